Context: an optimization exercise on an open-source flow, tuned for small area, a short achievable clock period and few clock cycles per item. The choices shown serve that exercise and are no tape-out recipe. Only simulation tests tie the RTL to the original design; equivalence was not proved. Order is by start time. A run may have started before the one above it ended, and the first run may already hold edits. The series may have gaps, and a smaller design here may also do less where the tests do not look. Power is estimated from default activity; no workload was simulated.

==> flow/design.v <==
`timescale 1ns/1ps
package seg_pkg;
    typedef enum logic [3:0] {
        seg_i,
        seg_w_q, seg_bias_q, seg_m_q, seg_e_q,
        seg_w_k, seg_bias_k, seg_m_k, seg_e_k,
        seg_w_v, seg_bias_v, seg_m_v, seg_e_v,
        seg_m_c,
        seg_e_c
    } seg_t;
    typedef logic [7-1:0] seg_addr_t;
    function automatic logic [7-1:0] seg_len(input logic [3:0] kind);
        case (kind)
            seg_pkg::seg_i: seg_len = 2 * 2;
            seg_pkg::seg_w_q, seg_pkg::seg_w_k, seg_pkg::seg_w_v: seg_len = 2 * 2;
            seg_pkg::seg_m_c, seg_pkg::seg_e_c: seg_len = 1;    
            default: seg_len = 2;
        endcase
    endfunction
endpackage
`timescale 1ns/1ps
package host_pkg;
    typedef enum logic {
        reg_ctrl   = 1'b0,
        reg_status = 1'b1
    } host_reg_t;
    typedef logic [3-1:0] head_cnt_t;
    localparam int HOST_SEL_BIT    = 8 - 1;    
    localparam int CTRL_START_BIT  = 0;
    localparam int CTRL_COUNT_LSB  = 1;
    localparam int CTRL_COUNT_MSB  = CTRL_COUNT_LSB + 3 - 1;
    localparam int STATUS_BUSY_BIT = 0;
    localparam int STATUS_DONE_BIT = 1;
endpackage
`timescale 1ns/1ps
module tensor_store (
    input  logic                    clk,
    input  logic                    we,
    input  logic [7-1:0] waddr,
    input  logic [32-1:0]      wdata,
    input  logic                    rd_en,
    input  logic [7-1:0] rd_addr,
    output logic [32-1:0]      rd_data
);
    localparam int DEPTH = 1 << 7;
    logic [32-1:0] mem [DEPTH];
    always_ff @(posedge clk) begin
        if (we) begin
            mem[waddr] <= wdata;
        end
    end
    always_ff @(posedge clk) begin
        if (rd_en) begin
            rd_data <= mem[rd_addr];    
        end
    end
endmodule
`timescale 1ns/1ps
module wb_host_regs (
    input  logic                      clk,
    input  logic                      rst,
    input  logic                      wb_cyc,
    input  logic                      wb_stb,
    input  logic                      wb_we,
    input  logic [8-1:0] wb_adr,
    input  logic [32-1:0]        wb_dat_w,
    output logic [32-1:0]        wb_dat_r,
    output logic                      wb_ack,
    output logic                      st_we,
    output logic [7-1:0]   st_waddr,
    output logic [32-1:0]        st_wdata,
    output logic                      start,
    output host_pkg::head_cnt_t       head_count,
    input  logic                      busy,
    input  logic                      done
);
    logic      req;
    logic      reg_sel;
    logic      reg_idx;
    assign req     = wb_cyc && wb_stb && !wb_ack;    
    assign reg_sel = wb_adr[host_pkg::HOST_SEL_BIT];
    assign reg_idx = wb_adr[0];
    assign st_we    = req && wb_we && !reg_sel;
    assign st_waddr = wb_adr[7-1:0];
    assign st_wdata = wb_dat_w;
    always_ff @(posedge clk) begin
        if (rst) begin
            wb_ack     <= 1'b0;
            start      <= 1'b0;
            head_count <= '0;
        end else begin
            wb_ack <= req;
            start  <= 1'b0;
            if (req && wb_we && reg_sel && reg_idx == host_pkg::reg_ctrl) begin
                head_count <= wb_dat_w[host_pkg::CTRL_COUNT_MSB:host_pkg::CTRL_COUNT_LSB];
                start      <= wb_dat_w[host_pkg::CTRL_START_BIT];    
            end
        end
    end
    always_ff @(posedge clk) begin
        if (req) begin
            wb_dat_r <= '0;
            if (reg_sel && reg_idx == host_pkg::reg_status) begin
                wb_dat_r[host_pkg::STATUS_BUSY_BIT] <= busy;
                wb_dat_r[host_pkg::STATUS_DONE_BIT] <= done;
            end else if (reg_sel) begin
                wb_dat_r[host_pkg::CTRL_COUNT_MSB:host_pkg::CTRL_COUNT_LSB] <= head_count;
            end
        end
    end
endmodule
`timescale 1ns/1ps
module segment_sequencer (
    input  logic                    clk,
    input  logic                    rst,
    input  logic                    start,
    input  logic [3-1:0]  head_count,
    input  logic                    seg_busy,
    input  logic                    seg_done,
    output logic                    seg_start,
    output logic [7-1:0] seg_base,
    output seg_pkg::seg_t           seg_kind,
    output logic                    busy,
    output logic                    done
);
    localparam int KEEP_W = $clog2(2 + 1);
    localparam int CNT_W  = 3;
    typedef enum logic [1:0] {
        S_IDLE,
        S_ISSUE,
        S_WAIT
    } state_t;
    state_t            state;
    seg_pkg::seg_t              cur;
    logic [CNT_W-1:0]  head;
    logic [CNT_W-1:0]  last_head;
    logic [KEEP_W-1:0] keep_cnt;     
    seg_pkg::seg_addr_t         in_ptr;
    seg_pkg::seg_addr_t         head_ptr;
    logic              count_ok;
    logic              keep_wrap;
    assign count_ok  = head_count != '0 && head_count <= CNT_W'(2);
    assign keep_wrap = keep_cnt == KEEP_W'(2 - 1);
    assign seg_start = state == S_ISSUE;
    assign seg_kind  = cur;
    assign seg_base  = (cur == seg_pkg::seg_i) ? in_ptr : head_ptr;
    assign busy      = state != S_IDLE;
    always_ff @(posedge clk) begin
        if (rst) begin
            state     <= S_IDLE;
            done      <= 1'b0;
            cur       <= seg_pkg::seg_i;
            head      <= '0;
            last_head <= '0;
            keep_cnt  <= '0;
            in_ptr    <= '0;
            head_ptr  <= '0;
        end else begin
            case (state)
                S_IDLE: begin
                    if (start && count_ok) begin
                        state     <= S_ISSUE;
                        done      <= 1'b0;
                        cur       <= seg_pkg::seg_i;
                        head      <= '0;
                        last_head <= head_count - 1'b1;
                        keep_cnt  <= '0;
                        in_ptr    <= '0;
                        head_ptr  <= seg_pkg::seg_addr_t'((2 * 2 * (2 / 2)));
                    end
                end
                S_ISSUE: begin
                    state <= S_WAIT;
                    if (cur == seg_pkg::seg_i) begin
                        in_ptr <= in_ptr + seg_pkg::seg_len(cur);
                    end else begin
                        head_ptr <= head_ptr + seg_pkg::seg_len(cur);
                    end
                end
                S_WAIT: begin
                    if (seg_done) begin
                        state <= S_ISSUE;
                        if (cur != seg_pkg::seg_e_c) begin
                            cur <= seg_pkg::seg_t'(cur + 1'b1);
                        end else if (head == last_head) begin
                            state <= S_IDLE;
                            done  <= 1'b1;
                        end else begin
                            head     <= head + 1'b1;
                            keep_cnt <= keep_wrap ? '0 : keep_cnt + 1'b1;
                            cur      <= keep_wrap ? seg_pkg::seg_i : seg_pkg::seg_w_q;    
                        end
                    end
                end
                default: state <= S_IDLE;
            endcase
        end
    end
endmodule
`timescale 1ns/1ps
module stream_reader (
    input  logic                    clk,
    input  logic                    rst,
    input  logic                    seg_start,
    input  logic [7-1:0] seg_base,
    input  seg_pkg::seg_t           seg_kind,
    output logic                    rd_en,
    output logic [7-1:0] rd_addr,
    input  logic [32-1:0]      rd_data,
    output logic                    seg_busy,
    output logic                    seg_done,
    output logic                    m_valid,
    output logic [32-1:0]      m_data,
    output logic                    m_last,
    output seg_pkg::seg_t           m_seg,
    input  logic                    ready
);
    seg_pkg::seg_addr_t          rd_left;      
    logic               rd_pend;      
    logic               pend_last;
    logic [32-1:0] buf_data [2];
    logic               buf_last [2];
    logic               wr_ptr;
    logic               rd_ptr;
    logic [1:0]         buf_cnt;
    logic               push;
    logic               pop;
    seg_pkg::seg_t               kind;
    assign m_valid  = buf_cnt != 2'd0;
    assign m_data   = buf_data[rd_ptr];
    assign m_last   = buf_last[rd_ptr];
    assign m_seg    = kind;
    assign push     = rd_pend;
    assign pop      = m_valid && ready;
    assign seg_done = pop && m_last;
    assign rd_en = seg_busy && rd_left != '0 &&
                   ((buf_cnt + {1'b0, rd_pend}) < 2'd2 || pop);
    always_ff @(posedge clk) begin
        if (rst) begin
            seg_busy <= 1'b0;
            rd_left  <= '0;
            rd_pend  <= 1'b0;
            wr_ptr   <= 1'b0;
            rd_ptr   <= 1'b0;
            buf_cnt  <= 2'd0;
        end else begin
            rd_pend <= rd_en;
            if (seg_start) begin
                seg_busy <= 1'b1;
                rd_left  <= seg_pkg::seg_len(seg_kind);
            end else if (rd_en) begin
                rd_left <= rd_left - 1'b1;
            end
            if (seg_done) begin
                seg_busy <= 1'b0;
            end
            if (push) begin
                wr_ptr <= !wr_ptr;
            end
            if (pop) begin
                rd_ptr <= !rd_ptr;
            end
            buf_cnt <= buf_cnt + {1'b0, push} - {1'b0, pop};
        end
    end
    always_ff @(posedge clk) begin
        if (seg_start) begin
            rd_addr <= seg_base;
            kind    <= seg_kind;
        end else if (rd_en) begin
            rd_addr <= rd_addr + 1'b1;
        end
        if (rd_en) begin
            pend_last <= rd_left == seg_pkg::seg_addr_t'(1);
        end
        if (push) begin
            buf_data[wr_ptr] <= rd_data;
            buf_last[wr_ptr] <= pend_last;
        end
    end
endmodule
`timescale 1ns/1ps
module attn_loader_top (
    input  logic                      clk,
    input  logic                      rst,
    input  logic                      wb_cyc,
    input  logic                      wb_stb,
    input  logic                      wb_we,
    input  logic [8-1:0] wb_adr,
    input  logic [32-1:0]        wb_dat_w,
    output logic [32-1:0]        wb_dat_r,
    output logic                      wb_ack,
    output logic                      m_valid,
    output logic [32-1:0]        m_data,
    output logic                      m_last,
    output logic [3:0]                m_seg,
    input  logic                      ready
);
    logic                    st_we;
    logic [7-1:0] st_waddr;
    logic [32-1:0]      st_wdata;
    logic                    rd_en;
    logic [7-1:0] rd_addr;
    logic [32-1:0]      rd_data;
    logic      start;
    host_pkg::head_cnt_t head_count;
    logic      busy;
    logic      done;
    logic      seg_start;
    seg_pkg::seg_addr_t seg_base;
    seg_pkg::seg_t      seg_kind;
    logic      seg_busy;
    logic      seg_done;
    wb_host_regs u_host (
        .clk        (clk),
        .rst        (rst),
        .wb_cyc     (wb_cyc),
        .wb_stb     (wb_stb),
        .wb_we      (wb_we),
        .wb_adr     (wb_adr),
        .wb_dat_w   (wb_dat_w),
        .wb_dat_r   (wb_dat_r),
        .wb_ack     (wb_ack),
        .st_we      (st_we),
        .st_waddr   (st_waddr),
        .st_wdata   (st_wdata),
        .start      (start),
        .head_count (head_count),
        .busy       (busy),
        .done       (done)
    );
    tensor_store u_store (
        .clk     (clk),
        .we      (st_we),
        .waddr   (st_waddr),
        .wdata   (st_wdata),
        .rd_en   (rd_en),
        .rd_addr (rd_addr),
        .rd_data (rd_data)
    );
    segment_sequencer u_seq (
        .clk        (clk),
        .rst        (rst),
        .start      (start),
        .head_count (head_count),
        .seg_busy   (seg_busy),
        .seg_done   (seg_done),
        .seg_start  (seg_start),
        .seg_base   (seg_base),
        .seg_kind   (seg_kind),
        .busy       (busy),
        .done       (done)
    );
    stream_reader u_reader (
        .clk       (clk),
        .rst       (rst),
        .seg_start (seg_start),
        .seg_base  (seg_base),
        .seg_kind  (seg_kind),
        .rd_en     (rd_en),
        .rd_addr   (rd_addr),
        .rd_data   (rd_data),
        .seg_busy  (seg_busy),
        .seg_done  (seg_done),
        .m_valid   (m_valid),
        .m_data    (m_data),
        .m_last    (m_last),
        .m_seg     (m_seg),
        .ready     (ready)
    );
endmodule
==> flow/constraint.sdc <==
create_clock -name core_clock -period 5.0 [get_ports {clk}]
set_input_delay 1.0000 -clock core_clock [delete_from_list [all_inputs] [get_ports {clk}]]
set_output_delay 1.0000 -clock core_clock [all_outputs]
set_load 0.01 [all_outputs]
==> flow/config.mk <==
export PLATFORM = sky130hd
export DESIGN_NAME = attn_loader_top
export DESIGN_NICKNAME = attn_loader_top
export VERILOG_FILES = /design/flow/design.v
export SDC_FILE = /design/flow/constraint.sdc
export NUM_CORES = 4
export LEC_CHECK = 0
export CAP_MARGIN = 20
export CORE_MARGIN = 2
export CORE_UTILIZATION = 40
export SLEW_MARGIN = 20
==> flow/run.sh <==
#!/bin/bash
# synth_recipe.tcl (not shown) runs the flow's synth.tcl, then flattens the netlist and writes it again
# the make line also repeats each setting of config.mk as NAME=value (left out here)
make -C /OpenROAD-flow-scripts/flow DESIGN_CONFIG=/design/flow/config.mk WORK_HOME=/design/flow/orfs CLKGATE_MAP_FILE= SYNTH_SCRIPT=/design/flow/synth_recipe.tcl finish
==> qor.txt, run 1 <==
Synthesis-to-layout area growth: 14.7%
WHS Endpoint: u_seq.keep_cnt[1]
Post-DRT Antenna Nets: 0
Port bufs: 88
CP endpoint kind: register
Most common cell after layout, fill and taps aside: edfxtp_1
CTS Buffer Depth: 4
Most used DFF post-synth: edfxtp_1
Die Y: 645 um
Post-CTS sizing: 0
Startpoint types: register
Ports: 117
Clock latency (worst-skew pair): 0.98 ns
RR Startpoint: u_reader.rd_addr[2]
Mapped Area: 0.164 sq mm
Leak Pwr: 60.0 nW
Worst Min Path Start: u_seq.keep_cnt[1]
WL per Instance: 34.2 um
Power, Total: 0.0714 W
Die width: 645 um
Gr usage total: 0.230
Xor and xnor fraction of the mapped netlist area: 0.00139
Largest family of logic cells by synthesized area: multiplexers
Routed vias: 85300
Compound-Gate Fraction of Synth Area: 0.0441
Layout cell share with drive strength beyond 1: 0.237
Asr flop ratio synth: 0
Worst Hold Class: register to register
Hold Violations, Final: 0
Crit path arrival time: 4.91 ns
Post-Route Setup TNS: 0 ns
CTS Hold Bufs: 0
Simple-gate share of the synthesized area: 0.0159
Synth warn: 4
Setup Slack @ Placement: 0.362 ns
Core Region: 0.409 sq mm
Fin crit share: 0.859
Largest net degree at the start of global routing: 130
Most frequent cells in the layout: edfxtp_1, mux2i_1, mux4_2
Final setup margin: 0.703 ns
Post-synthesis sequential area ratio: 0.775
Flop and latch count out of synthesis: 4256
Cell count after synthesis: 7918
Std cell rows: 235
Global-route wire length before repair: 669000 um
EDFF count, synth: 4210
Initial DRC count: 14100
DRC violations left: 0
H-Tree Depth: 5
Initial antenna violation count: 55
Routability Congestion: 0.899
Vias per cell: 5.98
Tmin final: 4.30 ns
First-pass DRT Iterations: 11
CTS Sinks: 4256
Post-synthesis mux area share: 0.144
WHS Path Cells: 2
CTS tree: built
Post-CTS setup buffers: 0
CP Data Required Time: 5.61 ns
Starting Density: 0.401
Slew at the pin closest to its max-slew limit: 1.38 ns
Max Cap Viol: 0
FF+latch area: 0.127 sq mm
Skew final: 0.0520 ns
Crit-path max FO: 23
RSZ-0062 raised after global routing: false
Reg clk slew, reported paths: 0.06 ns
FILL cells: 33900
Slew Limit Headroom: 0.0812
Post-synthesis adder-cell area fraction: 0.00111
Post-synth cell types: 70
CP Class: register to register
Multi-input gate area: 0.0352 sq mm
CTS Buf Count: 417
Final wirelength: 489000 um
R2R Path End: u_store.rd_data[19]
Top achievable clock speed: 233 MHz
PwrDens: 379 mW/mm^2
Clock root cell: clkbuf_16
R2r setup slk: 0.70 ns
Syn avg cell area: 20.8 sq um
Fin nets: 8529
Max Slew Vio Count: 0
Outcome: no timing/DRC/antenna violations
DP HPWL: 300000 um
R2R cell count: 8
Total gr overflow: 0
Maximum vdd drop: 0.339 mV
Endpoints failing setup: 0
Vias in the first global route: 82100
Die ar.: 0.416 sq mm
-- how the worst max path moves through the flow --
| stage | to | start | cells past startpoint |
|---|---|---|---|
| after floorplan | u_store.mem[127][0] | wb_cyc | 7 |
| after global placement | u_store.mem[7][21] | wb_cyc | 9 |
| after detailed placement | u_store.mem[7][21] | wb_cyc | 9 |
| after CTS | u_store.rd_data[19] | u_reader.rd_addr[0] | 7 |
| after global routing | u_store.rd_data[19] | u_reader.rd_addr[0] | 7 |
| final | u_store.rd_data[19] | u_reader.rd_addr[2] | 8 |
-- synthesized netlist by cell type, drive strengths merged, types with 9 or more instances --
cell type,number,area (sq um)
a31oi,16,100
mux4,643,14500
xnor2,17,149
nand2b,12,75.1
and2,10,62.6
a21boi,41,308
nor2b,46,288
o21ai,79,395
mux2,143,1610
o2111ai,34,298
inv,15,56.3
o22ai,67,419
nor3,35,175
clkbuf,149,562
a22o,44,385
nand4,10,62.6
a211oi,92,691
nor2,220,833
a32oi,9,78.8
nand2,120,450
a221oi,57,518
o22a,12,105
ha,13,163
xor2,9,78.8
nand3,88,440
mux2i,763,7640
a22oi,212,1590
buf,332,2370
o32a,17,170
o221ai,59,517
a2111oi,49,454
o211ai,19,143
a21oi,173,866
dfxtp,46,921
edfxtp,4210,126000
-- critical path, stage by stage (launching register included) --
cell       delay (ns)
edfxtp_1         0.67
buf_8            0.26
buf_4            0.47
and2_2           0.74
nand2_1          0.13
nand3_1          0.19
o211ai_1         0.24
a21oi_1          0.75
a2bb2oi_1        0.44
-- report_power, final --
group / total (W) / switching [W] / internal (W) / leakage, nW
clock: 0.0310 / 0.0134 / 0.0176 / 6.53
combinational: 0.00116 / 0.000961 / 0.000198 / 15.3
sequential: 0.0392 / 0.0000292 / 0.0392 / 38.2
total: 0.0714 / 0.0144 / 0.0570 / 60.0
-- layout make-up --
cell class / instances / area share
Sequential cell: 4256 / 0.675
Clock buffer: 507 / 0.0579
Tap cell: 5451 / 0.0362
Clock inverter: 249 / 0.0127
Inverter: 16 / 0.000319
Antenna cell: 19 / 0.000252
Multi-Input combinational cell: 3192 / 0.187
Timing Repair Buffer: 586 / 0.0303
-- flip-flops by register name, summed over array words and instances, names as in the netlist, 3 cells and up, named ones only --
signal and flops:
u_seq.head 3, u_seq.last_head 3, u_reader.rd_left 7, u_seq.in_ptr 5
u_reader.rd_addr 7, u_host.head_count 3, u_seq.cur 4, u_reader.buf_data 64
u_store.mem 4096, u_reader.kind 4, u_store.rd_data 32, u_seq.head_ptr 7
u_host.wb_dat_r 4
-- cells by family after synthesis --
| logic type | Yosys count |
|---|---|
| other | 1 |
| adders and majority gates | 14 |
| xor gates and xnor gates | 26 |
| AOI/OAI and AO/OA | 1004 |
| DFF | 4256 |
| and+or+nand+nor | 571 |
| buffers and inverters | 497 |
| muxes | 1549 |
-- routing by layer --
metal	vias up	global-route usage	part of all wire
met5	-	0	0.00020
met4	14	0.0860	0.041
met3	720	0.0457	0.11
met2	5026	0.348	0.45
met1	45400	0.329	0.40
li1	34200	-	-
-- metrics by stage --
step / std cells / cell area (sq um) / util / hold WS, ns
final: 14300 / 189000 / 0.461 / 0.443
after global routing: 14300 / 189000 / 0.461 / 0.464
after CTS: 14300 / 188000 / 0.461 / 0.447
after detailed placement: 13500 / 175000 / 0.428 / 0.437
after global placement: 13500 / 175000 / 0.428 / 0.427
after floorplan: 7945 / 164000 / - / 0.406
Testbench counts, summed over its fixed seeds: cycles 16,914, words 7,328.
==> run 2: changes to the inputs <==
==> flow/design.v (replaced) <==
`timescale 1ns/1ps
package seg_pkg;
    typedef enum logic [3:0] {
        seg_i,
        seg_w_q, seg_bias_q, seg_m_q, seg_e_q,
        seg_w_k, seg_bias_k, seg_m_k, seg_e_k,
        seg_w_v, seg_bias_v, seg_m_v, seg_e_v,
        seg_m_c,
        seg_e_c
    } seg_t;
    typedef logic [7-1:0] seg_addr_t;
    function automatic logic [3:0] word_seg(input logic [7-1:0] a);
        logic [4:0] o;
        o = 5'(a - 7'((2 * 2 * (2 / 2))));    
        if (a < 7'((2 * 2 * (2 / 2)))) word_seg = seg_pkg::seg_i;
        else if (o < 5'd4)  word_seg = seg_pkg::seg_w_q;
        else if (o < 5'd6)  word_seg = seg_pkg::seg_bias_q;
        else if (o < 5'd8)  word_seg = seg_pkg::seg_m_q;
        else if (o < 5'd10) word_seg = seg_pkg::seg_e_q;
        else if (o < 5'd14) word_seg = seg_pkg::seg_w_k;
        else if (o < 5'd16) word_seg = seg_pkg::seg_bias_k;
        else if (o < 5'd18) word_seg = seg_pkg::seg_m_k;
        else if (o < 5'd20) word_seg = seg_pkg::seg_e_k;
        else if (o < 5'd24) word_seg = seg_pkg::seg_w_v;
        else if (o < 5'd26) word_seg = seg_pkg::seg_bias_v;
        else if (o < 5'd28) word_seg = seg_pkg::seg_m_v;
        else if (o < 5'd30) word_seg = seg_pkg::seg_e_v;
        else if (o < 5'd31) word_seg = seg_pkg::seg_m_c;
        else                word_seg = seg_pkg::seg_e_c;
    endfunction
    function automatic logic word_last(input logic [7-1:0] a);
        logic [4:0] o;
        o = 5'(a - 7'((2 * 2 * (2 / 2))));
        if (a < 7'((2 * 2 * (2 / 2)))) word_last = a == 7'((2 * 2 * (2 / 2)) - 1);
        else case (o)
            5'd3, 5'd5, 5'd7, 5'd9, 5'd13, 5'd15, 5'd17, 5'd19,
            5'd23, 5'd25, 5'd27, 5'd29, 5'd30, 5'd31: word_last = 1'b1;
            default: word_last = 1'b0;
        endcase
    endfunction
endpackage
`timescale 1ns/1ps
package host_pkg;
    typedef enum logic {
        reg_ctrl   = 1'b0,
        reg_status = 1'b1
    } host_reg_t;
    typedef logic [3-1:0] head_cnt_t;
    localparam int HOST_SEL_BIT    = 8 - 1;    
    localparam int CTRL_START_BIT  = 0;
    localparam int CTRL_COUNT_LSB  = 1;
    localparam int CTRL_COUNT_MSB  = CTRL_COUNT_LSB + 3 - 1;
    localparam int STATUS_BUSY_BIT = 0;
    localparam int STATUS_DONE_BIT = 1;
endpackage
`timescale 1ns/1ps
module tensor_store (
    input  logic                    clk,
    input  logic                    we,
    input  logic [7-1:0] waddr,
    input  logic [32-1:0]      wdata,
    input  logic [7-1:0] rd_addr,
    output logic [32-1:0]      rd_data
);
    localparam int DEPTH = ((2 * 2 * (2 / 2)) + 2 * (3 * (2 * 2 + 3 * 2) + 2));
    logic [32-1:0] mem [DEPTH];
    for (genvar i = 0; i < DEPTH; i++) begin : g_word
        always_ff @(posedge clk) begin
            if (we && waddr == 7'(i)) begin
                mem[i] <= wdata;
            end
        end
    end
    always_comb begin
        rd_data = '0;
        for (int i = 0; i < DEPTH; i++) begin
            if (rd_addr == 7'(i)) rd_data = mem[i];
        end
    end
endmodule
`timescale 1ns/1ps
module wb_host_regs (
    input  logic                      clk,
    input  logic                      rst,
    input  logic                      wb_cyc,
    input  logic                      wb_stb,
    input  logic                      wb_we,
    input  logic [8-1:0] wb_adr,
    input  logic [32-1:0]        wb_dat_w,
    output logic [32-1:0]        wb_dat_r,
    output logic                      wb_ack,
    output logic                      st_we,
    output logic [7-1:0]   st_waddr,
    output logic [32-1:0]        st_wdata,
    output logic                      start,
    output host_pkg::head_cnt_t       head_count,
    input  logic                      busy,
    input  logic                      done
);
    logic      req;
    logic      reg_sel;
    logic      reg_idx;
    logic      ctrl_wr;
    host_pkg::head_cnt_t wr_count;
    assign req     = wb_cyc && wb_stb && !wb_ack;    
    assign reg_sel = wb_adr[host_pkg::HOST_SEL_BIT];
    assign reg_idx = wb_adr[0];
    assign ctrl_wr = req && wb_we && reg_sel && reg_idx == host_pkg::reg_ctrl;
    assign wr_count = wb_dat_w[host_pkg::CTRL_COUNT_MSB:host_pkg::CTRL_COUNT_LSB];
    assign st_we    = req && wb_we && !reg_sel;
    assign st_waddr = wb_adr[7-1:0];
    assign st_wdata = wb_dat_w;
    assign start = ctrl_wr && wb_dat_w[host_pkg::CTRL_START_BIT] && !busy &&
                   wr_count != '0 && wr_count <= host_pkg::head_cnt_t'(2);
    always_ff @(posedge clk) begin
        if (rst) begin
            wb_ack     <= 1'b0;
            head_count <= '0;
        end else begin
            wb_ack <= req;
            if (ctrl_wr) begin
                head_count <= wr_count;
            end
        end
    end
    always_ff @(posedge clk) begin
        wb_dat_r <= '0;
        if (reg_sel && reg_idx == host_pkg::reg_status) begin
            wb_dat_r[host_pkg::STATUS_BUSY_BIT] <= busy;
            wb_dat_r[host_pkg::STATUS_DONE_BIT] <= done;
        end else if (reg_sel) begin
            wb_dat_r[host_pkg::CTRL_COUNT_MSB:host_pkg::CTRL_COUNT_LSB] <= head_count;
        end
    end
endmodule
`timescale 1ns/1ps
module segment_sequencer (
    input  logic                    clk,
    input  logic                    rst,
    input  logic                    start,
    input  logic [3-1:0]  head_count,
    input  logic                    pop,
    input  logic                    out_final,
    output logic [7-1:0] rd_addr,
    output logic                    rd_final,
    output logic                    busy,
    output logic                    done
);
    localparam seg_pkg::seg_addr_t LAST_ONE = (2 * 2 * (2 / 2)) + (3 * (2 * 2 + 3 * 2) + 2) - 1;
    localparam seg_pkg::seg_addr_t LAST_TWO = (2 * 2 * (2 / 2)) + 2 * (3 * (2 * 2 + 3 * 2) + 2) - 1;
    logic two;     
    logic finish;
    assign rd_final = rd_addr == (two ? LAST_TWO : LAST_ONE);
    assign finish   = pop && out_final;
    always_ff @(posedge clk) begin
        if (rst) begin
            busy    <= 1'b0;
            done    <= 1'b0;
            rd_addr <= '0;
        end else if (!busy) begin
            if (start) begin
                busy    <= 1'b1;
                done    <= 1'b0;
                rd_addr <= seg_pkg::seg_addr_t'(1);
            end
        end else if (finish) begin
            busy    <= 1'b0;
            done    <= 1'b1;
            rd_addr <= '0;
        end else if (pop) begin
            rd_addr <= rd_addr + 1'b1;
        end
    end
    always_ff @(posedge clk) begin
        if (start) begin
            two <= head_count == 3'd2;
        end
    end
endmodule
`timescale 1ns/1ps
module stream_reader (
    input  logic                    clk,
    input  logic                    busy,
    input  logic [7-1:0] rd_addr,
    input  logic                    rd_final,
    input  logic [32-1:0]      rd_data,
    output logic                    pop,
    output logic                    out_final,
    output logic                    m_valid,
    output logic [32-1:0]      m_data,
    output logic                    m_last,
    output seg_pkg::seg_t           m_seg,
    input  logic                    ready
);
    logic load;
    assign m_valid = busy;
    assign pop     = busy && ready;
    assign load    = !busy || ready;
    always_ff @(posedge clk) begin
        if (load) begin
            m_data    <= rd_data;
            m_last    <= seg_pkg::word_last(rd_addr);
            m_seg     <= seg_pkg::seg_t'(seg_pkg::word_seg(rd_addr));
            out_final <= rd_final;
        end
    end
endmodule
`timescale 1ns/1ps
module attn_loader_top (
    input  logic                      clk,
    input  logic                      rst,
    input  logic                      wb_cyc,
    input  logic                      wb_stb,
    input  logic                      wb_we,
    input  logic [8-1:0] wb_adr,
    input  logic [32-1:0]        wb_dat_w,
    output logic [32-1:0]        wb_dat_r,
    output logic                      wb_ack,
    output logic                      m_valid,
    output logic [32-1:0]        m_data,
    output logic                      m_last,
    output logic [3:0]                m_seg,
    input  logic                      ready
);
    logic                    st_we;
    logic [7-1:0] st_waddr;
    logic [32-1:0]      st_wdata;
    logic [7-1:0] rd_addr;
    logic [32-1:0]      rd_data;
    logic                    rd_final;
    logic      start;
    host_pkg::head_cnt_t head_count;
    logic      busy;
    logic      done;
    logic      pop;
    logic      out_final;
    wb_host_regs u_host (
        .clk        (clk),
        .rst        (rst),
        .wb_cyc     (wb_cyc),
        .wb_stb     (wb_stb),
        .wb_we      (wb_we),
        .wb_adr     (wb_adr),
        .wb_dat_w   (wb_dat_w),
        .wb_dat_r   (wb_dat_r),
        .wb_ack     (wb_ack),
        .st_we      (st_we),
        .st_waddr   (st_waddr),
        .st_wdata   (st_wdata),
        .start      (start),
        .head_count (head_count),
        .busy       (busy),
        .done       (done)
    );
    tensor_store u_store (
        .clk     (clk),
        .we      (st_we),
        .waddr   (st_waddr),
        .wdata   (st_wdata),
        .rd_addr (rd_addr),
        .rd_data (rd_data)
    );
    segment_sequencer u_seq (
        .clk        (clk),
        .rst        (rst),
        .start      (start),
        .head_count (st_wdata[host_pkg::CTRL_COUNT_MSB:host_pkg::CTRL_COUNT_LSB]),
        .pop        (pop),
        .out_final  (out_final),
        .rd_addr    (rd_addr),
        .rd_final   (rd_final),
        .busy       (busy),
        .done       (done)
    );
    stream_reader u_reader (
        .clk       (clk),
        .busy      (busy),
        .rd_addr   (rd_addr),
        .rd_final  (rd_final),
        .rd_data   (rd_data),
        .pop       (pop),
        .out_final (out_final),
        .m_valid   (m_valid),
        .m_data    (m_data),
        .m_last    (m_last),
        .m_seg     (m_seg),
        .ready     (ready)
    );
endmodule
==> qor.txt, run 2 <==
Endpoints failing setup: 9 (+9)
Post-synth top cells: edfxtp_1, nor2_1, nand2_1, o21ai_0, a21oi_1
Routed vias: 66700 (-22%)
Worst Hold Class: register to register
Gr usage total: 0.347 (+0.117)
Slew Limit Headroom: 0.156 (+0.0751)
Global-route wire length before repair: 538000 um (-20%)
P_int: 0.0302 W (-47%)
Largest net degree at the start of global routing: 69 (-47%)
Max Slew Vio Count: 0 (unchanged)
Crit path arrival time: 5.75 ns (+0.84 ns)
Flop and latch count out of synthesis: 2232 (-48%)
Post-route cell area: 0.105 sq mm (-44%)
CP endpoint kind: register
Outcome: complete, but fails checks
R2R Path End: u_reader.m_data[25]
Max FFs per register: 2176 (-47%)
WL per Instance: 41.4 um (+21%)
Post-DRT Antenna Nets: 0 (unchanged)
Port bufs: 88 (unchanged)
Sequential power share: 0.535 (-0.014)
Total gr overflow: 0 (unchanged)
Most used DFF post-synth: edfxtp_1
CTS Buffer Depth: 3 (-1)
CTS Hold Bufs: 0 (unchanged)
Syn avg cell area: 15.0 sq um (-28%)
Non-filler cells, final: 9803 (-31%)
Cell count after synthesis: 5954 (-25%)
Clock power share: 0.447 (+0.013)
Power, Total: 0.0384 W (-46%)
Biggest regs: u_store.mem: 2176 flops, u_reader.m_data: 32 flops, u_seq.rd_addr: 7 flops
Starting Density: 0.402 (+0.000505)
PwrDens: 365 mW/mm^2 (-3.7%)
Switch Pwr: 0.00818 W (-43%)
Initial DRC count: 14600 (+3.8%)
Fin nets: 6686 (-22%)
Reg clk slew, reported paths: 0.06 ns (about the same)
Die ar.: 0.227 sq mm (-45%)
Ports: 117 (unchanged)
Max incr delay on CP: 0.57 ns (-0.18 ns)
Clock root cell: clkbuf_16
CTS tree: built
Most used cell, CP: buf_4
Tmin final: 5.11 ns (+0.813 ns)
First-pass DRT Iterations: 9 (-2)
CP Class: register to register
R2R cell count: 15 (+7)
Vias in the first global route: 60300 (-27%)
DRC violations left: 0 (unchanged)
RSZ-0062 raised after global routing: false
Most frequent cells in the layout: edfxtp_1, buf_4, nor2_1
Top achievable clock speed: 196 MHz (-16%)
Skew final: 0.0689 ns (+0.0170 ns)
H-Tree Depth: 4 (-1)
Crit-path max FO: 11 (-52%)
Post-Route Setup TNS: -0.488 ns (-0.488 ns)
CTS Buf Count: 226 (-46%)
Std cell rows: 173 (-26%)
Synth warn: 5 (+1)
Mapped Area: 0.0892 sq mm (-46%)
Area after DPL: 0.0978 sq mm (-44%)
Leak Pwr: 34.1 nW (-43%)
DP HPWL: 286000 um (-4.7%)
Post-synthesis sequential area ratio: 0.750 (-0.0254)
Routability Congestion: 1.03 (+14%)
Startpoint types: register
Switching share of power: 0.213 (+0.0112)
Initial antenna violation count: 45 (-18%)
Asr flop ratio synth: 0 (unchanged)
Synthesis-to-layout area growth: 18.1%
Most frequent cell after synthesis: edfxtp_1
Die width: 476 um (-26%)
EDFF count, synth: 2215 (-47%)
Post-synth cell types: 120 (+71%)
Clock latency (worst-skew pair): 0.92 ns (-0.06 ns)
Final Util: 0.475 (+0.0142)
Maximum vdd drop: 0.364 mV (+7.3%)
R2r setup slk: -0.11 ns (-0.81 ns)
Vias per cell: 6.81 (+14%)
CTS Sinks: 2232 (-48%)
Critical path cell sequence: inv_1 > ha_1 > nand2b_2 > nor2_1 > buf_4 > a221o_1 > a311oi_1 > o31ai_1 > buf_4 > a21boi_1 > o21ai_0 > buf_4 > a31oi_1 > buf_4 > o311ai_1
Area contributors post-synth: edfxtp_1, nor2_1, a221oi_1
Die Y: 476 um (-26%)
CP Data Required Time: 5.64 ns (+0.03 ns)
Hold Violations, Final: 0 (unchanged)
Biggest register: u_store.mem
Cell taking the most area after synthesis: edfxtp_1
Placed instance count: 9376 (-31%)
Max Cap Viol: 0 (unchanged)
Yosys top cell area share: 0.746 (-0.0236)
Layout check faults: setup timing
Final wirelength: 406000 um (-17%)
Setup crit start: u_seq.rd_addr[3]
FILL cells: 19200 (-43%)
Critical path destination: u_reader.m_data[25]
Slew at the pin closest to its max-slew limit: 1.25 ns (-0.126 ns)
RR Startpoint: u_seq.rd_addr[3]
Combinational power share: 0.017 (about the same)
Layout cell share with drive strength beyond 1: 0.183 (-0.0544)
Fin crit share: 1.02 (+0.163)
Final setup margin: -0.110 ns (-0.813 ns)
Core Region: 0.222 sq mm (-46%)
Most common cell after layout, fill and taps aside: edfxtp_1
CP max stage cell: a311oi_1
-- run 2: cell types whose count changed after synthesis, moves of 96 or more --
cell      delta
edfxtp_1  -1995
mux2i_1    -755
mux4_2     -643
nor2_1     +315
nand2_1    +283
o21ai_0    +210
o22ai_1    +174
mux2_2     -143
a221oi_1   +134
nor3_1      +96
-- run 2: worst min-delay path by stage --
stage	from	endpoint	slack, ns	cells after the start
after detailed placement	u_host.wb_ack	u_host.wb_ack	0.45	1
after CTS	u_host.wb_ack	u_host.wb_ack	0.46	1
after global routing	u_host.wb_ack	u_host.wb_ack	0.47	1
final	u_host.wb_ack	u_host.wb_ack	0.45	1
after floorplan	u_host.head_count[1]	u_host.head_count[1]	0.45	2
after global placement	u_host.wb_ack	u_host.wb_ack	0.44	1
-- run 2: kinds of logic (layout without fill, tap and decap cells) --
group,count (synthesis),count (layout),synth area share
compound gates,1835,1835,0.147
other cells,1,38,0.0000420
flops,2232,2232,0.750
simple gates,1511,1511,0.0811
buf+inv,354,1191,0.0199
xor+xnor,4,4,0.000393
mux,8,8,0.000898
fa+ha+maj,9,9,0.00126
-- run 2: power groups by stage --
| stage | combinational, W | sequential [W] | clock [W] |
|---|---|---|---|
| global route | 0.000652 | 0.0206 | 0.0179 |
| finish | 0.000671 | 0.0206 | 0.0172 |
| global placement | 0.000626 | 0.0210 | 0 |
| floorplan | 0.0000574 | 0.0210 | 0 |
| CTS | 0.000641 | 0.0206 | 0.0172 |
| detailed placement | 0.000642 | 0.0210 | 0 |
-- run 2: final cells by class --
| cell class | count | area, sq um | area share |
|---|---|---|---|
| sequential | 2232 | 66900 | 0.634 |
| multi-input combinational | 3395 | 21400 | 0.203 |
| clock inverter | 145 | 1550 | 0.0147 |
| timing repair buffer | 755 | 5910 | 0.0561 |
| inverter | 21 | 78.8 | 0.000748 |
| antenna | 10 | 25.0 | 0.000237 |
| tap | 2975 | 3720 | 0.0353 |
| clock buffer | 270 | 5860 | 0.0556 |
-- run 2: worst max-delay path: cells and delay by family (launching register included) --
kind	cells	cell delay (ns)
compound gates	7	2.32
fa+ha+maj	1	0.38
buf+inv	5	1.04
flops	1	0.46
simple gates	2	0.63
-- run 2: layer usage --
metal,track usage,up-vias,share of wire
met5,0,-,0.00039
met4,0.166,24,0.059
met3,0.107,921,0.15
met2,0.496,6093,0.42
met1,0.480,34000,0.37
li1,-,25700,-
-- run 2: what timing repair did --
action	CTS	global route
gates resized for setup	5	13
setup endpoints to repair	4	10
setup buffers	0	1
pin swaps	0	1
-- run 2: metrics by stage --
step / worst slack [ns] / hold slack, ns
floorplan: 1.35 / 0.453
global placement: -0.934 / 0.444
detailed placement: -0.197 / 0.450
CTS: 0.00521 / 0.458
global route: 0.00625 / 0.470
finish: -0.110 / 0.455
Testbench counts for the RTL of run 2, summed over its fixed seeds: cycles 7,456, words 7,328.
==> run 3: changes to the inputs <==
--- a/flow/design.v
+++ b/flow/design.v
@@ -56,25 +56,62 @@
 `timescale 1ns/1ps
 module tensor_store (
     input  logic                    clk,
+    input  logic                    rst,
     input  logic                    we,
     input  logic [7-1:0] waddr,
     input  logic [32-1:0]      wdata,
-    input  logic [7-1:0] rd_addr,
+    output logic                    ph,
+    input  logic [((2 * 2 * (2 / 2)) + 2 * (3 * (2 * 2 + 3 * 2) + 2))/2-1:0] rd_pair,    
     output logic [32-1:0]      rd_data
 );
     localparam int DEPTH = ((2 * 2 * (2 / 2)) + 2 * (3 * (2 * 2 + 3 * 2) + 2));
-    logic [32-1:0] mem [DEPTH];
-    for (genvar i = 0; i < DEPTH; i++) begin : g_word
+    localparam int PAIRS = DEPTH / 2;
+    localparam int PAIR_W = 7 - 1;
+    logic [32-1:0] s0 [PAIRS];
+    logic [32-1:0] s1 [PAIRS];
+    logic               live;
+    logic               now;
+    logic               pend;
+    logic [PAIR_W-1:0]  pend_pair;
+    logic [32-1:0] pend_data;
+    logic               bus_en;
+    logic [PAIR_W-1:0]  bus_pair;
+    logic [32-1:0] bus_data;
+    assign live     = we && waddr < 7'(DEPTH);
+    assign now      = waddr[0] ^ ph;    
+    assign bus_en   = pend || (live && now);
+    assign bus_pair = pend ? pend_pair : waddr[7-1:1];
+    assign bus_data = pend ? pend_data : wdata;
+    always_ff @(posedge clk) begin
+        if (rst) begin
+            ph   <= 1'b0;
+            pend <= 1'b0;
+        end else begin
+            ph   <= !ph;
+            pend <= live && !now;
+        end
+    end
+    always_ff @(posedge clk) begin
+        pend_pair <= waddr[7-1:1];
+        pend_data <= wdata;
+    end
+    for (genvar k = 0; k < PAIRS; k++) begin : g_pair
         always_ff @(posedge clk) begin
-            if (we && waddr == 7'(i)) begin
-                mem[i] <= wdata;
+            s1[k] <= s0[k];
+            if (bus_en && bus_pair == PAIR_W'(k)) begin
+                s0[k] <= bus_data;
+            end else begin
+                s0[k] <= s1[k];
             end
         end
     end
     always_comb begin
-        rd_data = '0;
-        for (int i = 0; i < DEPTH; i++) begin
-            if (rd_addr == 7'(i)) rd_data = mem[i];
+        for (int b = 0; b < 32; b++) begin
+            logic [PAIRS-1:0] hit;
+            for (int k = 0; k < PAIRS; k++) begin
+                hit[k] = rd_pair[k] && s1[k][b];
+            end
+            rd_data[b] = |hit;
         end
     end
 endmodule
@@ -139,36 +176,51 @@
     input  logic                    rst,
     input  logic                    start,
     input  logic [3-1:0]  head_count,
-    input  logic                    pop,
-    input  logic                    out_final,
+    input  logic                    ph,
+    input  logic                    room,         
+    input  logic                    finish,       
+    output logic                    ld,           
     output logic [7-1:0] rd_addr,
+    output logic [((2 * 2 * (2 / 2)) + 2 * (3 * (2 * 2 + 3 * 2) + 2))/2-1:0] rd_pair,
     output logic                    rd_final,
     output logic                    busy,
     output logic                    done
 );
+    localparam int PAIRS = ((2 * 2 * (2 / 2)) + 2 * (3 * (2 * 2 + 3 * 2) + 2)) / 2;
     localparam seg_pkg::seg_addr_t LAST_ONE = (2 * 2 * (2 / 2)) + (3 * (2 * 2 + 3 * 2) + 2) - 1;
     localparam seg_pkg::seg_addr_t LAST_TWO = (2 * 2 * (2 / 2)) + 2 * (3 * (2 * 2 + 3 * 2) + 2) - 1;
-    logic two;     
-    logic finish;
+    logic two;         
+    logic all_read;    
+    logic want;
     assign rd_final = rd_addr == (two ? LAST_TWO : LAST_ONE);
-    assign finish   = pop && out_final;
+    assign want     = busy ? !all_read : start;
+    assign ld       = want && room && (rd_addr[0] ^ ph);
     always_ff @(posedge clk) begin
         if (rst) begin
-            busy    <= 1'b0;
-            done    <= 1'b0;
-            rd_addr <= '0;
-        end else if (!busy) begin
+            busy     <= 1'b0;
+            done     <= 1'b0;
+            all_read <= 1'b0;
+            rd_addr  <= '0;
+            rd_pair  <= PAIRS'(1);
+        end else begin
             if (start) begin
-                busy    <= 1'b1;
-                done    <= 1'b0;
-                rd_addr <= seg_pkg::seg_addr_t'(1);
-            end
-        end else if (finish) begin
-            busy    <= 1'b0;
-            done    <= 1'b1;
-            rd_addr <= '0;
-        end else if (pop) begin
-            rd_addr <= rd_addr + 1'b1;
+                busy <= 1'b1;
+                done <= 1'b0;
+            end
+            if (ld) begin
+                all_read <= rd_final;
+                rd_addr  <= rd_addr + 1'b1;
+                if (rd_addr[0]) begin
+                    rd_pair <= {rd_pair[PAIRS-2:0], 1'b0};
+                end
+            end
+            if (finish) begin
+                busy     <= 1'b0;
+                done     <= 1'b1;
+                all_read <= 1'b0;
+                rd_addr  <= '0;
+                rd_pair  <= PAIRS'(1);
+            end
         end
     end
     always_ff @(posedge clk) begin
@@ -180,24 +232,31 @@
 `timescale 1ns/1ps
 module stream_reader (
     input  logic                    clk,
-    input  logic                    busy,
+    input  logic                    rst,
+    input  logic                    ld,
     input  logic [7-1:0] rd_addr,
     input  logic                    rd_final,
     input  logic [32-1:0]      rd_data,
-    output logic                    pop,
-    output logic                    out_final,
+    output logic                    room,
+    output logic                    finish,
     output logic                    m_valid,
     output logic [32-1:0]      m_data,
     output logic                    m_last,
     output seg_pkg::seg_t           m_seg,
     input  logic                    ready
 );
-    logic load;
-    assign m_valid = busy;
-    assign pop     = busy && ready;
-    assign load    = !busy || ready;
+    logic out_final;
+    assign room   = !m_valid || ready;
+    assign finish = m_valid && ready && out_final;
+    always_ff @(posedge clk) begin
+        if (rst) begin
+            m_valid <= 1'b0;
+        end else if (room) begin
+            m_valid <= ld;
+        end
+    end
     always_ff @(posedge clk) begin
-        if (load) begin
+        if (room) begin
             m_data    <= rd_data;
             m_last    <= seg_pkg::word_last(rd_addr);
             m_seg     <= seg_pkg::seg_t'(seg_pkg::word_seg(rd_addr));
@@ -226,14 +285,17 @@
     logic [7-1:0] st_waddr;
     logic [32-1:0]      st_wdata;
     logic [7-1:0] rd_addr;
+    logic [((2 * 2 * (2 / 2)) + 2 * (3 * (2 * 2 + 3 * 2) + 2))/2-1:0] rd_pair;
     logic [32-1:0]      rd_data;
     logic                    rd_final;
+    logic                    ph;
     logic      start;
     host_pkg::head_cnt_t head_count;
     logic      busy;
     logic      done;
-    logic      pop;
-    logic      out_final;
+    logic      ld;
+    logic      room;
+    logic      finish;
     wb_host_regs u_host (
         .clk        (clk),
         .rst        (rst),
@@ -254,10 +316,12 @@
     );
     tensor_store u_store (
         .clk     (clk),
+        .rst     (rst),
         .we      (st_we),
         .waddr   (st_waddr),
         .wdata   (st_wdata),
-        .rd_addr (rd_addr),
+        .ph      (ph),
+        .rd_pair (rd_pair),
         .rd_data (rd_data)
     );
     segment_sequencer u_seq (
@@ -265,25 +329,29 @@
         .rst        (rst),
         .start      (start),
         .head_count (st_wdata[host_pkg::CTRL_COUNT_MSB:host_pkg::CTRL_COUNT_LSB]),
-        .pop        (pop),
-        .out_final  (out_final),
+        .ph         (ph),
+        .room       (room),
+        .finish     (finish),
+        .ld         (ld),
         .rd_addr    (rd_addr),
+        .rd_pair    (rd_pair),
         .rd_final   (rd_final),
         .busy       (busy),
         .done       (done)
     );
     stream_reader u_reader (
-        .clk       (clk),
-        .busy      (busy),
-        .rd_addr   (rd_addr),
-        .rd_final  (rd_final),
-        .rd_data   (rd_data),
-        .pop       (pop),
-        .out_final (out_final),
-        .m_valid   (m_valid),
-        .m_data    (m_data),
-        .m_last    (m_last),
-        .m_seg     (m_seg),
-        .ready     (ready)
+        .clk      (clk),
+        .rst      (rst),
+        .ld       (ld),
+        .rd_addr  (rd_addr),
+        .rd_final (rd_final),
+        .rd_data  (rd_data),
+        .room     (room),
+        .finish   (finish),
+        .m_valid  (m_valid),
+        .m_data   (m_data),
+        .m_last   (m_last),
+        .m_seg    (m_seg),
+        .ready    (ready)
     );
 endmodule
--- a/flow/config.mk
+++ b/flow/config.mk
@@ -7,5 +7,7 @@
 export LEC_CHECK = 0
 export CAP_MARGIN = 20
 export CORE_MARGIN = 2
-export CORE_UTILIZATION = 40
+export CORE_UTILIZATION = 60
+export PLACE_DENSITY = 0.7
+export SETUP_SLACK_MARGIN = 2.6
 export SLEW_MARGIN = 20
==> qor.txt, run 3 <==
Outcome: no timing/DRC/antenna violations
Worst Hold Class: register to register
Yosys top cell area share: 0.670 (-0.0762)
Initial DRC count: 4007 (-73%)
DP HPWL: 102000 um (-64%)
Mapped Area: 0.0678 sq mm (-24%)
Maximum vdd drop: 0.345 mV (-5.2%)
Port bufs: 88 (unchanged)
Fin crit share: 0.498 (-0.524)
Global routing's busiest layer: met2
Clock latency (worst-skew pair): 0.80 ns (-0.12 ns)
Top achievable clock speed: 401 MHz (+110%)
Tmin final: 2.49 ns (-2.62 ns)
CTS Buffer Depth: 3 (unchanged)
Total gr overflow: 0 (unchanged)
Die Y: 340 um (-29%)
CTS Hold Bufs: 0 (unchanged)
Cell count after synthesis: 4812 (-19%)
Ports: 117 (unchanged)
Switch Pwr: 0.00714 W (-13%)
Gr usage total: 0.340 (-0.00707)
Startpoint types: input port
Routed vias: 40300 (-40%)
Starting Density: 0.604 (+0.202)
Met3 Usage GRT: 0.0569 (-0.0506)
Post-synth top cells: dfxtp_1, mux2_2, a22oi_1, clkbuf_1, nand4_1
Synthesis-to-layout area growth: 16.3%
Core Region: 0.112 sq mm (-49%)
Diode count: 0 (-10)
Met2 global-route usage: 0.533 (+0.0366)
Slew at the pin closest to its max-slew limit: 1.01 ns (-0.242 ns)
Switching share of power: 0.204 (-0.00865)
Hold Violations, Final: 0 (unchanged)
R2R cell count: 8 (-7)
WL per Instance: 30.9 um (-25%)
CP Data Required Time: 5.67 ns (+0.03 ns)
Max Slew Vio Count: 0 (unchanged)
H-Tree Depth: 4 (unchanged)
Crit-path max FO: 32 (+21)
Die width: 340 um (-29%)
Post-synthesis sequential area ratio: 0.687 (-0.0627)
Most common cell after layout, fill and taps aside: dfxtp_1
Post-Route Setup TNS: 0 ns (+0.488 ns)
Synth warn: 6 (+1)
PwrDens: 443 mW/mm^2 (+22%)
Most frequent cells in the layout: dfxtp_1, mux2_2, a22oi_1
CTS Buf Count: 207 (-8.4%)
Global-route wire length before repair: 284000 um (-47%)
Endpoints failing setup: 0 (-9)
First-pass DRT Iterations: 5 (-4)
Final wirelength: 204000 um (-50%)
Power, Total: 0.0350 W (-9.0%)
Asr flop ratio synth: 0 (unchanged)
Largest net degree at the start of global routing: 35 (-49%)
Layout cell share with drive strength beyond 1: 0.346 (+0.163)
Most frequent cell after synthesis: dfxtp_1
P_int: 0.0278 W (-8.0%)
Fin nets: 4976 (-26%)
Clock root cell: clkbuf_16
WHS Path Cells: 0 (-1)
Combinational power share: 0.013 (-0.004)
DRC violations left: 0 (unchanged)
Leak Pwr: 32.1 nW (-6.0%)
Post-synth cell types: 56 (-53%)
Slew Limit Headroom: 0.327 (+0.170)
Clock power share: 0.451 (+0.004)
Placed instance count: 6139 (-35%)
Most used DFF post-synth: dfxtp_1
Initial antenna violation count: 5 (-89%)
Die ar.: 0.116 sq mm (-49%)
RSZ-0062 raised after global routing: true
Crit path arrival time: 3.17 ns (-2.58 ns)
Area contributors post-synth: dfxtp_1, mux2_2, a22oi_1
Vias per cell: 6.11 (-10%)
Non-filler cells, final: 6593 (-33%)
CP Class: input port to register
Sequential power share: 0.535 (about the same)
Met1 usage: 0.464 (-0.0159)
Area after DPL: 0.0707 sq mm (-28%)
Reg clk slew, reported paths: 0.06 ns (about the same)
Cell taking the most area after synthesis: dfxtp_1
Syn avg cell area: 14.1 sq um (-5.9%)
Post-route cell area: 0.0789 sq mm (-25%)
EDFF count, synth: 39 (-98%)
CTS Sinks: 2308 (+3.4%)
Routability Congestion: 0.809 (-21%)
CTS tree: built
Vias in the first global route: 39100 (-35%)
FILL cells: 7694 (-60%)
Std cell rows: 123 (-29%)
Biggest regs: u_store.s0: 1088 flops, u_store.s1: 1088 flops, u_seq.rd_pair: 34 flops
Flop and latch count out of synthesis: 2308 (+3.4%)
Skew final: 0.0250 ns (-0.0440 ns)
CP endpoint kind: register
Worst hold slack: 0.311 ns (-0.144 ns)
Post-DRT Antenna Nets: 0 (unchanged)
Max Cap Viol: 0 (unchanged)
run 3: cell count changes after synthesis, sizes merged, moves of 98 or more:
cell	before	now
nor3	136	25
a221oi	189	0
nand3	142	7
a22oi	135	544
o21ai	298	4
nand2	409	85
mux2	0	1120
o221ai	106	0
o22ai	245	6
dfxtp	17	2269
o211ai	98	0
a21oi	253	14
nor2	563	13
edfxtp	2215	39
run 3: worst max-delay path: stages:
cell and delay, ns:
dlygate4sd2_1 0.41, nor3b_4 0.33, o22ai_2 0.26, nor3_4 0.33
buf_12 0.39, mux2_2 0.39
run 3: what timing repair did:
item,4_1_cts,5_1_grt
gates cloned,11,4
endpoints found under the setup margin,1177,751
setup buffers,39,22
pin swaps,19,16
resized for setup,284,66
run 3: cells by family after synthesis:
group           count (synthesis)  share of synthesized area
simple gates                  334                     0.0271
flops                        2308                      0.687
mux                          1166                      0.193
fa+ha+maj                       6                    0.00111
buf+inv                       396                     0.0255
compound gates                596                     0.0659
xor+xnor                        5                   0.000756
other cells                     1                  0.0000553
run 3: final timing paths:
path                     start           endpoint  slack, ns
max reg2reg       u_store.pend  u_store.s0[2][12]       2.57
max                  wb_adr[1]  u_store.s0[5][19]       2.51
min          u_store.s0[30][6]  u_store.s1[30][6]       0.31
min reg2reg  u_store.s0[30][6]  u_store.s1[30][6]       0.31
run 3: metrics by stage:
stage	setup WS [ns]	utilization
after global placement	0.735	0.629
final	2.51	0.702
after detailed placement	0.912	0.629
after global routing	2.53	0.702
after floorplan	2.25	-
after CTS	2.50	0.698
run 3: power groups by stage:
stage | Clock (W) | Sequential (W) | Combinational, W
final | 0.0158 | 0.0187 | 0.000464
after global routing | 0.0166 | 0.0187 | 0.000493
after detailed placement | 0 | 0.0191 | 0.000416
after CTS | 0.0158 | 0.0187 | 0.000438
after global placement | 0 | 0.0191 | 0.000411
after floorplan | 0 | 0.0191 | 0.000292
run 3: per-layer routing:
layer,share of wire,vias to the layer above
met4,0.047,6
met3,0.076,508
met2,0.46,1824
met5,0.00022,-
li1,-,17400
met1,0.42,20600
run 3: final cells by class:
class	instances	area [sq um]	share of cell area
Tap cell	1500	1880	0.0238
Clock inverter	59	571	0.00723
Multi-Input combinational cell	2136	20400	0.259
Timing Repair Buffer	261	3090	0.0391
Inverter	10	41.3	0.000523
Sequential cell	2308	46700	0.592
Clock buffer	319	6230	0.0789
Testbench counts for the RTL of run 3, summed over its fixed seeds: cycles 7,582, words 7,328.
==> run 4: changes to the inputs <==
--- a/flow/config.mk
+++ b/flow/config.mk
@@ -7,7 +7,6 @@
 export LEC_CHECK = 0
 export CAP_MARGIN = 20
 export CORE_MARGIN = 2
-export CORE_UTILIZATION = 60
-export PLACE_DENSITY = 0.7
-export SETUP_SLACK_MARGIN = 2.6
+export CORE_UTILIZATION = 50
+export SETUP_SLACK_MARGIN = 2.9
 export SLEW_MARGIN = 20
==> qor.txt, run 4 <==
Setup Slack @ Placement: 0.831 ns (-0.0808 ns)
Crit path arrival time: 3.30 ns (+0.13 ns)
Maximum vdd drop: 0.342 mV (-0.62%)
Reg clk slew, reported paths: 0.06 ns (about the same)
Flop and latch count out of synthesis: 2308 (unchanged)
Post-Route Setup TNS: 0 ns (unchanged)
Max Cap Viol: 0 (unchanged)
Post-synth cell types: 56 (unchanged)
Startpoint types: register
Clock root cell: clkbuf_16
CTS Hold Bufs: 0 (unchanged)
Most common cell after layout, fill and taps aside: dfxtp_1
Initial DRC count: 5445 (+36%)
Leak Pwr: 36.4 nW (+13%)
First-pass DRT Iterations: 5 (unchanged)
Final wirelength: 266000 um (+31%)
CTS tree: built
Post-synthesis sequential area ratio: 0.687 (unchanged)
CTS Buf Count: 216 (+4.3%)
Std cell rows: 135 (+9.8%)
Most used DFF post-synth: dfxtp_1
WL per Instance: 36.8 um (+19%)
Vias in the first global route: 42200 (+7.9%)
Global-route wire length before repair: 351000 um (+24%)
Hold Violations, Final: 0 (unchanged)
Crit-path max FO: 8 (-75%)
Worst Hold Class: register to register
Largest net degree at the start of global routing: 35 (unchanged)
CTS Buffer Depth: 3 (unchanged)
Tmin final: 2.59 ns (+0.0945 ns)
Core Region: 0.135 sq mm (+20%)
DP HPWL: 107000 um (+4.4%)
Final setup margin: 2.41 ns (-0.0945 ns)
CTS Sinks: 2308 (unchanged)
Cell count after synthesis: 4812 (unchanged)
Fin nets: 5311 (+6.7%)
Biggest regs: u_store.s0: 1088 flops, u_store.s1: 1088 flops, u_seq.rd_pair: 34 flops
Vias per cell: 6.11 (about the same)
Die ar.: 0.139 sq mm (+20%)
Most frequent cell after synthesis: dfxtp_1
Slew Limit Headroom: 0.446 (+0.120)
Power, Total: 0.0365 W (+4.3%)
Port bufs: 88 (unchanged)
Cell taking the most area after synthesis: dfxtp_1
Most frequent cells in the layout: dfxtp_1, mux2_4, a22oi_1
FILL cells: 9330 (+21%)
PwrDens: 407 mW/mm^2 (-8.1%)
Die width: 372 um (+9.4%)
Synth warn: 6 (unchanged)
Max Slew Vio Count: 0 (unchanged)
Synthesis-to-layout area growth: 32.1%
Outcome: no timing/DRC/antenna violations
Post-synth top cells: dfxtp_1, mux2_2, a22oi_1, clkbuf_1, nand4_1
Top achievable clock speed: 387 MHz (-3.7%)
Layout cell share with drive strength beyond 1: 0.401 (+0.0553)
EDFF count, synth: 39 (unchanged)
Starting Density: 0.502 (-0.102)
Area after DPL: 0.0712 sq mm (+0.74%)
Routability Congestion: 0.783 (-3.2%)
Post-route cell area: 0.0896 sq mm (+14%)
RSZ-0062 raised after global routing: true
Gr usage total: 0.368 (+0.0284)
Routed vias: 44100 (+9.5%)
Fin crit share: 0.517 (+0.0189)
Post-DRT Antenna Nets: 0 (unchanged)
Mapped Area: 0.0678 sq mm (unchanged)
CP endpoint kind: register
Yosys top cell area share: 0.670 (unchanged)
Ports: 117 (unchanged)
Final Util: 0.663 (-0.0393)
Syn avg cell area: 14.1 sq um (unchanged)
Total gr overflow: 0 (unchanged)
Die Y: 372 um (+9.4%)
CP Class: register to register
Slew at the pin closest to its max-slew limit: 0.830 ns (-0.180 ns)
H-Tree Depth: 4 (unchanged)
Initial antenna violation count: 4 (-1)
Clock latency (worst-skew pair): 0.86 ns (+0.06 ns)
Area contributors post-synth: dfxtp_1, mux2_2, a22oi_1
CP Data Required Time: 5.71 ns (+0.04 ns)
Asr flop ratio synth: 0 (unchanged)
DRC violations left: 0 (unchanged)
Skew final: 0.0421 ns (+0.0171 ns)
Endpoints failing setup: 0 (unchanged)
-- run 4: path summary, 6_finish.rpt --
path | depth (start not counted) | start | slack (ns) | end
min reg2reg | 0 | u_store.s0[3][22] | 0.31 | u_store.s1[3][22]
min | 0 | u_store.s0[3][22] | 0.31 | u_store.s1[3][22]
max reg2reg | 11 | u_host.wb_ack | 2.41 | u_store.s0[8][17]
max | 11 | u_host.wb_ack | 2.41 | u_store.s0[8][17]
-- run 4: cell type report --
cell class | count | area (sq um) | area share
well taps | 1781 | 2230 | 0.0249
clock inverters | 77 | 825 | 0.00920
repair inverters | 1 | 7.51 | 0.0000838
repair buffers | 577 | 9200 | 0.103
multi-input cells | 2145 | 23900 | 0.267
diodes | 1 | 2.50 | 0.0000279
inverters | 10 | 41.3 | 0.000461
clock buffers | 322 | 6640 | 0.0741
flip-flops and latches | 2308 | 46700 | 0.522
-- run 4: report_power, final --
| group | leakage (nW) | total [W] | internal [W] | switching [W] |
|---|---|---|---|---|
| registers | 18.8 | 0.0187 | 0.0186 | 0.000105 |
| logic | 13.8 | 0.000630 | 0.000292 | 0.000338 |
| clock network | 3.72 | 0.0171 | 0.00988 | 0.00724 |
-- run 4: metal layers --
metal / GRT usage / part of all wire
met1: 0.489 / 0.41
met5: 0 / 0.000064
met4: 0.220 / 0.070
met3: 0.0915 / 0.096
met2: 0.542 / 0.42
-- run 4: timing repair --
action,in CTS,in global routing
setup buffers,215,56
setup endpoints to repair,1248,1185
endpoints found under the hold margin,0,0
gates resized for setup,1207,343
pin swaps,57,50
gates cloned,115,9
-- run 4: stage by stage --
step / std cells / hold WS [ns]
after floorplan: 4839 / 0.310
after global placement: 6427 / 0.309
after detailed placement: 6427 / 0.312
after CTS: 7156 / 0.313
after global routing: 7221 / 0.323
final: 7222 / 0.314
-- run 4: worst max-delay path, cell delays in order, from the launching register on --
cell     delay (ns)
dfxtp_4        0.36
and4b_2        0.26
buf_4          0.15
buf_6          0.11
buf_6          0.12
a21oi_4        0.32
buf_6          0.20
nor3_4         0.05
buf_6          0.14
buf_12         0.14
buf_16         0.16
mux2_4         0.35
-- run 4: kinds of logic (layout without fill, tap and decap cells) --
kind of cell / count (synthesis) / after routing / synth area share
compound gates: 596 / 597 / 0.0659
xor+xnor: 5 / 5 / 0.000756
fa+ha+maj: 6 / 6 / 0.00111
buf+inv: 396 / 987 / 0.0255
flops: 2308 / 2308 / 0.687
mux: 1166 / 1172 / 0.193
other cells: 1 / 29 / 0.0000553
simple gates: 334 / 337 / 0.0271
==> run 5: changes to the inputs <==
--- a/flow/design.v
+++ b/flow/design.v
@@ -58,9 +58,11 @@
     input  logic                    clk,
     input  logic                    rst,
     input  logic                    we,
+    input  logic                    load,        
     input  logic [7-1:0] waddr,
     input  logic [32-1:0]      wdata,
     output logic                    ph,
+    output logic                    wr_busy,     
     input  logic [((2 * 2 * (2 / 2)) + 2 * (3 * (2 * 2 + 3 * 2) + 2))/2-1:0] rd_pair,    
     output logic [32-1:0]      rd_data
 );
@@ -69,37 +71,38 @@
     localparam int PAIR_W = 7 - 1;
     logic [32-1:0] s0 [PAIRS];
     logic [32-1:0] s1 [PAIRS];
-    logic               live;
-    logic               now;
-    logic               pend;
-    logic [PAIR_W-1:0]  pend_pair;
-    logic [32-1:0] pend_data;
-    logic               bus_en;
-    logic [PAIR_W-1:0]  bus_pair;
-    logic [32-1:0] bus_data;
-    assign live     = we && waddr < 7'(DEPTH);
-    assign now      = waddr[0] ^ ph;    
-    assign bus_en   = pend || (live && now);
-    assign bus_pair = pend ? pend_pair : waddr[7-1:1];
-    assign bus_data = pend ? pend_data : wdata;
+    logic               w_pend;
+    logic               w_b;
+    logic [PAIR_W-1:0]  w_pair;
+    logic [32-1:0] w_data;
+    logic               w_now;
+    assign w_now   = w_pend && (w_b ^ ph);    
+    assign wr_busy = w_pend;
     always_ff @(posedge clk) begin
         if (rst) begin
-            ph   <= 1'b0;
-            pend <= 1'b0;
+            ph     <= 1'b0;
+            w_pend <= 1'b0;
         end else begin
-            ph   <= !ph;
-            pend <= live && !now;
+            ph <= !ph;
+            if (we) begin
+                w_pend <= waddr < 7'(DEPTH);
+            end else if (w_now) begin
+                w_pend <= 1'b0;
+            end
         end
     end
     always_ff @(posedge clk) begin
-        pend_pair <= waddr[7-1:1];
-        pend_data <= wdata;
+        if (load) begin
+            w_b    <= waddr[0];
+            w_pair <= waddr[7-1:1];
+            w_data <= wdata;
+        end
     end
     for (genvar k = 0; k < PAIRS; k++) begin : g_pair
         always_ff @(posedge clk) begin
             s1[k] <= s0[k];
-            if (bus_en && bus_pair == PAIR_W'(k)) begin
-                s0[k] <= bus_data;
+            if (w_now && w_pair == PAIR_W'(k)) begin
+                s0[k] <= w_data;
             end else begin
                 s0[k] <= s1[k];
             end
@@ -177,6 +180,7 @@
     input  logic                    start,
     input  logic [3-1:0]  head_count,
     input  logic                    ph,
+    input  logic                    wr_busy,
     input  logic                    room,         
     input  logic                    finish,       
     output logic                    ld,           
@@ -194,7 +198,7 @@
     logic want;
     assign rd_final = rd_addr == (two ? LAST_TWO : LAST_ONE);
     assign want     = busy ? !all_read : start;
-    assign ld       = want && room && (rd_addr[0] ^ ph);
+    assign ld       = want && room && (rd_addr[0] ^ ph) && !wr_busy;
     always_ff @(posedge clk) begin
         if (rst) begin
             busy     <= 1'b0;
@@ -289,6 +293,7 @@
     logic [32-1:0]      rd_data;
     logic                    rd_final;
     logic                    ph;
+    logic                    wr_busy;
     logic      start;
     host_pkg::head_cnt_t head_count;
     logic      busy;
@@ -318,9 +323,11 @@
         .clk     (clk),
         .rst     (rst),
         .we      (st_we),
+        .load    (!wb_ack),
         .waddr   (st_waddr),
         .wdata   (st_wdata),
         .ph      (ph),
+        .wr_busy (wr_busy),
         .rd_pair (rd_pair),
         .rd_data (rd_data)
     );
@@ -330,6 +337,7 @@
         .start      (start),
         .head_count (st_wdata[host_pkg::CTRL_COUNT_MSB:host_pkg::CTRL_COUNT_LSB]),
         .ph         (ph),
+        .wr_busy    (wr_busy),
         .room       (room),
         .finish     (finish),
         .ld         (ld),
--- a/flow/config.mk
+++ b/flow/config.mk
@@ -7,6 +7,7 @@
 export LEC_CHECK = 0
 export CAP_MARGIN = 20
 export CORE_MARGIN = 2
-export CORE_UTILIZATION = 50
-export SETUP_SLACK_MARGIN = 2.9
+export CORE_UTILIZATION = 60
+export PLACE_DENSITY = 0.7
+export SETUP_SLACK_MARGIN = 2.6
 export SLEW_MARGIN = 20
==> qor.txt, run 5 <==
WL per Instance: 30.1 um (-18%)
Combinational power share: 0.008 (-0.009)
Core Region: 0.112 sq mm (-17%)
Post-DRT Antenna Nets: 0 (unchanged)
Starting Density: 0.602 (+0.100)
Setup Slack @ Placement: 1.11 ns (+0.275 ns)
DRC violations left: 0 (unchanged)
Port bufs: 88 (unchanged)
Skew final: 0.0257 ns (-0.0164 ns)
Endpoints failing setup: 0 (unchanged)
Max Cap Viol: 0 (unchanged)
Non-filler cells, final: 6553 (-9.3%)
Tmin final: 2.43 ns (-0.160 ns)
Outcome: no timing/DRC/antenna violations
Vias in the first global route: 39100 (-7.2%)
Post-synth top cells: dfxtp_1, mux2_2, a22oi_1, clkbuf_1, nand4_1
Std cell rows: 123 (-8.9%)
Sequential power share: 0.534 (+0.021)
Total gr overflow: 0 (unchanged)
Final Util: 0.696 (+0.0328)
Mapped Area: 0.0676 sq mm (-0.36%)
Cell taking the most area after synthesis: dfxtp_1
Vias per cell: 6.05 (-0.88%)
P_int: 0.0279 W (-3.2%)
Post-synthesis sequential area ratio: 0.695 (+0.00855)
EDFF count, synth: 78 (+100%)
Ports: 117 (unchanged)
RR Startpoint: u_store.w_pair[3]
CTS Hold Bufs: 0 (unchanged)
Post-Route Setup TNS: 0 ns (unchanged)
CTS Sinks: 2309 (+0.043%)
Placed instance count: 6108 (-5.0%)
Switch Pwr: 0.00713 W (-7.3%)
Asr flop ratio synth: 0 (unchanged)
Die ar.: 0.115 sq mm (-17%)
Fin crit share: 0.485 (-0.0319)
Global-route wire length before repair: 280000 um (-20%)
Most frequent cell after synthesis: dfxtp_1
First-pass DRT Iterations: 5 (unchanged)
CP endpoint kind: register
CTS Buf Count: 208 (-3.7%)
Synth warn: 6 (unchanged)
Gr usage total: 0.335 (-0.0332)
Area after DPL: 0.0702 sq mm (-1.5%)
CP Data Required Time: 5.67 ns (-0.04 ns)
Routability Congestion: 0.792 (+1.1%)
Crit path arrival time: 3.10 ns (-0.20 ns)
Flop and latch count out of synthesis: 2309 (+0.043%)
Top achievable clock speed: 412 MHz (+6.6%)
Worst Hold Class: register to register
Routed vias: 39700 (-10%)
Die Y: 340 um (-8.8%)
Die width: 340 um (-8.8%)
Largest net degree at the start of global routing: 73 (+110%)
Initial antenna violation count: 3 (-1)
Fin nets: 4930 (-7.2%)
Cell count after synthesis: 4762 (-1.0%)
Final setup margin: 2.57 ns (+0.160 ns)
Slew at the pin closest to its max-slew limit: 1.14 ns (+0.315 ns)
DP HPWL: 107000 um (about the same)
Post-route cell area: 0.0781 sq mm (-13%)
Clock latency (worst-skew pair): 0.81 ns (-0.05 ns)
Max incr delay on CP: 0.54 ns (+0.18 ns)
Slew Limit Headroom: 0.235 (-0.211)
Most common cell after layout, fill and taps aside: dfxtp_1
Switching share of power: 0.204 (-0.00703)
Max Slew Vio Count: 0 (unchanged)
Reg clk slew, reported paths: 0.06 ns (about the same)
Hold Violations, Final: 0 (unchanged)
Crit-path max FO: 25 (+17)
Clock power share: 0.458 (-0.011)
CTS tree: built
Most used cell, CP: nor2_4
Final wirelength: 197000 um (-26%)
Clock root cell: clkbuf_16
PwrDens: 448 mW/mm^2 (+10%)
CP max stage cell: edfxtp_1
Critical path cell sequence: buf_4 > nor2_4 > nand2_1 > nor2_4 > buf_12 > mux2_2
Area contributors post-synth: dfxtp_1, mux2_2, a22oi_1
CTS Buffer Depth: 3 (unchanged)
Initial DRC count: 4287 (-21%)
Most frequent cells in the layout: dfxtp_1, mux2_2, a22oi_1
Layout cell share with drive strength beyond 1: 0.343 (-0.0584)
Leak Pwr: 31.5 nW (-13%)
Yosys top cell area share: 0.661 (-0.00884)
RSZ-0062 raised after global routing: true
Maximum vdd drop: 0.388 mV (+13%)
Startpoint types: register
Setup crit start: u_store.w_pair[3]
H-Tree Depth: 4 (unchanged)
Synthesis-to-layout area growth: 15.5%
Post-synth cell types: 44 (-21%)
Syn avg cell area: 14.2 sq um (+0.69%)
Worst Min Path Start: u_store.s0[14][12]
Biggest regs: u_store.s0: 1088 flops, u_store.s1: 1088 flops, u_seq.rd_pair: 34 flops
Most used DFF post-synth: dfxtp_1
CP Class: register to register
run 5: cell types whose count changed in the layout (fill, tap and decap cells not counted), moves of 64 or more:
cell,delta
mux2_4,-855
buf_12,-97
buf_16,-130
a22oi_1,-121
a22o_1,+64
mux2_2,+817
run 5: final timing paths:
kind                         to  slack (ns)  cells after the start
max          u_store.s0[18][16]        2.57                      6
min          u_store.s1[14][12]        0.31                      0
max reg2reg  u_store.s0[18][16]        2.57                      6
min reg2reg  u_store.s1[14][12]        0.31                      0
run 5: area by class of cell:
type	instances	area, sq um
Sequential cell	2309	47100
Clock buffer	327	6320
Tap cell	1500	1880
Multi-Input combinational cell	2089	19600
Antenna cell	2	5.00
Inverter	10	38.8
Fill cell	7742	34100
Clock inverter	56	626
Timing Repair Buffer	260	2510
run 5: routing by layer:
layer | track usage | vias to the layer above | routed length, um
li1 | - | 17300 | -
met1 | 0.463 | 20100 | 85100
met2 | 0.526 | 1770 | 89300
met3 | 0.0600 | 463 | 15200
met4 | 0.131 | 4 | 7580
met5 | 0 | - | 27
run 5: worst max-delay path: cells and delay by family (launching register included):
family                 cells  cell delay [ns]
AND/OR/NAND/NOR            3             0.76
buffers and inverters      2             0.58
flip-flops                 1             0.54
multiplexers               1             0.39
run 5: power groups by stage:
stage | registers, W | logic, W | clock network (W)
3_3_place_gp | 0.0192 | 0.000172 | 0
2_1_floorplan | 0.0190 | 0.000186 | 0
3_5_place_dp | 0.0192 | 0.000190 | 0
6_report | 0.0187 | 0.000273 | 0.0160
5_1_grt | 0.0187 | 0.000287 | 0.0169
4_1_cts | 0.0187 | 0.000199 | 0.0161
run 5: timing repair:
item	4_1_cts	5_1_grt
pin swaps	17	10
gates cloned	4	1
setup buffers	29	14
gates resized for setup	226	51
endpoints found under the setup margin	1111	553
run 5: per-stage QoR:
step	total power (W)	hold WS, ns
after CTS	0.0351	0.311
after detailed placement	0.0193	0.312
after global routing	0.0359	0.316
after floorplan	0.0192	0.310
after global placement	0.0193	0.310
final	0.0350	0.307
run 5: logic make-up after synthesis:
family | after synthesis | share of synthesized area
AO/OA/AOI/OAI | 609 | 0.0682
XOR/XNOR | 7 | 0.000907
adder cells (fa/ha/maj) | 6 | 0.00111
buffers and inverters | 394 | 0.0252
flip-flops | 2309 | 0.695
multiplexers | 1094 | 0.182
other | 1 | 0.0000555
AND/OR/NAND/NOR | 342 | 0.0270
Testbench counts for the RTL of run 5, summed over its fixed seeds: cycles 7,582, words 7,328.
==> run 6: changes to the inputs <==
--- a/flow/config.mk
+++ b/flow/config.mk
@@ -8,6 +8,8 @@
 export CAP_MARGIN = 20
 export CORE_MARGIN = 2
 export CORE_UTILIZATION = 60
+export CTS_CLUSTER_DIAMETER = 150
+export CTS_CLUSTER_SIZE = 25
 export PLACE_DENSITY = 0.7
 export SETUP_SLACK_MARGIN = 2.6
 export SLEW_MARGIN = 20
==> qor.txt, run 6 <==
Outcome: no timing/DRC/antenna violations
Crit-path max FO: 34 (+36%)
Worst hold slack: 0.319 ns (+0.0120 ns)
R2r setup slk: 2.56 ns (about the same)
Leak Pwr: 29.4 nW (-6.8%)
Critical path cell sequence: clkdlybuf4s50_1 > nand4b_1 > nor4_4 > buf_4 > buf_4 > o2111ai_4 > buf_6 > nand3_1 > o21ai_0
DP HPWL: 107000 um (unchanged)
Post-DRT Antenna Nets: 0 (unchanged)
H-Tree Depth: 3 (-1)
Final wirelength: 192000 um (-2.5%)
Core Region: 0.112 sq mm (unchanged)
WL per Instance: 30.5 um (+1.4%)
Endpoints failing setup: 0 (unchanged)
Post-Route Setup TNS: 0 ns (unchanged)
Most used DFF post-synth: dfxtp_1
Yosys top cell area share: 0.661 (unchanged)
Startpoint types: input port
Worst Hold Class: register to register
First-pass DRT Iterations: 5 (unchanged)
Vias per cell: 6.13 (+1.2%)
CP Class: input port to register
CP endpoint kind: register
Synth warn: 6 (unchanged)
Switching share of power: 0.206 (+0.00210)
Fin crit share: 0.488 (+0.00276)
Initial DRC count: 3988 (-7.0%)
Post-route cell area: 0.0738 sq mm (-5.4%)
Syn avg cell area: 14.2 sq um (unchanged)
FILL cells: 8273 (+6.9%)
CTS tree: built
Mapped Area: 0.0676 sq mm (unchanged)
Cell count after synthesis: 4762 (unchanged)
Clock latency (worst-skew pair): 0.73 ns (-0.08 ns)
Max incr delay on CP: 0.47 ns (-0.07 ns)
Asr flop ratio synth: 0 (unchanged)
Tmin final: 2.44 ns (+0.0138 ns)
Post-synth top cells: dfxtp_1, mux2_2, a22oi_1, clkbuf_1, nand4_1
Most frequent cells in the layout: dfxtp_1, mux2_2, a22oi_1
Area after DPL: 0.0702 sq mm (unchanged)
Post-synthesis sequential area ratio: 0.695 (unchanged)
Switch Pwr: 0.00584 W (-18%)
Sequential power share: 0.658 (+0.124)
PwrDens: 384 mW/mm^2 (-14%)
Die width: 340 um (unchanged)
Most frequent cell after synthesis: dfxtp_1
Maximum vdd drop: 0.285 mV (-27%)
DRC violations left: 0 (unchanged)
Flop and latch count out of synthesis: 2309 (unchanged)
Max Cap Viol: 0 (unchanged)
CTS Buf Count: 102 (-51%)
Power, Total: 0.0284 W (-19%)
Final setup margin: 2.56 ns (-0.0138 ns)
Vias in the first global route: 37700 (-3.6%)
Biggest regs: u_store.s0: 1088 flops, u_store.s1: 1088 flops, u_seq.rd_pair: 34 flops
Starting Density: 0.602 (unchanged)
Die Y: 340 um (unchanged)
Ports: 117 (unchanged)
Clock power share: 0.332 (-0.126)
Die ar.: 0.115 sq mm (unchanged)
Skew final: 0.0251 ns (-0.000613 ns)
Routability Congestion: 0.792 (unchanged)
Post-synth cell types: 44 (unchanged)
Layout cell share with drive strength beyond 1: 0.311 (-0.0315)
Gr usage total: 0.326 (-0.00868)
Port bufs: 88 (unchanged)
Initial antenna violation count: 1 (-2)
Cell taking the most area after synthesis: dfxtp_1
Largest net degree at the start of global routing: 73 (unchanged)
Area contributors post-synth: dfxtp_1, mux2_2, a22oi_1
P_int: 0.0225 W (-19%)
Slew Limit Headroom: 0.230 (-0.00501)
Most common cell after layout, fill and taps aside: dfxtp_1
Most used cell, CP: buf_4
Setup Slack @ Placement: 1.11 ns (unchanged)
CTS Buffer Depth: 3 (unchanged)
Top achievable clock speed: 410 MHz (-0.56%)
CP Data Required Time: 5.61 ns (-0.06 ns)
EDFF count, synth: 78 (unchanged)
Crit path arrival time: 3.05 ns (-0.05 ns)
Reg clk slew, reported paths: 0.10 ns (+0.04 ns)
Global-route wire length before repair: 273000 um (-2.5%)
Clock root cell: clkbuf_16
Routed vias: 38600 (-2.6%)
Hold Violations, Final: 0 (unchanged)
Combinational power share: 0.009 (about the same)
Max Slew Vio Count: 0 (unchanged)
Total gr overflow: 0 (unchanged)
CTS Sinks: 2309 (unchanged)
RSZ-0062 raised after global routing: true
Fin nets: 4819 (-2.3%)
CP max stage cell: clkdlybuf4s50_1
Slew at the pin closest to its max-slew limit: 1.15 ns (+0.00751 ns)
Synthesis-to-layout area growth: 9.23%
Std cell rows: 123 (unchanged)
==> run 6: cell counts after synthesis <==
Identical to the previous run, type by type.
==> run 6: layer usage <==
layer  part of all wire  GRT usage  vias to the layer above
li1                   -          -                    16900
met4              0.037      0.113                        2
met5           0.000068          0                        -
met1               0.44      0.462                    19800
met2               0.46      0.515                     1465
met3              0.068     0.0475                      377
==> run 6: cell families after synthesis <==
kind of cell | share of synthesized area
compound gates | 0.0682
xor+xnor | 0.000907
fa+ha+maj | 0.00111
buf+inv | 0.0252
flops | 0.695
mux | 0.182
other cells | 0.0000555
simple gates | 0.0270
==> run 6: power groups by stage <==
stage | Combinational, W | Clock (W) | Sequential (W)
after floorplan | 0.000186 | 0 | 0.0190
after global placement | 0.000172 | 0 | 0.0192
after detailed placement | 0.000190 | 0 | 0.0192
after CTS | 0.000203 | 0.00949 | 0.0187
after global routing | 0.000280 | 0.0102 | 0.0187
final | 0.000264 | 0.00943 | 0.0187
==> run 6: worst max-delay path, delay by kind of cell <==
kind,cells,cell delay (ns)
buffers and inverters,4,1.05
AND/OR/NAND/NOR,3,0.65
AO/OA/AOI/OAI,2,0.33
==> run 6: path summary, 6_finish.rpt <==
kind | end | from | depth (start not counted)
worst min-delay path | u_store.s1[27][12] | u_store.s0[27][12] | 0
worst max-delay path | u_seq.rd_pair[13] | wb_cyc | 9
worst max register to register | u_reader.m_data[20] | u_seq.rd_pair[5] | 4
worst min register to register | u_store.s1[27][12] | u_store.s0[27][12] | 0
==> run 6: cell type report <==
type | instances | area (sq um) | area share
diodes | 1 | 2.50 | 0.0000339
clock buffers | 134 | 2760 | 0.0373
clock inverters | 4 | 50.0 | 0.000678
inverters | 10 | 41.3 | 0.000559
multi-input cells | 2089 | 19500 | 0.265
flip-flops and latches | 2309 | 47100 | 0.638
well taps | 1500 | 1880 | 0.0254
repair buffers | 255 | 2470 | 0.0335
==> run 6: what timing repair did <==
item,4_1_cts,5_1_grt
gates resized for setup,161,47
cloned,3,1
endpoints found under the setup margin,1113,430
pin swaps,15,11
hold buffers,0,0
setup buffers,28,12
==> run 6: per-stage QoR <==
step | instances | utilization
3_5_place_dp | 6108 | 0.625
6_report | 6302 | 0.658
3_3_place_gp | 6105 | 0.625
2_1_floorplan | 4789 | -
5_1_grt | 6301 | 0.658
4_1_cts | 6277 | 0.655
==> run 7: changes to the inputs <==
--- a/flow/design.v
+++ b/flow/design.v
@@ -196,9 +196,11 @@
     logic two;         
     logic all_read;    
     logic want;
+    logic pair_step;
     assign rd_final = rd_addr == (two ? LAST_TWO : LAST_ONE);
     assign want     = busy ? !all_read : start;
     assign ld       = want && room && (rd_addr[0] ^ ph) && !wr_busy;
+    assign pair_step = busy && !all_read && room && rd_addr[0] && !ph && !wr_busy;
     always_ff @(posedge clk) begin
         if (rst) begin
             busy     <= 1'b0;
@@ -214,9 +216,9 @@
             if (ld) begin
                 all_read <= rd_final;
                 rd_addr  <= rd_addr + 1'b1;
-                if (rd_addr[0]) begin
-                    rd_pair <= {rd_pair[PAIRS-2:0], 1'b0};
-                end
+            end
+            if (pair_step) begin
+                rd_pair <= {rd_pair[PAIRS-2:0], 1'b0};
             end
             if (finish) begin
                 busy     <= 1'b0;
--- a/flow/config.mk
+++ b/flow/config.mk
@@ -11,5 +11,5 @@
 export CTS_CLUSTER_DIAMETER = 150
 export CTS_CLUSTER_SIZE = 25
 export PLACE_DENSITY = 0.7
-export SETUP_SLACK_MARGIN = 2.6
+export SETUP_SLACK_MARGIN = 2.8
 export SLEW_MARGIN = 20
==> qor.txt, run 7 <==
Outcome: no timing/DRC/antenna violations
Post-synth cell types: 46 (+4.5%)
Top sig layer: met5
Std cell rows: 123 (unchanged)
Die width: 340 um (about the same)
Max Slew Vio Count: 0 (unchanged)
Setup Slack @ Placement: 1.62 ns (+0.513 ns)
Asr flop ratio synth: 0 (unchanged)
Post-DRT Antenna Nets: 0 (unchanged)
Crit path arrival time: 2.91 ns (-0.14 ns)
Max Cap Viol: 0 (unchanged)
Layout cell share with drive strength beyond 1: 0.348 (+0.0373)
Crit-path max FO: 6 (-82%)
Metal3 WL: 18400 um (+40%)
R2r setup slk: 2.70 ns (+0.14 ns)
Met2 wire length: 94800 um (+8.0%)
Clock latency (worst-skew pair): 0.73 ns (about the same)
Post-Route Setup TNS: 0 ns (unchanged)
Synthesis-to-layout area growth: 13.9%
Fin crit share: 0.460 (-0.0281)
Most frequent cell after synthesis: dfxtp_1
Routability Congestion: 0.814 (+2.8%)
First-pass DRT Iterations: 6 (+1)
Synth warn: 6 (unchanged)
Most frequent cells in the layout: dfxtp_1, mux2_2, a22oi_1
Starting Density: 0.603 (+0.000727)
Top achievable clock speed: 435 MHz (+6.1%)
EDFF count, synth: 78 (unchanged)
Post-synthesis sequential area ratio: 0.696 (about the same)
Leak Pwr: 30.9 nW (+5.0%)
Clock root cell: clkbuf_16
Hold Violations, Final: 0 (unchanged)
Initial DRC count: 4278 (+7.3%)
DP HPWL: 113000 um (+6.0%)
Tmin final: 2.30 ns (-0.140 ns)
Endpoints failing setup: 0 (unchanged)
CP Class: register to register
Most common cell after layout, fill and taps aside: dfxtp_1
R2R Path End: u_store.s0[1][2]
DRC violations left: 0 (unchanged)
Yosys top cell area share: 0.661 (about the same)
Maximum vdd drop: 0.339 mV (+19%)
RSZ-0062 raised after global routing: true
Skew final: 0.0341 ns (+0.00904 ns)
Core Region: 0.112 sq mm (-0.14%)
Biggest regs: u_store.s0: 1088 flops, u_store.s1: 1088 flops, u_seq.rd_pair: 34 flops
Multi-input gate area: 0.0202 sq mm (+3.4%)
Routed vias: 40200 (+4.0%)
R2R cell count: 9 (+5)
CTS Buffer Depth: 3 (unchanged)
Reg clk slew, reported paths: 0.10 ns (about the same)
Worst Hold Class: register to register
WHS Path Cells: 0 (unchanged)
Largest net degree at the start of global routing: 40 (-45%)
Final wirelength: 212000 um (+10%)
Flop and latch count out of synthesis: 2309 (unchanged)
Vias per cell: 6.25 (+2.0%)
RR Startpoint: u_store.w_b
Fin nets: 4941 (+2.5%)
Most used DFF post-synth: dfxtp_1
Worst Min Path Start: u_store.s0[31][2]
PwrDens: 369 mW/mm^2 (-4.0%)
Global-route wire length before repair: 285000 um (+4.1%)
FF+latch area: 0.0471 sq mm (about the same)
Ports: 117 (unchanged)
WL per Instance: 32.9 um (+7.9%)
Vias in the first global route: 38600 (+2.5%)
Cell count after synthesis: 4723 (-0.82%)
Die ar.: 0.115 sq mm (about the same)
Slew at the pin closest to its max-slew limit: 1.10 ns (-0.0561 ns)
Initial antenna violation count: 6 (+5)
CP endpoint kind: register
Gr usage total: 0.342 (+0.0153)
Syn avg cell area: 14.3 sq um (+0.81%)
Mapped Area: 0.0676 sq mm (about the same)
CP Data Required Time: 5.61 ns (about the same)
Port bufs: 88 (unchanged)
Cell taking the most area after synthesis: dfxtp_1
Metal-1 WL: 88000 um (+4.4%)
FILL cells: 7822 (-5.5%)
CTS Sinks: 2309 (unchanged)
Die Y: 340 um (about the same)
H-Tree Depth: 3 (unchanged)
CTS Hold Bufs: 0 (unchanged)
CTS Buf Count: 102 (unchanged)
Slew Limit Headroom: 0.269 (+0.0390)
Total gr overflow: 0 (unchanged)
Startpoint types: register
Post-synth top cells: dfxtp_1, mux2_2, a22oi_1, clkbuf_1, nand4_1
CTS tree: built
Area contributors post-synth: dfxtp_1, mux2_2, a22oi_1
Power, Total: 0.0284 W (about the same)
Final setup margin: 2.70 ns (+0.140 ns)
WHS Endpoint: u_store.s1[31][2]
-- run 7: cell types whose count changed in the layout (fill, tap and decap cells not counted), moves of 22 or more --
cell,delta
mux2_2,-96
mux2_4,+96
buf_12,+58
buf_4,+39
nand2_1,-37
mux2i_1,+33
nor2_1,+29
buf_2,+28
nand3_1,-26
buf_6,+24
a221oi_1,-22
-- run 7: worst max-delay path by stage --
| stage | start | endpoint | slack (ns) | cells past startpoint |
|---|---|---|---|---|
| 2_1_floorplan | wb_dat_w[3] | u_seq.rd_addr[5] | 2.46 | 6 |
| 3_3_place_gp | ready | u_seq.rd_pair[1] | 1.69 | 7 |
| 3_5_place_dp | wb_dat_w[3] | u_seq.rd_addr[4] | 1.62 | 6 |
| 4_1_cts | u_reader.m_data[1] | m_data[1] | 2.66 | 1 |
| 5_1_grt | u_reader.m_data[2] | m_data[2] | 2.65 | 1 |
| 6_report | u_store.w_b | u_store.s0[1][2] | 2.70 | 9 |
-- run 7: timing repair --
| item | 4_1_cts | 5_1_grt |
|---|---|---|
| setup endpoints to repair | 1206 | 683 |
| setup buffers | 111 | 41 |
| gates cloned | 9 | 23 |
| pin swaps | 56 | 27 |
| resized for setup | 354 | 210 |
-- run 7: metal layers --
metal / GRT usage / vias to the layer above
met1: 0.473 / 20600
met5: 0 / -
met2: 0.545 / 1995
li1: - / 17100
met3: 0.0560 / 492
met4: 0.122 / 4
-- run 7: cells by family after synthesis --
family	share of synthesized area
buffers and inverters	0.0250
AOI/OAI and AO/OA	0.0658
xor gates and xnor gates	0.000778
and+or+nand+nor	0.0249
DFF	0.696
muxes	0.187
adders and majority gates	0.000926
other	0.0000555
-- run 7: area by class of cell --
type,instances,area share
Clock buffer,134,0.0350
Antenna cell,3,0.0000975
Tap cell,1500,0.0244
Multi-Input combinational cell,2059,0.262
Sequential cell,2309,0.612
Timing Repair Buffer,409,0.0649
Inverter,9,0.000455
Clock inverter,2,0.000325
-- run 7: through the flow --
stage	area [sq um]	hold slack, ns	util	std cells
6_report	77000	0.312	0.687	6425
5_1_grt	77000	0.311	0.687	6422
4_1_cts	75000	0.314	0.670	6352
3_5_place_dp	70300	0.312	0.628	6096
3_3_place_gp	70300	0.310	0.627	6093
2_1_floorplan	67700	0.310	-	4750
-- run 7: report_power, final --
| group | internal (W) | switching (W) | total (W) |
|---|---|---|---|
| Combinational | 0.000130 | 0.000259 | 0.000389 |
| Sequential | 0.0186 | 0.0000728 | 0.0186 |
| Clock | 0.00379 | 0.00558 | 0.00938 |
-- run 7: worst max-delay path: stages, from the launching register on --
cell,delay (ns)
edfxtp_1,0.43
xor2_2,0.20
buf_4,0.17
nand4b_1,0.13
buf_6,0.17
clkbuf_16,0.16
nor2_4,0.15
buf_12,0.20
buf_4,0.22
mux2_2,0.35
Testbench counts for the RTL of run 7, summed over its fixed seeds: cycles 7,582, words 7,328.
==> run 8: changes to the inputs <==
--- a/flow/design.v
+++ b/flow/design.v
@@ -261,11 +261,19 @@
             m_valid <= ld;
         end
     end
+    always_ff @(posedge clk or posedge rst) begin
+        if (rst) begin
+            m_data <= '0;
+            m_last <= 1'b0;
+            m_seg  <= seg_pkg::seg_i;
+        end else if (room) begin
+            m_data <= rd_data;
+            m_last <= seg_pkg::word_last(rd_addr);
+            m_seg  <= seg_pkg::seg_t'(seg_pkg::word_seg(rd_addr));
+        end
+    end
     always_ff @(posedge clk) begin
         if (room) begin
-            m_data    <= rd_data;
-            m_last    <= seg_pkg::word_last(rd_addr);
-            m_seg     <= seg_pkg::seg_t'(seg_pkg::word_seg(rd_addr));
             out_final <= rd_final;
         end
     end
==> qor.txt, run 8 <==
Outcome: no timing/DRC/antenna violations
Global routing's busiest layer: met2
Met1 usage: 0.478 (+0.00557)
RSZ-0062 raised after global routing: true
CP max stage cell: dfrtp_2
Port bufs: 88 (unchanged)
Max Cap Viol: 0 (unchanged)
Die width: 340 um (about the same)
WHS Path Cells: 0 (unchanged)
Area after DPL: 0.0702 sq mm (-0.12%)
Slew at the pin closest to its max-slew limit: 1.16 ns (+0.0605 ns)
Starting Density: 0.603 (-0.000638)
Routed vias: 40000 (-0.29%)
Worst Hold Class: register to register
Post-route cell area: 0.0747 sq mm (-2.9%)
R2R cell count: 7 (-2)
CTS Buffer Depth: 3 (unchanged)
Tmin final: 2.36 ns (+0.0606 ns)
Area contributors post-synth: dfxtp_1, mux2_2, a22oi_1
Met2 global-route usage: 0.536 (-0.00859)
WL per Instance: 31.4 um (-4.7%)
Syn avg cell area: 14.0 sq um (-2.3%)
RR Startpoint: u_store.w_b
Multi-input gate area: 0.0199 sq mm (-1.4%)
Largest family of logic cells by synthesized area: multiplexers
CP Class: register to output pin
Most frequent cell after synthesis: dfxtp_1
Post-DRT Antenna Nets: 0 (unchanged)
Biggest regs: u_store.s0: 1088 flops, u_store.s1: 1088 flops, u_seq.rd_pair: 34 flops
Startpoint types: register
Post-Route Setup TNS: 0 ns (unchanged)
Flop and latch count out of synthesis: 2309 (unchanged)
Clock latency (worst-skew pair): 0.74 ns (about the same)
Bufs and invs on worst path: 1 (-4)
Placed instance count: 6185 (+1.5%)
EDFF count, synth: 41 (-47%)
Layout cell share with drive strength beyond 1: 0.323 (-0.0251)
Post-synthesis adder-cell area fraction: 0.00111 (+0.000185)
Mapped Area: 0.0676 sq mm (about the same)
Leak Pwr: 30.1 nW (-2.6%)
Worst hold slack: 0.310 ns (-0.00192 ns)
Post-synthesis sequential area ratio: 0.693 (-0.00296)
Critical path destination: m_data[12]
CP endpoint kind: output pin
Compound-Gate Fraction of Synth Area: 0.0689 (+0.00309)
Cell taking the most area after synthesis: dfxtp_1
CP Data Required Time: 4.00 ns (-1.61 ns)
First-pass DRT Iterations: 6 (unchanged)
Most frequent cells in the layout: dfxtp_1, mux2_2, a22oi_1
Initial DRC count: 4356 (+1.8%)
FILL cells: 8078 (+3.3%)
DRC violations left: 0 (unchanged)
Std cell rows: 123 (unchanged)
Ports: 117 (unchanged)
Most used DFF post-synth: dfxtp_1
R2r setup slk: 2.77 ns (+0.07 ns)
Post-synth top cells: dfxtp_1, mux2_2, a22oi_1, clkbuf_1, a21oi_1
Reg clk slew, reported paths: 0.10 ns (about the same)
Critical path cell sequence: buf_6
Post-synth cell types: 49 (+6.5%)
Vias per cell: 6.21 (-0.68%)
Initial antenna violation count: 2 (-4)
Die ar.: 0.115 sq mm (about the same)
Asr flop ratio synth: 0.0160 (+0.0160)
H-Tree Depth: 3 (unchanged)
Global-route wire length before repair: 283000 um (-0.44%)
PwrDens: 382 mW/mm^2 (+3.4%)
Core Region: 0.112 sq mm (+0.14%)
Crit path arrival time: 1.36 ns (-1.55 ns)
Synth warn: 6 (unchanged)
Vias in the first global route: 38600 (-0.15%)
Top Family by Delay on Critical Path: flip-flops
Fin crit share: 0.472 (+0.0121)
Top achievable clock speed: 424 MHz (-2.6%)
FF+latch area: 0.0469 sq mm (-0.50%)
Endpoints failing setup: 0 (unchanged)
Synthesis-to-layout area growth: 10.6%
Largest net degree at the start of global routing: 44 (+10%)
DP HPWL: 112000 um (-0.82%)
Slew Limit Headroom: 0.229 (-0.0404)
Maximum vdd drop: 0.361 mV (+6.6%)
Xor and xnor fraction of the mapped netlist area: 0.00143 (+0.000648)
Crit-path max FO: 2 (-4)
CTS Buf Count: 102 (unchanged)
Total gr overflow: 0 (unchanged)
Cell count after synthesis: 4838 (+2.4%)
Max Slew Vio Count: 0 (unchanged)
R2R Path End: u_store.s0[33][5]
Simple-gate share of the synthesized area: 0.0288 (+0.00393)
Die Y: 340 um (about the same)
Routability Congestion: 0.821 (+0.93%)
Final wirelength: 203000 um (-4.3%)
CTS Sinks: 2309 (unchanged)
Yosys top cell area share: 0.661 (about the same)
Post-synthesis mux area share: 0.182 (-0.00526)
Worst path depth: 1 (-8)
Skew final: 0.0328 ns (-0.00138 ns)
Met3 Usage GRT: 0.0482 (-0.00778)
Most common cell after layout, fill and taps aside: dfxtp_1
CTS tree: built
Hold Violations, Final: 0 (unchanged)
Clock root cell: clkbuf_16
Gr usage total: 0.340 (-0.00142)
Max incr delay on CP: 0.48 ns (+0.05 ns)
Non-filler cells, final: 6450 (+0.39%)
Setup crit start: u_reader.m_data[12]
Fin nets: 4947 (+0.12%)
[run 8: cell types whose count changed after synthesis, sizes merged, moves of 29 or more]
cell / previous run / this run
a21oi: 9 / 104
nand4: 132 / 101
nor4: 1 / 34
a221oi: 65 / 32
dfrtp: 0 / 37
nand2: 18 / 89
a222oi: 0 / 32
clkbuf: 232 / 265
edfxtp: 78 / 41
nand3: 13 / 44
a22o: 64 / 32
mux2i: 38 / 4
nor3: 35 / 6
[run 8: worst min path at each step]
stage | start | end
3_3_place_gp | u_store.s0[20][12] | u_store.s1[20][12]
6_report | u_store.s0[25][0] | u_store.s1[25][0]
4_1_cts | u_store.s0[32][2] | u_store.s1[32][2]
5_1_grt | u_store.s0[25][0] | u_store.s1[25][0]
2_1_floorplan | u_store.s0[0][0] | u_store.s1[0][0]
3_5_place_dp | u_store.s0[1][17] | u_store.s1[1][17]
[run 8: repair_timing]
item | 4_1_cts | 5_1_grt
gates resized for setup | 260 | 68
endpoints found under the setup margin | 1135 | 443
gates cloned | 6 | 4
pin swaps | 26 | 8
setup buffers | 72 | 15
hold buffers | 0 | 0
[run 8: logic make-up after synthesis]
kind of cell               Yosys count
AOI/OAI and AO/OA                  636
buffers and inverters              399
other                                1
muxes                             1092
DFF                               2309
adders and majority gates            6
xor gates and xnor gates            11
and+or+nand+nor                    384
[run 8: where the power goes]
part           total [W]  internal (W)  switching (W)  leakage (nW)
Clock            0.00953       0.00395        0.00558          1.39
Sequential        0.0186        0.0185       0.000106          18.9
Combinational   0.000349      0.000122       0.000227          9.75
[run 8: cell type report]
| type | count | area share |
|---|---|---|
| well taps | 1500 | 0.0251 |
| clock inverters | 4 | 0.000670 |
| flip-flops and latches | 2309 | 0.627 |
| multi-input cells | 2163 | 0.266 |
| repair buffers | 310 | 0.0421 |
| inverters | 9 | 0.000519 |
| clock buffers | 153 | 0.0378 |
| diodes | 2 | 0.0000670 |
[run 8: worst register-to-register path: stages, from the launching register on]
cell and delay [ns]:
edfxtp_1 0.39, xor2_1 0.16, buf_4 0.16, nand4b_1 0.11, buf_4 0.32, nand2b_2 0.22, buf_4 0.38, mux2_2 0.39
[run 8: routing by layer]
metal	vias up	share of wire
met1	20600	0.43
met4	2	0.045
met5	-	0.000064
li1	17200	-
met3	434	0.076
met2	1813	0.45
[run 8: per-stage QoR]
step                       util  total power [W]  setup slack [ns]
after CTS                 0.661           0.0285              2.61
after detailed placement  0.626           0.0194              1.61
final                     0.666           0.0285              2.64
after global placement    0.626           0.0194              1.74
after global routing      0.666           0.0293              2.61
after floorplan               -           0.0192              2.66
Testbench counts for the RTL of run 8, summed over its fixed seeds: cycles 7,582, words 7,328.
==> run 9: changes to the inputs <==
--- a/flow/design.v
+++ b/flow/design.v
@@ -64,6 +64,7 @@
     output logic                    ph,
     output logic                    wr_busy,     
     input  logic [((2 * 2 * (2 / 2)) + 2 * (3 * (2 * 2 + 3 * 2) + 2))/2-1:0] rd_pair,    
+    input  logic [((2 * 2 * (2 / 2)) + 2 * (3 * (2 * 2 + 3 * 2) + 2))/2-1:0] rd_pair_n,  
     output logic [32-1:0]      rd_data
 );
     localparam int DEPTH = ((2 * 2 * (2 / 2)) + 2 * (3 * (2 * 2 + 3 * 2) + 2));
@@ -112,7 +113,7 @@
         for (int b = 0; b < 32; b++) begin
             logic [PAIRS-1:0] hit;
             for (int k = 0; k < PAIRS; k++) begin
-                hit[k] = rd_pair[k] && s1[k][b];
+                hit[k] = (b < 32 / 2 ? rd_pair[k] : rd_pair_n[(k + 1) % PAIRS]) && s1[k][b];
             end
             rd_data[b] = |hit;
         end
@@ -186,6 +187,7 @@
     output logic                    ld,           
     output logic [7-1:0] rd_addr,
     output logic [((2 * 2 * (2 / 2)) + 2 * (3 * (2 * 2 + 3 * 2) + 2))/2-1:0] rd_pair,
+    output logic [((2 * 2 * (2 / 2)) + 2 * (3 * (2 * 2 + 3 * 2) + 2))/2-1:0] rd_pair_n,    
     output logic                    rd_final,
     output logic                    busy,
     output logic                    done
@@ -208,6 +210,7 @@
             all_read <= 1'b0;
             rd_addr  <= '0;
             rd_pair  <= PAIRS'(1);
+            rd_pair_n <= PAIRS'(2);
         end else begin
             if (start) begin
                 busy <= 1'b1;
@@ -219,6 +222,7 @@
             end
             if (pair_step) begin
                 rd_pair <= {rd_pair[PAIRS-2:0], 1'b0};
+                rd_pair_n <= {rd_pair_n[PAIRS-2:0], rd_pair_n[PAIRS-1]};
             end
             if (finish) begin
                 busy     <= 1'b0;
@@ -226,6 +230,7 @@
                 all_read <= 1'b0;
                 rd_addr  <= '0;
                 rd_pair  <= PAIRS'(1);
+                rd_pair_n <= PAIRS'(2);
             end
         end
     end
@@ -300,6 +305,7 @@
     logic [32-1:0]      st_wdata;
     logic [7-1:0] rd_addr;
     logic [((2 * 2 * (2 / 2)) + 2 * (3 * (2 * 2 + 3 * 2) + 2))/2-1:0] rd_pair;
+    logic [((2 * 2 * (2 / 2)) + 2 * (3 * (2 * 2 + 3 * 2) + 2))/2-1:0] rd_pair_n;
     logic [32-1:0]      rd_data;
     logic                    rd_final;
     logic                    ph;
@@ -339,6 +345,7 @@
         .ph      (ph),
         .wr_busy (wr_busy),
         .rd_pair (rd_pair),
+        .rd_pair_n (rd_pair_n),
         .rd_data (rd_data)
     );
     segment_sequencer u_seq (
@@ -353,6 +360,7 @@
         .ld         (ld),
         .rd_addr    (rd_addr),
         .rd_pair    (rd_pair),
+        .rd_pair_n  (rd_pair_n),
         .rd_final   (rd_final),
         .busy       (busy),
         .done       (done)
==> qor.txt, run 9 <==
Outcome: no timing/DRC/antenna violations
Crit-path max FO: 7 (+5)
Maximum vdd drop: 0.321 mV (-11%)
Max Slew Vio Count: 0 (unchanged)
Biggest regs: u_store.s0: 1088 flops, u_store.s1: 1088 flops
Die ar.: 0.117 sq mm (+1.7%)
Total gr overflow: 0 (unchanged)
Most frequent cell after synthesis: dfxtp_1
Area after DPL: 0.0713 sq mm (+1.5%)
Max Cap Viol: 0 (unchanged)
First-pass DRT Iterations: 8 (+2)
Routed vias: 44200 (+10%)
Reg clk slew, reported paths: 0.12 ns (+0.02 ns)
Post-Route Setup TNS: 0 ns (unchanged)
Ports: 117 (unchanged)
Diode count: 0 (-2)
Post-DRT Antenna Nets: 0 (unchanged)
Most common cell after layout, fill and taps aside: dfxtp_1
R2R cell count: 10 (+3)
DP HPWL: 114000 um (+1.6%)
Std cell rows: 124 (+0.81%)
CP Data Required Time: 5.63 ns (+1.63 ns)
Port bufs: 88 (unchanged)
WHS Endpoint: u_store.s1[22][20]
CTS Sinks: 2343 (+1.5%)
Slew Limit Headroom: 0.157 (-0.0716)
Post-route cell area: 0.0824 sq mm (+10%)
Die Y: 342 um (+0.83%)
Syn avg cell area: 13.8 sq um (-1.3%)
Initial antenna violation count: 4 (+2)
Clock latency (worst-skew pair): 0.77 ns (+0.03 ns)
Most frequent cells in the layout: dfxtp_1, mux2_4, mux2_2
H-Tree Depth: 3 (unchanged)
CTS tree: built
Post-synth top cells: dfxtp_1, mux2_2, a22oi_1, clkbuf_1, nand2_1
Startpoint types: register
Most used DFF post-synth: dfxtp_1
Mapped Area: 0.0687 sq mm (+1.7%)
PwrDens: 353 mW/mm^2 (-7.5%)
Slew at the pin closest to its max-slew limit: 1.26 ns (+0.107 ns)
Endpoints failing setup: 0 (unchanged)
Core Region: 0.114 sq mm (+1.6%)
Clock root cell: clkbuf_16
R2R Path End: u_store.s0[16][5]
CTS Buffer Depth: 3 (unchanged)
Cell taking the most area after synthesis: dfxtp_1
Setup crit start: u_store.w_b
CTS Buf Count: 103 (+0.98%)
Largest net degree at the start of global routing: 39 (-11%)
Post-synth cell types: 45 (-8.2%)
Tmin final: 2.57 ns (+0.212 ns)
Final wirelength: 247000 um (+22%)
Initial DRC count: 6231 (+43%)
Worst Hold Class: register to register
CTS Hold Bufs: 0 (unchanged)
Vias per cell: 6.52 (+5.0%)
Layout cell share with drive strength beyond 1: 0.338 (+0.0151)
Synth warn: 6 (unchanged)
Skew final: 0.0438 ns (+0.0111 ns)
WHS Path Cells: 0 (unchanged)
Post-synthesis sequential area ratio: 0.691 (-0.00157)
Fin nets: 5274 (+6.6%)
Starting Density: 0.603 (about the same)
RSZ-0062 raised after global routing: true
Flop and latch count out of synthesis: 2343 (+1.5%)
Leak Pwr: 33.0 nW (+9.6%)
Yosys top cell area share: 0.660 (-0.00104)
DRC violations left: 0 (unchanged)
RR Startpoint: u_store.w_b
R2r setup slk: 2.43 ns (-0.34 ns)
EDFF count, synth: 41 (unchanged)
Gr usage total: 0.366 (+0.0259)
Cell count after synthesis: 4985 (+3.0%)
Routability Congestion: 0.820 (-0.12%)
Asr flop ratio synth: 0.0158 (-0.000233)
Hold Violations, Final: 0 (unchanged)
Area contributors post-synth: dfxtp_1, mux2_2, a22oi_1
Die width: 342 um (+0.83%)
Synthesis-to-layout area growth: 19.9%
Vias in the first global route: 40700 (+5.6%)
Global-route wire length before repair: 305000 um (+7.8%)
Top achievable clock speed: 389 MHz (-8.2%)
Crit path arrival time: 3.21 ns (+1.85 ns)
CP Class: register to register
WL per Instance: 36.5 um (+16%)
Worst Min Path Start: u_store.s0[22][20]
Fin crit share: 0.514 (+0.0424)
CP endpoint kind: register
-- run 9: through the flow --
step	hold slack [ns]	power (W)	utilization	setup slack, ns	cells
after global routing	0.323	0.0297	0.723	2.44	6780
after global placement	0.310	0.0196	0.625	1.51	6336
final	0.309	0.0291	0.723	2.43	6780
after floorplan	0.310	0.0195	-	2.56	5012
after CTS	0.321	0.0289	0.682	2.60	6665
after detailed placement	0.312	0.0196	0.625	1.40	6338
-- run 9: kinds of logic (layout without fill, tap and decap cells) --
| family | after synthesis | in the layout | synth area share |
|---|---|---|---|
| AOI/OAI and AO/OA | 663 | 663 | 0.0696 |
| and+or+nand+nor | 457 | 462 | 0.0322 |
| DFF | 2343 | 2343 | 0.691 |
| muxes | 1094 | 1094 | 0.179 |
| other | 1 | 28 | 0.0000546 |
| adders and majority gates | 5 | 5 | 0.000910 |
| xor gates and xnor gates | 11 | 11 | 0.00140 |
| buffers and inverters | 411 | 662 | 0.0257 |
-- run 9: how the worst max path moves through the flow --
stage	to	depth (start not counted)
2_1_floorplan	u_seq.rd_pair[22]	6
3_3_place_gp	u_store.s0[19][1]	5
3_5_place_dp	u_store.s0[19][1]	5
4_1_cts	m_data[31]	1
5_1_grt	u_store.s0[5][8]	10
6_report	u_store.s0[16][5]	10
-- run 9: worst max-delay path: stages, from the launching register on --
cell	delay (ns)
edfxtp_1	0.47
xor2_4	0.30
buf_6	0.19
nand2_4	0.07
nor3_4	0.19
buf_6	0.14
buf_6	0.10
nand3_4	0.22
buf_12	0.25
buf_16	0.16
mux2_4	0.31
-- run 9: cell type report --
type / count / area, sq um
Sequential cell: 2343 / 47600
Inverter: 9 / 38.8
Fill cell: 7091 / 31600
Multi-Input combinational cell: 2263 / 22600
Tap cell: 1512 / 1890
Timing Repair Buffer: 503 / 7490
Clock buffer: 146 / 2820
Clock inverter: 4 / 35.0
-- run 9: timing repair --
action                                  4_1_cts  5_1_grt
gates cloned                                 39       49
pin swaps                                    34       24
resized for setup                           535      677
setup buffers                               138       56
endpoints found under the setup margin     1227     1183
-- run 9: report_power, final --
group          switching (W)  total (W)  internal [W]
logic               0.000272   0.000433      0.000161
registers           0.000113     0.0189        0.0188
clock network        0.00579    0.00974       0.00395
total                0.00617     0.0291        0.0229
-- run 9: layer usage --
layer | track usage | part of all wire
met1 | 0.494 | 0.39
met2 | 0.565 | 0.42
met3 | 0.0717 | 0.12
met4 | 0.183 | 0.077
met5 | 0 | 0.00022
Testbench counts for the RTL of run 9, summed over its fixed seeds: cycles 7,582, words 7,328.
==> run 10: changes to the inputs <==
--- a/flow/design.v
+++ b/flow/design.v
@@ -266,15 +266,20 @@
             m_valid <= ld;
         end
     end
-    always_ff @(posedge clk or posedge rst) begin
-        if (rst) begin
-            m_data <= '0;
-            m_last <= 1'b0;
-            m_seg  <= seg_pkg::seg_i;
-        end else if (room) begin
-            m_data <= rd_data;
-            m_last <= seg_pkg::word_last(rd_addr);
-            m_seg  <= seg_pkg::seg_t'(seg_pkg::word_seg(rd_addr));
+    logic [32-1:0] hold_data;
+    logic               hold_last;
+    seg_pkg::seg_t      hold_seg;
+    logic [32-1:0] next_data;
+    logic               next_last;
+    seg_pkg::seg_t      next_seg;
+    assign next_data = rd_data;
+    assign next_last = seg_pkg::word_last(rd_addr);
+    assign next_seg  = seg_pkg::seg_t'(seg_pkg::word_seg(rd_addr));
+    always_ff @(posedge clk) begin
+        if (ld) begin
+            hold_data <= next_data;
+            hold_last <= next_last;
+            hold_seg  <= next_seg;
         end
     end
     always_ff @(posedge clk) begin
@@ -282,6 +287,11 @@
             out_final <= rd_final;
         end
     end
+    always_ff @(posedge clk) begin
+        m_data <= room ? next_data : hold_data;
+        m_last <= room ? next_last : hold_last;
+        m_seg  <= room ? next_seg  : hold_seg;
+    end
 endmodule
 `timescale 1ns/1ps
 module attn_loader_top (
==> qor.txt, run 10 <==
CTS Hold Bufs: 0 (unchanged)
Routed vias: 41300 (-6.6%)
Die width: 346 um (+0.94%)
Layout cell share with drive strength beyond 1: 0.312 (-0.0262)
Top achievable clock speed: 427 MHz (+9.8%)
Post-synthesis sequential area ratio: 0.691 (about the same)
Reg clk slew, reported paths: 0.10 ns (-0.02 ns)
PwrDens: 377 mW/mm^2 (+6.7%)
Die ar.: 0.119 sq mm (+1.9%)
Syn avg cell area: 13.8 sq um (-0.22%)
CTS Buf Count: 105 (+1.9%)
Std cell rows: 125 (+0.81%)
Vias in the first global route: 39400 (-3.4%)
Bufs and invs on worst path: 5 (unchanged)
Max incr delay on CP: 0.46 ns (about the same)
Non-filler cells, final: 6707 (-1.1%)
Most frequent cells in the layout: dfxtp_1, mux2_2, a22oi_1
Most used cell, CP: buf_6
Biggest regs: u_store.s0: 1088 flops, u_store.s1: 1088 flops
WL per Instance: 31.0 um (-15%)
Outcome: no timing/DRC/antenna violations
Top Family by Delay on Critical Path: buffers and inverters
Synth warn: 6 (unchanged)
DRC violations left: 0 (unchanged)
Final Util: 0.672 (-0.0508)
Mapped Area: 0.0700 sq mm (+1.9%)
Area contributors post-synth: dfxtp_1, mux2_2, a22oi_1
WHS Endpoint: u_store.s1[8][27]
Final setup margin: 2.66 ns (+0.230 ns)
Most common cell after layout, fill and taps aside: dfxtp_1
Flop and latch count out of synthesis: 2380 (+1.6%)
Maximum vdd drop: 0.332 mV (+3.5%)
H-Tree Depth: 3 (unchanged)
FF+latch area: 0.0485 sq mm (+2.1%)
EDFF count, synth: 78 (+90%)
Core Region: 0.116 sq mm (+1.8%)
Max Cap Viol: 0 (unchanged)
Clock root cell: clkbuf_16
Critical path cell sequence: xor2_4 > buf_12 > buf_4 > nand4b_1 > buf_6 > nor2_4 > buf_6 > clkbuf_16 > mux2_2
Tmin final: 2.34 ns (-0.230 ns)
Crit path arrival time: 2.96 ns (-0.25 ns)
Skew final: 0.0318 ns (-0.0121 ns)
Startpoint types: register
R2R cell count: 9 (-1)
Max Slew Vio Count: 0 (unchanged)
Asr flop ratio synth: 0 (-0.0158)
Endpoints failing setup: 0 (unchanged)
Final wirelength: 208000 um (-16%)
Post-DRT Antenna Nets: 0 (unchanged)
Placed instance count: 6427 (+1.4%)
Post-synth cell types: 54 (+20%)
Initial DRC count: 4441 (-29%)
Cell count after synthesis: 5091 (+2.1%)
Most frequent cell after synthesis: dfxtp_1
DP HPWL: 111000 um (-2.8%)
Port bufs: 88 (unchanged)
CP Data Required Time: 5.61 ns (-0.02 ns)
Worst hold slack: 0.314 ns (+0.00502 ns)
FILL cells: 8403 (+19%)
Multi-input gate area: 0.0206 sq mm (-9.1%)
Vias per cell: 6.16 (-5.6%)
RSZ-0062 raised after global routing: true
Routability Congestion: 0.793 (-3.3%)
Crit-path max FO: 9 (+2)
Worst path depth: 9 (-1)
R2R Path End: u_store.s0[5][26]
CTS Buffer Depth: 3 (unchanged)
Worst Min Path Start: u_store.s0[8][27]
Starting Density: 0.604 (+0.000803)
Initial antenna violation count: 7 (+3)
Hold Violations, Final: 0 (unchanged)
Leak Pwr: 31.3 nW (-5.0%)
Largest net degree at the start of global routing: 77 (+97%)
Ports: 117 (unchanged)
CP endpoint kind: register
First-pass DRT Iterations: 6 (-2)
Cell taking the most area after synthesis: dfxtp_1
Fin crit share: 0.468 (-0.0460)
CTS Sinks: 2380 (+1.6%)
R2r setup slk: 2.66 ns (+0.23 ns)
Slew at the pin closest to its max-slew limit: 1.17 ns (-0.0985 ns)
Most used DFF post-synth: dfxtp_1
WHS Path Cells: 0 (unchanged)
CP max stage cell: edfxtp_1
Total gr overflow: 0 (unchanged)
Clock latency (worst-skew pair): 0.75 ns (-0.02 ns)
Post-synth top cells: dfxtp_1, mux2_2, a22oi_1, clkbuf_1, nand2_1
Die Y: 346 um (+0.94%)
Setup Slack @ Placement: 1.08 ns (-0.315 ns)
Fin nets: 5185 (-1.7%)
CTS tree: built
CP Class: register to register
Yosys top cell area share: 0.658 (-0.00174)
RR Startpoint: u_store.w_b
Post-Route Setup TNS: 0 ns (unchanged)
Worst Hold Class: register to register
Synthesis-to-layout area growth: 11.3%
Gr usage total: 0.321 (-0.0454)
Slew Limit Headroom: 0.223 (+0.0657)
Global-route wire length before repair: 279000 um (-8.6%)
-- run 10: worst register-to-register path: stages, from the launching register on --
cell and delay, ns:
edfxtp_1 0.46, xor2_4 0.18, buf_12 0.14, buf_4 0.12, nand4b_1 0.15, buf_6 0.23
nor2_4 0.18, buf_6 0.19, clkbuf_16 0.22, mux2_2 0.36
-- run 10: layout make-up --
type	instances	share of cell area
Timing Repair Buffer	310	0.0515
Clock inverter	3	0.000481
Multi-Input combinational cell	2328	0.264
Antenna cell	1	0.0000321
Inverter	9	0.000642
Tap cell	1524	0.0244
Sequential cell	2380	0.622
Clock buffer	152	0.0370
-- run 10: kinds of logic after synthesis --
family / after synthesis / synth area share
AND/OR/NAND/NOR: 507 / 0.0346
other: 1 / 0.0000535
flip-flops: 2380 / 0.691
adder cells (fa/ha/maj): 5 / 0.000893
multiplexers: 1094 / 0.176
XOR/XNOR: 5 / 0.000732
AO/OA/AOI/OAI: 686 / 0.0716
buffers and inverters: 413 / 0.0251
-- run 10: per-layer routing --
layer | routed length [um] | global-route usage
met5 | 54 | 0
met4 | 10400 | 0.120
met3 | 15800 | 0.0452
met2 | 94700 | 0.515
met1 | 87300 | 0.443
-- run 10: what timing repair did --
| action | 4_1_cts | 5_1_grt |
|---|---|---|
| gates cloned | 2 | 32 |
| setup buffers | 34 | 41 |
| endpoints found under the setup margin | 1283 | 1000 |
| pin swaps | 13 | 19 |
| resized for setup | 328 | 113 |
-- run 10: power breakdown --
part	total, W	internal, W	switching [W]	leakage [nW]
registers	0.0193	0.0191	0.000152	19.4
logic	0.000294	0.000130	0.000163	10.5
clock network	0.00979	0.00404	0.00575	1.41
-- run 10: how the worst max path moves through the flow --
stage / start / end / slack, ns
2_1_floorplan: wb_cyc / u_reader.hold_data[0] / 2.48
3_3_place_gp: ready / u_seq.rd_pair_n[21] / 1.12
3_5_place_dp: ready / u_seq.rd_pair_n[9] / 1.08
4_1_cts: u_seq.busy / u_seq.rd_pair_n[22] / 2.55
5_1_grt: u_store.w_b / u_store.s0[1][1] / 2.66
6_report: u_store.w_b / u_store.s0[5][26] / 2.66
-- run 10: through the flow --
| stage | area (sq um) | power, W |
|---|---|---|
| 2_1_floorplan | 70200 | 0.0198 |
| 3_3_place_gp | 72500 | 0.0199 |
| 3_5_place_dp | 72500 | 0.0200 |
| 4_1_cts | 76200 | 0.0294 |
| 5_1_grt | 78000 | 0.0301 |
| 6_report | 78000 | 0.0294 |
Testbench counts for the RTL of run 10, summed over its fixed seeds: cycles 7,582, words 7,328.
==> run 11: changes to the inputs <==
==> flow/design.v: back to that of run 8 <==
--- a/flow/config.mk
+++ b/flow/config.mk
@@ -7,9 +7,9 @@
 export LEC_CHECK = 0
 export CAP_MARGIN = 20
 export CORE_MARGIN = 2
-export CORE_UTILIZATION = 60
+export CORE_UTILIZATION = 70
 export CTS_CLUSTER_DIAMETER = 150
 export CTS_CLUSTER_SIZE = 25
-export PLACE_DENSITY = 0.7
+export PLACE_DENSITY = 0.8
 export SETUP_SLACK_MARGIN = 2.8
 export SLEW_MARGIN = 20
==> qor.txt, run 11 <==
Outcome: no timing/DRC/antenna violations
Reg clk slew, reported paths: 0.11 ns (about the same)
Initial antenna violation count: 7 (unchanged)
Clock root cell: clkbuf_16
Post-synth top cells: dfxtp_1, mux2_2, a22oi_1, clkbuf_1, a21oi_1
CP Class: register to register
Post-route cell area: 0.0757 sq mm (-3.0%)
CP max stage cell: edfxtp_1
First-pass DRT Iterations: 9 (+3)
Die ar.: 0.0991 sq mm (-17%)
Biggest regs: u_store.s0: 1088 flops, u_store.s1: 1088 flops, u_seq.rd_pair: 34 flops
DP HPWL: 109000 um (-1.3%)
Total gr overflow: 0 (unchanged)
Max Cap Viol: 0 (unchanged)
Fin crit share: 0.508 (+0.0395)
Die Y: 315 um (-8.9%)
Post-synth cell types: 49 (-9.3%)
Hold Violations, Final: 0 (unchanged)
CTS Buffer Depth: 3 (unchanged)
Final wirelength: 213000 um (+2.2%)
Tmin final: 2.54 ns (+0.198 ns)
DRC violations left: 0 (unchanged)
Post-synthesis sequential area ratio: 0.693 (+0.00125)
Most used DFF post-synth: dfxtp_1
Largest net degree at the start of global routing: 44 (-43%)
H-Tree Depth: 3 (unchanged)
Crit-path max FO: 6 (-3)
Routability Congestion: 0.832 (+4.9%)
Startpoint types: register
FILL cells: 5386 (-36%)
Max Slew Vio Count: 0 (unchanged)
Most frequent cell after synthesis: dfxtp_1
Non-filler cells, final: 6260 (-6.7%)
Most frequent cells in the layout: dfxtp_1, mux2_2, a22oi_1
EDFF count, synth: 41 (-47%)
Max incr delay on CP: 0.47 ns (about the same)
Global-route wire length before repair: 283000 um (+1.3%)
PwrDens: 376 mW/mm^2 (about the same)
CTS tree: built
Post-DRT Antenna Nets: 0 (unchanged)
Crit path arrival time: 3.16 ns (+0.20 ns)
Ports: 117 (unchanged)
Post-Route Setup TNS: 0 ns (unchanged)
Critical path cell sequence: xor2_4 > nand2_2 > nor3_4 > buf_12 > nand4_1 > buf_6 > clkbuf_16 > mux2_2
Vias in the first global route: 40000 (+1.6%)
Most common cell after layout, fill and taps aside: dfxtp_1
Endpoints failing setup: 0 (unchanged)
WL per Instance: 34.0 um (+9.5%)
Vias per cell: 6.74 (+9.4%)
Area after DPL: 0.0699 sq mm (-3.5%)
Asr flop ratio synth: 0.0160 (+0.0160)
Top achievable clock speed: 394 MHz (-7.8%)
Placed instance count: 5939 (-7.6%)
Cell taking the most area after synthesis: dfxtp_1
CP endpoint kind: register
Synth warn: 6 (unchanged)
Layout cell share with drive strength beyond 1: 0.333 (+0.0205)
Routed vias: 42200 (+2.1%)
RSZ-0062 raised after global routing: true
CTS Buf Count: 102 (-2.9%)
Core Region: 0.0953 sq mm (-18%)
Diode count: 0 (-1)
Maximum vdd drop: 0.359 mV (+8.0%)
Skew final: 0.0288 ns (-0.00302 ns)
R2r setup slk: 2.46 ns (-0.20 ns)
Slew at the pin closest to its max-slew limit: 1.17 ns (-0.000438 ns)
Yosys top cell area share: 0.661 (+0.00278)
Fin nets: 5002 (-3.5%)
Die width: 315 um (-8.9%)
Cell count after synthesis: 4838 (-5.0%)
Std cell rows: 113 (-9.6%)
Starting Density: 0.709 (+0.106)
Worst Hold Class: register to register
Syn avg cell area: 14.0 sq um (+1.6%)
Flop and latch count out of synthesis: 2309 (-3.0%)
Leak Pwr: 30.6 nW (-2.1%)
Initial DRC count: 6455 (+45%)
Gr usage total: 0.396 (+0.0753)
Slew Limit Headroom: 0.223 (+0.000292)
Port bufs: 88 (unchanged)
CP Data Required Time: 5.62 ns (about the same)
CTS Sinks: 2309 (-3.0%)
Synthesis-to-layout area growth: 12.0%
Final Util: 0.794 (+0.122)
Mapped Area: 0.0676 sq mm (-3.5%)
Area contributors post-synth: dfxtp_1, mux2_2, a22oi_1
Clock latency (worst-skew pair): 0.75 ns (about the same)
-- run 11: timing repair --
action | in CTS | in global routing
pin swaps | 32 | 15
cloned | 6 | 24
setup buffers | 89 | 42
hold buffers | 0 | 0
resized for setup | 266 | 124
endpoints found under the setup margin | 1198 | 751
-- run 11: per-layer routing --
| metal | track usage | wire, um |
|---|---|---|
| met5 | 0 | 40 |
| met4 | 0.198 | 13300 |
| met3 | 0.0811 | 25000 |
| met2 | 0.609 | 93900 |
| met1 | 0.537 | 80400 |
-- run 11: final cells by class --
cell class | instances | area, sq um | share of cell area
Clock buffer | 144 | 2750 | 0.0364
Clock inverter | 5 | 58.8 | 0.000777
Inverter | 9 | 37.5 | 0.000496
Multi-Input combinational cell | 2163 | 20000 | 0.264
Sequential cell | 2309 | 46900 | 0.620
Tap cell | 1265 | 1580 | 0.0209
Timing Repair Buffer | 365 | 4390 | 0.0580
-- run 11: worst max-delay path: cells and delay by family (launching register included) --
family | cells | cell delay, ns
xor gates and xnor gates | 1 | 0.28
muxes | 1 | 0.29
DFF | 1 | 0.47
buffers and inverters | 3 | 0.67
and+or+nand+nor | 3 | 0.70
-- run 11: final timing paths --
kind / start / to / cells past startpoint
worst min register to register: u_store.s0[29][24] / u_store.s1[29][24] / 0
worst max-delay path: u_store.w_b / u_store.s0[28][18] / 8
max in group asynchronous: rst / u_reader.m_data[12] / 3
worst max register to register: u_store.w_b / u_store.s0[28][18] / 8
worst min-delay path: u_store.s0[29][24] / u_store.s1[29][24] / 0
min in group asynchronous: rst / u_reader.m_data[24] / 3
-- run 11: stage by stage --
step	hold slack, ns	worst slack [ns]	total power, W
floorplan	0.310	2.66	0.0192
global placement	0.310	1.50	0.0193
detailed placement	0.312	1.45	0.0194
CTS	0.312	2.64	0.0283
global route	0.317	2.50	0.0291
finish	0.312	2.46	0.0285
-- run 11: kinds of logic (layout without fill, tap and decap cells) --
family,after synthesis,count (layout),synth area share
muxes,1092,1092,0.182
DFF,2309,2309,0.693
other,1,28,0.0000555
AOI/OAI and AO/OA,636,636,0.0689
xor gates and xnor gates,11,11,0.00143
buffers and inverters,399,523,0.0254
adders and majority gates,6,6,0.00111
and+or+nand+nor,384,390,0.0288
-- run 11: power by group --
| part | internal, W | switching [W] | leakage, nW |
|---|---|---|---|
| Combinational | 0.000130 | 0.000245 | 10.4 |
| Sequential | 0.0185 | 0.000107 | 18.9 |
| Clock | 0.00387 | 0.00560 | 1.36 |
Testbench counts for the RTL of run 11, summed over its fixed seeds: cycles 7,582, words 7,328.
==> run 12: changes to the inputs <==
--- a/flow/config.mk
+++ b/flow/config.mk
@@ -7,9 +7,9 @@
 export LEC_CHECK = 0
 export CAP_MARGIN = 20
 export CORE_MARGIN = 2
-export CORE_UTILIZATION = 70
+export CORE_UTILIZATION = 60
 export CTS_CLUSTER_DIAMETER = 150
 export CTS_CLUSTER_SIZE = 25
-export PLACE_DENSITY = 0.8
-export SETUP_SLACK_MARGIN = 2.8
+export PLACE_DENSITY = 0.7
+export SETUP_SLACK_MARGIN = 2.7
 export SLEW_MARGIN = 20
==> qor.txt, run 12 <==
Most used DFF post-synth: dfxtp_1
Tmin final: 2.36 ns (-0.176 ns)
Post-synthesis sequential area ratio: 0.693 (unchanged)
Largest net degree at the start of global routing: 44 (unchanged)
Crit-path max FO: 2 (-4)
DP HPWL: 112000 um (+2.6%)
Vias in the first global route: 38500 (-3.7%)
Die ar.: 0.115 sq mm (+16%)
Setup crit start: u_reader.m_data[12]
Worst path depth: 1 (-7)
Fin crit share: 0.473 (-0.0353)
Fin nets: 4939 (-1.3%)
Core Region: 0.112 sq mm (+18%)
Bufs and invs on worst path: 1 (-2)
PwrDens: 384 mW/mm^2 (+1.9%)
Worst Min Path Start: u_store.s0[32][2]
Slew Limit Headroom: 0.221 (-0.00236)
Max Cap Viol: 0 (unchanged)
Syn avg cell area: 14.0 sq um (unchanged)
Std cell rows: 123 (+8.8%)
Gr usage total: 0.340 (-0.0558)
DRC violations left: 0 (unchanged)
Starting Density: 0.603 (-0.107)
Top Family by Delay on Critical Path: flip-flops
Flop and latch count out of synthesis: 2309 (unchanged)
FILL cells: 8125 (+51%)
Leak Pwr: 30.0 nW (-2.3%)
Asr flop ratio synth: 0.0160 (unchanged)
Power, Total: 0.0285 W (+0.13%)
Top achievable clock speed: 423 MHz (+7.5%)
WL per Instance: 31.2 um (-8.1%)
Critical path cell sequence: buf_6
CTS Buffer Depth: 3 (unchanged)
Mapped Area: 0.0676 sq mm (unchanged)
Total gr overflow: 0 (unchanged)
Max incr delay on CP: 0.48 ns (about the same)
Routed vias: 39800 (-5.7%)
WHS Path Cells: 0 (unchanged)
Hold Violations, Final: 0 (unchanged)
Clock latency (worst-skew pair): 0.74 ns (about the same)
Most frequent cell after synthesis: dfxtp_1
EDFF count, synth: 41 (unchanged)
Maximum vdd drop: 0.364 mV (+1.4%)
CP endpoint kind: output pin
Final wirelength: 201000 um (-5.4%)
Clock root cell: clkbuf_16
Post-synth top cells: dfxtp_1, mux2_2, a22oi_1, clkbuf_1, a21oi_1
H-Tree Depth: 3 (unchanged)
Layout cell share with drive strength beyond 1: 0.320 (-0.0123)
Cell count after synthesis: 4838 (unchanged)
Post-DRT Antenna Nets: 0 (unchanged)
RR Startpoint: u_store.w_pair[3]
Slew at the pin closest to its max-slew limit: 1.17 ns (+0.00354 ns)
Skew final: 0.0361 ns (+0.00733 ns)
Area after DPL: 0.0702 sq mm (+0.43%)
Die Y: 340 um (+7.9%)
Outcome: no timing/DRC/antenna violations
Yosys top cell area share: 0.661 (unchanged)
CTS Sinks: 2309 (unchanged)
Area contributors post-synth: dfxtp_1, mux2_2, a22oi_1
Post-route cell area: 0.0743 sq mm (-1.8%)
Most common cell after layout, fill and taps aside: dfxtp_1
CTS tree: built
Reg clk slew, reported paths: 0.10 ns (about the same)
Biggest regs: u_store.s0: 1088 flops, u_store.s1: 1088 flops, u_seq.rd_pair: 34 flops
CP Data Required Time: 4.00 ns (-1.62 ns)
R2r setup slk: 2.66 ns (+0.20 ns)
Startpoint types: register
Routability Congestion: 0.821 (-1.3%)
Endpoints failing setup: 0 (unchanged)
Vias per cell: 6.18 (-8.4%)
Port bufs: 88 (unchanged)
WHS Endpoint: u_store.s1[32][2]
RSZ-0062 raised after global routing: true
Cell taking the most area after synthesis: dfxtp_1
Initial antenna violation count: 1 (-6)
CP Class: register to output pin
Placed instance count: 6185 (+4.1%)
Synth warn: 6 (unchanged)
Diode count: 0 (unchanged)
R2R Path End: u_store.s0[7][3]
Die width: 340 um (+7.9%)
Max Slew Vio Count: 0 (unchanged)
Post-Route Setup TNS: 0 ns (unchanged)
Most frequent cells in the layout: dfxtp_1, mux2_2, a22oi_1
Crit path arrival time: 1.36 ns (-1.80 ns)
Ports: 117 (unchanged)
Post-synth cell types: 49 (unchanged)
Global-route wire length before repair: 284000 um (+0.21%)
CP max stage cell: dfrtp_2
Worst Hold Class: register to register
R2R cell count: 7 (-1)
Non-filler cells, final: 6440 (+2.9%)
Synthesis-to-layout area growth: 9.96%
CTS Buf Count: 102 (unchanged)
Initial DRC count: 4382 (-32%)
First-pass DRT Iterations: 6 (-3)
-- run 12: cell families after synthesis --
logic type / count (synthesis) / synth area share
other: 1 / 0.0000555
DFF: 2309 / 0.693
muxes: 1092 / 0.182
adders and majority gates: 6 / 0.00111
xor gates and xnor gates: 11 / 0.00143
and+or+nand+nor: 384 / 0.0288
AOI/OAI and AO/OA: 636 / 0.0689
buffers and inverters: 399 / 0.0254
-- run 12: cell type report --
cell class | count | area [sq um] | area share
multi-input combinational | 2163 | 19800 | 0.266
timing repair buffer | 302 | 2850 | 0.0383
inverter | 9 | 38.8 | 0.000522
clock inverter | 4 | 50.0 | 0.000673
sequential | 2309 | 46900 | 0.631
clock buffer | 153 | 2830 | 0.0381
tap | 1500 | 1880 | 0.0252
-- run 12: routing by layer --
layer,part of all wire,track usage
met4,0.043,0.128
met3,0.074,0.0483
met5,0.000065,0
met2,0.45,0.538
met1,0.43,0.478
-- run 12: power by group --
part | total (W) | internal, W | switching, W
Clock | 0.00954 | 0.00395 | 0.00559
Combinational | 0.000342 | 0.000118 | 0.000224
Sequential | 0.0186 | 0.0185 | 0.000104
-- run 12: worst max-delay path by stage --
stage                         end  slack (ns)
6_report               m_data[12]        2.64
5_1_grt                m_data[12]        2.61
4_1_cts        u_store.s0[32][26]        2.52
3_5_place_dp     u_store.s0[7][7]        1.61
3_3_place_gp    u_store.s0[7][11]        1.74
2_1_floorplan          u_seq.busy        2.66
-- run 12: per-stage QoR --
stage                     hold WS [ns]  worst slack (ns)  utilization
after global placement           0.310              1.74        0.626
after CTS                        0.312              2.52        0.659
after floorplan                  0.310              2.66            -
final                            0.306              2.64        0.663
after detailed placement         0.312              1.61        0.626
after global routing             0.315              2.61        0.663
-- run 12: repair_timing --
action,CTS,global route
hold buffers,0,0
setup endpoints to repair,1099,389
setup buffers,68,14
gates cloned,6,1
pin swaps,27,2
resized for setup,230,38
==> run 13: changes to the inputs <==
--- a/flow/config.mk
+++ b/flow/config.mk
@@ -11,5 +11,6 @@
 export CTS_CLUSTER_DIAMETER = 150
 export CTS_CLUSTER_SIZE = 25
 export PLACE_DENSITY = 0.7
-export SETUP_SLACK_MARGIN = 2.7
+export SETUP_SLACK_MARGIN = 2.8
 export SLEW_MARGIN = 20
+export TNS_END_PERCENT = 10
==> qor.txt, run 13 <==
First-pass DRT Iterations: 8 (+2)
Area contributors post-synth: dfxtp_1, mux2_2, a22oi_1
Cell count after synthesis: 4838 (unchanged)
Post-route cell area: 0.0743 sq mm (about the same)
Non-filler cells, final: 6440 (unchanged)
Die ar.: 0.115 sq mm (unchanged)
Die width: 340 um (unchanged)
Fin nets: 4940 (+0.020%)
Hold Violations, Final: 0 (unchanged)
WHS Path Cells: 0 (unchanged)
Most used DFF post-synth: dfxtp_1
Routability Congestion: 0.829 (+0.99%)
Tmin final: 2.45 ns (+0.0824 ns)
PwrDens: 383 mW/mm^2 (-0.12%)
Initial antenna violation count: 4 (+3)
Worst Hold Class: register to register
Clock latency (worst-skew pair): 0.75 ns (about the same)
DRC violations left: 0 (unchanged)
Post-Route Setup TNS: 0 ns (unchanged)
Synth warn: 6 (unchanged)
Total gr overflow: 0 (unchanged)
Biggest regs: u_store.s0: 1088 flops, u_store.s1: 1088 flops, u_seq.rd_pair: 34 flops
Vias per cell: 6.17 (-0.10%)
Post-synth cell types: 49 (unchanged)
Port bufs: 88 (unchanged)
Layout cell share with drive strength beyond 1: 0.311 (-0.00925)
Yosys top cell area share: 0.661 (unchanged)
Crit path arrival time: 3.05 ns (+1.69 ns)
Clock root cell: clkbuf_16
Slew Limit Headroom: 0.227 (+0.00593)
Most frequent cells in the layout: dfxtp_1, mux2_2, a22oi_1
Core Region: 0.112 sq mm (unchanged)
Worst Min Path Start: u_store.s0[20][22]
Syn avg cell area: 14.0 sq um (unchanged)
WHS Endpoint: u_store.s1[20][22]
Slew at the pin closest to its max-slew limit: 1.16 ns (-0.00890 ns)
Leak Pwr: 29.9 nW (about the same)
Crit-path max FO: 22 (+20)
Outcome: no timing/DRC/antenna violations
Top achievable clock speed: 409 MHz (-3.4%)
RR Startpoint: u_seq.rd_pair[6]
Final wirelength: 199000 um (-0.89%)
Synthesis-to-layout area growth: 9.94% (about the same)
Max Slew Vio Count: 0 (unchanged)
Most frequent cell after synthesis: dfxtp_1
CTS Hold Bufs: 0 (unchanged)
Area after DPL: 0.0702 sq mm (about the same)
Final Util: 0.662 (about the same)
H-Tree Depth: 3 (unchanged)
Starting Density: 0.603 (unchanged)
RSZ-0062 raised after global routing: true
CP Data Required Time: 5.61 ns (+1.61 ns)
Die Y: 340 um (unchanged)
Vias in the first global route: 38100 (-1.2%)
Gr usage total: 0.335 (-0.00519)
Cell taking the most area after synthesis: dfxtp_1
Endpoints failing setup: 0 (unchanged)
DP HPWL: 112000 um (+0.15%)
CTS Buffer Depth: 3 (unchanged)
Placed instance count: 6186 (+0.016%)
Initial DRC count: 4194 (-4.3%)
Fin crit share: 0.489 (+0.0165)
CTS Buf Count: 102 (unchanged)
Mapped Area: 0.0676 sq mm (unchanged)
Post-DRT Antenna Nets: 0 (unchanged)
Reg clk slew, reported paths: 0.10 ns (about the same)
R2r setup slk: 2.55 ns (-0.11 ns)
R2R Path End: u_reader.m_data[28]
Asr flop ratio synth: 0.0160 (unchanged)
CP endpoint kind: register
Flop and latch count out of synthesis: 2309 (unchanged)
Max Cap Viol: 0 (unchanged)
Maximum vdd drop: 0.361 mV (-0.81%)
R2R cell count: 6 (-1)
EDFF count, synth: 41 (unchanged)
Largest net degree at the start of global routing: 44 (unchanged)
Post-synthesis sequential area ratio: 0.693 (unchanged)
CTS tree: built
Post-synth top cells: dfxtp_1, mux2_2, a22oi_1, clkbuf_1, a21oi_1
WL per Instance: 31.0 um (-0.89%)
Most common cell after layout, fill and taps aside: dfxtp_1
Std cell rows: 123 (unchanged)
Routed vias: 39700 (-0.10%)
CTS Sinks: 2309 (unchanged)
Global-route wire length before repair: 280000 um (-1.4%)
Ports: 117 (unchanged)
Skew final: 0.0460 ns (+0.00993 ns)
CP Class: register to register
Startpoint types: register
==> run 13: changes by cell type in the layout (fill, tap and decap cells not counted), moves of 4 or more <==
cell,change
a21oi_1,+16
a21oi_2,-16
a221oi_1,+4
buf_2,-32
buf_6,-10
clkbuf_2,+22
clkdlybuf4s15_1,+14
dfxtp_2,+4
dfxtp_4,-5
mux2_2,-19
mux2_4,+19
==> run 13: cells by family (layout without fill, tap and decap cells) <==
logic type | after synthesis | count (layout) | share of synthesized area
flip-flops | 2309 | 2309 | 0.693
multiplexers | 1092 | 1092 | 0.182
AO/OA/AOI/OAI | 636 | 636 | 0.0689
buffers and inverters | 399 | 469 | 0.0254
AND/OR/NAND/NOR | 384 | 388 | 0.0288
XOR/XNOR | 11 | 11 | 0.00143
adder cells (fa/ha/maj) | 6 | 6 | 0.00111
other | 1 | 29 | 0.0000555
==> run 13: worst max path at each step <==
stage                                    from             endpoint  slack (ns)  depth (start not counted)
after floorplan                           rst           u_seq.busy        2.66                          5
after global placement             u_store.ph    u_store.s0[10][5]        1.60                          5
after detailed placement           u_store.ph    u_store.s0[10][7]        1.56                          5
after CTS                 u_reader.m_data[17]           m_data[17]        2.32                          1
after global routing        u_store.w_pair[3]   u_store.s0[27][18]        2.55                          6
final                        u_seq.rd_pair[6]  u_reader.m_data[28]        2.55                          6
==> run 13: worst max-delay path, stage by stage, from the launching register on <==
cell and delay (ns):
dfxtp_2 0.52, buf_4 0.47, a22o_1 0.30, a221oi_1 0.38, nand3_1 0.16, nor4_1 0.33, a21oi_1 0.11
==> run 13: where the power goes <==
group,internal (W),switching [W],total [W]
Combinational,0.000115,0.000223,0.000339
Sequential,0.0185,0.0000997,0.0186
Clock,0.00391,0.00559,0.00950
Total,0.0226,0.00591,0.0285
==> run 13: layer usage <==
metal,GRT usage,share of wire,up-vias,wire length [um]
met2,0.532,0.46,1738,90800
met1,0.469,0.43,20400,84900
li1,-,-,17200,-
met5,0,0.00040,-,80
met4,0.124,0.044,8,8770
met3,0.0481,0.074,407,14700
==> run 13: final cells by class <==
cell class | count | area (sq um)
multi-input combinational | 2161 | 19700
sequential | 2309 | 46900
inverter | 9 | 38.8
antenna | 1 | 2.50
timing repair buffer | 305 | 2970
clock inverter | 5 | 51.3
clock buffer | 150 | 2800
fill | 8036 | 37900
tap | 1500 | 1880
==> run 13: through the flow <==
step           worst slack (ns)  total power (W)  hold slack, ns
2_1_floorplan              2.66           0.0192           0.310
3_3_place_gp               1.60           0.0193           0.310
3_5_place_dp               1.56           0.0194           0.312
4_1_cts                    2.32           0.0285           0.318
5_1_grt                    2.55           0.0292           0.325
6_report                   2.55           0.0285           0.310
==> run 13: what timing repair did <==
action,in CTS,in global routing
gates resized for setup,53,139
setup endpoints to repair,1186,974
setup buffers,48,35
pin swaps,22,8
cloned,4,3
==> run 14: changes to the inputs <==
--- a/flow/design.v
+++ b/flow/design.v
@@ -261,19 +261,11 @@
             m_valid <= ld;
         end
     end
-    always_ff @(posedge clk or posedge rst) begin
-        if (rst) begin
-            m_data <= '0;
-            m_last <= 1'b0;
-            m_seg  <= seg_pkg::seg_i;
-        end else if (room) begin
-            m_data <= rd_data;
-            m_last <= seg_pkg::word_last(rd_addr);
-            m_seg  <= seg_pkg::seg_t'(seg_pkg::word_seg(rd_addr));
-        end
-    end
     always_ff @(posedge clk) begin
         if (room) begin
+            m_data    <= rd_data;
+            m_last    <= seg_pkg::word_last(rd_addr);
+            m_seg     <= seg_pkg::seg_t'(seg_pkg::word_seg(rd_addr));
             out_final <= rd_final;
         end
     end
==> qor.txt, run 14 <==
Slew Limit Headroom: 0.232 (+0.00544)
Reg clk slew, reported paths: 0.10 ns (about the same)
Power, Total: 0.0284 W (-0.11%)
Layout cell share with drive strength beyond 1: 0.313 (+0.00183)
Ports: 117 (unchanged)
CP Data Required Time: 5.43 ns (-0.18 ns)
CTS Buffer Depth: 3 (unchanged)
Top achievable clock speed: 396 MHz (-3.0%)
Synth warn: 6 (unchanged)
Global-route wire length before repair: 270000 um (-3.3%)
Clock latency (worst-skew pair): 0.74 ns (about the same)
Fin crit share: 0.505 (+0.0154)
FILL cells: 8236 (+2.5%)
Leak Pwr: 29.8 nW (-0.61%)
CP Class: register to register
CTS Buf Count: 102 (unchanged)
DP HPWL: 109000 um (-2.8%)
Starting Density: 0.603 (+0.000638)
CP endpoint kind: register
Tmin final: 2.52 ns (+0.0769 ns)
Max Cap Viol: 0 (unchanged)
Most frequent cells in the layout: dfxtp_1, mux2_2, a22oi_1
Max Slew Vio Count: 0 (unchanged)
Die width: 340 um (about the same)
Asr flop ratio synth: 0 (-0.0160)
Critical path cell sequence: buf_4 > a221oi_1 > nand4_1 > nor3_1 > nand4_1
EDFF count, synth: 78 (+90%)
Total gr overflow: 0 (unchanged)
Most used DFF post-synth: dfxtp_1
Most frequent cell after synthesis: dfxtp_1
CP max stage cell: dfxtp_2
Max incr delay on CP: 0.55 ns (+0.03 ns)
Largest net degree at the start of global routing: 40 (-9.1%)
Mapped Area: 0.0676 sq mm (about the same)
Flop and latch count out of synthesis: 2309 (unchanged)
Cell taking the most area after synthesis: dfxtp_1
Vias per cell: 6.09 (-1.3%)
Post-DRT Antenna Nets: 0 (unchanged)
Bufs and invs on worst path: 1 (unchanged)
Vias in the first global route: 37100 (-2.5%)
Gr usage total: 0.323 (-0.0119)
Synthesis-to-layout area growth: 9.65%
Die Y: 340 um (about the same)
Crit-path max FO: 13 (-41%)
Yosys top cell area share: 0.661 (about the same)
PwrDens: 384 mW/mm^2 (+0.18%)
First-pass DRT Iterations: 6 (-2)
Outcome: no timing/DRC/antenna violations
Die ar.: 0.115 sq mm (about the same)
RSZ-0062 raised after global routing: true
Top Family by Delay on Critical Path: simple AND/OR/NAND/NOR gates
Hold Violations, Final: 0 (unchanged)
Syn avg cell area: 14.3 sq um (+2.4%)
Endpoints failing setup: 0 (unchanged)
Initial antenna violation count: 1 (-3)
Initial DRC count: 4118 (-1.8%)
Clock root cell: clkbuf_16
Startpoint types: register
Most common cell after layout, fill and taps aside: dfxtp_1
Post-synth cell types: 46 (-6.1%)
Cell count after synthesis: 4723 (-2.4%)
Area contributors post-synth: dfxtp_1, mux2_2, a22oi_1
Crit path arrival time: 2.95 ns (-0.10 ns)
CTS tree: built
Fin nets: 4810 (-2.6%)
Worst Hold Class: register to register
Routed vias: 38300 (-3.6%)
Core Region: 0.112 sq mm (-0.14%)
Post-Route Setup TNS: 0 ns (unchanged)
Skew final: 0.0287 ns (-0.0173 ns)
Routability Congestion: 0.807 (-2.7%)
Most used cell, CP: nand4_1
Final wirelength: 193000 um (-3.4%)
H-Tree Depth: 3 (unchanged)
DRC violations left: 0 (unchanged)
Biggest regs: u_store.s0: 1088 flops, u_store.s1: 1088 flops, u_seq.rd_pair: 34 flops
Port bufs: 88 (unchanged)
CTS Hold Bufs: 0 (unchanged)
Slew at the pin closest to its max-slew limit: 1.15 ns (-0.00816 ns)
Maximum vdd drop: 0.367 mV (+1.7%)
Std cell rows: 123 (unchanged)
CTS Sinks: 2309 (unchanged)
Post-synthesis sequential area ratio: 0.696 (+0.00296)
Post-synth top cells: dfxtp_1, mux2_2, a22oi_1, clkbuf_1, nand4_1
WL per Instance: 30.6 um (-1.2%)
Final Util: 0.661 (-0.00103)
==> run 14: worst paths after layout <==
check / startpoint / end / slack (ns) / depth (start not counted)
max: u_seq.rd_pair[3] / u_reader.m_data[19] / 2.48 / 5
min: u_store.s0[13][29] / u_store.s1[13][29] / 0.32 / 0
max reg2reg: u_seq.rd_pair[3] / u_reader.m_data[19] / 2.48 / 5
min reg2reg: u_store.s0[13][29] / u_store.s1[13][29] / 0.32 / 0
==> run 14: logic make-up after synthesis <==
kind of cell | share of synthesized area
buffers and inverters | 0.0250
and+or+nand+nor | 0.0249
AOI/OAI and AO/OA | 0.0658
xor gates and xnor gates | 0.000778
adders and majority gates | 0.000926
other | 0.0000555
DFF | 0.696
muxes | 0.187
==> run 14: area by class of cell <==
cell class	count	area [sq um]	area share
antenna	1	2.50	0.0000338
clock buffer	134	2780	0.0375
clock inverter	3	48.8	0.000658
inverter	9	33.8	0.000456
multi-input combinational	2054	19400	0.262
sequential	2309	47100	0.635
tap	1500	1880	0.0253
timing repair buffer	283	2880	0.0389
==> run 14: power breakdown <==
part	switching, W	internal [W]	total (W)
Clock	0.00554	0.00392	0.00946
Combinational	0.000174	0.000121	0.000295
Sequential	0.000127	0.0186	0.0187
Total	0.00584	0.0226	0.0284
==> run 14: what timing repair did <==
| action | CTS | global route |
|---|---|---|
| endpoints found under the hold margin | 0 | 0 |
| setup endpoints to repair | 1195 | 1175 |
| pin swaps | 13 | 14 |
| cloned | 2 | 3 |
| gates resized for setup | 61 | 85 |
| setup buffers | 38 | 24 |
==> run 14: per-stage QoR <==
| stage | instance area (sq um) | hold WS (ns) | setup WS [ns] | std cells |
|---|---|---|---|---|
| after global routing | 74100 | 0.320 | 2.50 | 6292 |
| final | 74100 | 0.321 | 2.48 | 6293 |
| after floorplan | 67700 | 0.310 | 2.45 | 4750 |
| after detailed placement | 70200 | 0.312 | 1.48 | 6080 |
| after CTS | 73500 | 0.321 | 2.37 | 6257 |
| after global placement | 70100 | 0.310 | 1.52 | 6073 |
==> run 14: per-layer routing <==
metal  up-vias  routed length (um)  GRT usage
met3       320               11600     0.0397
met5         -                   0          0
met2      1406               89000      0.520
met4         0                6690      0.103
li1      16800                   -          -
met1     19800               85200      0.457
Testbench counts for the RTL of run 14, summed over its fixed seeds: cycles 7,582, words 7,328.
==> run 15: changes to the inputs <==
--- a/flow/design.v
+++ b/flow/design.v
@@ -261,11 +261,19 @@
             m_valid <= ld;
         end
     end
+    always_ff @(posedge clk or posedge rst) begin
+        if (rst) begin
+            m_data <= '0;
+            m_last <= 1'b0;
+            m_seg  <= seg_pkg::seg_i;
+        end else if (room) begin
+            m_data <= rd_data;
+            m_last <= seg_pkg::word_last(rd_addr);
+            m_seg  <= seg_pkg::seg_t'(seg_pkg::word_seg(rd_addr));
+        end
+    end
     always_ff @(posedge clk) begin
         if (room) begin
-            m_data    <= rd_data;
-            m_last    <= seg_pkg::word_last(rd_addr);
-            m_seg     <= seg_pkg::seg_t'(seg_pkg::word_seg(rd_addr));
             out_final <= rd_final;
         end
     end
--- a/flow/config.mk
+++ b/flow/config.mk
@@ -11,6 +11,5 @@
 export CTS_CLUSTER_DIAMETER = 150
 export CTS_CLUSTER_SIZE = 25
 export PLACE_DENSITY = 0.7
-export SETUP_SLACK_MARGIN = 2.8
+export SETUP_SLACK_MARGIN = 2.9
 export SLEW_MARGIN = 20
-export TNS_END_PERCENT = 10
==> qor.txt, run 15 <==
Fin crit share: 0.514 (+0.00945)
Total gr overflow: 0 (unchanged)
PwrDens: 352 mW/mm^2 (-8.2%)
Cell taking the most area after synthesis: dfxtp_1
Biggest regs: u_store.s0: 1088 flops, u_store.s1: 1088 flops, u_seq.rd_pair: 34 flops
Most frequent cell after synthesis: dfxtp_1
Crit path arrival time: 3.22 ns (+0.27 ns)
Slew at the pin closest to its max-slew limit: 1.24 ns (+0.0899 ns)
Synth warn: 6 (unchanged)
Post-DRT Antenna Nets: 0 (unchanged)
Outcome: no timing/DRC/antenna violations
Core Region: 0.112 sq mm (+0.14%)
Top achievable clock speed: 389 MHz (-1.8%)
Die Y: 340 um (about the same)
CTS Buffer Depth: 3 (unchanged)
Worst Hold Class: register to register
Startpoint types: register
Maximum vdd drop: 0.388 mV (+5.6%)
Leak Pwr: 32.5 nW (+9.3%)
Asr flop ratio synth: 0.0160 (+0.0160)
Layout cell share with drive strength beyond 1: 0.350 (+0.0371)
Max Slew Vio Count: 0 (unchanged)
CP Data Required Time: 5.65 ns (+0.22 ns)
Flop and latch count out of synthesis: 2309 (unchanged)
Most common cell after layout, fill and taps aside: dfxtp_1
Final wirelength: 245000 um (+27%)
Post-Route Setup TNS: 0 ns (unchanged)
CP Class: register to register
Port bufs: 88 (unchanged)
Crit-path max FO: 6 (-7)
Global-route wire length before repair: 310000 um (+15%)
Hold Violations, Final: 0 (unchanged)
EDFF count, synth: 41 (-47%)
Vias in the first global route: 40500 (+9.2%)
Endpoints failing setup: 0 (unchanged)
Post-synth top cells: dfxtp_1, mux2_2, a22oi_1, clkbuf_1, a21oi_1
Non-filler cells, final: 6632 (+5.4%)
Starting Density: 0.603 (-0.000638)
Largest net degree at the start of global routing: 44 (+10%)
Yosys top cell area share: 0.661 (about the same)
Clock latency (worst-skew pair): 0.78 ns (+0.04 ns)
Die ar.: 0.115 sq mm (about the same)
Power, Total: 0.0288 W (+1.1%)
CTS tree: built
Mapped Area: 0.0676 sq mm (about the same)
Post-synth cell types: 49 (+6.5%)
Area contributors post-synth: dfxtp_1, mux2_2, a22oi_1
Routability Congestion: 0.821 (+1.8%)
Cell count after synthesis: 4838 (+2.4%)
First-pass DRT Iterations: 6 (unchanged)
Reg clk slew, reported paths: 0.10 ns (about the same)
CTS Hold Bufs: 0 (unchanged)
Skew final: 0.0458 ns (+0.0171 ns)
Initial antenna violation count: 2 (+1)
DP HPWL: 112000 um (+2.7%)
Syn avg cell area: 14.0 sq um (-2.3%)
H-Tree Depth: 3 (unchanged)
Ports: 117 (unchanged)
Most used DFF post-synth: dfxtp_1
Die width: 340 um (about the same)
DRC violations left: 0 (unchanged)
CTS Buf Count: 102 (unchanged)
Routed vias: 43300 (+13%)
Synthesis-to-layout area growth: 20.7%
FILL cells: 6921 (-16%)
Worst hold slack: 0.307 ns (-0.0142 ns)
Most frequent cells in the layout: dfxtp_1, mux2_4, a22oi_1
Tmin final: 2.57 ns (+0.0472 ns)
CP endpoint kind: register
Placed instance count: 6185 (+1.7%)
Fin nets: 5131 (+6.7%)
WL per Instance: 36.9 um (+21%)
Gr usage total: 0.377 (+0.0535)
Vias per cell: 6.53 (+7.2%)
Max Cap Viol: 0 (unchanged)
Post-synthesis sequential area ratio: 0.693 (-0.00296)
Diode count: 0 (-1)
Slew Limit Headroom: 0.172 (-0.0599)
CTS Sinks: 2309 (unchanged)
Clock root cell: clkbuf_16
Std cell rows: 123 (unchanged)
Initial DRC count: 5696 (+38%)
RSZ-0062 raised after global routing: true
[run 15: cell count changes in the layout (fill, tap and decap cells not counted), moves of 32 or more]
cell | before | now
dfrtp_1 | 0 | 35
nand2_1 | 14 | 81
a22o_1 | 64 | 32
buf_6 | 17 | 83
mux2_4 | 0 | 733
edfxtp_1 | 78 | 41
mux2_2 | 1088 | 355
buf_12 | 26 | 99
mux2i_1 | 38 | 4
a222oi_1 | 0 | 32
a21oi_1 | 8 | 86
dlygate4sd2_1 | 34 | 0
buf_16 | 3 | 55
a221oi_1 | 63 | 24
[run 15: metrics by stage]
step           utilization  worst slack [ns]  instance area, sq um
6_report             0.728              2.43                 81600
2_1_floorplan            -              2.66                 67800
4_1_cts              0.689              2.61                 77300
3_3_place_gp         0.626              1.74                 70200
3_5_place_dp         0.626              1.61                 70200
5_1_grt              0.728              2.40                 81600
[run 15: where the power goes]
| part | switching (W) | leakage, nW | total [W] | internal [W] |
|---|---|---|---|---|
| Sequential | 0.000104 | 18.9 | 0.0186 | 0.0185 |
| Combinational | 0.000273 | 12.2 | 0.000436 | 0.000163 |
| Clock | 0.00575 | 1.39 | 0.00970 | 0.00395 |
| Total | 0.00612 | 32.5 | 0.0288 | 0.0226 |
[run 15: layer usage]
layer,wire (um),track usage
met1,94500,0.514
met2,103000,0.570
met3,28800,0.0822
met4,18400,0.186
met5,18,0
[run 15: cells by family after synthesis]
group,after synthesis,share of synthesized area
simple gates,384,0.0288
other cells,1,0.0000555
xor+xnor,11,0.00143
compound gates,636,0.0689
mux,1092,0.182
flops,2309,0.693
buf+inv,399,0.0254
fa+ha+maj,6,0.00111
[run 15: timing repair]
action	in CTS	in global routing
endpoints found under the setup margin	1205	1165
resized for setup	645	689
setup buffers	143	56
gates cloned	44	34
hold endpoints to repair	0	0
pin swaps	38	35
[run 15: worst paths after layout]
path	start	end	slack, ns	cells after the start
setup / recovery	u_store.w_b	u_store.s0[29][24]	2.43	13
hold / removal	u_store.s0[32][2]	u_store.s1[32][2]	0.31	0
setup reg to reg	u_store.w_b	u_store.s0[29][24]	2.43	13
hold reg to reg	u_store.s0[32][2]	u_store.s1[32][2]	0.31	0
max in group asynchronous	rst	u_reader.m_data[12]	3.01	3
min in group asynchronous	rst	u_reader.m_seg[3]	1.27	3
[run 15: final cells by class]
type                       instances  area, sq um  share of cell area
clock buffer                     153         2830              0.0347
timing repair buffer             492         7130              0.0874
tap                             1500         1880              0.0230
inverter                           9         38.8            0.000475
clock inverter                     4         50.0            0.000613
sequential                      2309        46900               0.575
multi-input combinational       2165        22800               0.279
[run 15: worst max-delay path: stages (launching register included)]
cell and delay [ns]:
edfxtp_1 0.40, xor2_1 0.18, buf_4 0.16, buf_6 0.10, buf_6 0.09, nand4b_1 0.14, buf_8 0.18, buf_8 0.13
buf_6 0.11, nor2_4 0.15, buf_8 0.18, buf_6 0.13, buf_16 0.17, mux2_4 0.32
Testbench counts for the RTL of run 15, summed over its fixed seeds: cycles 7,582, words 7,328.
==> run 16: changes to the inputs <==
--- a/flow/config.mk
+++ b/flow/config.mk
@@ -9,7 +9,7 @@
 export CORE_MARGIN = 2
 export CORE_UTILIZATION = 60
 export CTS_CLUSTER_DIAMETER = 150
-export CTS_CLUSTER_SIZE = 25
+export CTS_CLUSTER_SIZE = 28
 export PLACE_DENSITY = 0.7
-export SETUP_SLACK_MARGIN = 2.9
+export SETUP_SLACK_MARGIN = 2.8
 export SLEW_MARGIN = 20
==> qor.txt, run 16 <==
Most frequent cells in the layout: dfxtp_1, mux2_2, a22oi_1
DP HPWL: 112000 um (unchanged)
Clock root cell: clkbuf_16
Critical path cell sequence: buf_6
Max Slew Vio Count: 0 (unchanged)
Cell taking the most area after synthesis: dfxtp_1
Worst Hold Class: register to register
Flop and latch count out of synthesis: 2309 (unchanged)
Total gr overflow: 0 (unchanged)
Core Region: 0.112 sq mm (unchanged)
CP Class: register to output pin
Leak Pwr: 30.0 nW (-7.7%)
CP Data Required Time: 4.00 ns (-1.65 ns)
Setup crit start: u_reader.m_data[12]
Vias per cell: 6.19 (-5.2%)
FILL cells: 8088 (+17%)
CTS Hold Bufs: 0 (unchanged)
Fin nets: 4950 (-3.5%)
RR Startpoint: u_store.w_pair[3]
Die width: 340 um (unchanged)
CTS Buf Count: 92 (-9.8%)
CTS Sinks: 2309 (unchanged)
Asr flop ratio synth: 0.0160 (unchanged)
Tmin final: 2.37 ns (-0.205 ns)
DRC violations left: 0 (unchanged)
First-pass DRT Iterations: 6 (unchanged)
Die Y: 340 um (unchanged)
CP max stage cell: dfrtp_2
RSZ-0062 raised after global routing: true
WL per Instance: 31.5 um (-15%)
Top achievable clock speed: 423 MHz (+8.7%)
Setup Slack @ Placement: 1.61 ns (unchanged)
Gr usage total: 0.341 (-0.0356)
Most common cell after layout, fill and taps aside: dfxtp_1
Crit-path max FO: 2 (-4)
Slew at the pin closest to its max-slew limit: 1.16 ns (-0.0788 ns)
Area contributors post-synth: dfxtp_1, mux2_2, a22oi_1
Outcome: no timing/DRC/antenna violations
Post-synth cell types: 49 (unchanged)
Skew final: 0.0319 ns (-0.0139 ns)
Slew Limit Headroom: 0.225 (+0.0525)
Largest net degree at the start of global routing: 44 (unchanged)
Hold Violations, Final: 0 (unchanged)
Ports: 117 (unchanged)
Syn avg cell area: 14.0 sq um (unchanged)
Port bufs: 88 (unchanged)
EDFF count, synth: 41 (unchanged)
PwrDens: 376 mW/mm^2 (+6.6%)
Yosys top cell area share: 0.661 (unchanged)
Bufs and invs on worst path: 1 (-8)
Synthesis-to-layout area growth: 10.3%
Worst Min Path Start: u_store.s0[24][18]
Post-synthesis sequential area ratio: 0.693 (unchanged)
Most used DFF post-synth: dfxtp_1
CTS Buffer Depth: 3 (unchanged)
Synth warn: 6 (unchanged)
Post-Route Setup TNS: 0 ns (unchanged)
Initial DRC count: 4651 (-18%)
Endpoints failing setup: 0 (unchanged)
Reg clk slew, reported paths: 0.11 ns (about the same)
Routability Congestion: 0.821 (unchanged)
Global-route wire length before repair: 284000 um (-8.3%)
Post-DRT Antenna Nets: 0 (unchanged)
Final setup margin: 2.63 ns (+0.205 ns)
Fin crit share: 0.473 (-0.0410)
Most frequent cell after synthesis: dfxtp_1
Starting Density: 0.603 (unchanged)
Crit path arrival time: 1.37 ns (-1.85 ns)
Vias in the first global route: 38600 (-4.9%)
Mapped Area: 0.0676 sq mm (unchanged)
Final wirelength: 203000 um (-17%)
Biggest regs: u_store.s0: 1088 flops, u_store.s1: 1088 flops, u_seq.rd_pair: 34 flops
CP endpoint kind: output pin
Routed vias: 39900 (-7.9%)
Post-synth top cells: dfxtp_1, mux2_2, a22oi_1, clkbuf_1, a21oi_1
H-Tree Depth: 3 (unchanged)
Die ar.: 0.115 sq mm (unchanged)
Layout cell share with drive strength beyond 1: 0.324 (-0.0261)
Max Cap Viol: 0 (unchanged)
Std cell rows: 123 (unchanged)
Clock latency (worst-skew pair): 0.72 ns (-0.06 ns)
Maximum vdd drop: 0.323 mV (-17%)
Top Family by Delay on Critical Path: flip-flops
Cell count after synthesis: 4838 (unchanged)
Startpoint types: register
Initial antenna violation count: 3 (+1)
Max incr delay on CP: 0.49 ns (+0.09 ns)
CTS tree: built
==> run 16: cell counts after synthesis <==
Identical to the previous run, type by type.
==> run 16: final timing paths <==
check	endpoint	slack, ns	cells after the start
max in group asynchronous	u_reader.m_data[12]	2.98	3
max	m_data[12]	2.63	1
min in group asynchronous	u_reader.m_last	1.30	3
max reg2reg	u_store.s0[6][29]	2.78	6
min reg2reg	u_store.s1[24][18]	0.32	0
min	u_store.s1[24][18]	0.32	0
==> run 16: power by group <==
part           leakage, nW  internal, W  total (W)  switching [W]
Combinational         9.89     0.000128   0.000356       0.000228
Sequential            18.9       0.0185     0.0186       0.000107
Clock                 1.21      0.00350    0.00901        0.00551
==> run 16: cell type report <==
type	count	area, sq um	area share
Antenna cell	2	5.00	0.0000671
Clock buffer	136	2490	0.0334
Clock inverter	3	33.8	0.000453
Inverter	9	38.8	0.000520
Multi-Input combinational cell	2163	19900	0.267
Sequential cell	2309	46900	0.629
Tap cell	1500	1880	0.0252
Timing Repair Buffer	323	3360	0.0450
==> run 16: metal layers <==
metal / vias to the layer above / global-route usage / wire length [um]
met2: 1853 / 0.535 / 92300
met3: 434 / 0.0551 / 16700
met5: - / 0 / 13
met4: 2 / 0.134 / 8680
li1: 17200 / - / -
met1: 20400 / 0.475 / 85500
==> run 16: repair_timing <==
item / in CTS / in global routing
gates cloned: 7 / 4
pin swaps: 26 / 8
resized for setup: 265 / 69
endpoints found under the setup margin: 1133 / 600
setup buffers: 76 / 23
==> run 16: cells by family after synthesis <==
kind of cell / share of synthesized area
simple gates: 0.0288
xor+xnor: 0.00143
other cells: 0.0000555
mux: 0.182
flops: 0.693
compound gates: 0.0689
fa+ha+maj: 0.00111
buf+inv: 0.0254
==> run 16: metrics by stage <==
step           cell area, sq um  instances   util  power [W]  hold slack [ns]
6_report                  74600       6445  0.665     0.0280            0.317
5_1_grt                   74600       6443  0.665     0.0287            0.318
4_1_cts                   73900       6407  0.659     0.0280            0.318
3_5_place_dp              70200       6185  0.626     0.0194            0.312
3_3_place_gp              70200       6182  0.626     0.0194            0.310
2_1_floorplan             67800       4865      -     0.0192            0.310

==> separate check: timing with driven ports <==
The flow's constraints put no driver on any port. The routed layouts listed below were extracted and timed again, unchanged, in two steps. Step 1 assumes that a clkbuf_16 drives the clock port and a buf_2 every other input. Step 2 moves the port delays by t, midway between the first and last clock arrival at a register: inputs arrive t later, outputs are due t later. That takes back most of the time a late clock gives input paths. Three values: no drivers, after step 1, after step 2; two values: the first two.
| run | t, ns | slack for setup (ns) | worst setup path after step 2 | worst register clock-pin slew, ns | cell pins on the clock port's net |
|---|---|---|---|---|---|
| run 1 | 1.068 | 0.703 / 0.703 / 0.322 | input to register | 0.07 / 0.07 | 1 |
| run 2 | 0.991 | -0.110 / -0.110 / -0.110 | register to register | 0.07 / 0.07 | 1 |
| run 3 | 0.867 | 2.509 / 2.524 / 1.700 | input to register | 0.07 / 0.07 | 1 |
| run 4 | 0.916 | 2.414 / 2.414 / 1.579 | input to register | 0.07 / 0.07 | 1 |
| run 5 | 0.875 | 2.574 / 2.534 / 1.848 | input to register | 0.07 / 0.07 | 1 |
| run 6 | 0.799 | 2.560 / 2.563 / 1.810 | input to register | 0.10 / 0.10 | 1 |
| run 7 | 0.787 | 2.700 / 2.638 / 2.038 | input to register | 0.11 / 0.11 | 1 |
| run 8 | 0.802 | 2.640 / 2.560 / 2.045 | input to register | 0.10 / 0.10 | 1 |
| run 9 | 0.826 | 2.428 / 2.428 / 1.847 | input to register | 0.12 / 0.12 | 1 |
| run 10 | 0.793 | 2.658 / 2.655 / 2.035 | input to register | 0.11 / 0.11 | 1 |
| run 11 | 0.798 | 2.460 / 2.460 / 1.892 | input to register | 0.11 / 0.11 | 1 |
| run 12 | 0.803 | 2.637 / 2.558 / 2.003 | input to register | 0.10 / 0.10 | 1 |
| run 13 | 0.806 | 2.554 / 2.521 / 1.968 | input to register | 0.10 / 0.10 | 1 |
| run 14 | 0.803 | 2.477 / 2.477 / 1.864 | input to register | 0.10 / 0.10 | 1 |
| run 15 | 0.832 | 2.430 / 2.430 / 2.058 | input to register | 0.12 / 0.12 | 1 |
| run 16 | 0.786 | 2.635 / 2.559 / 2.035 | input to register | 0.11 / 0.11 | 1 |
The setup slack of run 4, which loses most, moves by 0.000 ns with the drivers and by -0.835 ns with both steps.
